Source: an optimization exercise on an open RTL-to-GDS flow (aim: small area, a short achievable clock period and few clock cycles per item). Production flows keep margins and buffers that such runs may drop. Where RTL was checked, it was by simulation tests only, not by an equivalence proof against the original. Runs are listed by start time; runs that overlapped did not see each other's results, and the first one shown may already differ from the original design. Not every run is shown, and edits may drop behaviour that the tests do not exercise. The RTL of run 4 was laid out without a check of its function. No activity file was given, so power comes from the tool's default toggle rates.

File: flow/design.v
package pe_pkg;
    localparam int INT_BITS   = 4;
    localparam int FRAC_BITS  = 16;
    localparam int DATA_W     = INT_BITS + FRAC_BITS;
    localparam int TILE_ROWS  = 4;
    localparam int TILE_COLS  = 4;
    localparam int TILE_ELEMS = TILE_ROWS * TILE_COLS;
    localparam int ELEM_IDX_W = $clog2(TILE_ELEMS);
    localparam int FIFO_DEPTH = 16;
    localparam int FIFO_PTR_W = $clog2(FIFO_DEPTH);
    localparam int FIFO_CNT_W = $clog2(FIFO_DEPTH + 1);
    localparam int ACC_W      = 48;  
    localparam int TILE_W     = TILE_ELEMS * DATA_W;
    localparam int PAIR_W     = 2 * DATA_W + 1;
endpackage
`timescale 1ns/100ps
module tile_transposer (
    input  logic                      clk,
    input  logic                      i_reset,
    input  logic                      i_load,
    input  logic                      i_mode,
    input  logic [pe_pkg::TILE_W-1:0] i_in,
    input  logic                      i_taken,
    output logic                      o_ready,
    output logic                      o_valid,
    output logic [pe_pkg::TILE_W-1:0] o_tile
);
    localparam int DATA_W    = pe_pkg::DATA_W;
    localparam int TILE_ROWS = pe_pkg::TILE_ROWS;
    localparam int TILE_COLS = pe_pkg::TILE_COLS;
    localparam int TILE_W    = pe_pkg::TILE_W;
    localparam logic EMPTY = 1'b0;
    localparam logic FULL  = 1'b1;
    logic              state;
    logic [TILE_W-1:0] tile_q;
    logic [TILE_W-1:0] tile_t_in;  
    always_comb begin
        for (int r = 0; r < TILE_ROWS; r++) begin
            for (int c = 0; c < TILE_COLS; c++) begin
                tile_t_in[(r*TILE_COLS + c)*DATA_W +: DATA_W] = i_in[(c*TILE_ROWS + r)*DATA_W +: DATA_W];
            end
        end
    end
    always_ff @(posedge clk) begin
        if (i_reset) begin
            state <= EMPTY;
        end else if (state == EMPTY && i_load) begin
            state <= FULL;
        end else if (state == FULL && i_taken) begin
            state <= EMPTY;
        end
    end
    always_ff @(posedge clk) begin
        if (i_load) begin
            tile_q <= i_mode ? i_in : tile_t_in;  
        end
    end
    assign o_ready = (state == EMPTY);
    assign o_valid = (state == FULL);
    assign o_tile  = tile_q;
endmodule
`timescale 1ns/100ps
module sparsity_packer (
    input  logic                          clk,
    input  logic                          i_reset,
    input  logic                          i_valid,
    input  logic [pe_pkg::TILE_W-1:0]     i_tile,
    input  logic [pe_pkg::TILE_W-1:0]     i_w,
    input  logic [pe_pkg::TILE_ELEMS-1:0] i_in_mask,
    input  logic [pe_pkg::TILE_ELEMS-1:0] i_w_mask,
    input  logic                          i_full,
    output logic                          o_taken,
    output logic                          o_push,
    output logic [pe_pkg::PAIR_W-1:0]     o_pair
);
    localparam int DATA_W     = pe_pkg::DATA_W;
    localparam int TILE_ELEMS = pe_pkg::TILE_ELEMS;
    localparam int ELEM_IDX_W = pe_pkg::ELEM_IDX_W;
    localparam int TILE_W     = pe_pkg::TILE_W;
    localparam logic IDLE = 1'b0;
    localparam logic SEND = 1'b1;
    logic                  state;
    logic [TILE_W-1:0]     act_q;
    logic [TILE_W-1:0]     wgt_q;
    logic [TILE_ELEMS-1:0] remaining;  
    logic [TILE_ELEMS-1:0] rest;
    logic [ELEM_IDX_W-1:0] sel_idx;
    logic [DATA_W-1:0]     pair_act;
    logic [DATA_W-1:0]     pair_wgt;
    logic                  pair_last;
    always_comb begin
        sel_idx = '0;
        for (int k = TILE_ELEMS - 1; k >= 0; k--) begin
            if (remaining[k]) begin
                sel_idx = k[ELEM_IDX_W-1:0];
            end
        end
    end
    assign rest    = remaining & (remaining - 1'b1);  
    assign o_taken = (state == IDLE) && i_valid;
    assign o_push  = (state == SEND) && !i_full;
    always_comb begin
        pair_act = '0;
        pair_wgt = '0;
        if (remaining != '0) begin
            pair_act = act_q[sel_idx*DATA_W +: DATA_W];
            pair_wgt = wgt_q[sel_idx*DATA_W +: DATA_W];
        end
        pair_last = (rest == '0);
    end
    assign o_pair = {pair_act, pair_wgt, pair_last};
    always_ff @(posedge clk) begin
        if (i_reset) begin
            state     <= IDLE;
            remaining <= '0;
        end else begin
            case (state)
                IDLE: begin
                    if (o_taken) begin
                        state     <= SEND;
                        remaining <= i_in_mask & i_w_mask;
                    end
                end
                SEND: begin
                    if (o_push) begin
                        remaining <= rest;
                        if (pair_last) begin
                            state <= IDLE;
                        end
                    end
                end
                default: state <= IDLE;
            endcase
        end
    end
    always_ff @(posedge clk) begin
        if (o_taken) begin
            act_q <= i_tile;
            wgt_q <= i_w;
        end
    end
endmodule
`timescale 1ns/100ps
module pair_fifo (
    input  logic                      clk,
    input  logic                      i_reset,
    input  logic                      i_push,
    input  logic [pe_pkg::PAIR_W-1:0] i_pair,
    input  logic                      i_pop,
    output logic [pe_pkg::PAIR_W-1:0] o_pair,
    output logic                      o_empty,
    output logic                      o_full
);
    localparam int FIFO_DEPTH = pe_pkg::FIFO_DEPTH;
    localparam int FIFO_PTR_W = pe_pkg::FIFO_PTR_W;
    localparam int FIFO_CNT_W = pe_pkg::FIFO_CNT_W;
    localparam int PAIR_W     = pe_pkg::PAIR_W;
    logic [PAIR_W-1:0]     mem [0:FIFO_DEPTH-1];
    logic [FIFO_PTR_W-1:0] wr_ptr;
    logic [FIFO_PTR_W-1:0] rd_ptr;
    logic [FIFO_CNT_W-1:0] count;
    logic                  do_push;
    logic                  do_pop;
    assign o_empty = (count == '0);
    assign o_full  = (count == FIFO_DEPTH[FIFO_CNT_W-1:0]);
    assign do_push = i_push && !o_full;
    assign do_pop  = i_pop && !o_empty;
    assign o_pair = mem[rd_ptr];  
    always_ff @(posedge clk) begin
        if (do_push) begin
            mem[wr_ptr] <= i_pair;
        end
    end
    always_ff @(posedge clk) begin
        if (i_reset) begin
            wr_ptr <= '0;
            rd_ptr <= '0;
            count  <= '0;
        end else begin
            if (do_push) begin
                wr_ptr <= wr_ptr + 1'b1;  
            end
            if (do_pop) begin
                rd_ptr <= rd_ptr + 1'b1;
            end
            case ({do_push, do_pop})
                2'b10:   count <= count + 1'b1;
                2'b01:   count <= count - 1'b1;
                default: count <= count;
            endcase
        end
    end
endmodule
`timescale 1ns/100ps
module mac_accumulator (
    input  logic                      clk,
    input  logic                      i_reset,
    input  logic                      i_empty,
    input  logic [pe_pkg::PAIR_W-1:0] i_pair,
    output logic                      o_pop,
    output logic                      o_result_valid,
    output logic [pe_pkg::DATA_W-1:0] o_result
);
    localparam int DATA_W    = pe_pkg::DATA_W;
    localparam int FRAC_BITS = pe_pkg::FRAC_BITS;
    localparam int ACC_W     = pe_pkg::ACC_W;
    logic signed [DATA_W-1:0] pair_act;
    logic signed [DATA_W-1:0] pair_wgt;
    logic                     pair_last;
    logic signed [ACC_W-1:0]  acc;
    logic signed [ACC_W-1:0]  product;
    logic signed [ACC_W-1:0]  sum;
    logic signed [ACC_W-1:0]  scaled;
    assign pair_act  = i_pair[2*DATA_W:DATA_W+1];
    assign pair_wgt  = i_pair[DATA_W:1];
    assign pair_last = i_pair[0];
    assign o_pop = !i_empty;  
    always_comb begin
        product = pair_act * pair_wgt;  
        sum     = acc + product;
        scaled  = sum >>> FRAC_BITS;
    end
    always_ff @(posedge clk) begin
        if (i_reset) begin
            acc            <= '0;
            o_result_valid <= 1'b0;
        end else begin
            o_result_valid <= 1'b0;
            if (o_pop) begin
                if (pair_last) begin
                    acc            <= '0;
                    o_result_valid <= 1'b1;
                end else begin
                    acc <= sum;
                end
            end
        end
    end
    always_ff @(posedge clk) begin
        if (o_pop && pair_last) begin
            o_result <= scaled[DATA_W-1:0];
        end
    end
endmodule
`timescale 1ns/100ps
module pe (
    input  logic                          clk,
    input  logic                          i_reset,
    input  logic                          i_input_ready,
    input  logic                          i_mode,
    input  logic [pe_pkg::TILE_W-1:0]     i_in,
    input  logic [pe_pkg::TILE_W-1:0]     i_w,
    input  logic [pe_pkg::TILE_ELEMS-1:0] i_in_mask,
    input  logic [pe_pkg::TILE_ELEMS-1:0] i_w_mask,
    output logic                          o_ready,
    output logic                          o_result_valid,
    output logic [pe_pkg::DATA_W-1:0]     o_result
);
    localparam int TILE_ELEMS = pe_pkg::TILE_ELEMS;
    localparam int TILE_W     = pe_pkg::TILE_W;
    localparam int PAIR_W     = pe_pkg::PAIR_W;
    logic                  accept;
    logic                  tile_valid;
    logic                  tile_taken;
    logic [TILE_W-1:0]     tile;
    logic [TILE_W-1:0]     w_q;
    logic [TILE_ELEMS-1:0] in_mask_q;
    logic [TILE_ELEMS-1:0] w_mask_q;
    logic                  push;
    logic [PAIR_W-1:0]     push_pair;
    logic                  pop;
    logic [PAIR_W-1:0]     pop_pair;
    logic                  fifo_empty;
    logic                  fifo_full;
    assign accept = i_input_ready && o_ready;  
    always_ff @(posedge clk) begin
        if (accept) begin
            w_q       <= i_w;
            in_mask_q <= i_in_mask;
            w_mask_q  <= i_w_mask;
        end
    end
    tile_transposer u_tile_transposer (
        .clk(clk), .i_reset(i_reset), .i_load(accept), .i_mode(i_mode), .i_in(i_in),
        .i_taken(tile_taken), .o_ready(o_ready), .o_valid(tile_valid), .o_tile(tile)
    );
    sparsity_packer u_sparsity_packer (
        .clk(clk), .i_reset(i_reset), .i_valid(tile_valid), .i_tile(tile), .i_w(w_q),
        .i_in_mask(in_mask_q), .i_w_mask(w_mask_q), .i_full(fifo_full),
        .o_taken(tile_taken), .o_push(push), .o_pair(push_pair)
    );
    pair_fifo u_pair_fifo (
        .clk(clk), .i_reset(i_reset), .i_push(push), .i_pair(push_pair), .i_pop(pop),
        .o_pair(pop_pair), .o_empty(fifo_empty), .o_full(fifo_full)
    );
    mac_accumulator u_mac_accumulator (
        .clk(clk), .i_reset(i_reset), .i_empty(fifo_empty), .i_pair(pop_pair),
        .o_pop(pop), .o_result_valid(o_result_valid), .o_result(o_result)
    );
endmodule
File: flow/run.sh
#!/bin/bash
# synth_recipe.tcl (not shown) runs the flow's synth.tcl, then flattens the netlist and writes it again
# the make line also repeats each setting of config.mk as NAME=value (left out here)
make -C /OpenROAD-flow-scripts/flow DESIGN_CONFIG=/design/flow/config.mk WORK_HOME=/design/flow/orfs CLKGATE_MAP_FILE= SYNTH_SCRIPT=/design/flow/synth_recipe.tcl finish
File: flow/config.mk
export PLATFORM = sky130hd
export DESIGN_NAME = pe
export DESIGN_NICKNAME = pe
export VERILOG_FILES = /design/flow/design.v
export SDC_FILE = /design/flow/constraint.sdc
export NUM_CORES = 4
export LEC_CHECK = 0
export CAP_MARGIN = 20
export CORE_MARGIN = 2
export CORE_UTILIZATION = 40
export SLEW_MARGIN = 20
File: flow/constraint.sdc
create_clock -name core_clock -period 11.0 [get_ports {clk}]
set_input_delay 2.2000 -clock core_clock [delete_from_list [all_inputs] [get_ports {clk}]]
set_output_delay 2.2000 -clock core_clock [all_outputs]
set_load 0.01 [all_outputs]
==> flow_metrics.tcl, run 1 <==
set metrics [dict create \
    dr_total_vias 47500 \
    ctsRootBufferMaster "clkbuf_16" \
    min-delay-start "w_q[261]" \
    maxSlewHeadroom_pct 30.5 \
    finalCritPeriodShare_pct 95.2 \
    r2r_setup_slack_ps 520 \
    fp.dieW_um 480 \
    drc 0 \
    core_area_mm2 0.225 \
    antenna_left 0 \
    seq_area_frac_synth_pct 67.4 \
    max_stage_delay_ps 640 \
    multi_input_area_mm2 0.0272 \
    grt-ovfl-total 0 \
    ys_ff_latch 2060 \
    cap_violations 0 \
    final_net_count 7170 \
    placed_area_mm2 0.102 \
    cts_tree "done" \
    boundaryPins 698 \
    fin_hold_ws_ps 367 \
    min_path_cells 0 \
    netlist.area_leader.share_pct 65.8 \
    num_rows 174 \
    synthFlopType "edfxtp_1" \
    seqCellArea_mm2 0.0612 \
    dp_slack_ps 160 \
    r2r_cells 37 \
    use_met1_pct 26.7 \
    grt_start_max_net_pins 184 \
    cts_buffer_depth 3 \
    antenna_found_initial 81 \
    grt_util_met2_pct 32.5 \
    numCtsBuffers 204 \
    portBuffers 697 \
    area_growth_pct 20.1 \
    synth_warnings 5 \
    postSynth.asyncResetShare_pct 0 \
    grt_pass1_vias 48700 \
    clkTransAtPathRegs_ps 60 \
    setup_slack_ps 525 \
    met3_usage_pct 3.90 \
    vias_per_cell 5.19 \
    final_max_slew_viol_count 0 \
    fmax_ghz 0.0955 \
    die_h_um 480 \
    fillerInstances 19000 \
    period_needed_ps 10480 \
    dp_cells 8731 \
    hold_class "reg2reg" \
    status "timing/DRC/antenna clean" \
    synth_cells 5131 \
    reg2reg_to "u_mac_accumulator.acc[35]" \
    fin_cells 9145 \
    post-dp-hpwl_um 159000 \
    die_area_mm2 0.231 \
    place_congestion 0.871 \
    crit_path_end_kind "flop" \
    cp_common_cell "fa_1" \
    critPathKind "reg2reg" \
    grt_pass1_wl_um 328000 \
    critPathSlowestCell "mux4_2" \
    setup_viol 0 \
    wire_per_inst_um 25.0 \
    min_to "u_sparsity_packer.wgt_q[261]" \
    setup.worst_path.start_class "flop" \
    worstMarginPinSlew_ps 1040 \
    track_usage_pct 19.6 \
    syn_area_mm2 0.0907 \
    start_util_pct 40.3 \
    clock_latency_ps 870 \
    synth_commonest_cells "edfxtp_1 (1988), inv_1 (494), fa_1 (385)" \
    h-tree-depth 4 \
    first_iter_violations 4425 \
    final_area_mm2 0.109 \
    drt_first_pass_iters 7 \
    wirelength_um 229000 \
    holdBufCountCts 0 \
    worst_clock_skew_ps 98.5 \
    drive_gt1_share_pct 17.6 \
    path_max_fanout 14 \
    clock_sinks 2060 \
    synth.largest_area_cell "edfxtp_1" \
    syn_nets 6341 \
    synth_most_common_cell "edfxtp_1" \
    synth_edf_count 1988 \
    crit_required_ps 11660 \
    top_usage_layer "met2" \
    ys_top_cells_by_area "edfxtp_1 (66%), mux4_2 (8.6%), fa_1 (8.5%)" \
    worstPathArrival_ps 11140 \
    yosysUniqueCellTypes 69 \
    hold_viol_final 0 \
    synth.avg_cell_area_um2 17.7 \
]
[metrics by stage]
step	TNS, ps	util [%]
finish	0	48.4
global placement	0	45.3
floorplan	-1125600	-
CTS	0	48.3
global route	-72.2	48.4
detailed placement	0	45.3
[layout by cell type, fill, tap and decap left out, drive strengths merged, types with 17 or more instances in the layout]
cell type,count
a21o,29
a21oi,84
a22oi,105
and2,17
buf,131
bufinv,20
clkbuf,261
clkdlybuf4s50,695
clkinv,92
dfxtp,72
diode,21
edfxtp,1988
fa,385
ha,149
inv,495
mux2,260
mux2i,20
mux4,346
nand2,307
nand2b,30
nand3,17
nor2,313
nor3,22
o21a,23
o21ai,55
xnor2,66
xor2,20
[flip-flops by register name, summed over array words and instances, names as in the netlist, named ones only]
| signal | flops |
|---|---|
| u_sparsity_packer.wgt_q | 320 |
| u_tile_transposer.tile_q | 320 |
| u_pair_fifo.mem | 656 |
| in_mask_q | 16 |
| u_pair_fifo.rd_ptr | 4 |
| u_sparsity_packer.act_q | 320 |
| w_q | 320 |
| u_mac_accumulator.o_result | 20 |
| u_tile_transposer.state | 1 |
| u_sparsity_packer.state | 1 |
| u_mac_accumulator.acc | 36 |
| u_pair_fifo.wr_ptr | 4 |
| u_pair_fifo.count | 5 |
| u_sparsity_packer.remaining | 16 |
| u_mac_accumulator.o_result_valid | 1 |
| w_mask_q | 16 |
[metal layers]
metal | up-vias | part of all wire, %
met5 | - | 0.12
met4 | 44 | 2.3
met3 | 381 | 6.9
met2 | 1701 | 49
met1 | 24500 | 42
li1 | 20800 | -
[kinds of logic (layout without fill, tap and decap cells)]
| family | count (synthesis) | count (layout) | synth area share (%) |
|---|---|---|---|
| flops | 2060 | 2060 | 67.4 |
| simple gates | 750 | 750 | 3.42 |
| buf+inv | 703 | 1703 | 3.02 |
| mux | 625 | 626 | 12.0 |
| fa+ha+maj | 535 | 535 | 10.6 |
| compound gates | 372 | 372 | 2.76 |
| xor+xnor | 86 | 86 | 0.838 |
| other cells | 0 | 21 | 0 |
[cell type report]
class	instances	area share (%)
clock inverters	120	1.31
clock buffers	258	4.87
multi-input cells	2369	24.9
inverters	496	1.71
flip-flops and latches	2060	56.1
well taps	2992	3.43
repair buffers	829	7.59
diodes	21	0.0482
[worst max-delay path, delay by kind of cell, from the launching register on]
family | cells | cell delay [ps]
multiplexers | 2 | 1170
AND/OR/NAND/NOR | 6 | 630
AO/OA/AOI/OAI | 13 | 3060
adder cells (fa/ha/maj) | 9 | 4170
buffers and inverters | 5 | 540
flip-flops | 1 | 420
XOR/XNOR | 2 | 280
[how the worst max path moves through the flow]
stage                  start                         to  slack, ps  cells after the start
5_1_grt                 flop  u_mac_accumulator.acc[35]        -70                     40
3_3_place_gp            flop  u_mac_accumulator.acc[35]        410                     39
4_1_cts                 flop  u_mac_accumulator.acc[35]         80                     39
2_1_floorplan  i_input_ready               in_mask_q[0]      -1670                      1
3_5_place_dp            flop  u_mac_accumulator.acc[35]        160                     39
6_report                flop  u_mac_accumulator.acc[35]        520                     37
[repair_timing]
action | CTS | global route
gates resized for setup | 0 | 28
endpoints found under the setup margin | 0 | 8
setup buffers | 0 | 11
endpoints found under the hold margin | 0 | 0
Testbench counts, summed over its fixed seeds: cycles 29,480, items 4,000.
Power of run 1 is left out: the tool's default activity adds up to more than one toggle a clock period on the data nets, which glitch-free logic cannot reach.
==> inputs of run 2 (changes only) <==
==> flow/design.v (replaced) <==
package pe_pkg;
    localparam int INT_BITS   = 4;
    localparam int FRAC_BITS  = 16;
    localparam int DATA_W     = INT_BITS + FRAC_BITS;
    localparam int TILE_ROWS  = 4;
    localparam int TILE_COLS  = 4;
    localparam int TILE_ELEMS = TILE_ROWS * TILE_COLS;
    localparam int ELEM_IDX_W = $clog2(TILE_ELEMS);
    localparam int FIFO_DEPTH = 16;
    localparam int FIFO_PTR_W = $clog2(FIFO_DEPTH);
    localparam int FIFO_CNT_W = $clog2(FIFO_DEPTH + 1);
    localparam int ACC_W      = 48;  
    localparam int TILE_W     = TILE_ELEMS * DATA_W;
    localparam int PAIR_W     = 2 * DATA_W + 1;
endpackage
`timescale 1ns/100ps
module sparsity_packer (
    input  logic                          clk,
    input  logic                          i_reset,
    input  logic                          i_input_ready,
    input  logic                          i_mode,
    input  logic [pe_pkg::TILE_W-1:0]     i_in,
    input  logic [pe_pkg::TILE_W-1:0]     i_w,
    input  logic [pe_pkg::TILE_ELEMS-1:0] i_in_mask,
    input  logic [pe_pkg::TILE_ELEMS-1:0] i_w_mask,
    output logic                          o_ready,
    output logic [pe_pkg::DATA_W-1:0]     o_act,
    output logic [pe_pkg::DATA_W-1:0]     o_wgt,
    output logic                          o_last
);
    localparam int DATA_W = pe_pkg::DATA_W;
    localparam int NE     = pe_pkg::TILE_ELEMS;
    logic [NE-1:0]     done_q;    
    logic              ready_q;
    logic [NE-1:0]     rem;
    logic [NE-1:0]     sel_w;     
    logic [NE-1:0]     sel_a;     
    logic [NE-1:0]     below;     
    logic [DATA_W-1:0] act;
    logic [DATA_W-1:0] wgt;
    logic              le2;       
    logic [1:0]        cnt;
    logic [NE-1:0]     p;
    assign rem = (i_in_mask & i_w_mask & ~done_q) & {NE{i_input_ready}};
    always_comb begin
        p = rem;
        for (int s = 1; s < NE; s = s * 2) begin
            p = p | (p << s);
        end
        below = p << 1;
        sel_w = rem & ~below;
        for (int k = 0; k < NE; k++) sel_a[k] = i_mode ? sel_w[k] : sel_w[(k%4)*4 + k/4];
    end
    always_comb begin
        act = '0;
        wgt = '0;
        for (int k = 0; k < NE; k++) begin
            act = act | (i_in[k*DATA_W +: DATA_W] & {DATA_W{sel_a[k]}});
            wgt = wgt | (i_w[k*DATA_W +: DATA_W]  & {DATA_W{sel_w[k]}});
        end
    end
    function automatic logic [1:0] sat_add(input logic [1:0] a, input logic [1:0] b);
        logic [2:0] t;
        t = a + b;
        if (t[2]) sat_add = 2'd3;
        else      sat_add = t[1:0];
    endfunction
    logic [1:0] c1 [0:7];
    logic [1:0] c2 [0:3];
    logic [1:0] c3 [0:1];
    always_comb begin
        for (int k = 0; k < 8; k++) c1[k] = {rem[2*k] & rem[2*k+1], rem[2*k] ^ rem[2*k+1]};
        for (int k = 0; k < 4; k++) c2[k] = sat_add(c1[2*k], c1[2*k+1]);
        for (int k = 0; k < 2; k++) c3[k] = sat_add(c2[2*k], c2[2*k+1]);
        cnt = sat_add(c3[0], c3[1]);
        le2 = (cnt != 2'd3);
    end
    always_ff @(posedge clk) begin
        if (i_reset) begin
            done_q  <= '0;
            ready_q <= 1'b0;
        end else if (i_input_ready) begin
            if (ready_q) begin
                done_q  <= '0;
                ready_q <= 1'b0;
            end else begin
                done_q  <= done_q | sel_w;
                ready_q <= le2;
            end
        end
    end
    always_ff @(posedge clk) begin
        o_act  <= act;
        o_wgt  <= wgt;
    end
    always_ff @(posedge clk) begin
        if (i_reset) o_last <= 1'b0;
        else         o_last <= i_input_ready && ready_q;
    end
    assign o_ready = ready_q;
endmodule
`timescale 1ns/100ps
module mac_accumulator (
    input  logic                      clk,
    input  logic                      i_reset,
    input  logic [pe_pkg::DATA_W-1:0] i_act,
    input  logic [pe_pkg::DATA_W-1:0] i_wgt,
    input  logic                      i_last,
    output logic                      o_result_valid,
    output logic [pe_pkg::DATA_W-1:0] o_result
);
    localparam int DATA_W = pe_pkg::DATA_W;
    localparam int FRAC   = pe_pkg::FRAC_BITS;
    localparam int SW     = FRAC + DATA_W;  
    logic [SW-1:0] acc;
    logic          clr_q;
    logic signed [SW-1:0]     prod;
    logic signed [DATA_W-1:0] act_s;
    logic signed [DATA_W-1:0] wgt_s;
    assign act_s = i_act;
    assign wgt_s = i_wgt;
    assign prod  = act_s * wgt_s;  
    always_ff @(posedge clk) begin
        acc <= (clr_q ? '0 : acc) + prod;
    end
    always_ff @(posedge clk) begin
        clr_q          <= i_reset | i_last;
        o_result_valid <= !i_reset && i_last;
    end
    assign o_result = acc[SW-1:FRAC];
endmodule
`timescale 1ns/100ps
module pe (
    input  logic                          clk,
    input  logic                          i_reset,
    input  logic                          i_input_ready,
    input  logic                          i_mode,
    input  logic [pe_pkg::TILE_W-1:0]     i_in,
    input  logic [pe_pkg::TILE_W-1:0]     i_w,
    input  logic [pe_pkg::TILE_ELEMS-1:0] i_in_mask,
    input  logic [pe_pkg::TILE_ELEMS-1:0] i_w_mask,
    output logic                          o_ready,
    output logic                          o_result_valid,
    output logic [pe_pkg::DATA_W-1:0]     o_result
);
    localparam int DATA_W = pe_pkg::DATA_W;
    logic [DATA_W-1:0] act;
    logic [DATA_W-1:0] wgt;
    logic              last;
    sparsity_packer u_sparsity_packer (
        .clk(clk), .i_reset(i_reset), .i_input_ready(i_input_ready), .i_mode(i_mode),
        .i_in(i_in), .i_w(i_w), .i_in_mask(i_in_mask), .i_w_mask(i_w_mask),
        .o_ready(o_ready), .o_act(act), .o_wgt(wgt), .o_last(last)
    );
    mac_accumulator u_mac_accumulator (
        .clk(clk), .i_reset(i_reset), .i_act(act), .i_wgt(wgt), .i_last(last),
        .o_result_valid(o_result_valid), .o_result(o_result)
    );
endmodule
==> flow_metrics.tcl, run 2 <==
set metrics [dict create \
    status "timing/DRC/antenna clean" \
    period_needed_ps 7710 \
    crit_required_ps 11290 \
    post_cts_resized 0 \
    largest_reg_flops 36 \
    cp_common_cell "fa_1" \
    dr_total_vias 23100 \
    vias_per_cell 5.74 \
    h-tree-depth 3 \
    post-dp-hpwl_um 101000 \
    synth_edf_count 0 \
    rsz0062_at_grt "false" \
    maxSlewHeadroom_pct 25.2 \
    antenna_left 0 \
    drive_gt1_share_pct 2.94 \
    num_rows 89 \
    layout_commonest_cell "clkdlybuf4s50_1" \
    ctsRootBufferMaster "clkbuf_16" \
    multi_input_area_mm2 0.0189 \
    fillerInstances 5333 \
    cts_buffer_depth 2 \
    portBuffers 697 \
    worst_clock_skew_ps 13.9 \
    max_stage_delay_ps 800 \
    synth.largest_area_cell "fa_1" \
    top_regs "u_mac_accumulator.acc: 36 flops, u_sparsity_packer.o_act: 20 flops, u_sparsity_packer.o_wgt: 20 flops" \
    ys_top_cells_by_area "fa_1 (36%), inv_1 (8.3%), dfxtp_1 (8.1%)" \
    area_growth_pct 32.8 \
    track_usage_pct 38.8 \
    syn_area_mm2 0.0236 \
    critPathKind "reg2reg" \
    die_h_um 247 \
    postCtsSetupBuffers 0 \
    hold_viol_final 0 \
    core_area_mm2 0.0587 \
    clock_latency_ps 400 \
    critPathSlowestCell "dfxtp_1" \
    clock_sinks 96 \
    wirelength_um 118000 \
    cap_violations 0 \
    final_net_count 4475 \
    top_register "u_mac_accumulator.acc" \
    synth_warnings 5 \
    synth_most_common_cell "inv_1" \
    finalSetupTns_ps 0 \
    antenna_found_initial 28 \
    grt_start_max_net_pins 90 \
    cts_tree "done" \
    hold_class "reg2reg" \
    synth.avg_cell_area_um2 8.78 \
    holdBufCountCts 0 \
    numCtsBuffers 9 \
    drc 0 \
    seq_area_frac_synth_pct 8.14 \
    final_max_slew_viol_count 0 \
    boundaryPins 698 \
    clkTransAtPathRegs_ps 80 \
    first_iter_violations 2104 \
    grt_pass1_wl_um 167000 \
    synth_cells 2687 \
    syn_nets 3935 \
    worstPathArrival_ps 8000 \
    postSynth.asyncResetShare_pct 0 \
    final_cell_mix "clkdlybuf4s50_1 (696), inv_1 (521), fa_1 (430)" \
    fp.dieW_um 247 \
    worstMarginPinSlew_ps 1120 \
    r2r_setup_slack_ps 3290 \
    crit_buf_inv 6 \
    setup_viol 0 \
    finalCritPeriodShare_pct 70.1 \
    path_max_fanout 20 \
    grt_pass1_vias 24400 \
    wire_per_inst_um 29.4 \
    grt-ovfl-total 0 \
    place_congestion 1.05 \
    synth_commonest_cells "inv_1 (521), fa_1 (430), nand2_1 (267)" \
    crit_chain "and2_1 > fa_1 > fa_1 > inv_1 > fa_1 > inv_1 > fa_1 > inv_1 > fa_1 > inv_1 > fa_1 > inv_1 > fa_1 > inv_1 > ha_1 > a21oi_1 > nand2_1 > a221o_1 > a31o_2 > a311o_1 > a311oi_1 > nor2_1 > o311ai_0" \
    yosysUniqueCellTypes 56 \
    drt_first_pass_iters 8 \
    crit_path_end_kind "flop" \
    synthFlopType "dfxtp_1" \
    ys_ff_latch 96 \
    setup.worst_path.start_class "flop" \
    seqCellArea_mm2 0.00192 \
    fmax_ghz 0.130 \
    netlist.area_leader.share_pct 36.5 \
    die_area_mm2 0.0610 \
    start_util_pct 40.2 \
    cpLargestDelayFamily "adder cells" \
]
## run 2: cell count changes after synthesis, moves of 45 or more
cell / previous run / this run
nor2_1: 312 / 28
edfxtp_1: 1988 / 0
a221oi_1: 1 / 101
mux4_2: 345 / 0
mux2_2: 260 / 23
fa_1: 385 / 430
and2_1: 17 / 199
## run 2: worst paths after layout
path	cells after the start	to	start
setup reg to reg	23	u_mac_accumulator.acc[32]	u_sparsity_packer.o_wgt[4]
hold reg to reg	1	u_sparsity_packer.done_q[10]	u_sparsity_packer.done_q[10]
setup / recovery	23	u_mac_accumulator.acc[32]	u_sparsity_packer.o_wgt[4]
hold / removal	1	u_sparsity_packer.done_q[10]	u_sparsity_packer.done_q[10]
## run 2: metal layers
metal | vias to the layer above | global-route usage, % | share of wire [%]
li1 | 9911 | - | -
met4 | 4 | 26.6 | 7.7
met2 | 1286 | 66.7 | 49
met3 | 270 | 6.79 | 8.0
met5 | - | 0 | 0.022
met1 | 11600 | 43.7 | 36
## run 2: layout make-up
| cell class | count | area share [%] |
|---|---|---|
| Clock buffer | 10 | 0.730 |
| Timing Repair Buffer | 732 | 23.1 |
| Tap cell | 773 | 3.09 |
| Clock inverter | 5 | 0.259 |
| Antenna cell | 19 | 0.152 |
| Multi-Input combinational cell | 1867 | 60.3 |
| Inverter | 521 | 6.24 |
| Sequential cell | 96 | 6.13 |
## run 2: cell families (layout without fill, tap and decap cells)
group | Yosys count | after routing | synth area share (%)
buf+inv | 724 | 1268 | 12.0
simple gates | 680 | 680 | 15.0
fa+ha+maj | 572 | 572 | 44.0
compound gates | 520 | 520 | 16.9
flops | 96 | 96 | 8.14
xor+xnor | 50 | 50 | 1.86
mux | 45 | 45 | 2.05
other cells | 0 | 19 | 0
## run 2: metrics by stage
step | setup slack (ps) | cell area, um2 | hold WS [ps] | utilization, % | instances
2_1_floorplan | 4300 | 23600 | 409 | - | 2687
3_3_place_gp | 3600 | 31000 | 438 | 52.8 | 3988
3_5_place_dp | 3460 | 31000 | 446 | 52.8 | 3989
4_1_cts | 3430 | 31300 | 463 | 53.3 | 4004
5_1_grt | 2940 | 31300 | 482 | 53.4 | 4019
6_report | 3290 | 31400 | 461 | 53.4 | 4023
## run 2: worst reg2reg max path, delay by kind of cell, from the launching register on
kind / cells / cell delay (ps)
DFF: 1 / 800
buffers and inverters: 6 / 320
adders and majority gates: 8 / 3740
and+or+nand+nor: 3 / 520
AOI/OAI and AO/OA: 6 / 2240
Testbench counts for the RTL of run 2, summed over its fixed seeds: cycles 25,972, items 4,000.
Power of run 2 is left out for the same reason.
==> inputs of run 3 (changes only) <==
==> flow/design.v (replaced) <==
package pe_pkg;
    localparam int INT_BITS   = 4;
    localparam int FRAC_BITS  = 16;
    localparam int DATA_W     = INT_BITS + FRAC_BITS;
    localparam int TILE_ROWS  = 4;
    localparam int TILE_COLS  = 4;
    localparam int TILE_ELEMS = TILE_ROWS * TILE_COLS;
    localparam int ELEM_IDX_W = $clog2(TILE_ELEMS);
    localparam int FIFO_DEPTH = 16;
    localparam int FIFO_PTR_W = $clog2(FIFO_DEPTH);
    localparam int FIFO_CNT_W = $clog2(FIFO_DEPTH + 1);
    localparam int ACC_W      = 48;  
    localparam int TILE_W     = TILE_ELEMS * DATA_W;
    localparam int PAIR_W     = 2 * DATA_W + 1;
    localparam int LANES      = 1;
    localparam int FIRST_N    = 4;
    localparam int SUM_W      = FRAC_BITS + DATA_W;
endpackage
`timescale 1ns/100ps
module sparsity_packer (
    input  logic                                     clk,
    input  logic                                     i_reset,
    input  logic                                     i_input_ready,
    input  logic                                     i_mode,
    input  logic [pe_pkg::TILE_W-1:0]                i_in,
    input  logic [pe_pkg::TILE_W-1:0]                i_w,
    input  logic [pe_pkg::TILE_ELEMS-1:0]            i_in_mask,
    input  logic [pe_pkg::TILE_ELEMS-1:0]            i_w_mask,
    output logic                                     o_ready,
    output logic [pe_pkg::LANES*pe_pkg::DATA_W-1:0]  o_act,
    output logic [pe_pkg::LANES*pe_pkg::DATA_W-1:0]  o_wgt,
    output logic                                     o_last
);
    localparam int DATA_W  = pe_pkg::DATA_W;
    localparam int NE      = pe_pkg::TILE_ELEMS;
    localparam int LANES   = pe_pkg::LANES;
    localparam int FIRST_N = pe_pkg::FIRST_N;
    logic [NE-1:0]           done_q;              
    logic [NE-1:0]           pick_q [0:LANES-1];  
    logic                    busy_q;              
    logic                    ready_q;
    logic                    first;
    logic [NE-1:0]           m;
    logic [NE-1:0]           fast [0:LANES-1];    
    logic [NE-1:0]           fast_all;
    logic [NE-1:0]           rem;
    logic [NE-1:0]           below;               
    logic [NE-1:0]           above;               
    logic [NE-1:0]           pb;
    logic [NE-1:0]           pa;
    logic [NE-1:0]           sel_w [0:LANES-1];   
    logic [NE-1:0]           picked;
    logic [NE-1:0]           snd_w [0:LANES-1];   
    logic [NE-1:0]           snd_a [0:LANES-1];   
    logic [LANES*DATA_W-1:0] act;
    logic [LANES*DATA_W-1:0] wgt;
    logic                    few;                 
    assign m     = i_in_mask & i_w_mask;
    assign first = i_input_ready && !busy_q;
    always_comb begin
        for (int l = 0; l < LANES; l++) fast[l] = '0;
        for (int k = 0; k < FIRST_N; k++) begin
            fast[0][k] = first && m[k] && !(|(m & ((NE'(1) << k) - NE'(1))));
        end
        if (LANES > 1) begin
            for (int k = NE - FIRST_N; k < NE; k++) begin
                fast[LANES-1][k] = first && m[k] && !(|(m >> (k + 1)));
            end
        end
        fast_all = '0;
        for (int l = 0; l < LANES; l++) fast_all = fast_all | fast[l];
    end
    assign rem = m & ~done_q & ~fast_all & {NE{i_input_ready}};
    always_comb begin
        pb = rem;
        pa = rem;
        for (int s = 1; s < NE; s = s * 2) begin
            pb = pb | (pb << s);
            pa = pa | (pa >> s);
        end
        below = pb << 1;
        above = pa >> 1;
    end
    always_comb begin
        sel_w[0] = rem & ~below;
        if (LANES > 1) sel_w[LANES-1] = rem & ~above & below;
        picked = '0;
        for (int l = 0; l < LANES; l++) picked = picked | sel_w[l];
        if (LANES > 1) few = ~|(rem & below & above);
        else           few = ~|(rem & below);
    end
    always_comb begin
        for (int l = 0; l < LANES; l++) begin
            snd_w[l] = pick_q[l] | fast[l];
            for (int k = 0; k < NE; k++) begin
                snd_a[l][k] = i_mode ? snd_w[l][k] : snd_w[l][(k%4)*4 + k/4];
            end
        end
    end
    always_comb begin
        act = '0;
        wgt = '0;
        for (int l = 0; l < LANES; l++) begin
            for (int k = 0; k < NE; k++) begin
                act[l*DATA_W +: DATA_W] = act[l*DATA_W +: DATA_W]
                                        | (i_in[k*DATA_W +: DATA_W] & {DATA_W{snd_a[l][k]}});
                wgt[l*DATA_W +: DATA_W] = wgt[l*DATA_W +: DATA_W]
                                        | (i_w[k*DATA_W +: DATA_W] & {DATA_W{snd_w[l][k]}});
            end
        end
    end
    always_ff @(posedge clk) begin
        if (i_reset) begin
            done_q  <= '0;
            busy_q  <= 1'b0;
            ready_q <= 1'b0;
            for (int l = 0; l < LANES; l++) pick_q[l] <= '0;
        end else if (i_input_ready) begin
            if (ready_q) begin
                done_q  <= '0;
                busy_q  <= 1'b0;
                ready_q <= 1'b0;
                for (int l = 0; l < LANES; l++) pick_q[l] <= '0;
            end else begin
                done_q  <= done_q | fast_all | picked;
                busy_q  <= 1'b1;
                ready_q <= few;
                for (int l = 0; l < LANES; l++) pick_q[l] <= sel_w[l];
            end
        end
    end
    always_ff @(posedge clk) begin
        o_act <= act;
        o_wgt <= wgt;
    end
    always_ff @(posedge clk) begin
        if (i_reset) o_last <= 1'b0;
        else         o_last <= i_input_ready && ready_q;
    end
    assign o_ready = ready_q;
endmodule
`timescale 1ns/100ps
module mul_tree (
    input  logic [19:0] i_a0,
    input  logic [19:0] i_w0,
    output logic [35:0] o_s,
    output logic [35:0] o_c
);
    logic one0_0_1;
    logic two0_0_2;
    logic neg0_0_3;
    logic p0_0_4;
    logic p0_0_5;
    logic p0_0_6;
    logic p0_0_7;
    logic p0_0_8;
    logic p0_0_9;
    logic p0_0_10;
    logic p0_0_11;
    logic p0_0_12;
    logic p0_0_13;
    logic p0_0_14;
    logic p0_0_15;
    logic p0_0_16;
    logic p0_0_17;
    logic p0_0_18;
    logic p0_0_19;
    logic p0_0_20;
    logic p0_0_21;
    logic p0_0_22;
    logic p0_0_23;
    logic p0_0_24;
    logic one0_1_25;
    logic two0_1_26;
    logic neg0_1_27;
    logic p0_1_28;
    logic p0_1_29;
    logic p0_1_30;
    logic p0_1_31;
    logic p0_1_32;
    logic p0_1_33;
    logic p0_1_34;
    logic p0_1_35;
    logic p0_1_36;
    logic p0_1_37;
    logic p0_1_38;
    logic p0_1_39;
    logic p0_1_40;
    logic p0_1_41;
    logic p0_1_42;
    logic p0_1_43;
    logic p0_1_44;
    logic p0_1_45;
    logic p0_1_46;
    logic p0_1_47;
    logic p0_1_48;
    logic one0_2_49;
    logic two0_2_50;
    logic neg0_2_51;
    logic p0_2_52;
    logic p0_2_53;
    logic p0_2_54;
    logic p0_2_55;
    logic p0_2_56;
    logic p0_2_57;
    logic p0_2_58;
    logic p0_2_59;
    logic p0_2_60;
    logic p0_2_61;
    logic p0_2_62;
    logic p0_2_63;
    logic p0_2_64;
    logic p0_2_65;
    logic p0_2_66;
    logic p0_2_67;
    logic p0_2_68;
    logic p0_2_69;
    logic p0_2_70;
    logic p0_2_71;
    logic p0_2_72;
    logic one0_3_73;
    logic two0_3_74;
    logic neg0_3_75;
    logic p0_3_76;
    logic p0_3_77;
    logic p0_3_78;
    logic p0_3_79;
    logic p0_3_80;
    logic p0_3_81;
    logic p0_3_82;
    logic p0_3_83;
    logic p0_3_84;
    logic p0_3_85;
    logic p0_3_86;
    logic p0_3_87;
    logic p0_3_88;
    logic p0_3_89;
    logic p0_3_90;
    logic p0_3_91;
    logic p0_3_92;
    logic p0_3_93;
    logic p0_3_94;
    logic p0_3_95;
    logic p0_3_96;
    logic one0_4_97;
    logic two0_4_98;
    logic neg0_4_99;
    logic p0_4_100;
    logic p0_4_101;
    logic p0_4_102;
    logic p0_4_103;
    logic p0_4_104;
    logic p0_4_105;
    logic p0_4_106;
    logic p0_4_107;
    logic p0_4_108;
    logic p0_4_109;
    logic p0_4_110;
    logic p0_4_111;
    logic p0_4_112;
    logic p0_4_113;
    logic p0_4_114;
    logic p0_4_115;
    logic p0_4_116;
    logic p0_4_117;
    logic p0_4_118;
    logic p0_4_119;
    logic p0_4_120;
    logic one0_5_121;
    logic two0_5_122;
    logic neg0_5_123;
    logic p0_5_124;
    logic p0_5_125;
    logic p0_5_126;
    logic p0_5_127;
    logic p0_5_128;
    logic p0_5_129;
    logic p0_5_130;
    logic p0_5_131;
    logic p0_5_132;
    logic p0_5_133;
    logic p0_5_134;
    logic p0_5_135;
    logic p0_5_136;
    logic p0_5_137;
    logic p0_5_138;
    logic p0_5_139;
    logic p0_5_140;
    logic p0_5_141;
    logic p0_5_142;
    logic p0_5_143;
    logic p0_5_144;
    logic one0_6_145;
    logic two0_6_146;
    logic neg0_6_147;
    logic p0_6_148;
    logic p0_6_149;
    logic p0_6_150;
    logic p0_6_151;
    logic p0_6_152;
    logic p0_6_153;
    logic p0_6_154;
    logic p0_6_155;
    logic p0_6_156;
    logic p0_6_157;
    logic p0_6_158;
    logic p0_6_159;
    logic p0_6_160;
    logic p0_6_161;
    logic p0_6_162;
    logic p0_6_163;
    logic p0_6_164;
    logic p0_6_165;
    logic p0_6_166;
    logic p0_6_167;
    logic p0_6_168;
    logic one0_7_169;
    logic two0_7_170;
    logic neg0_7_171;
    logic p0_7_172;
    logic p0_7_173;
    logic p0_7_174;
    logic p0_7_175;
    logic p0_7_176;
    logic p0_7_177;
    logic p0_7_178;
    logic p0_7_179;
    logic p0_7_180;
    logic p0_7_181;
    logic p0_7_182;
    logic p0_7_183;
    logic p0_7_184;
    logic p0_7_185;
    logic p0_7_186;
    logic p0_7_187;
    logic p0_7_188;
    logic p0_7_189;
    logic p0_7_190;
    logic p0_7_191;
    logic p0_7_192;
    logic one0_8_193;
    logic two0_8_194;
    logic neg0_8_195;
    logic p0_8_196;
    logic p0_8_197;
    logic p0_8_198;
    logic p0_8_199;
    logic p0_8_200;
    logic p0_8_201;
    logic p0_8_202;
    logic p0_8_203;
    logic p0_8_204;
    logic p0_8_205;
    logic p0_8_206;
    logic p0_8_207;
    logic p0_8_208;
    logic p0_8_209;
    logic p0_8_210;
    logic p0_8_211;
    logic p0_8_212;
    logic p0_8_213;
    logic p0_8_214;
    logic p0_8_215;
    logic one0_9_216;
    logic two0_9_217;
    logic neg0_9_218;
    logic p0_9_219;
    logic p0_9_220;
    logic p0_9_221;
    logic p0_9_222;
    logic p0_9_223;
    logic p0_9_224;
    logic p0_9_225;
    logic p0_9_226;
    logic p0_9_227;
    logic p0_9_228;
    logic p0_9_229;
    logic p0_9_230;
    logic p0_9_231;
    logic p0_9_232;
    logic p0_9_233;
    logic p0_9_234;
    logic p0_9_235;
    logic p0_9_236;
    logic s237;
    logic c238;
    logic s239;
    logic c240;
    logic s241;
    logic c242;
    logic s243;
    logic c244;
    logic s245;
    logic c246;
    logic s247;
    logic c248;
    logic s249;
    logic c250;
    logic s251;
    logic c252;
    logic s253;
    logic c254;
    logic s255;
    logic c256;
    logic s257;
    logic c258;
    logic s259;
    logic c260;
    logic s261;
    logic c262;
    logic s263;
    logic c264;
    logic s265;
    logic c266;
    logic s267;
    logic c268;
    logic s269;
    logic c270;
    logic s271;
    logic c272;
    logic s273;
    logic c274;
    logic s275;
    logic c276;
    logic s277;
    logic c278;
    logic s279;
    logic c280;
    logic s281;
    logic c282;
    logic s283;
    logic c284;
    logic s285;
    logic c286;
    logic s287;
    logic c288;
    logic s289;
    logic c290;
    logic s291;
    logic c292;
    logic s293;
    logic c294;
    logic s295;
    logic c296;
    logic s297;
    logic c298;
    logic s299;
    logic c300;
    logic s301;
    logic c302;
    logic s303;
    logic c304;
    logic s305;
    logic c306;
    logic s307;
    logic c308;
    logic s309;
    logic c310;
    logic s311;
    logic c312;
    logic s313;
    logic c314;
    logic s315;
    logic c316;
    logic s317;
    logic c318;
    logic s319;
    logic c320;
    logic s321;
    logic c322;
    logic s323;
    logic c324;
    logic s325;
    logic c326;
    logic s327;
    logic c328;
    logic s329;
    logic c330;
    logic s331;
    logic c332;
    logic s333;
    logic c334;
    logic s335;
    logic c336;
    logic s337;
    logic c338;
    logic s339;
    logic c340;
    logic s341;
    logic c342;
    logic s343;
    logic c344;
    logic s345;
    logic c346;
    logic s347;
    logic c348;
    logic s349;
    logic c350;
    logic s351;
    logic c352;
    logic s353;
    logic c354;
    logic s355;
    logic c356;
    logic s357;
    logic c358;
    logic s359;
    logic c360;
    logic s361;
    logic c362;
    logic s363;
    logic c364;
    logic s365;
    logic c366;
    logic s367;
    logic c368;
    logic s369;
    logic c370;
    logic s371;
    logic c372;
    logic s373;
    logic c374;
    logic s375;
    logic c376;
    logic s377;
    logic c378;
    logic s379;
    logic c380;
    logic s381;
    logic c382;
    logic s383;
    logic c384;
    logic s385;
    logic c386;
    logic s387;
    logic c388;
    logic s389;
    logic c390;
    logic s391;
    logic c392;
    logic s393;
    logic c394;
    logic s395;
    logic c396;
    logic s397;
    logic c398;
    logic s399;
    logic c400;
    logic s401;
    logic c402;
    logic s403;
    logic c404;
    logic s405;
    logic c406;
    logic s407;
    logic c408;
    logic s409;
    logic c410;
    logic s411;
    logic c412;
    logic s413;
    logic c414;
    logic s415;
    logic c416;
    logic s417;
    logic c418;
    logic s419;
    logic c420;
    logic s421;
    logic c422;
    logic s423;
    logic c424;
    logic s425;
    logic c426;
    logic s427;
    logic c428;
    logic s429;
    logic c430;
    logic s431;
    logic c432;
    logic s433;
    logic c434;
    logic s435;
    logic c436;
    logic s437;
    logic c438;
    logic s439;
    logic c440;
    logic s441;
    logic c442;
    logic s443;
    logic c444;
    logic s445;
    logic c446;
    logic s447;
    logic c448;
    logic s449;
    logic c450;
    logic s451;
    logic c452;
    logic s453;
    logic c454;
    logic s455;
    logic c456;
    logic s457;
    logic c458;
    logic s459;
    logic c460;
    logic s461;
    logic c462;
    logic s463;
    logic c464;
    logic s465;
    logic c466;
    logic s467;
    logic c468;
    logic s469;
    logic c470;
    logic s471;
    logic c472;
    logic s473;
    logic c474;
    logic s475;
    logic c476;
    logic s477;
    logic c478;
    logic s479;
    logic c480;
    logic s481;
    logic c482;
    logic s483;
    logic c484;
    logic s485;
    logic c486;
    logic s487;
    logic c488;
    logic s489;
    logic c490;
    logic s491;
    logic c492;
    logic s493;
    logic c494;
    logic s495;
    logic c496;
    logic s497;
    logic c498;
    logic s499;
    logic c500;
    logic s501;
    logic c502;
    logic s503;
    logic c504;
    logic s505;
    logic c506;
    logic s507;
    logic c508;
    logic s509;
    logic c510;
    logic s511;
    logic c512;
    logic s513;
    logic c514;
    logic s515;
    logic c516;
    logic s517;
    logic c518;
    logic s519;
    logic c520;
    logic s521;
    logic c522;
    logic s523;
    logic c524;
    logic s525;
    logic c526;
    logic s527;
    logic c528;
    logic s529;
    logic c530;
    logic s531;
    logic c532;
    logic s533;
    logic c534;
    logic s535;
    logic c536;
    logic s537;
    logic c538;
    logic s539;
    logic c540;
    logic s541;
    logic c542;
    logic s543;
    logic c544;
    logic s545;
    logic c546;
    logic s547;
    logic c548;
    logic s549;
    logic c550;
    logic s551;
    logic c552;
    logic s553;
    logic c554;
    logic s555;
    logic c556;
    logic s557;
    logic c558;
    logic s559;
    logic c560;
    logic s561;
    logic c562;
    logic s563;
    logic c564;
    logic s565;
    logic c566;
    logic s567;
    logic c568;
    logic s569;
    logic c570;
    logic s571;
    logic c572;
    logic s573;
    logic c574;
    logic s575;
    logic c576;
    logic s577;
    logic c578;
    logic s579;
    logic c580;
    logic s581;
    logic c582;
    logic s583;
    logic c584;
    logic s585;
    logic c586;
    logic s587;
    logic c588;
    logic s589;
    logic c590;
    logic s591;
    logic c592;
    assign one0_0_1 = i_w0[0] ^ 1'b0;
    assign two0_0_2 = (i_w0[1] & ~i_w0[0] & ~1'b0) | (~i_w0[1] & i_w0[0] & 1'b0);
    assign neg0_0_3 = i_w0[1];
    assign p0_0_4 = (one0_0_1 & i_a0[0]) ^ neg0_0_3;
    assign p0_0_5 = ((one0_0_1 & i_a0[1]) | (two0_0_2 & i_a0[0])) ^ neg0_0_3;
    assign p0_0_6 = ((one0_0_1 & i_a0[2]) | (two0_0_2 & i_a0[1])) ^ neg0_0_3;
    assign p0_0_7 = ((one0_0_1 & i_a0[3]) | (two0_0_2 & i_a0[2])) ^ neg0_0_3;
    assign p0_0_8 = ((one0_0_1 & i_a0[4]) | (two0_0_2 & i_a0[3])) ^ neg0_0_3;
    assign p0_0_9 = ((one0_0_1 & i_a0[5]) | (two0_0_2 & i_a0[4])) ^ neg0_0_3;
    assign p0_0_10 = ((one0_0_1 & i_a0[6]) | (two0_0_2 & i_a0[5])) ^ neg0_0_3;
    assign p0_0_11 = ((one0_0_1 & i_a0[7]) | (two0_0_2 & i_a0[6])) ^ neg0_0_3;
    assign p0_0_12 = ((one0_0_1 & i_a0[8]) | (two0_0_2 & i_a0[7])) ^ neg0_0_3;
    assign p0_0_13 = ((one0_0_1 & i_a0[9]) | (two0_0_2 & i_a0[8])) ^ neg0_0_3;
    assign p0_0_14 = ((one0_0_1 & i_a0[10]) | (two0_0_2 & i_a0[9])) ^ neg0_0_3;
    assign p0_0_15 = ((one0_0_1 & i_a0[11]) | (two0_0_2 & i_a0[10])) ^ neg0_0_3;
    assign p0_0_16 = ((one0_0_1 & i_a0[12]) | (two0_0_2 & i_a0[11])) ^ neg0_0_3;
    assign p0_0_17 = ((one0_0_1 & i_a0[13]) | (two0_0_2 & i_a0[12])) ^ neg0_0_3;
    assign p0_0_18 = ((one0_0_1 & i_a0[14]) | (two0_0_2 & i_a0[13])) ^ neg0_0_3;
    assign p0_0_19 = ((one0_0_1 & i_a0[15]) | (two0_0_2 & i_a0[14])) ^ neg0_0_3;
    assign p0_0_20 = ((one0_0_1 & i_a0[16]) | (two0_0_2 & i_a0[15])) ^ neg0_0_3;
    assign p0_0_21 = ((one0_0_1 & i_a0[17]) | (two0_0_2 & i_a0[16])) ^ neg0_0_3;
    assign p0_0_22 = ((one0_0_1 & i_a0[18]) | (two0_0_2 & i_a0[17])) ^ neg0_0_3;
    assign p0_0_23 = ((one0_0_1 & i_a0[19]) | (two0_0_2 & i_a0[18])) ^ neg0_0_3;
    assign p0_0_24 = ~(((one0_0_1 & i_a0[19]) | (two0_0_2 & i_a0[19])) ^ neg0_0_3);
    assign one0_1_25 = i_w0[2] ^ i_w0[1];
    assign two0_1_26 = (i_w0[3] & ~i_w0[2] & ~i_w0[1]) | (~i_w0[3] & i_w0[2] & i_w0[1]);
    assign neg0_1_27 = i_w0[3];
    assign p0_1_28 = (one0_1_25 & i_a0[0]) ^ neg0_1_27;
    assign p0_1_29 = ((one0_1_25 & i_a0[1]) | (two0_1_26 & i_a0[0])) ^ neg0_1_27;
    assign p0_1_30 = ((one0_1_25 & i_a0[2]) | (two0_1_26 & i_a0[1])) ^ neg0_1_27;
    assign p0_1_31 = ((one0_1_25 & i_a0[3]) | (two0_1_26 & i_a0[2])) ^ neg0_1_27;
    assign p0_1_32 = ((one0_1_25 & i_a0[4]) | (two0_1_26 & i_a0[3])) ^ neg0_1_27;
    assign p0_1_33 = ((one0_1_25 & i_a0[5]) | (two0_1_26 & i_a0[4])) ^ neg0_1_27;
    assign p0_1_34 = ((one0_1_25 & i_a0[6]) | (two0_1_26 & i_a0[5])) ^ neg0_1_27;
    assign p0_1_35 = ((one0_1_25 & i_a0[7]) | (two0_1_26 & i_a0[6])) ^ neg0_1_27;
    assign p0_1_36 = ((one0_1_25 & i_a0[8]) | (two0_1_26 & i_a0[7])) ^ neg0_1_27;
    assign p0_1_37 = ((one0_1_25 & i_a0[9]) | (two0_1_26 & i_a0[8])) ^ neg0_1_27;
    assign p0_1_38 = ((one0_1_25 & i_a0[10]) | (two0_1_26 & i_a0[9])) ^ neg0_1_27;
    assign p0_1_39 = ((one0_1_25 & i_a0[11]) | (two0_1_26 & i_a0[10])) ^ neg0_1_27;
    assign p0_1_40 = ((one0_1_25 & i_a0[12]) | (two0_1_26 & i_a0[11])) ^ neg0_1_27;
    assign p0_1_41 = ((one0_1_25 & i_a0[13]) | (two0_1_26 & i_a0[12])) ^ neg0_1_27;
    assign p0_1_42 = ((one0_1_25 & i_a0[14]) | (two0_1_26 & i_a0[13])) ^ neg0_1_27;
    assign p0_1_43 = ((one0_1_25 & i_a0[15]) | (two0_1_26 & i_a0[14])) ^ neg0_1_27;
    assign p0_1_44 = ((one0_1_25 & i_a0[16]) | (two0_1_26 & i_a0[15])) ^ neg0_1_27;
    assign p0_1_45 = ((one0_1_25 & i_a0[17]) | (two0_1_26 & i_a0[16])) ^ neg0_1_27;
    assign p0_1_46 = ((one0_1_25 & i_a0[18]) | (two0_1_26 & i_a0[17])) ^ neg0_1_27;
    assign p0_1_47 = ((one0_1_25 & i_a0[19]) | (two0_1_26 & i_a0[18])) ^ neg0_1_27;
    assign p0_1_48 = ~(((one0_1_25 & i_a0[19]) | (two0_1_26 & i_a0[19])) ^ neg0_1_27);
    assign one0_2_49 = i_w0[4] ^ i_w0[3];
    assign two0_2_50 = (i_w0[5] & ~i_w0[4] & ~i_w0[3]) | (~i_w0[5] & i_w0[4] & i_w0[3]);
    assign neg0_2_51 = i_w0[5];
    assign p0_2_52 = (one0_2_49 & i_a0[0]) ^ neg0_2_51;
    assign p0_2_53 = ((one0_2_49 & i_a0[1]) | (two0_2_50 & i_a0[0])) ^ neg0_2_51;
    assign p0_2_54 = ((one0_2_49 & i_a0[2]) | (two0_2_50 & i_a0[1])) ^ neg0_2_51;
    assign p0_2_55 = ((one0_2_49 & i_a0[3]) | (two0_2_50 & i_a0[2])) ^ neg0_2_51;
    assign p0_2_56 = ((one0_2_49 & i_a0[4]) | (two0_2_50 & i_a0[3])) ^ neg0_2_51;
    assign p0_2_57 = ((one0_2_49 & i_a0[5]) | (two0_2_50 & i_a0[4])) ^ neg0_2_51;
    assign p0_2_58 = ((one0_2_49 & i_a0[6]) | (two0_2_50 & i_a0[5])) ^ neg0_2_51;
    assign p0_2_59 = ((one0_2_49 & i_a0[7]) | (two0_2_50 & i_a0[6])) ^ neg0_2_51;
    assign p0_2_60 = ((one0_2_49 & i_a0[8]) | (two0_2_50 & i_a0[7])) ^ neg0_2_51;
    assign p0_2_61 = ((one0_2_49 & i_a0[9]) | (two0_2_50 & i_a0[8])) ^ neg0_2_51;
    assign p0_2_62 = ((one0_2_49 & i_a0[10]) | (two0_2_50 & i_a0[9])) ^ neg0_2_51;
    assign p0_2_63 = ((one0_2_49 & i_a0[11]) | (two0_2_50 & i_a0[10])) ^ neg0_2_51;
    assign p0_2_64 = ((one0_2_49 & i_a0[12]) | (two0_2_50 & i_a0[11])) ^ neg0_2_51;
    assign p0_2_65 = ((one0_2_49 & i_a0[13]) | (two0_2_50 & i_a0[12])) ^ neg0_2_51;
    assign p0_2_66 = ((one0_2_49 & i_a0[14]) | (two0_2_50 & i_a0[13])) ^ neg0_2_51;
    assign p0_2_67 = ((one0_2_49 & i_a0[15]) | (two0_2_50 & i_a0[14])) ^ neg0_2_51;
    assign p0_2_68 = ((one0_2_49 & i_a0[16]) | (two0_2_50 & i_a0[15])) ^ neg0_2_51;
    assign p0_2_69 = ((one0_2_49 & i_a0[17]) | (two0_2_50 & i_a0[16])) ^ neg0_2_51;
    assign p0_2_70 = ((one0_2_49 & i_a0[18]) | (two0_2_50 & i_a0[17])) ^ neg0_2_51;
    assign p0_2_71 = ((one0_2_49 & i_a0[19]) | (two0_2_50 & i_a0[18])) ^ neg0_2_51;
    assign p0_2_72 = ~(((one0_2_49 & i_a0[19]) | (two0_2_50 & i_a0[19])) ^ neg0_2_51);
    assign one0_3_73 = i_w0[6] ^ i_w0[5];
    assign two0_3_74 = (i_w0[7] & ~i_w0[6] & ~i_w0[5]) | (~i_w0[7] & i_w0[6] & i_w0[5]);
    assign neg0_3_75 = i_w0[7];
    assign p0_3_76 = (one0_3_73 & i_a0[0]) ^ neg0_3_75;
    assign p0_3_77 = ((one0_3_73 & i_a0[1]) | (two0_3_74 & i_a0[0])) ^ neg0_3_75;
    assign p0_3_78 = ((one0_3_73 & i_a0[2]) | (two0_3_74 & i_a0[1])) ^ neg0_3_75;
    assign p0_3_79 = ((one0_3_73 & i_a0[3]) | (two0_3_74 & i_a0[2])) ^ neg0_3_75;
    assign p0_3_80 = ((one0_3_73 & i_a0[4]) | (two0_3_74 & i_a0[3])) ^ neg0_3_75;
    assign p0_3_81 = ((one0_3_73 & i_a0[5]) | (two0_3_74 & i_a0[4])) ^ neg0_3_75;
    assign p0_3_82 = ((one0_3_73 & i_a0[6]) | (two0_3_74 & i_a0[5])) ^ neg0_3_75;
    assign p0_3_83 = ((one0_3_73 & i_a0[7]) | (two0_3_74 & i_a0[6])) ^ neg0_3_75;
    assign p0_3_84 = ((one0_3_73 & i_a0[8]) | (two0_3_74 & i_a0[7])) ^ neg0_3_75;
    assign p0_3_85 = ((one0_3_73 & i_a0[9]) | (two0_3_74 & i_a0[8])) ^ neg0_3_75;
    assign p0_3_86 = ((one0_3_73 & i_a0[10]) | (two0_3_74 & i_a0[9])) ^ neg0_3_75;
    assign p0_3_87 = ((one0_3_73 & i_a0[11]) | (two0_3_74 & i_a0[10])) ^ neg0_3_75;
    assign p0_3_88 = ((one0_3_73 & i_a0[12]) | (two0_3_74 & i_a0[11])) ^ neg0_3_75;
    assign p0_3_89 = ((one0_3_73 & i_a0[13]) | (two0_3_74 & i_a0[12])) ^ neg0_3_75;
    assign p0_3_90 = ((one0_3_73 & i_a0[14]) | (two0_3_74 & i_a0[13])) ^ neg0_3_75;
    assign p0_3_91 = ((one0_3_73 & i_a0[15]) | (two0_3_74 & i_a0[14])) ^ neg0_3_75;
    assign p0_3_92 = ((one0_3_73 & i_a0[16]) | (two0_3_74 & i_a0[15])) ^ neg0_3_75;
    assign p0_3_93 = ((one0_3_73 & i_a0[17]) | (two0_3_74 & i_a0[16])) ^ neg0_3_75;
    assign p0_3_94 = ((one0_3_73 & i_a0[18]) | (two0_3_74 & i_a0[17])) ^ neg0_3_75;
    assign p0_3_95 = ((one0_3_73 & i_a0[19]) | (two0_3_74 & i_a0[18])) ^ neg0_3_75;
    assign p0_3_96 = ~(((one0_3_73 & i_a0[19]) | (two0_3_74 & i_a0[19])) ^ neg0_3_75);
    assign one0_4_97 = i_w0[8] ^ i_w0[7];
    assign two0_4_98 = (i_w0[9] & ~i_w0[8] & ~i_w0[7]) | (~i_w0[9] & i_w0[8] & i_w0[7]);
    assign neg0_4_99 = i_w0[9];
    assign p0_4_100 = (one0_4_97 & i_a0[0]) ^ neg0_4_99;
    assign p0_4_101 = ((one0_4_97 & i_a0[1]) | (two0_4_98 & i_a0[0])) ^ neg0_4_99;
    assign p0_4_102 = ((one0_4_97 & i_a0[2]) | (two0_4_98 & i_a0[1])) ^ neg0_4_99;
    assign p0_4_103 = ((one0_4_97 & i_a0[3]) | (two0_4_98 & i_a0[2])) ^ neg0_4_99;
    assign p0_4_104 = ((one0_4_97 & i_a0[4]) | (two0_4_98 & i_a0[3])) ^ neg0_4_99;
    assign p0_4_105 = ((one0_4_97 & i_a0[5]) | (two0_4_98 & i_a0[4])) ^ neg0_4_99;
    assign p0_4_106 = ((one0_4_97 & i_a0[6]) | (two0_4_98 & i_a0[5])) ^ neg0_4_99;
    assign p0_4_107 = ((one0_4_97 & i_a0[7]) | (two0_4_98 & i_a0[6])) ^ neg0_4_99;
    assign p0_4_108 = ((one0_4_97 & i_a0[8]) | (two0_4_98 & i_a0[7])) ^ neg0_4_99;
    assign p0_4_109 = ((one0_4_97 & i_a0[9]) | (two0_4_98 & i_a0[8])) ^ neg0_4_99;
    assign p0_4_110 = ((one0_4_97 & i_a0[10]) | (two0_4_98 & i_a0[9])) ^ neg0_4_99;
    assign p0_4_111 = ((one0_4_97 & i_a0[11]) | (two0_4_98 & i_a0[10])) ^ neg0_4_99;
    assign p0_4_112 = ((one0_4_97 & i_a0[12]) | (two0_4_98 & i_a0[11])) ^ neg0_4_99;
    assign p0_4_113 = ((one0_4_97 & i_a0[13]) | (two0_4_98 & i_a0[12])) ^ neg0_4_99;
    assign p0_4_114 = ((one0_4_97 & i_a0[14]) | (two0_4_98 & i_a0[13])) ^ neg0_4_99;
    assign p0_4_115 = ((one0_4_97 & i_a0[15]) | (two0_4_98 & i_a0[14])) ^ neg0_4_99;
    assign p0_4_116 = ((one0_4_97 & i_a0[16]) | (two0_4_98 & i_a0[15])) ^ neg0_4_99;
    assign p0_4_117 = ((one0_4_97 & i_a0[17]) | (two0_4_98 & i_a0[16])) ^ neg0_4_99;
    assign p0_4_118 = ((one0_4_97 & i_a0[18]) | (two0_4_98 & i_a0[17])) ^ neg0_4_99;
    assign p0_4_119 = ((one0_4_97 & i_a0[19]) | (two0_4_98 & i_a0[18])) ^ neg0_4_99;
    assign p0_4_120 = ~(((one0_4_97 & i_a0[19]) | (two0_4_98 & i_a0[19])) ^ neg0_4_99);
    assign one0_5_121 = i_w0[10] ^ i_w0[9];
    assign two0_5_122 = (i_w0[11] & ~i_w0[10] & ~i_w0[9]) | (~i_w0[11] & i_w0[10] & i_w0[9]);
    assign neg0_5_123 = i_w0[11];
    assign p0_5_124 = (one0_5_121 & i_a0[0]) ^ neg0_5_123;
    assign p0_5_125 = ((one0_5_121 & i_a0[1]) | (two0_5_122 & i_a0[0])) ^ neg0_5_123;
    assign p0_5_126 = ((one0_5_121 & i_a0[2]) | (two0_5_122 & i_a0[1])) ^ neg0_5_123;
    assign p0_5_127 = ((one0_5_121 & i_a0[3]) | (two0_5_122 & i_a0[2])) ^ neg0_5_123;
    assign p0_5_128 = ((one0_5_121 & i_a0[4]) | (two0_5_122 & i_a0[3])) ^ neg0_5_123;
    assign p0_5_129 = ((one0_5_121 & i_a0[5]) | (two0_5_122 & i_a0[4])) ^ neg0_5_123;
    assign p0_5_130 = ((one0_5_121 & i_a0[6]) | (two0_5_122 & i_a0[5])) ^ neg0_5_123;
    assign p0_5_131 = ((one0_5_121 & i_a0[7]) | (two0_5_122 & i_a0[6])) ^ neg0_5_123;
    assign p0_5_132 = ((one0_5_121 & i_a0[8]) | (two0_5_122 & i_a0[7])) ^ neg0_5_123;
    assign p0_5_133 = ((one0_5_121 & i_a0[9]) | (two0_5_122 & i_a0[8])) ^ neg0_5_123;
    assign p0_5_134 = ((one0_5_121 & i_a0[10]) | (two0_5_122 & i_a0[9])) ^ neg0_5_123;
    assign p0_5_135 = ((one0_5_121 & i_a0[11]) | (two0_5_122 & i_a0[10])) ^ neg0_5_123;
    assign p0_5_136 = ((one0_5_121 & i_a0[12]) | (two0_5_122 & i_a0[11])) ^ neg0_5_123;
    assign p0_5_137 = ((one0_5_121 & i_a0[13]) | (two0_5_122 & i_a0[12])) ^ neg0_5_123;
    assign p0_5_138 = ((one0_5_121 & i_a0[14]) | (two0_5_122 & i_a0[13])) ^ neg0_5_123;
    assign p0_5_139 = ((one0_5_121 & i_a0[15]) | (two0_5_122 & i_a0[14])) ^ neg0_5_123;
    assign p0_5_140 = ((one0_5_121 & i_a0[16]) | (two0_5_122 & i_a0[15])) ^ neg0_5_123;
    assign p0_5_141 = ((one0_5_121 & i_a0[17]) | (two0_5_122 & i_a0[16])) ^ neg0_5_123;
    assign p0_5_142 = ((one0_5_121 & i_a0[18]) | (two0_5_122 & i_a0[17])) ^ neg0_5_123;
    assign p0_5_143 = ((one0_5_121 & i_a0[19]) | (two0_5_122 & i_a0[18])) ^ neg0_5_123;
    assign p0_5_144 = ~(((one0_5_121 & i_a0[19]) | (two0_5_122 & i_a0[19])) ^ neg0_5_123);
    assign one0_6_145 = i_w0[12] ^ i_w0[11];
    assign two0_6_146 = (i_w0[13] & ~i_w0[12] & ~i_w0[11]) | (~i_w0[13] & i_w0[12] & i_w0[11]);
    assign neg0_6_147 = i_w0[13];
    assign p0_6_148 = (one0_6_145 & i_a0[0]) ^ neg0_6_147;
    assign p0_6_149 = ((one0_6_145 & i_a0[1]) | (two0_6_146 & i_a0[0])) ^ neg0_6_147;
    assign p0_6_150 = ((one0_6_145 & i_a0[2]) | (two0_6_146 & i_a0[1])) ^ neg0_6_147;
    assign p0_6_151 = ((one0_6_145 & i_a0[3]) | (two0_6_146 & i_a0[2])) ^ neg0_6_147;
    assign p0_6_152 = ((one0_6_145 & i_a0[4]) | (two0_6_146 & i_a0[3])) ^ neg0_6_147;
    assign p0_6_153 = ((one0_6_145 & i_a0[5]) | (two0_6_146 & i_a0[4])) ^ neg0_6_147;
    assign p0_6_154 = ((one0_6_145 & i_a0[6]) | (two0_6_146 & i_a0[5])) ^ neg0_6_147;
    assign p0_6_155 = ((one0_6_145 & i_a0[7]) | (two0_6_146 & i_a0[6])) ^ neg0_6_147;
    assign p0_6_156 = ((one0_6_145 & i_a0[8]) | (two0_6_146 & i_a0[7])) ^ neg0_6_147;
    assign p0_6_157 = ((one0_6_145 & i_a0[9]) | (two0_6_146 & i_a0[8])) ^ neg0_6_147;
    assign p0_6_158 = ((one0_6_145 & i_a0[10]) | (two0_6_146 & i_a0[9])) ^ neg0_6_147;
    assign p0_6_159 = ((one0_6_145 & i_a0[11]) | (two0_6_146 & i_a0[10])) ^ neg0_6_147;
    assign p0_6_160 = ((one0_6_145 & i_a0[12]) | (two0_6_146 & i_a0[11])) ^ neg0_6_147;
    assign p0_6_161 = ((one0_6_145 & i_a0[13]) | (two0_6_146 & i_a0[12])) ^ neg0_6_147;
    assign p0_6_162 = ((one0_6_145 & i_a0[14]) | (two0_6_146 & i_a0[13])) ^ neg0_6_147;
    assign p0_6_163 = ((one0_6_145 & i_a0[15]) | (two0_6_146 & i_a0[14])) ^ neg0_6_147;
    assign p0_6_164 = ((one0_6_145 & i_a0[16]) | (two0_6_146 & i_a0[15])) ^ neg0_6_147;
    assign p0_6_165 = ((one0_6_145 & i_a0[17]) | (two0_6_146 & i_a0[16])) ^ neg0_6_147;
    assign p0_6_166 = ((one0_6_145 & i_a0[18]) | (two0_6_146 & i_a0[17])) ^ neg0_6_147;
    assign p0_6_167 = ((one0_6_145 & i_a0[19]) | (two0_6_146 & i_a0[18])) ^ neg0_6_147;
    assign p0_6_168 = ~(((one0_6_145 & i_a0[19]) | (two0_6_146 & i_a0[19])) ^ neg0_6_147);
    assign one0_7_169 = i_w0[14] ^ i_w0[13];
    assign two0_7_170 = (i_w0[15] & ~i_w0[14] & ~i_w0[13]) | (~i_w0[15] & i_w0[14] & i_w0[13]);
    assign neg0_7_171 = i_w0[15];
    assign p0_7_172 = (one0_7_169 & i_a0[0]) ^ neg0_7_171;
    assign p0_7_173 = ((one0_7_169 & i_a0[1]) | (two0_7_170 & i_a0[0])) ^ neg0_7_171;
    assign p0_7_174 = ((one0_7_169 & i_a0[2]) | (two0_7_170 & i_a0[1])) ^ neg0_7_171;
    assign p0_7_175 = ((one0_7_169 & i_a0[3]) | (two0_7_170 & i_a0[2])) ^ neg0_7_171;
    assign p0_7_176 = ((one0_7_169 & i_a0[4]) | (two0_7_170 & i_a0[3])) ^ neg0_7_171;
    assign p0_7_177 = ((one0_7_169 & i_a0[5]) | (two0_7_170 & i_a0[4])) ^ neg0_7_171;
    assign p0_7_178 = ((one0_7_169 & i_a0[6]) | (two0_7_170 & i_a0[5])) ^ neg0_7_171;
    assign p0_7_179 = ((one0_7_169 & i_a0[7]) | (two0_7_170 & i_a0[6])) ^ neg0_7_171;
    assign p0_7_180 = ((one0_7_169 & i_a0[8]) | (two0_7_170 & i_a0[7])) ^ neg0_7_171;
    assign p0_7_181 = ((one0_7_169 & i_a0[9]) | (two0_7_170 & i_a0[8])) ^ neg0_7_171;
    assign p0_7_182 = ((one0_7_169 & i_a0[10]) | (two0_7_170 & i_a0[9])) ^ neg0_7_171;
    assign p0_7_183 = ((one0_7_169 & i_a0[11]) | (two0_7_170 & i_a0[10])) ^ neg0_7_171;
    assign p0_7_184 = ((one0_7_169 & i_a0[12]) | (two0_7_170 & i_a0[11])) ^ neg0_7_171;
    assign p0_7_185 = ((one0_7_169 & i_a0[13]) | (two0_7_170 & i_a0[12])) ^ neg0_7_171;
    assign p0_7_186 = ((one0_7_169 & i_a0[14]) | (two0_7_170 & i_a0[13])) ^ neg0_7_171;
    assign p0_7_187 = ((one0_7_169 & i_a0[15]) | (two0_7_170 & i_a0[14])) ^ neg0_7_171;
    assign p0_7_188 = ((one0_7_169 & i_a0[16]) | (two0_7_170 & i_a0[15])) ^ neg0_7_171;
    assign p0_7_189 = ((one0_7_169 & i_a0[17]) | (two0_7_170 & i_a0[16])) ^ neg0_7_171;
    assign p0_7_190 = ((one0_7_169 & i_a0[18]) | (two0_7_170 & i_a0[17])) ^ neg0_7_171;
    assign p0_7_191 = ((one0_7_169 & i_a0[19]) | (two0_7_170 & i_a0[18])) ^ neg0_7_171;
    assign p0_7_192 = ~(((one0_7_169 & i_a0[19]) | (two0_7_170 & i_a0[19])) ^ neg0_7_171);
    assign one0_8_193 = i_w0[16] ^ i_w0[15];
    assign two0_8_194 = (i_w0[17] & ~i_w0[16] & ~i_w0[15]) | (~i_w0[17] & i_w0[16] & i_w0[15]);
    assign neg0_8_195 = i_w0[17];
    assign p0_8_196 = (one0_8_193 & i_a0[0]) ^ neg0_8_195;
    assign p0_8_197 = ((one0_8_193 & i_a0[1]) | (two0_8_194 & i_a0[0])) ^ neg0_8_195;
    assign p0_8_198 = ((one0_8_193 & i_a0[2]) | (two0_8_194 & i_a0[1])) ^ neg0_8_195;
    assign p0_8_199 = ((one0_8_193 & i_a0[3]) | (two0_8_194 & i_a0[2])) ^ neg0_8_195;
    assign p0_8_200 = ((one0_8_193 & i_a0[4]) | (two0_8_194 & i_a0[3])) ^ neg0_8_195;
    assign p0_8_201 = ((one0_8_193 & i_a0[5]) | (two0_8_194 & i_a0[4])) ^ neg0_8_195;
    assign p0_8_202 = ((one0_8_193 & i_a0[6]) | (two0_8_194 & i_a0[5])) ^ neg0_8_195;
    assign p0_8_203 = ((one0_8_193 & i_a0[7]) | (two0_8_194 & i_a0[6])) ^ neg0_8_195;
    assign p0_8_204 = ((one0_8_193 & i_a0[8]) | (two0_8_194 & i_a0[7])) ^ neg0_8_195;
    assign p0_8_205 = ((one0_8_193 & i_a0[9]) | (two0_8_194 & i_a0[8])) ^ neg0_8_195;
    assign p0_8_206 = ((one0_8_193 & i_a0[10]) | (two0_8_194 & i_a0[9])) ^ neg0_8_195;
    assign p0_8_207 = ((one0_8_193 & i_a0[11]) | (two0_8_194 & i_a0[10])) ^ neg0_8_195;
    assign p0_8_208 = ((one0_8_193 & i_a0[12]) | (two0_8_194 & i_a0[11])) ^ neg0_8_195;
    assign p0_8_209 = ((one0_8_193 & i_a0[13]) | (two0_8_194 & i_a0[12])) ^ neg0_8_195;
    assign p0_8_210 = ((one0_8_193 & i_a0[14]) | (two0_8_194 & i_a0[13])) ^ neg0_8_195;
    assign p0_8_211 = ((one0_8_193 & i_a0[15]) | (two0_8_194 & i_a0[14])) ^ neg0_8_195;
    assign p0_8_212 = ((one0_8_193 & i_a0[16]) | (two0_8_194 & i_a0[15])) ^ neg0_8_195;
    assign p0_8_213 = ((one0_8_193 & i_a0[17]) | (two0_8_194 & i_a0[16])) ^ neg0_8_195;
    assign p0_8_214 = ((one0_8_193 & i_a0[18]) | (two0_8_194 & i_a0[17])) ^ neg0_8_195;
    assign p0_8_215 = ((one0_8_193 & i_a0[19]) | (two0_8_194 & i_a0[18])) ^ neg0_8_195;
    assign one0_9_216 = i_w0[18] ^ i_w0[17];
    assign two0_9_217 = (i_w0[19] & ~i_w0[18] & ~i_w0[17]) | (~i_w0[19] & i_w0[18] & i_w0[17]);
    assign neg0_9_218 = i_w0[19];
    assign p0_9_219 = (one0_9_216 & i_a0[0]) ^ neg0_9_218;
    assign p0_9_220 = ((one0_9_216 & i_a0[1]) | (two0_9_217 & i_a0[0])) ^ neg0_9_218;
    assign p0_9_221 = ((one0_9_216 & i_a0[2]) | (two0_9_217 & i_a0[1])) ^ neg0_9_218;
    assign p0_9_222 = ((one0_9_216 & i_a0[3]) | (two0_9_217 & i_a0[2])) ^ neg0_9_218;
    assign p0_9_223 = ((one0_9_216 & i_a0[4]) | (two0_9_217 & i_a0[3])) ^ neg0_9_218;
    assign p0_9_224 = ((one0_9_216 & i_a0[5]) | (two0_9_217 & i_a0[4])) ^ neg0_9_218;
    assign p0_9_225 = ((one0_9_216 & i_a0[6]) | (two0_9_217 & i_a0[5])) ^ neg0_9_218;
    assign p0_9_226 = ((one0_9_216 & i_a0[7]) | (two0_9_217 & i_a0[6])) ^ neg0_9_218;
    assign p0_9_227 = ((one0_9_216 & i_a0[8]) | (two0_9_217 & i_a0[7])) ^ neg0_9_218;
    assign p0_9_228 = ((one0_9_216 & i_a0[9]) | (two0_9_217 & i_a0[8])) ^ neg0_9_218;
    assign p0_9_229 = ((one0_9_216 & i_a0[10]) | (two0_9_217 & i_a0[9])) ^ neg0_9_218;
    assign p0_9_230 = ((one0_9_216 & i_a0[11]) | (two0_9_217 & i_a0[10])) ^ neg0_9_218;
    assign p0_9_231 = ((one0_9_216 & i_a0[12]) | (two0_9_217 & i_a0[11])) ^ neg0_9_218;
    assign p0_9_232 = ((one0_9_216 & i_a0[13]) | (two0_9_217 & i_a0[12])) ^ neg0_9_218;
    assign p0_9_233 = ((one0_9_216 & i_a0[14]) | (two0_9_217 & i_a0[13])) ^ neg0_9_218;
    assign p0_9_234 = ((one0_9_216 & i_a0[15]) | (two0_9_217 & i_a0[14])) ^ neg0_9_218;
    assign p0_9_235 = ((one0_9_216 & i_a0[16]) | (two0_9_217 & i_a0[15])) ^ neg0_9_218;
    assign p0_9_236 = ((one0_9_216 & i_a0[17]) | (two0_9_217 & i_a0[16])) ^ neg0_9_218;
    assign s237 = neg0_8_195 ^ p0_0_20;
    assign c238 = neg0_8_195 & p0_0_20;
    assign s239 = p0_0_21 ^ p0_1_43;
    assign c240 = p0_0_21 & p0_1_43;
    assign s241 = neg0_9_218 ^ p0_0_22 ^ p0_1_44;
    assign c242 = (neg0_9_218 & p0_0_22) | (neg0_9_218 & p0_1_44) | (p0_0_22 & p0_1_44);
    assign s243 = p0_2_66 ^ p0_3_88;
    assign c244 = p0_2_66 & p0_3_88;
    assign s245 = p0_0_23 ^ p0_1_45 ^ p0_2_67;
    assign c246 = (p0_0_23 & p0_1_45) | (p0_0_23 & p0_2_67) | (p0_1_45 & p0_2_67);
    assign s247 = p0_3_89 ^ p0_4_111;
    assign c248 = p0_3_89 & p0_4_111;
    assign s249 = 1'b1 ^ p0_0_24 ^ p0_1_46;
    assign c250 = (1'b1 & p0_0_24) | (1'b1 & p0_1_46) | (p0_0_24 & p0_1_46);
    assign s251 = p0_2_68 ^ p0_3_90 ^ p0_4_112;
    assign c252 = (p0_2_68 & p0_3_90) | (p0_2_68 & p0_4_112) | (p0_3_90 & p0_4_112);
    assign s253 = 1'b1 ^ p0_1_47 ^ p0_2_69;
    assign c254 = (1'b1 & p0_1_47) | (1'b1 & p0_2_69) | (p0_1_47 & p0_2_69);
    assign s255 = p0_3_91 ^ p0_4_113;
    assign c256 = p0_3_91 & p0_4_113;
    assign s257 = p0_1_48 ^ p0_2_70 ^ p0_3_92;
    assign c258 = (p0_1_48 & p0_2_70) | (p0_1_48 & p0_3_92) | (p0_2_70 & p0_3_92);
    assign s259 = 1'b1 ^ p0_2_71;
    assign c260 = 1'b1 & p0_2_71;
    assign s261 = neg0_5_123 ^ p0_0_14;
    assign c262 = neg0_5_123 & p0_0_14;
    assign s263 = p0_0_15 ^ p0_1_37;
    assign c264 = p0_0_15 & p0_1_37;
    assign s265 = neg0_6_147 ^ p0_0_16 ^ p0_1_38;
    assign c266 = (neg0_6_147 & p0_0_16) | (neg0_6_147 & p0_1_38) | (p0_0_16 & p0_1_38);
    assign s267 = p0_2_60 ^ p0_3_82;
    assign c268 = p0_2_60 & p0_3_82;
    assign s269 = p0_0_17 ^ p0_1_39 ^ p0_2_61;
    assign c270 = (p0_0_17 & p0_1_39) | (p0_0_17 & p0_2_61) | (p0_1_39 & p0_2_61);
    assign s271 = p0_3_83 ^ p0_4_105;
    assign c272 = p0_3_83 & p0_4_105;
    assign s273 = neg0_7_171 ^ p0_0_18 ^ p0_1_40;
    assign c274 = (neg0_7_171 & p0_0_18) | (neg0_7_171 & p0_1_40) | (p0_0_18 & p0_1_40);
    assign s275 = p0_2_62 ^ p0_3_84 ^ p0_4_106;
    assign c276 = (p0_2_62 & p0_3_84) | (p0_2_62 & p0_4_106) | (p0_3_84 & p0_4_106);
    assign s277 = p0_5_128 ^ p0_6_150;
    assign c278 = p0_5_128 & p0_6_150;
    assign s279 = p0_0_19 ^ p0_1_41 ^ p0_2_63;
    assign c280 = (p0_0_19 & p0_1_41) | (p0_0_19 & p0_2_63) | (p0_1_41 & p0_2_63);
    assign s281 = p0_3_85 ^ p0_4_107 ^ p0_5_129;
    assign c282 = (p0_3_85 & p0_4_107) | (p0_3_85 & p0_5_129) | (p0_4_107 & p0_5_129);
    assign s283 = p0_6_151 ^ p0_7_173;
    assign c284 = p0_6_151 & p0_7_173;
    assign s285 = p0_1_42 ^ p0_2_64 ^ p0_3_86;
    assign c286 = (p0_1_42 & p0_2_64) | (p0_1_42 & p0_3_86) | (p0_2_64 & p0_3_86);
    assign s287 = p0_4_108 ^ p0_5_130 ^ p0_6_152;
    assign c288 = (p0_4_108 & p0_5_130) | (p0_4_108 & p0_6_152) | (p0_5_130 & p0_6_152);
    assign s289 = p0_7_174 ^ p0_8_196 ^ s237;
    assign c290 = (p0_7_174 & p0_8_196) | (p0_7_174 & s237) | (p0_8_196 & s237);
    assign s291 = p0_2_65 ^ p0_3_87 ^ p0_4_109;
    assign c292 = (p0_2_65 & p0_3_87) | (p0_2_65 & p0_4_109) | (p0_3_87 & p0_4_109);
    assign s293 = p0_5_131 ^ p0_6_153 ^ p0_7_175;
    assign c294 = (p0_5_131 & p0_6_153) | (p0_5_131 & p0_7_175) | (p0_6_153 & p0_7_175);
    assign s295 = p0_8_197 ^ c238 ^ s239;
    assign c296 = (p0_8_197 & c238) | (p0_8_197 & s239) | (c238 & s239);
    assign s297 = p0_4_110 ^ p0_5_132 ^ p0_6_154;
    assign c298 = (p0_4_110 & p0_5_132) | (p0_4_110 & p0_6_154) | (p0_5_132 & p0_6_154);
    assign s299 = p0_7_176 ^ p0_8_198 ^ p0_9_219;
    assign c300 = (p0_7_176 & p0_8_198) | (p0_7_176 & p0_9_219) | (p0_8_198 & p0_9_219);
    assign s301 = c240 ^ s243 ^ s241;
    assign c302 = (c240 & s243) | (c240 & s241) | (s243 & s241);
    assign s303 = p0_5_133 ^ p0_6_155 ^ p0_7_177;
    assign c304 = (p0_5_133 & p0_6_155) | (p0_5_133 & p0_7_177) | (p0_6_155 & p0_7_177);
    assign s305 = p0_8_199 ^ p0_9_220 ^ c244;
    assign c306 = (p0_8_199 & p0_9_220) | (p0_8_199 & c244) | (p0_9_220 & c244);
    assign s307 = s247 ^ c242 ^ s245;
    assign c308 = (s247 & c242) | (s247 & s245) | (c242 & s245);
    assign s309 = p0_5_134 ^ p0_6_156 ^ p0_7_178;
    assign c310 = (p0_5_134 & p0_6_156) | (p0_5_134 & p0_7_178) | (p0_6_156 & p0_7_178);
    assign s311 = p0_8_200 ^ p0_9_221 ^ c248;
    assign c312 = (p0_8_200 & p0_9_221) | (p0_8_200 & c248) | (p0_9_221 & c248);
    assign s313 = c246 ^ s249 ^ s251;
    assign c314 = (c246 & s249) | (c246 & s251) | (s249 & s251);
    assign s315 = p0_5_135 ^ p0_6_157 ^ p0_7_179;
    assign c316 = (p0_5_135 & p0_6_157) | (p0_5_135 & p0_7_179) | (p0_6_157 & p0_7_179);
    assign s317 = p0_8_201 ^ p0_9_222 ^ s255;
    assign c318 = (p0_8_201 & p0_9_222) | (p0_8_201 & s255) | (p0_9_222 & s255);
    assign s319 = c250 ^ c252 ^ s253;
    assign c320 = (c250 & c252) | (c250 & s253) | (c252 & s253);
    assign s321 = p0_4_114 ^ p0_5_136 ^ p0_6_158;
    assign c322 = (p0_4_114 & p0_5_136) | (p0_4_114 & p0_6_158) | (p0_5_136 & p0_6_158);
    assign s323 = p0_7_180 ^ p0_8_202 ^ p0_9_223;
    assign c324 = (p0_7_180 & p0_8_202) | (p0_7_180 & p0_9_223) | (p0_8_202 & p0_9_223);
    assign s325 = c256 ^ c254 ^ s257;
    assign c326 = (c256 & c254) | (c256 & s257) | (c254 & s257);
    assign s327 = p0_3_93 ^ p0_4_115 ^ p0_5_137;
    assign c328 = (p0_3_93 & p0_4_115) | (p0_3_93 & p0_5_137) | (p0_4_115 & p0_5_137);
    assign s329 = p0_6_159 ^ p0_7_181 ^ p0_8_203;
    assign c330 = (p0_6_159 & p0_7_181) | (p0_6_159 & p0_8_203) | (p0_7_181 & p0_8_203);
    assign s331 = p0_9_224 ^ s259 ^ c258;
    assign c332 = (p0_9_224 & s259) | (p0_9_224 & c258) | (s259 & c258);
    assign s333 = p0_2_72 ^ p0_3_94 ^ p0_4_116;
    assign c334 = (p0_2_72 & p0_3_94) | (p0_2_72 & p0_4_116) | (p0_3_94 & p0_4_116);
    assign s335 = p0_5_138 ^ p0_6_160 ^ p0_7_182;
    assign c336 = (p0_5_138 & p0_6_160) | (p0_5_138 & p0_7_182) | (p0_6_160 & p0_7_182);
    assign s337 = p0_8_204 ^ p0_9_225 ^ c260;
    assign c338 = (p0_8_204 & p0_9_225) | (p0_8_204 & c260) | (p0_9_225 & c260);
    assign s339 = 1'b1 ^ p0_3_95 ^ p0_4_117;
    assign c340 = (1'b1 & p0_3_95) | (1'b1 & p0_4_117) | (p0_3_95 & p0_4_117);
    assign s341 = p0_5_139 ^ p0_6_161 ^ p0_7_183;
    assign c342 = (p0_5_139 & p0_6_161) | (p0_5_139 & p0_7_183) | (p0_6_161 & p0_7_183);
    assign s343 = p0_8_205 ^ p0_9_226;
    assign c344 = p0_8_205 & p0_9_226;
    assign s345 = p0_3_96 ^ p0_4_118 ^ p0_5_140;
    assign c346 = (p0_3_96 & p0_4_118) | (p0_3_96 & p0_5_140) | (p0_4_118 & p0_5_140);
    assign s347 = p0_6_162 ^ p0_7_184 ^ p0_8_206;
    assign c348 = (p0_6_162 & p0_7_184) | (p0_6_162 & p0_8_206) | (p0_7_184 & p0_8_206);
    assign s349 = 1'b1 ^ p0_4_119 ^ p0_5_141;
    assign c350 = (1'b1 & p0_4_119) | (1'b1 & p0_5_141) | (p0_4_119 & p0_5_141);
    assign s351 = p0_6_163 ^ p0_7_185;
    assign c352 = p0_6_163 & p0_7_185;
    assign s353 = p0_4_120 ^ p0_5_142 ^ p0_6_164;
    assign c354 = (p0_4_120 & p0_5_142) | (p0_4_120 & p0_6_164) | (p0_5_142 & p0_6_164);
    assign s355 = 1'b1 ^ p0_5_143;
    assign c356 = 1'b1 & p0_5_143;
    assign s357 = neg0_3_75 ^ p0_0_10;
    assign c358 = neg0_3_75 & p0_0_10;
    assign s359 = p0_0_11 ^ p0_1_33;
    assign c360 = p0_0_11 & p0_1_33;
    assign s361 = neg0_4_99 ^ p0_0_12 ^ p0_1_34;
    assign c362 = (neg0_4_99 & p0_0_12) | (neg0_4_99 & p0_1_34) | (p0_0_12 & p0_1_34);
    assign s363 = p0_2_56 ^ p0_3_78;
    assign c364 = p0_2_56 & p0_3_78;
    assign s365 = p0_0_13 ^ p0_1_35 ^ p0_2_57;
    assign c366 = (p0_0_13 & p0_1_35) | (p0_0_13 & p0_2_57) | (p0_1_35 & p0_2_57);
    assign s367 = p0_3_79 ^ p0_4_101;
    assign c368 = p0_3_79 & p0_4_101;
    assign s369 = p0_1_36 ^ p0_2_58 ^ p0_3_80;
    assign c370 = (p0_1_36 & p0_2_58) | (p0_1_36 & p0_3_80) | (p0_2_58 & p0_3_80);
    assign s371 = p0_4_102 ^ p0_5_124 ^ s261;
    assign c372 = (p0_4_102 & p0_5_124) | (p0_4_102 & s261) | (p0_5_124 & s261);
    assign s373 = p0_2_59 ^ p0_3_81 ^ p0_4_103;
    assign c374 = (p0_2_59 & p0_3_81) | (p0_2_59 & p0_4_103) | (p0_3_81 & p0_4_103);
    assign s375 = p0_5_125 ^ c262 ^ s263;
    assign c376 = (p0_5_125 & c262) | (p0_5_125 & s263) | (c262 & s263);
    assign s377 = p0_4_104 ^ p0_5_126 ^ p0_6_148;
    assign c378 = (p0_4_104 & p0_5_126) | (p0_4_104 & p0_6_148) | (p0_5_126 & p0_6_148);
    assign s379 = c264 ^ s267 ^ s265;
    assign c380 = (c264 & s267) | (c264 & s265) | (s267 & s265);
    assign s381 = p0_5_127 ^ p0_6_149 ^ c268;
    assign c382 = (p0_5_127 & p0_6_149) | (p0_5_127 & c268) | (p0_6_149 & c268);
    assign s383 = s271 ^ c266 ^ s269;
    assign c384 = (s271 & c266) | (s271 & s269) | (c266 & s269);
    assign s385 = p0_7_172 ^ c272 ^ s277;
    assign c386 = (p0_7_172 & c272) | (p0_7_172 & s277) | (c272 & s277);
    assign s387 = c270 ^ s273 ^ s275;
    assign c388 = (c270 & s273) | (c270 & s275) | (s273 & s275);
    assign s389 = c278 ^ s283 ^ c274;
    assign c390 = (c278 & s283) | (c278 & c274) | (s283 & c274);
    assign s391 = c276 ^ s279 ^ s281;
    assign c392 = (c276 & s279) | (c276 & s281) | (s279 & s281);
    assign s393 = c284 ^ c280 ^ c282;
    assign c394 = (c284 & c280) | (c284 & c282) | (c280 & c282);
    assign s395 = s285 ^ s287 ^ s289;
    assign c396 = (s285 & s287) | (s285 & s289) | (s287 & s289);
    assign s397 = c286 ^ c288 ^ s291;
    assign c398 = (c286 & c288) | (c286 & s291) | (c288 & s291);
    assign s399 = s293 ^ c290 ^ s295;
    assign c400 = (s293 & c290) | (s293 & s295) | (c290 & s295);
    assign s401 = c292 ^ c294 ^ s297;
    assign c402 = (c292 & c294) | (c292 & s297) | (c294 & s297);
    assign s403 = s299 ^ c296 ^ s301;
    assign c404 = (s299 & c296) | (s299 & s301) | (c296 & s301);
    assign s405 = c298 ^ c300 ^ s303;
    assign c406 = (c298 & c300) | (c298 & s303) | (c300 & s303);
    assign s407 = s305 ^ c302 ^ s307;
    assign c408 = (s305 & c302) | (s305 & s307) | (c302 & s307);
    assign s409 = c304 ^ s309 ^ c306;
    assign c410 = (c304 & s309) | (c304 & c306) | (s309 & c306);
    assign s411 = s311 ^ c308 ^ s313;
    assign c412 = (s311 & c308) | (s311 & s313) | (c308 & s313);
    assign s413 = c310 ^ s315 ^ c312;
    assign c414 = (c310 & s315) | (c310 & c312) | (s315 & c312);
    assign s415 = s317 ^ c314 ^ s319;
    assign c416 = (s317 & c314) | (s317 & s319) | (c314 & s319);
    assign s417 = c316 ^ s321 ^ s323;
    assign c418 = (c316 & s321) | (c316 & s323) | (s321 & s323);
    assign s419 = c318 ^ c320 ^ s325;
    assign c420 = (c318 & c320) | (c318 & s325) | (c320 & s325);
    assign s421 = c322 ^ c324 ^ s327;
    assign c422 = (c322 & c324) | (c322 & s327) | (c324 & s327);
    assign s423 = s329 ^ c326 ^ s331;
    assign c424 = (s329 & c326) | (s329 & s331) | (c326 & s331);
    assign s425 = c328 ^ c330 ^ s333;
    assign c426 = (c328 & c330) | (c328 & s333) | (c330 & s333);
    assign s427 = s335 ^ s337 ^ c332;
    assign c428 = (s335 & s337) | (s335 & c332) | (s337 & c332);
    assign s429 = s343 ^ c334 ^ c336;
    assign c430 = (s343 & c334) | (s343 & c336) | (c334 & c336);
    assign s431 = s339 ^ s341 ^ c338;
    assign c432 = (s339 & s341) | (s339 & c338) | (s341 & c338);
    assign s433 = p0_9_227 ^ c344 ^ c340;
    assign c434 = (p0_9_227 & c344) | (p0_9_227 & c340) | (c344 & c340);
    assign s435 = c342 ^ s345 ^ s347;
    assign c436 = (c342 & s345) | (c342 & s347) | (s345 & s347);
    assign s437 = p0_8_207 ^ p0_9_228 ^ s351;
    assign c438 = (p0_8_207 & p0_9_228) | (p0_8_207 & s351) | (p0_9_228 & s351);
    assign s439 = c346 ^ c348 ^ s349;
    assign c440 = (c346 & c348) | (c346 & s349) | (c348 & s349);
    assign s441 = p0_7_186 ^ p0_8_208 ^ p0_9_229;
    assign c442 = (p0_7_186 & p0_8_208) | (p0_7_186 & p0_9_229) | (p0_8_208 & p0_9_229);
    assign s443 = c352 ^ c350 ^ s353;
    assign c444 = (c352 & c350) | (c352 & s353) | (c350 & s353);
    assign s445 = p0_6_165 ^ p0_7_187 ^ p0_8_209;
    assign c446 = (p0_6_165 & p0_7_187) | (p0_6_165 & p0_8_209) | (p0_7_187 & p0_8_209);
    assign s447 = p0_9_230 ^ s355 ^ c354;
    assign c448 = (p0_9_230 & s355) | (p0_9_230 & c354) | (s355 & c354);
    assign s449 = p0_5_144 ^ p0_6_166 ^ p0_7_188;
    assign c450 = (p0_5_144 & p0_6_166) | (p0_5_144 & p0_7_188) | (p0_6_166 & p0_7_188);
    assign s451 = p0_8_210 ^ p0_9_231 ^ c356;
    assign c452 = (p0_8_210 & p0_9_231) | (p0_8_210 & c356) | (p0_9_231 & c356);
    assign s453 = 1'b1 ^ p0_6_167 ^ p0_7_189;
    assign c454 = (1'b1 & p0_6_167) | (1'b1 & p0_7_189) | (p0_6_167 & p0_7_189);
    assign s455 = p0_8_211 ^ p0_9_232;
    assign c456 = p0_8_211 & p0_9_232;
    assign s457 = p0_6_168 ^ p0_7_190 ^ p0_8_212;
    assign c458 = (p0_6_168 & p0_7_190) | (p0_6_168 & p0_8_212) | (p0_7_190 & p0_8_212);
    assign s459 = 1'b1 ^ p0_7_191;
    assign c460 = 1'b1 & p0_7_191;
    assign s461 = neg0_2_51 ^ p0_0_8;
    assign c462 = neg0_2_51 & p0_0_8;
    assign s463 = p0_0_9 ^ p0_1_31;
    assign c464 = p0_0_9 & p0_1_31;
    assign s465 = p0_1_32 ^ p0_2_54 ^ p0_3_76;
    assign c466 = (p0_1_32 & p0_2_54) | (p0_1_32 & p0_3_76) | (p0_2_54 & p0_3_76);
    assign s467 = p0_2_55 ^ p0_3_77 ^ c358;
    assign c468 = (p0_2_55 & p0_3_77) | (p0_2_55 & c358) | (p0_3_77 & c358);
    assign s469 = p0_4_100 ^ c360 ^ s363;
    assign c470 = (p0_4_100 & c360) | (p0_4_100 & s363) | (c360 & s363);
    assign s471 = c364 ^ s367 ^ c362;
    assign c472 = (c364 & s367) | (c364 & c362) | (s367 & c362);
    assign s473 = c368 ^ c366 ^ s369;
    assign c474 = (c368 & c366) | (c368 & s369) | (c366 & s369);
    assign s475 = c370 ^ s373 ^ c372;
    assign c476 = (c370 & s373) | (c370 & c372) | (s373 & c372);
    assign s477 = c374 ^ s377 ^ c376;
    assign c478 = (c374 & s377) | (c374 & c376) | (s377 & c376);
    assign s479 = c378 ^ s381 ^ c380;
    assign c480 = (c378 & s381) | (c378 & c380) | (s381 & c380);
    assign s481 = c382 ^ s385 ^ c384;
    assign c482 = (c382 & s385) | (c382 & c384) | (s385 & c384);
    assign s483 = c386 ^ c388 ^ s389;
    assign c484 = (c386 & c388) | (c386 & s389) | (c388 & s389);
    assign s485 = c390 ^ c392 ^ s393;
    assign c486 = (c390 & c392) | (c390 & s393) | (c392 & s393);
    assign s487 = c394 ^ s397 ^ c396;
    assign c488 = (c394 & s397) | (c394 & c396) | (s397 & c396);
    assign s489 = c398 ^ s401 ^ c400;
    assign c490 = (c398 & s401) | (c398 & c400) | (s401 & c400);
    assign s491 = c402 ^ s405 ^ c404;
    assign c492 = (c402 & s405) | (c402 & c404) | (s405 & c404);
    assign s493 = c406 ^ s409 ^ c408;
    assign c494 = (c406 & s409) | (c406 & c408) | (s409 & c408);
    assign s495 = c410 ^ s413 ^ c412;
    assign c496 = (c410 & s413) | (c410 & c412) | (s413 & c412);
    assign s497 = s417 ^ c414 ^ c416;
    assign c498 = (s417 & c414) | (s417 & c416) | (c414 & c416);
    assign s499 = c418 ^ s421 ^ s423;
    assign c500 = (c418 & s421) | (c418 & s423) | (s421 & s423);
    assign s501 = c422 ^ s425 ^ s427;
    assign c502 = (c422 & s425) | (c422 & s427) | (s425 & s427);
    assign s503 = c426 ^ s429 ^ s431;
    assign c504 = (c426 & s429) | (c426 & s431) | (s429 & s431);
    assign s505 = c430 ^ s433 ^ s435;
    assign c506 = (c430 & s433) | (c430 & s435) | (s433 & s435);
    assign s507 = s437 ^ c434 ^ c436;
    assign c508 = (s437 & c434) | (s437 & c436) | (c434 & c436);
    assign s509 = s441 ^ c438 ^ c440;
    assign c510 = (s441 & c438) | (s441 & c440) | (c438 & c440);
    assign s511 = c442 ^ s445 ^ c444;
    assign c512 = (c442 & s445) | (c442 & c444) | (s445 & c444);
    assign s513 = c446 ^ s449 ^ s451;
    assign c514 = (c446 & s449) | (c446 & s451) | (s449 & s451);
    assign s515 = s455 ^ c450 ^ s453;
    assign c516 = (s455 & c450) | (s455 & s453) | (c450 & s453);
    assign s517 = p0_9_233 ^ c456 ^ c454;
    assign c518 = (p0_9_233 & c456) | (p0_9_233 & c454) | (c456 & c454);
    assign s519 = p0_8_213 ^ p0_9_234 ^ s459;
    assign c520 = (p0_8_213 & p0_9_234) | (p0_8_213 & s459) | (p0_9_234 & s459);
    assign s521 = p0_7_192 ^ p0_8_214 ^ p0_9_235;
    assign c522 = (p0_7_192 & p0_8_214) | (p0_7_192 & p0_9_235) | (p0_8_214 & p0_9_235);
    assign s523 = 1'b1 ^ p0_8_215;
    assign c524 = 1'b1 & p0_8_215;
    assign s525 = neg0_1_27 ^ p0_0_6;
    assign c526 = neg0_1_27 & p0_0_6;
    assign s527 = p0_0_7 ^ p0_1_29;
    assign c528 = p0_0_7 & p0_1_29;
    assign s529 = p0_1_30 ^ p0_2_52 ^ s461;
    assign c530 = (p0_1_30 & p0_2_52) | (p0_1_30 & s461) | (p0_2_52 & s461);
    assign s531 = p0_2_53 ^ c462 ^ s463;
    assign c532 = (p0_2_53 & c462) | (p0_2_53 & s463) | (c462 & s463);
    assign s533 = c464 ^ s357 ^ s465;
    assign c534 = (c464 & s357) | (c464 & s465) | (s357 & s465);
    assign s535 = s359 ^ c466 ^ s467;
    assign c536 = (s359 & c466) | (s359 & s467) | (c466 & s467);
    assign s537 = s361 ^ c468 ^ s469;
    assign c538 = (s361 & c468) | (s361 & s469) | (c468 & s469);
    assign s539 = s365 ^ c470 ^ s471;
    assign c540 = (s365 & c470) | (s365 & s471) | (c470 & s471);
    assign s541 = s371 ^ c472 ^ s473;
    assign c542 = (s371 & c472) | (s371 & s473) | (c472 & s473);
    assign s543 = s375 ^ c474 ^ s475;
    assign c544 = (s375 & c474) | (s375 & s475) | (c474 & s475);
    assign s545 = s379 ^ c476 ^ s477;
    assign c546 = (s379 & c476) | (s379 & s477) | (c476 & s477);
    assign s547 = s383 ^ c478 ^ s479;
    assign c548 = (s383 & c478) | (s383 & s479) | (c478 & s479);
    assign s549 = s387 ^ c480 ^ s481;
    assign c550 = (s387 & c480) | (s387 & s481) | (c480 & s481);
    assign s551 = s391 ^ c482 ^ s483;
    assign c552 = (s391 & c482) | (s391 & s483) | (c482 & s483);
    assign s553 = s395 ^ c484 ^ s485;
    assign c554 = (s395 & c484) | (s395 & s485) | (c484 & s485);
    assign s555 = s399 ^ c486 ^ s487;
    assign c556 = (s399 & c486) | (s399 & s487) | (c486 & s487);
    assign s557 = s403 ^ c488 ^ s489;
    assign c558 = (s403 & c488) | (s403 & s489) | (c488 & s489);
    assign s559 = s407 ^ c490 ^ s491;
    assign c560 = (s407 & c490) | (s407 & s491) | (c490 & s491);
    assign s561 = s411 ^ c492 ^ s493;
    assign c562 = (s411 & c492) | (s411 & s493) | (c492 & s493);
    assign s563 = s415 ^ c494 ^ s495;
    assign c564 = (s415 & c494) | (s415 & s495) | (c494 & s495);
    assign s565 = s419 ^ c496 ^ s497;
    assign c566 = (s419 & c496) | (s419 & s497) | (c496 & s497);
    assign s567 = c420 ^ c498 ^ s499;
    assign c568 = (c420 & c498) | (c420 & s499) | (c498 & s499);
    assign s569 = c424 ^ s501 ^ c500;
    assign c570 = (c424 & s501) | (c424 & c500) | (s501 & c500);
    assign s571 = c428 ^ s503 ^ c502;
    assign c572 = (c428 & s503) | (c428 & c502) | (s503 & c502);
    assign s573 = c432 ^ s505 ^ c504;
    assign c574 = (c432 & s505) | (c432 & c504) | (s505 & c504);
    assign s575 = s439 ^ s507 ^ c506;
    assign c576 = (s439 & s507) | (s439 & c506) | (s507 & c506);
    assign s577 = s443 ^ c508 ^ s509;
    assign c578 = (s443 & c508) | (s443 & s509) | (c508 & s509);
    assign s579 = s447 ^ c510 ^ s511;
    assign c580 = (s447 & c510) | (s447 & s511) | (c510 & s511);
    assign s581 = c448 ^ s513 ^ c512;
    assign c582 = (c448 & s513) | (c448 & c512) | (s513 & c512);
    assign s583 = c452 ^ s515 ^ c514;
    assign c584 = (c452 & s515) | (c452 & c514) | (s515 & c514);
    assign s585 = s457 ^ c516 ^ s517;
    assign c586 = (s457 & c516) | (s457 & s517) | (c516 & s517);
    assign s587 = c458 ^ s519 ^ c518;
    assign c588 = (c458 & s519) | (c458 & c518) | (s519 & c518);
    assign s589 = c460 ^ s521 ^ c520;
    assign c590 = (c460 & s521) | (c460 & c520) | (s521 & c520);
    assign s591 = p0_9_236 ^ s523 ^ c522;
    assign c592 = (p0_9_236 & s523) | (p0_9_236 & c522) | (s523 & c522);
    assign o_s[0] = neg0_0_3;
    assign o_c[0] = p0_0_4;
    assign o_s[1] = p0_0_5;
    assign o_c[1] = 1'b0;
    assign o_s[2] = p0_1_28;
    assign o_c[2] = s525;
    assign o_s[3] = c526;
    assign o_c[3] = s527;
    assign o_s[4] = c528;
    assign o_c[4] = s529;
    assign o_s[5] = c530;
    assign o_c[5] = s531;
    assign o_s[6] = c532;
    assign o_c[6] = s533;
    assign o_s[7] = c534;
    assign o_c[7] = s535;
    assign o_s[8] = c536;
    assign o_c[8] = s537;
    assign o_s[9] = c538;
    assign o_c[9] = s539;
    assign o_s[10] = c540;
    assign o_c[10] = s541;
    assign o_s[11] = c542;
    assign o_c[11] = s543;
    assign o_s[12] = c544;
    assign o_c[12] = s545;
    assign o_s[13] = c546;
    assign o_c[13] = s547;
    assign o_s[14] = c548;
    assign o_c[14] = s549;
    assign o_s[15] = c550;
    assign o_c[15] = s551;
    assign o_s[16] = c552;
    assign o_c[16] = s553;
    assign o_s[17] = c554;
    assign o_c[17] = s555;
    assign o_s[18] = c556;
    assign o_c[18] = s557;
    assign o_s[19] = c558;
    assign o_c[19] = s559;
    assign o_s[20] = c560;
    assign o_c[20] = s561;
    assign o_s[21] = c562;
    assign o_c[21] = s563;
    assign o_s[22] = c564;
    assign o_c[22] = s565;
    assign o_s[23] = c566;
    assign o_c[23] = s567;
    assign o_s[24] = s569;
    assign o_c[24] = c568;
    assign o_s[25] = c570;
    assign o_c[25] = s571;
    assign o_s[26] = s573;
    assign o_c[26] = c572;
    assign o_s[27] = s575;
    assign o_c[27] = c574;
    assign o_s[28] = c576;
    assign o_c[28] = s577;
    assign o_s[29] = c578;
    assign o_c[29] = s579;
    assign o_s[30] = s581;
    assign o_c[30] = c580;
    assign o_s[31] = s583;
    assign o_c[31] = c582;
    assign o_s[32] = s585;
    assign o_c[32] = c584;
    assign o_s[33] = s587;
    assign o_c[33] = c586;
    assign o_s[34] = s589;
    assign o_c[34] = c588;
    assign o_s[35] = s591;
    assign o_c[35] = c590;
endmodule
module mac_accumulator (
    input  logic                                    clk,
    input  logic                                    i_reset,
    input  logic [pe_pkg::LANES*pe_pkg::DATA_W-1:0] i_act,
    input  logic [pe_pkg::LANES*pe_pkg::DATA_W-1:0] i_wgt,
    input  logic                                    i_last,
    output logic                                    o_result_valid,
    output logic [pe_pkg::DATA_W-1:0]               o_result
);
    localparam int SW   = pe_pkg::SUM_W;
    localparam int FRAC = pe_pkg::FRAC_BITS;
    logic [SW-1:0] s;
    logic [SW-1:0] c;
    logic [SW-1:0] s_q;
    logic [SW-1:0] c_q;
    logic [SW-1:0] acc;
    logic          last_q;
    logic          reset_q;
    logic          reset_qq;
    logic          clr_q;
    mul_tree u_mul_tree (
        .i_a0(i_act[0*pe_pkg::DATA_W +: pe_pkg::DATA_W]), .i_w0(i_wgt[0*pe_pkg::DATA_W +: pe_pkg::DATA_W]),
        .o_s(s), .o_c(c)
    );
    always_ff @(posedge clk) begin
        s_q <= s;
        c_q <= c;
        acc <= (clr_q ? '0 : acc) + s_q + c_q;
    end
    always_ff @(posedge clk) begin
        last_q         <= !i_reset && i_last;
        reset_q        <= i_reset;
        reset_qq       <= reset_q;
        clr_q          <= reset_q | reset_qq | last_q;
        o_result_valid <= !i_reset && last_q;
    end
    assign o_result = acc[SW-1:FRAC];
endmodule
`timescale 1ns/100ps
module pe (
    input  logic                          clk,
    input  logic                          i_reset,
    input  logic                          i_input_ready,
    input  logic                          i_mode,
    input  logic [pe_pkg::TILE_W-1:0]     i_in,
    input  logic [pe_pkg::TILE_W-1:0]     i_w,
    input  logic [pe_pkg::TILE_ELEMS-1:0] i_in_mask,
    input  logic [pe_pkg::TILE_ELEMS-1:0] i_w_mask,
    output logic                          o_ready,
    output logic                          o_result_valid,
    output logic [pe_pkg::DATA_W-1:0]     o_result
);
    localparam int LW = pe_pkg::LANES * pe_pkg::DATA_W;
    logic [LW-1:0] act;
    logic [LW-1:0] wgt;
    logic          last;
    sparsity_packer u_sparsity_packer (
        .clk(clk), .i_reset(i_reset), .i_input_ready(i_input_ready), .i_mode(i_mode),
        .i_in(i_in), .i_w(i_w), .i_in_mask(i_in_mask), .i_w_mask(i_w_mask),
        .o_ready(o_ready), .o_act(act), .o_wgt(wgt), .o_last(last)
    );
    mac_accumulator u_mac_accumulator (
        .clk(clk), .i_reset(i_reset), .i_act(act), .i_wgt(wgt), .i_last(last),
        .o_result_valid(o_result_valid), .o_result(o_result)
    );
endmodule
==> flow_metrics.tcl, run 3 <==
set metrics [dict create \
    boundaryPins 698 \
    critPathKind "in2reg" \
    syn_area_mm2 0.0234 \
    die_h_um 246 \
    synthFlopType "dfxtp_1" \
    p_leak_nw 11.8 \
    critPathSlowestCell "clkdlybuf4s50_1" \
    drive_gt1_share_pct 4.81 \
    synth.avg_cell_area_um2 7.75 \
    setup.worst_path.start_class "input pin" \
    final_cell_mix "clkdlybuf4s50_1 (696), a21oi_1 (285), nand2_1 (278)" \
    hold_class "reg2reg" \
    wire_per_inst_um 32.1 \
    grt-ovfl-total 0 \
    dp_slack_ps 5660 \
    wirelength_um 137000 \
    path_max_fanout 22 \
    grt_pass1_vias 25700 \
    numCtsBuffers 17 \
    post_cts_resized 0 \
    yosysUniqueCellTypes 79 \
    synth_warnings 7 \
    num_rows 88 \
    start_util_pct 40.5 \
    place_congestion 1.06 \
    grt_pass1_wl_um 189000 \
    postCtsSetupBuffers 0 \
    crit_chain "clkdlybuf4s50_1 > a41o_1 > mux2_2 > a222oi_1 > o211ai_1" \
    setup_slack_ps 6080 \
    p_per_area_mw_per_mm2 293 \
    maxSlewHeadroom_pct 25.5 \
    cts_tree "done" \
    drc 0 \
    ys_top_cells_by_area "dfxtp_1 (16%), fa_1 (15%), a21oi_1 (6.1%)" \
    h-tree-depth 4 \
    setup_viol 0 \
    synth_most_common_cell "a21oi_1" \
    fmax_ghz 0.203 \
    seq_area_frac_synth_pct 16.0 \
    worstMarginPinSlew_ps 1120 \
    drt_first_pass_iters 10 \
    vias_per_cell 6.52 \
    core_area_mm2 0.0577 \
    layout_commonest_cell "clkdlybuf4s50_1" \
    final_max_slew_viol_count 0 \
    antenna_found_initial 52 \
    synth_edf_count 0 \
    crit_path_end_kind "flop" \
    final_area_mm2 0.0310 \
    worst_clock_skew_ps 25.7 \
    area_growth_pct 32.7 \
    synth.largest_area_cell "dfxtp_1" \
    clkTransAtPathRegs_ps 100 \
    cpLargestDelayFamily "compound AO/OA/AOI/OAI gates" \
    dp_cells 4185 \
    status "timing/DRC/antenna clean" \
    fp.dieW_um 246 \
    worstPathArrival_ps 5340 \
    netlist.area_leader.share_pct 16.0 \
    crit_required_ps 11420 \
    ys_ff_latch 187 \
    track_usage_pct 43.8 \
    crit_buf_inv 1 \
    cap_violations 0 \
    ctsRootBufferMaster "clkbuf_16" \
    dr_total_vias 27700 \
    synth_cells 3018 \
    finalCritPeriodShare_pct 44.7 \
    antenna_left 0 \
    clock_sinks 187 \
    hold_viol_final 0 \
    period_needed_ps 4920 \
    final_net_count 4358 \
    first_iter_violations 3889 \
    max_stage_delay_ps 1080 \
    placed_area_mm2 0.0304 \
    fin_cells 4256 \
    portBuffers 697 \
    top_regs "u_mac_accumulator.acc: 36 flops, u_mac_accumulator.s_q: 36 flops, u_mac_accumulator.c_q: 35 flops" \
    synth_commonest_cells "a21oi_1 (286), nand2_1 (278), clkbuf_1 (259)" \
    postSynth.asyncResetShare_pct 0 \
    die_area_mm2 0.0604 \
    vdd_drop_max_uv 262 \
    grt_start_max_net_pins 111 \
    syn_nets 3937 \
    rsz0062_at_grt "false" \
    finalSetupTns_ps 0 \
    clock_latency_ps 500 \
    post-dp-hpwl_um 109000 \
    cts_buffer_depth 2 \
    holdBufCountCts 0 \
]
[run 3: worst paths after layout]
kind | start | slack (ps) | cells after the start | endpoint
setup / recovery | i_input_ready | 6080 | 5 | u_sparsity_packer.o_act[0]
hold / removal | u_mac_accumulator.reset_q | 360 | 0 | u_mac_accumulator.reset_qq
setup reg to reg | u_sparsity_packer.o_wgt[4] | 6080 | 12 | u_mac_accumulator.c_q[21]
hold reg to reg | u_mac_accumulator.reset_q | 360 | 0 | u_mac_accumulator.reset_qq
[run 3: worst register-to-register path: stages (launching register included)]
cell	delay, ps
dfxtp_1	390
buf_4	440
clkinv_1	780
o311a_1	620
o22ai_1	240
fa_1	460
fa_1	490
inv_1	50
fa_1	380
inv_1	80
fa_1	400
inv_1	80
fa_1	400
[run 3: logic make-up (layout without fill, tap and decap cells)]
kind of cell               count (synthesis)  after routing  share of synthesized area, %
DFF                                      187            187                          16.0
muxes                                     89             89                          4.02
other                                      0             39                             0
and+or+nand+nor                          728            728                          13.9
buffers and inverters                    534            968                          8.92
xor gates and xnor gates                  71             71                          2.66
AOI/OAI and AO/OA                       1115           1115                          33.5
adders and majority gates                294            294                          21.0
[run 3: where the power goes]
group          leakage (nW)  switching, mW  internal (mW)
logic                  9.96           4.23           2.94
registers              1.57          0.218           1.08
clock network         0.282          0.336          0.304
total                  11.8           4.78           4.32
[run 3: final cells by class]
class | count | area, um2
Antenna cell | 39 | 97.6
Multi-Input combinational cell | 2297 | 17600
Clock buffer | 18 | 429
Clock inverter | 14 | 148
Inverter | 185 | 694
Tap cell | 765 | 957
Sequential cell | 187 | 3770
Fill cell | 5410 | 26700
Timing Repair Buffer | 751 | 7380
[run 3: metal layers]
layer | vias up | global-route usage, % | wire length [um] | part of all wire, %
met5 | - | 0 | 152 | 0.11
met4 | 24 | 26.8 | 8990 | 6.6
met3 | 339 | 11.7 | 14900 | 11
met2 | 2019 | 67.2 | 59800 | 44
met1 | 13400 | 54.7 | 52700 | 39
li1 | 12000 | - | - | -
[run 3: through the flow]
stage | hold WS, ps | power [mW] | util [%]
floorplan | 323 | 5.74 | -
global placement | 328 | 8.06 | 52.6
detailed placement | 343 | 8.26 | 52.6
CTS | 362 | 8.90 | 53.6
global route | 367 | 9.85 | 53.8
finish | 361 | 9.10 | 53.8
Testbench counts for the RTL of run 3, summed over its fixed seeds: cycles 26,579, items 4,000.
==> run 4: too many edits to list; what changed since run 3 <==
flow/design.v: 1471 -> 2648 lines; modules unchanged: 0
  sparsity_packer: edited, 122 -> 119 lines
  mac_accumulator: edited, 38 -> 2480 lines, shown in part
  pe: edited, 27 -> 28 lines
  removed: mul_tree
  code outside the modules changed too, not shown
==> module sparsity_packer, changes in run 4 <==
@@ -11,4 +11,5 @@
     output logic [pe_pkg::LANES*pe_pkg::DATA_W-1:0]  o_act,
     output logic [pe_pkg::LANES*pe_pkg::DATA_W-1:0]  o_wgt,
+    output logic                                     o_valid,
     output logic                                     o_last
 );
@@ -38,5 +39,5 @@
     logic                    few;                 
     assign m     = i_in_mask & i_w_mask;
-    assign first = i_input_ready && !busy_q;
+    assign first = !busy_q;
     always_comb begin
         for (int l = 0; l < LANES; l++) fast[l] = '0;
@@ -52,5 +53,5 @@
         for (int l = 0; l < LANES; l++) fast_all = fast_all | fast[l];
     end
-    assign rem = m & ~done_q & ~fast_all & {NE{i_input_ready}};
+    assign rem = m & ~done_q & ~fast_all;
     always_comb begin
         pb = rem;
@@ -111,12 +112,8 @@
         end
     end
-    always_ff @(posedge clk) begin
-        o_act <= act;
-        o_wgt <= wgt;
-    end
-    always_ff @(posedge clk) begin
-        if (i_reset) o_last <= 1'b0;
-        else         o_last <= i_input_ready && ready_q;
-    end
+    assign o_act  = act;
+    assign o_wgt  = wgt;
+    assign o_valid = i_input_ready;            
+    assign o_last  = i_input_ready && ready_q;  
     assign o_ready = ready_q;
 endmodule
==> module mac_accumulator, changes in run 4, first 62 of 2499 lines <==
@@ -4,35 +4,2477 @@
     input  logic [pe_pkg::LANES*pe_pkg::DATA_W-1:0] i_act,
     input  logic [pe_pkg::LANES*pe_pkg::DATA_W-1:0] i_wgt,
+    input  logic                                    i_valid,
     input  logic                                    i_last,
     output logic                                    o_result_valid,
     output logic [pe_pkg::DATA_W-1:0]               o_result
 );
-    localparam int SW   = pe_pkg::SUM_W;
-    localparam int FRAC = pe_pkg::FRAC_BITS;
-    logic [SW-1:0] s;
-    logic [SW-1:0] c;
-    logic [SW-1:0] s_q;
-    logic [SW-1:0] c_q;
-    logic [SW-1:0] acc;
+    logic [19:0] act_q0;
+    logic [9:0] one_q0;
+    logic [9:0] two_q0;
+    logic [9:0] neg_q0;
+    logic [9:0] one0;
+    logic [9:0] two0;
+    logic [9:0] neg0;
+    logic [19:0] act_q1;
+    logic [9:0] one_q1;
+    logic [9:0] two_q1;
+    logic [9:0] neg_q1;
+    logic [9:0] one1;
+    logic [9:0] two1;
+    logic [9:0] neg1;
+    logic [35:0] row0;
+    logic [35:0] row_q0;
+    logic [35:0] row1;
+    logic [35:0] row_q1;
+    logic [35:0] row2;
+    logic [35:0] row_q2;
+    logic [35:0] acc;
+    logic          valid_q;
+    logic          valid_qq;
     logic          last_q;
-    logic          reset_q;
-    logic          reset_qq;
+    logic          last_qq;
     logic          clr_q;
-    mul_tree u_mul_tree (
-        .i_a0(i_act[0*pe_pkg::DATA_W +: pe_pkg::DATA_W]), .i_w0(i_wgt[0*pe_pkg::DATA_W +: pe_pkg::DATA_W]),
-        .o_s(s), .o_c(c)
-    );
+    logic p0_0_1;
+    logic p0_0_2;
+    logic p0_0_3;
+    logic p0_0_4;
+    logic p0_0_5;
+    logic p0_0_6;
+    logic p0_0_7;
+    logic p0_0_8;
+    logic p0_0_9;
+    logic p0_0_10;
+    logic p0_0_11;
+    logic p0_0_12;
+    logic p0_0_13;
+    logic p0_0_14;
+    logic p0_0_15;
==> module pe, changes in run 4 <==
@@ -15,12 +15,13 @@
     logic [LW-1:0] act;
     logic [LW-1:0] wgt;
+    logic          valid;
     logic          last;
     sparsity_packer u_sparsity_packer (
         .clk(clk), .i_reset(i_reset), .i_input_ready(i_input_ready), .i_mode(i_mode),
         .i_in(i_in), .i_w(i_w), .i_in_mask(i_in_mask), .i_w_mask(i_w_mask),
-        .o_ready(o_ready), .o_act(act), .o_wgt(wgt), .o_last(last)
+        .o_ready(o_ready), .o_act(act), .o_wgt(wgt), .o_valid(valid), .o_last(last)
     );
     mac_accumulator u_mac_accumulator (
-        .clk(clk), .i_reset(i_reset), .i_act(act), .i_wgt(wgt), .i_last(last),
+        .clk(clk), .i_reset(i_reset), .i_act(act), .i_wgt(wgt), .i_valid(valid), .i_last(last),
         .o_result_valid(o_result_valid), .o_result(o_result)
     );
removed: flow/run.sh
==> flow/flow/run.sh (new file) <==
#!/bin/bash
set -euo pipefail
export BUFFER_PORTS_ARGS="-buffer_cell sky130_fd_sc_hd__buf_1"
export SETUP_SLACK_MARGIN=6.5
bash standard.sh finish > standard_flow.log 2>&1
==> flow/standard.sh (new file) <==
#!/bin/bash
# synth_recipe.tcl (not shown) runs the flow's synth.tcl, then flattens the netlist and writes it again
# the make line also repeats each setting of config.mk as NAME=value (left out here)
make -C /OpenROAD-flow-scripts/flow DESIGN_CONFIG=/design/flow/config.mk WORK_HOME=/design/flow/orfs CLKGATE_MAP_FILE= SYNTH_SCRIPT=/design/flow/synth_recipe.tcl "${@:-finish}"
--- a/flow/config.mk
+++ b/flow/config.mk
@@ -6,4 +6,5 @@
 export NUM_CORES = 4
 export LEC_CHECK = 0
+export ABC_AREA = 1
 export CAP_MARGIN = 20
 export CORE_MARGIN = 2
==> flow_metrics.tcl, run 4 <==
set metrics [dict create \
    status "timing/DRC/antenna clean" \
    layout_commonest_cell "inv_1" \
    netlist.area_leader.share_pct 22.9 \
    multi_input_area_mm2 0.0231 \
    worstPathArrival_ps 5020 \
    r2r_setup_slack_ps 6390 \
    ys_ff_latch 268 \
    seqCellArea_mm2 0.00573 \
    grt_pass1_wl_um 268000 \
    antenna_left 0 \
    synth_edf_count 36 \
    h-tree-depth 2 \
    final_max_slew_viol_count 0 \
    numCtsBuffers 36 \
    cts_tree "done" \
    cts_buffer_depth 3 \
    syn_nets 5435 \
    hold_viol_final 0 \
    area_growth_pct 13.7 \
    wirelength_um 194000 \
    die_area_mm2 0.0855 \
    ctsRootBufferMaster "clkbuf_16" \
    path_max_fanout 20 \
    antenna_found_initial 35 \
    boundaryPins 698 \
    dr_total_vias 36100 \
    synth_commonest_cells "inv_1 (783), nand2_1 (653), o22ai_1 (469)" \
    crit_required_ps 11410 \
    drt_first_pass_iters 11 \
    postSynth.asyncResetShare_pct 0 \
    critPathKind "reg2reg" \
    placed_area_mm2 0.0365 \
    start_util_pct 40.5 \
    clock_latency_ps 580 \
    drc 0 \
    finalSetupTns_ps 0 \
    cap_violations 0 \
    synth.avg_cell_area_um2 7.71 \
    period_needed_ps 4610 \
    wire_per_inst_um 32.7 \
    final_cell_mix "inv_1 (764), buf_1 (696), nand2_1 (653)" \
    final_area_mm2 0.0378 \
    die_h_um 292 \
    syn_area_mm2 0.0333 \
    crit_path_start "u_mac_accumulator.act_q0[11]" \
    vias_per_cell 6.09 \
    yosysUniqueCellTypes 52 \
    synth_warnings 7 \
    num_rows 105 \
    track_usage_pct 44.3 \
    maxSlewHeadroom_pct 12.8 \
    first_iter_violations 4262 \
    grt_start_max_net_pins 48 \
    fillerInstances 8551 \
    min-delay-start "u_mac_accumulator.valid_q" \
    core_area_mm2 0.0822 \
    portBuffers 697 \
    setup.worst_path.start_class "flop" \
    clkTransAtPathRegs_ps 60 \
    final_net_count 5941 \
    seq_area_frac_synth_pct 17.2 \
    fmax_ghz 0.217 \
    worstMarginPinSlew_ps 1310 \
    rsz0062_at_grt "false" \
    synthFlopType "dfxtp_1" \
    post-dp-hpwl_um 151000 \
    worst_clock_skew_ps 32.4 \
    hold_class "reg2reg" \
    grt-ovfl-total 0 \
    grt_pass1_vias 36000 \
    drive_gt1_share_pct 5.36 \
    synth.largest_area_cell "fa_1" \
    finalCritPeriodShare_pct 41.9 \
    ys_top_cells_by_area "fa_1 (23%), dfxtp_1 (14%), xor2_1 (12%)" \
    crit_path_end_kind "flop" \
    reg2reg_from "u_mac_accumulator.act_q0[11]" \
    setup_viol 0 \
    fp.dieW_um 292 \
    place_congestion 1.09 \
    synth_cells 4316 \
    clock_sinks 268 \
    top_regs "u_mac_accumulator.acc: 36 flops, u_mac_accumulator.row_q0: 36 flops, u_mac_accumulator.row_q1: 36 flops" \
    synth_most_common_cell "inv_1" \
]
[run 4: cell count changes after synthesis, sizes merged, moves of 66 or more]
cell / delta
clkbuf: -69
xor2: +417
fa: +200
o21ai: -73
o22ai: +400
a21oi: -160
inv: +629
nand2: +393
a22oi: -66
[run 4: layout make-up]
type | count | share of cell area, %
inverter | 819 | 8.21
clock inverter | 20 | 0.556
clock buffer | 46 | 2.75
timing repair buffer | 781 | 8.64
antenna | 15 | 0.0992
multi-input combinational | 2916 | 61.1
sequential | 268 | 15.2
tap | 1070 | 3.54
[run 4: what timing repair did]
action                     in CTS  in global routing
pin swaps                       0                  0
setup buffers                   3                  3
setup endpoints to repair       7                 18
resized for setup               2                 14
hold buffers                    0                  0
[run 4: cell families (layout without fill, tap and decap cells)]
family | Yosys count | after routing | synth area share [%]
xor+xnor | 463 | 463 | 12.2
compound gates | 890 | 890 | 17.3
fa+ha+maj | 443 | 443 | 25.3
flops | 268 | 268 | 17.2
simple gates | 1120 | 1120 | 14.6
other cells | 0 | 15 | 0
buf+inv | 1132 | 1666 | 13.4
[run 4: through the flow]
stage	hold slack [ps]	instances	setup WS (ps)	util, %
finish	400	5935	6390	46.0
global route	449	5928	6500	46.0
CTS	397	5917	6550	45.9
detailed placement	388	5848	6370	44.3
global placement	382	5847	6360	44.3
floorplan	329	4316	7090	-
[run 4: per-layer routing]
| layer | GRT usage (%) | share of wire, % | up-vias |
|---|---|---|---|
| li1 | - | - | 15000 |
| met1 | 53.6 | 37 | 17700 |
| met2 | 64.8 | 41 | 2739 |
| met3 | 22.9 | 16 | 586 |
| met4 | 21.3 | 5.8 | 36 |
| met5 | 1.87 | 0.24 | - |
[run 4: final timing paths]
check	endpoint	cells after the start
worst max-delay path	u_mac_accumulator.row_q1[22]	11
worst min-delay path	u_mac_accumulator.valid_qq	2
worst max register to register	u_mac_accumulator.row_q1[22]	11
worst min register to register	u_mac_accumulator.valid_qq	2
[run 4: worst max-delay path, stage by stage (launching register included)]
cell	delay, ps
dfxtp_1	330
inv_1	930
o22ai_1	210
xor2_1	210
ha_1	320
ha_1	190
nor2_1	380
fa_1	510
fa_1	480
inv_1	50
fa_1	370
fa_1	420
Power of run 4 is left out: the tool's default activity adds up to more than one toggle a clock period on the data nets, which glitch-free logic cannot reach.
==> inputs of run 5 (changes only) <==
--- a/flow/design.v
+++ b/flow/design.v
@@ -14,5 +14,5 @@
     localparam int PAIR_W     = 2 * DATA_W + 1;
     localparam int LANES      = 2;
-    localparam int FIRST_N    = 4;
+    localparam int FIRST_N    = 8;
     localparam int SUM_W      = FRAC_BITS + DATA_W;
 endpackage
@@ -1298,64 +1298,68 @@
     logic s1123;
     logic c1124;
-    assign one0[0] = i_wgt[19:0][0] ^ 1'b0;
-    assign two0[0] = (i_wgt[19:0][1] & ~i_wgt[19:0][0] & ~1'b0) | (~i_wgt[19:0][1] & i_wgt[19:0][0] & 1'b0);
-    assign neg0[0] = i_wgt[19:0][1];
-    assign one0[1] = i_wgt[19:0][2] ^ i_wgt[19:0][1];
-    assign two0[1] = (i_wgt[19:0][3] & ~i_wgt[19:0][2] & ~i_wgt[19:0][1]) | (~i_wgt[19:0][3] & i_wgt[19:0][2] & i_wgt[19:0][1]);
-    assign neg0[1] = i_wgt[19:0][3];
-    assign one0[2] = i_wgt[19:0][4] ^ i_wgt[19:0][3];
-    assign two0[2] = (i_wgt[19:0][5] & ~i_wgt[19:0][4] & ~i_wgt[19:0][3]) | (~i_wgt[19:0][5] & i_wgt[19:0][4] & i_wgt[19:0][3]);
-    assign neg0[2] = i_wgt[19:0][5];
-    assign one0[3] = i_wgt[19:0][6] ^ i_wgt[19:0][5];
-    assign two0[3] = (i_wgt[19:0][7] & ~i_wgt[19:0][6] & ~i_wgt[19:0][5]) | (~i_wgt[19:0][7] & i_wgt[19:0][6] & i_wgt[19:0][5]);
-    assign neg0[3] = i_wgt[19:0][7];
-    assign one0[4] = i_wgt[19:0][8] ^ i_wgt[19:0][7];
-    assign two0[4] = (i_wgt[19:0][9] & ~i_wgt[19:0][8] & ~i_wgt[19:0][7]) | (~i_wgt[19:0][9] & i_wgt[19:0][8] & i_wgt[19:0][7]);
-    assign neg0[4] = i_wgt[19:0][9];
-    assign one0[5] = i_wgt[19:0][10] ^ i_wgt[19:0][9];
-    assign two0[5] = (i_wgt[19:0][11] & ~i_wgt[19:0][10] & ~i_wgt[19:0][9]) | (~i_wgt[19:0][11] & i_wgt[19:0][10] & i_wgt[19:0][9]);
-    assign neg0[5] = i_wgt[19:0][11];
-    assign one0[6] = i_wgt[19:0][12] ^ i_wgt[19:0][11];
-    assign two0[6] = (i_wgt[19:0][13] & ~i_wgt[19:0][12] & ~i_wgt[19:0][11]) | (~i_wgt[19:0][13] & i_wgt[19:0][12] & i_wgt[19:0][11]);
-    assign neg0[6] = i_wgt[19:0][13];
-    assign one0[7] = i_wgt[19:0][14] ^ i_wgt[19:0][13];
-    assign two0[7] = (i_wgt[19:0][15] & ~i_wgt[19:0][14] & ~i_wgt[19:0][13]) | (~i_wgt[19:0][15] & i_wgt[19:0][14] & i_wgt[19:0][13]);
-    assign neg0[7] = i_wgt[19:0][15];
-    assign one0[8] = i_wgt[19:0][16] ^ i_wgt[19:0][15];
-    assign two0[8] = (i_wgt[19:0][17] & ~i_wgt[19:0][16] & ~i_wgt[19:0][15]) | (~i_wgt[19:0][17] & i_wgt[19:0][16] & i_wgt[19:0][15]);
-    assign neg0[8] = i_wgt[19:0][17];
-    assign one0[9] = i_wgt[19:0][18] ^ i_wgt[19:0][17];
-    assign two0[9] = (i_wgt[19:0][19] & ~i_wgt[19:0][18] & ~i_wgt[19:0][17]) | (~i_wgt[19:0][19] & i_wgt[19:0][18] & i_wgt[19:0][17]);
-    assign neg0[9] = i_wgt[19:0][19];
-    assign one1[0] = i_wgt[39:20][0] ^ 1'b0;
-    assign two1[0] = (i_wgt[39:20][1] & ~i_wgt[39:20][0] & ~1'b0) | (~i_wgt[39:20][1] & i_wgt[39:20][0] & 1'b0);
-    assign neg1[0] = i_wgt[39:20][1];
-    assign one1[1] = i_wgt[39:20][2] ^ i_wgt[39:20][1];
-    assign two1[1] = (i_wgt[39:20][3] & ~i_wgt[39:20][2] & ~i_wgt[39:20][1]) | (~i_wgt[39:20][3] & i_wgt[39:20][2] & i_wgt[39:20][1]);
-    assign neg1[1] = i_wgt[39:20][3];
-    assign one1[2] = i_wgt[39:20][4] ^ i_wgt[39:20][3];
-    assign two1[2] = (i_wgt[39:20][5] & ~i_wgt[39:20][4] & ~i_wgt[39:20][3]) | (~i_wgt[39:20][5] & i_wgt[39:20][4] & i_wgt[39:20][3]);
-    assign neg1[2] = i_wgt[39:20][5];
-    assign one1[3] = i_wgt[39:20][6] ^ i_wgt[39:20][5];
-    assign two1[3] = (i_wgt[39:20][7] & ~i_wgt[39:20][6] & ~i_wgt[39:20][5]) | (~i_wgt[39:20][7] & i_wgt[39:20][6] & i_wgt[39:20][5]);
-    assign neg1[3] = i_wgt[39:20][7];
-    assign one1[4] = i_wgt[39:20][8] ^ i_wgt[39:20][7];
-    assign two1[4] = (i_wgt[39:20][9] & ~i_wgt[39:20][8] & ~i_wgt[39:20][7]) | (~i_wgt[39:20][9] & i_wgt[39:20][8] & i_wgt[39:20][7]);
-    assign neg1[4] = i_wgt[39:20][9];
-    assign one1[5] = i_wgt[39:20][10] ^ i_wgt[39:20][9];
-    assign two1[5] = (i_wgt[39:20][11] & ~i_wgt[39:20][10] & ~i_wgt[39:20][9]) | (~i_wgt[39:20][11] & i_wgt[39:20][10] & i_wgt[39:20][9]);
-    assign neg1[5] = i_wgt[39:20][11];
-    assign one1[6] = i_wgt[39:20][12] ^ i_wgt[39:20][11];
-    assign two1[6] = (i_wgt[39:20][13] & ~i_wgt[39:20][12] & ~i_wgt[39:20][11]) | (~i_wgt[39:20][13] & i_wgt[39:20][12] & i_wgt[39:20][11]);
-    assign neg1[6] = i_wgt[39:20][13];
-    assign one1[7] = i_wgt[39:20][14] ^ i_wgt[39:20][13];
-    assign two1[7] = (i_wgt[39:20][15] & ~i_wgt[39:20][14] & ~i_wgt[39:20][13]) | (~i_wgt[39:20][15] & i_wgt[39:20][14] & i_wgt[39:20][13]);
-    assign neg1[7] = i_wgt[39:20][15];
-    assign one1[8] = i_wgt[39:20][16] ^ i_wgt[39:20][15];
-    assign two1[8] = (i_wgt[39:20][17] & ~i_wgt[39:20][16] & ~i_wgt[39:20][15]) | (~i_wgt[39:20][17] & i_wgt[39:20][16] & i_wgt[39:20][15]);
-    assign neg1[8] = i_wgt[39:20][17];
-    assign one1[9] = i_wgt[39:20][18] ^ i_wgt[39:20][17];
-    assign two1[9] = (i_wgt[39:20][19] & ~i_wgt[39:20][18] & ~i_wgt[39:20][17]) | (~i_wgt[39:20][19] & i_wgt[39:20][18] & i_wgt[39:20][17]);
-    assign neg1[9] = i_wgt[39:20][19];
+    logic [19:0] wgt0;
+    assign wgt0 = i_wgt[19:0];
+    assign one0[0] = wgt0[0] ^ 1'b0;
+    assign two0[0] = (wgt0[1] & ~wgt0[0] & ~1'b0) | (~wgt0[1] & wgt0[0] & 1'b0);
+    assign neg0[0] = wgt0[1];
+    assign one0[1] = wgt0[2] ^ wgt0[1];
+    assign two0[1] = (wgt0[3] & ~wgt0[2] & ~wgt0[1]) | (~wgt0[3] & wgt0[2] & wgt0[1]);
+    assign neg0[1] = wgt0[3];
+    assign one0[2] = wgt0[4] ^ wgt0[3];
+    assign two0[2] = (wgt0[5] & ~wgt0[4] & ~wgt0[3]) | (~wgt0[5] & wgt0[4] & wgt0[3]);
+    assign neg0[2] = wgt0[5];
+    assign one0[3] = wgt0[6] ^ wgt0[5];
+    assign two0[3] = (wgt0[7] & ~wgt0[6] & ~wgt0[5]) | (~wgt0[7] & wgt0[6] & wgt0[5]);
+    assign neg0[3] = wgt0[7];
+    assign one0[4] = wgt0[8] ^ wgt0[7];
+    assign two0[4] = (wgt0[9] & ~wgt0[8] & ~wgt0[7]) | (~wgt0[9] & wgt0[8] & wgt0[7]);
+    assign neg0[4] = wgt0[9];
+    assign one0[5] = wgt0[10] ^ wgt0[9];
+    assign two0[5] = (wgt0[11] & ~wgt0[10] & ~wgt0[9]) | (~wgt0[11] & wgt0[10] & wgt0[9]);
+    assign neg0[5] = wgt0[11];
+    assign one0[6] = wgt0[12] ^ wgt0[11];
+    assign two0[6] = (wgt0[13] & ~wgt0[12] & ~wgt0[11]) | (~wgt0[13] & wgt0[12] & wgt0[11]);
+    assign neg0[6] = wgt0[13];
+    assign one0[7] = wgt0[14] ^ wgt0[13];
+    assign two0[7] = (wgt0[15] & ~wgt0[14] & ~wgt0[13]) | (~wgt0[15] & wgt0[14] & wgt0[13]);
+    assign neg0[7] = wgt0[15];
+    assign one0[8] = wgt0[16] ^ wgt0[15];
+    assign two0[8] = (wgt0[17] & ~wgt0[16] & ~wgt0[15]) | (~wgt0[17] & wgt0[16] & wgt0[15]);
+    assign neg0[8] = wgt0[17];
+    assign one0[9] = wgt0[18] ^ wgt0[17];
+    assign two0[9] = (wgt0[19] & ~wgt0[18] & ~wgt0[17]) | (~wgt0[19] & wgt0[18] & wgt0[17]);
+    assign neg0[9] = wgt0[19];
+    logic [19:0] wgt1;
+    assign wgt1 = i_wgt[39:20];
+    assign one1[0] = wgt1[0] ^ 1'b0;
+    assign two1[0] = (wgt1[1] & ~wgt1[0] & ~1'b0) | (~wgt1[1] & wgt1[0] & 1'b0);
+    assign neg1[0] = wgt1[1];
+    assign one1[1] = wgt1[2] ^ wgt1[1];
+    assign two1[1] = (wgt1[3] & ~wgt1[2] & ~wgt1[1]) | (~wgt1[3] & wgt1[2] & wgt1[1]);
+    assign neg1[1] = wgt1[3];
+    assign one1[2] = wgt1[4] ^ wgt1[3];
+    assign two1[2] = (wgt1[5] & ~wgt1[4] & ~wgt1[3]) | (~wgt1[5] & wgt1[4] & wgt1[3]);
+    assign neg1[2] = wgt1[5];
+    assign one1[3] = wgt1[6] ^ wgt1[5];
+    assign two1[3] = (wgt1[7] & ~wgt1[6] & ~wgt1[5]) | (~wgt1[7] & wgt1[6] & wgt1[5]);
+    assign neg1[3] = wgt1[7];
+    assign one1[4] = wgt1[8] ^ wgt1[7];
+    assign two1[4] = (wgt1[9] & ~wgt1[8] & ~wgt1[7]) | (~wgt1[9] & wgt1[8] & wgt1[7]);
+    assign neg1[4] = wgt1[9];
+    assign one1[5] = wgt1[10] ^ wgt1[9];
+    assign two1[5] = (wgt1[11] & ~wgt1[10] & ~wgt1[9]) | (~wgt1[11] & wgt1[10] & wgt1[9]);
+    assign neg1[5] = wgt1[11];
+    assign one1[6] = wgt1[12] ^ wgt1[11];
+    assign two1[6] = (wgt1[13] & ~wgt1[12] & ~wgt1[11]) | (~wgt1[13] & wgt1[12] & wgt1[11]);
+    assign neg1[6] = wgt1[13];
+    assign one1[7] = wgt1[14] ^ wgt1[13];
+    assign two1[7] = (wgt1[15] & ~wgt1[14] & ~wgt1[13]) | (~wgt1[15] & wgt1[14] & wgt1[13]);
+    assign neg1[7] = wgt1[15];
+    assign one1[8] = wgt1[16] ^ wgt1[15];
+    assign two1[8] = (wgt1[17] & ~wgt1[16] & ~wgt1[15]) | (~wgt1[17] & wgt1[16] & wgt1[15]);
+    assign neg1[8] = wgt1[17];
+    assign one1[9] = wgt1[18] ^ wgt1[17];
+    assign two1[9] = (wgt1[19] & ~wgt1[18] & ~wgt1[17]) | (~wgt1[19] & wgt1[18] & wgt1[17]);
+    assign neg1[9] = wgt1[19];
     always_ff @(posedge clk) begin
         act_q0 <= i_act[19:0];
==> flow_metrics.tcl, run 5 <==
set metrics [dict create \
    status "timing/DRC/antenna clean" \
    drive_gt1_share_pct 6.22 \
    synthFlopType "dfxtp_1" \
    min_to "u_mac_accumulator.valid_qq" \
    hold_viol_final 0 \
    track_usage_pct 44.2 \
    seqCellArea_mm2 0.00636 \
    fmax_ghz 0.218 \
    drt-met1-wl_um 85100 \
    ys_top_cells_by_area "fa_1 (21%), dfxtp_1 (14%), xor2_1 (11%)" \
    fillerInstances 9601 \
    r2r_cells 11 \
    first_iter_violations 6522 \
    synth_cells 4926 \
    die_h_um 308 \
    maxSlewHeadroom_pct 24.9 \
    synth_edf_count 36 \
    setup_viol 0 \
    h-tree-depth 2 \
    synth_commonest_cells "inv_1 (893), nand2_1 (791), o22ai_1 (475)" \
    drc 0 \
    place_congestion 1.07 \
    cap_violations 0 \
    final_net_count 6588 \
    area_growth_pct 13.6 \
    rsz0062_at_grt "false" \
    grt_pass1_vias 38300 \
    path_max_fanout 16 \
    netlist.area_leader.share_pct 21.2 \
    cp_common_cell "nand2_1" \
    finalSetupTns_ps 0 \
    crit_path_end_kind "flop" \
    synth_warnings 7 \
    wl_met2_um 87100 \
    die_area_mm2 0.0946 \
    final_cell_mix "inv_1 (886), nand2_1 (789), buf_1 (692)" \
    seq_area_frac_synth_pct 17.2 \
    numCtsBuffers 38 \
    num_rows 111 \
    cts_buffer_depth 3 \
    core_area_mm2 0.0915 \
    antenna_left 0 \
    post-dp-hpwl_um 172000 \
    multi_input_area_mm2 0.0256 \
    worst_clock_skew_ps 42.3 \
    min_path_cells 2 \
    fp.dieW_um 308 \
    grt-ovfl-total 0 \
    wirelength_um 217000 \
    grt_pass1_wl_um 296000 \
    syn_area_mm2 0.0369 \
    cpLargestDelayFamily "simple AND/OR/NAND/NOR gates" \
    critPathSlowestCell "nor3_1" \
    reg2reg_from "u_mac_accumulator.act_q0[16]" \
    min-delay-start "u_mac_accumulator.valid_q" \
    ctsRootBufferMaster "clkbuf_16" \
    vias_per_cell 6.07 \
    portBuffers 697 \
    synth_most_common_cell "inv_1" \
    cts_tree "done" \
    boundaryPins 698 \
    syn_nets 6057 \
    postSynth.asyncResetShare_pct 0 \
    wl_met3_um 33200 \
    clock_latency_ps 620 \
    synth.avg_cell_area_um2 7.49 \
    reg2reg_to "u_mac_accumulator.row_q2[22]" \
    drt_first_pass_iters 8 \
    setup.worst_path.start_class "input pin" \
    worstMarginPinSlew_ps 1130 \
    crit_chain "buf_1 > nand2_1 > inv_1 > nor2_2 > nand3_2 > nand2_2 > inv_1 > nor2_1 > nor3_1 > nand2b_1 > nor2_1 > nand2_1 > nand2_1" \
    clkTransAtPathRegs_ps 60 \
    hold_class "reg2reg" \
    worstPathArrival_ps 5120 \
    grt_start_max_net_pins 52 \
    layout_commonest_cell "inv_1" \
    crit_required_ps 11540 \
    start_util_pct 40.3 \
    antenna_found_initial 63 \
    dr_total_vias 40700 \
    synth.largest_area_cell "fa_1" \
    clock_sinks 299 \
    crit_buf_inv 3 \
    final_max_slew_viol_count 0 \
    yosysUniqueCellTypes 62 \
    holdBufCountCts 0 \
    finalCritPeriodShare_pct 41.7 \
    critPathKind "in2reg" \
    wire_per_inst_um 32.3 \
    max_stage_delay_ps 670 \
    period_needed_ps 4580 \
    r2r_setup_slack_ps 6530 \
    highest_layer "met5" \
    ys_ff_latch 299 \
]
[run 5: cell families after synthesis]
logic type / Yosys count / share of synthesized area [%]
AO/OA/AOI/OAI: 1061 / 18.6
XOR/XNOR: 472 / 11.2
adder cells (fa/ha/maj): 455 / 23.4
buffers and inverters: 1275 / 13.6
flip-flops: 299 / 17.2
AND/OR/NAND/NOR: 1364 / 16.0
[run 5: repair_timing]
action,4_1_cts,5_1_grt
setup endpoints to repair,67,78
cloned,0,2
setup buffers,7,12
pin swaps,0,1
gates resized for setup,10,38
[run 5: how the worst max path moves through the flow]
stage / startpoint / endpoint / cells past startpoint / slack [ps]
floorplan: u_mac_accumulator.neg_q1[1] / u_mac_accumulator.row_q2[23] / 12 / 7020
global route: i_in_mask[11] / u_mac_accumulator.two_q1[1] / 13 / 6500
global placement: i_input_ready / u_sparsity_packer.done_q[3] / 7 / 5430
finish: i_in_mask[10] / u_mac_accumulator.two_q1[1] / 13 / 6420
detailed placement: i_input_ready / u_sparsity_packer.done_q[3] / 7 / 5390
CTS: u_mac_accumulator.neg_q1[4] / u_mac_accumulator.row_q2[21] / 8 / 6520
[run 5: layout make-up]
cell class / count / share of cell area (%)
multi-input cells: 3353 / 61.2
flip-flops and latches: 299 / 15.2
inverters: 980 / 8.99
repair buffers: 784 / 7.82
well taps: 1186 / 3.54
clock buffers: 50 / 2.57
clock inverters: 19 / 0.454
diodes: 39 / 0.233
repair inverters: 1 / 0.0119
[run 5: routing by layer]
| layer | vias to the layer above | global-route usage, % |
|---|---|---|
| li1 | 17100 | - |
| met1 | 19600 | 59.2 |
| met2 | 3403 | 63.2 |
| met3 | 634 | 17.7 |
| met4 | 34 | 17.5 |
| met5 | - | 0 |
[run 5: per-stage QoR]
stage	hold WS (ps)	instance area (um2)	instances	setup WS (ps)	util, %
2_1_floorplan	388	36900	4926	7020	-
3_5_place_dp	390	40200	6581	5390	43.9
3_3_place_gp	387	40200	6581	5430	43.9
6_report	398	41900	6711	6420	45.8
4_1_cts	401	41600	6657	6520	45.4
5_1_grt	429	41900	6700	6500	45.7
[run 5: worst register-to-register path: stages (launching register included)]
cell	delay, ps
dfxtp_1	570
clkinvlp_2	780
o22ai_1	400
xor2_1	120
ha_1	240
fa_1	550
inv_1	50
fa_1	480
inv_1	50
fa_1	560
inv_1	70
fa_1	440
Testbench counts for the RTL of run 5, summed over its fixed seeds: cycles 14,712, items 4,000.
Power of run 5 is left out for the same reason.
==> inputs of run 6 (changes only) <==
==> flow/run.sh (new file) <==
#!/bin/bash
# synth_recipe.tcl (not shown) runs the flow's synth.tcl, then flattens the netlist and writes it again
# the make line also repeats each setting of config.mk as NAME=value (left out here)
make -C /OpenROAD-flow-scripts/flow DESIGN_CONFIG=/design/flow/config.mk WORK_HOME=/design/flow/orfs CLKGATE_MAP_FILE= SYNTH_SCRIPT=/design/flow/synth_recipe.tcl finish
removed: flow/flow/run.sh
removed: flow/standard.sh
==> flow_metrics.tcl, run 6 <==
set metrics [dict create \
    setup_viol 0 \
    hold_viol_final 0 \
    yosys.area_share.adder_pct 23.4 \
    portBuffers 697 \
    drive_gt1_share_pct 4.93 \
    crit_chain "clkdlybuf4s50_1 > nand2_1 > nand2_2 > nor2_2 > nor2_1 > nand2_1 > o21ai_0 > inv_1 > nand2_1 > nand4_1 > a211oi_1 > nand4_1" \
    yosys.area_share.simple_pct 16.0 \
    netlist.area_leader.share_pct 21.2 \
    fp.dieW_um 308 \
    crit_required_ps 11470 \
    critPathSlowestCell "nor2_1" \
    first_iter_violations 5725 \
    reg2reg_from "u_mac_accumulator.neg_q1[1]" \
    status "timing/DRC/antenna clean" \
    cp_common_cell "nand2_1" \
    synthXorXnorAreaFrac_pct 11.2 \
    r2r_setup_slack_ps 5740 \
    post-dp-hpwl_um 171000 \
    synth_edf_count 36 \
    fmax_ghz 0.179 \
    cpLargestDelayFamily "simple AND/OR/NAND/NOR gates" \
    reg2reg_to "u_mac_accumulator.row_q2[23]" \
    crit_path_end_kind "flop" \
    grt_pass1_wl_um 298000 \
    drc 0 \
    dr_total_vias 40100 \
    seq_area_frac_synth_pct 17.2 \
    synth.avg_cell_area_um2 7.49 \
    min_path_cells 2 \
    finalSetupTns_ps 0 \
    maxSlewHeadroom_pct 20.1 \
    cts_tree "done" \
    finalCritPeriodShare_pct 50.9 \
    synth_comb_area_leader "adder cells" \
    synth_commonest_cells "inv_1 (893), nand2_1 (791), o22ai_1 (475)" \
    synth_most_common_cell "inv_1" \
    rsz0062_at_grt "false" \
    period_needed_ps 5590 \
    clock_sinks 299 \
    grt-ovfl-total 0 \
    ctsRootBufferMaster "clkbuf_16" \
    yosysUniqueCellTypes 62 \
    grt_start_max_net_pins 52 \
    postSynth.asyncResetShare_pct 0 \
    path_max_fanout 16 \
    cts_buffer_depth 3 \
    place_congestion 1.06 \
    antenna_left 0 \
    clock_latency_ps 610 \
    critPathKind "in2reg" \
    min_to "u_mac_accumulator.valid_qq" \
    synthFlopType "dfxtp_1" \
    vias_per_cell 6.02 \
    crit_buf_inv 2 \
    track_usage_pct 44.2 \
    boundaryPins 698 \
    r2r_cells 8 \
    syn_nets 6057 \
    post_cts_resized 0 \
    hold_class "reg2reg" \
    min-delay-start "u_mac_accumulator.valid_q" \
    synth.largest_area_cell "fa_1" \
    numCtsBuffers 38 \
    wirelength_um 214000 \
    final_cell_mix "inv_1 (893), nand2_1 (791), clkdlybuf4s50_1 (696)" \
    worst_clock_skew_ps 28.4 \
    layout_commonest_cell "inv_1" \
    worstPathArrival_ps 6060 \
    holdBufCountCts 0 \
    syn_area_mm2 0.0369 \
    ys_top_cells_by_area "fa_1 (21%), dfxtp_1 (14%), xor2_1 (11%)" \
    area_growth_pct 24.3 \
    num_rows 111 \
    ys_ff_latch 299 \
    core_area_mm2 0.0915 \
    die_area_mm2 0.0946 \
    synth_warnings 7 \
    h-tree-depth 2 \
    drt_first_pass_iters 9 \
    synth-compound-area-share_pct 18.6 \
    start_util_pct 40.3 \
    setup.worst_path.start_class "input pin" \
    die_h_um 308 \
    final_max_slew_viol_count 0 \
    worstMarginPinSlew_ps 1190 \
    postCtsSetupBuffers 0 \
    grt_pass1_vias 38800 \
    cap_violations 0 \
    synth_mux_area_share_pct 0 \
    synth_cells 4926 \
    wire_per_inst_um 32.1 \
    final_net_count 6556 \
    antenna_found_initial 35 \
    clkTransAtPathRegs_ps 60 \
    max_stage_delay_ps 800 \
]
-- run 6: how the worst max path moves through the flow --
| stage | from | end | slack [ps] | cells after the start |
|---|---|---|---|---|
| global placement | i_mode | u_mac_accumulator.act_q0[1] | 5030 | 11 |
| global route | i_mode | u_mac_accumulator.act_q0[1] | 5110 | 11 |
| CTS | i_mode | u_mac_accumulator.act_q0[19] | 5680 | 9 |
| detailed placement | i_mode | u_mac_accumulator.act_q0[19] | 5060 | 9 |
| finish | i_in_mask[14] | u_mac_accumulator.act_q1[4] | 5410 | 12 |
| floorplan | u_mac_accumulator.neg_q1[1] | u_mac_accumulator.row_q2[23] | 7020 | 12 |
-- run 6: cell type report --
type                       instances  area, um2
inverter                         980       3690
timing repair buffer             754       7400
sequential                       299       6350
clock inverter                    20        210
tap                             1186       1480
antenna                           26       65.1
fill                            9078      45700
multi-input combinational       3352      25600
clock buffer                      50       1100
-- run 6: cell families (layout without fill, tap and decap cells) --
group | count (synthesis) | after routing
AOI/OAI and AO/OA | 1061 | 1061
xor gates and xnor gates | 472 | 472
and+or+nand+nor | 1364 | 1364
adders and majority gates | 455 | 455
other | 0 | 26
buffers and inverters | 1275 | 1804
DFF | 299 | 299
-- run 6: worst register-to-register path, delay by kind of cell, from the launching register on --
family	cells	cell delay (ps)
flip-flops	1	770
XOR/XNOR	1	930
buffers and inverters	2	980
adder cells (fa/ha/maj)	5	2460
-- run 6: through the flow --
stage / util (%) / setup slack [ps] / hold slack (ps) / cell area (um2) / instances
after floorplan: - / 7020 / 388 / 36900 / 4926
after global placement: 48.6 / 5030 / 384 / 44500 / 6571
after detailed placement: 48.6 / 5060 / 386 / 44500 / 6571
after CTS: 50.0 / 5680 / 395 / 45800 / 6641
after global routing: 50.1 / 5110 / 424 / 45800 / 6663
final: 50.1 / 5410 / 395 / 45900 / 6667
-- run 6: metal layers --
metal	part of all wire, %	wire [um]	GRT usage (%)	vias up
li1	-	-	-	17000
met1	38	81900	56.8	19200
met2	40	85800	62.6	3298
met3	16	34700	21.0	602
met4	5.3	11300	19.4	20
met5	0.24	509	1.50	-
Power of run 6 is left out for the same reason.
==> inputs of run 7 (changes only) <==
==> flow/flow/run.sh (new file) <==
#!/bin/bash
set -euo pipefail
export BUFFER_PORTS_ARGS="-buffer_cell sky130_fd_sc_hd__buf_1"
export SETUP_SLACK_MARGIN=7.5
bash standard.sh finish > standard_flow.log 2>&1
==> flow/standard.sh (new file) <==
#!/bin/bash
# synth_recipe.tcl (not shown) runs the flow's synth.tcl, then flattens the netlist and writes it again
# the make line also repeats each setting of config.mk as NAME=value (left out here)
make -C /OpenROAD-flow-scripts/flow DESIGN_CONFIG=/design/flow/config.mk WORK_HOME=/design/flow/orfs CLKGATE_MAP_FILE= SYNTH_SCRIPT=/design/flow/synth_recipe.tcl "${@:-finish}"
removed: flow/run.sh
==> flow_metrics.tcl, run 7 <==
set metrics [dict create \
    status "timing/DRC/antenna clean" \
    multi_input_area_mm2 0.0293 \
    grt-ovfl-total 0 \
    cap_violations 0 \
    die_area_mm2 0.0946 \
    setup_viol 0 \
    synth.largest_area_cell "fa_1" \
    crit_path_end "u_mac_accumulator.row_q2[27]" \
    fin_cells 7141 \
    period_needed_ps 3810 \
    postSynth.asyncResetShare_pct 0 \
    num_rows 111 \
    vias_per_cell 6.21 \
    seqCellArea_mm2 0.00652 \
    critPathSlowestCell "fa_2" \
    layout_commonest_cell "inv_1" \
    dp_cells 6578 \
    grt_start_max_net_pins 52 \
    drt_first_pass_iters 12 \
    clock_latency_ps 590 \
    core_area_mm2 0.0915 \
    place_congestion 1.14 \
    antenna_left 0 \
    ctsRootBufferMaster "clkbuf_16" \
    syn_area_mm2 0.0369 \
    seq_area_frac_synth_pct 17.2 \
    hold_class "reg2reg" \
    die_h_um 308 \
    wire_per_inst_um 34.0 \
    cts_buffer_depth 3 \
    portBuffers 697 \
    crit_buf_inv 7 \
    hold_viol_final 0 \
    worst_clock_skew_ps 30.7 \
    ys_ff_latch 299 \
    yosysUniqueCellTypes 62 \
    grt_pass1_vias 42400 \
    reg2reg_to "u_mac_accumulator.row_q2[27]" \
    numCtsBuffers 39 \
    worstPathArrival_ps 4320 \
    fillerInstances 8681 \
    synth_warnings 7 \
    clock_sinks 299 \
    cpLargestDelayFamily "adder cells" \
    synthFlopType "dfxtp_1" \
    post-dp-hpwl_um 178000 \
    netlist.area_leader.share_pct 21.2 \
    syn_nets 6057 \
    r2r_cells 14 \
    synth_cells 4926 \
    synth.avg_cell_area_um2 7.49 \
    wirelength_um 243000 \
    synth_most_common_cell "inv_1" \
    start_util_pct 40.3 \
    cp_common_cell "fa_2" \
    grt_pass1_wl_um 320000 \
    finalCritPeriodShare_pct 34.6 \
    final_max_slew_viol_count 0 \
    h-tree-depth 2 \
    first_iter_violations 6007 \
    path_max_fanout 6 \
    final_net_count 7034 \
    r2r_setup_slack_ps 7190 \
    synth_edf_count 36 \
    setup.worst_path.start_class "flop" \
    ys_top_cells_by_area "fa_1 (21%), dfxtp_1 (14%), xor2_1 (11%)" \
    reg2reg_from "u_mac_accumulator.act_q0[12]" \
    max_stage_delay_ps 560 \
    cts_tree "done" \
    critPathKind "reg2reg" \
    path_depth 14 \
    drive_gt1_share_pct 25.3 \
    fin_hold_ws_ps 413 \
    worstMarginPinSlew_ps 1280 \
    rsz0062_at_grt "true" \
    maxSlewHeadroom_pct 14.2 \
    drc 0 \
    boundaryPins 698 \
    crit_chain "buf_6 > buf_12 > clkinvlp_4 > buf_12 > o22ai_4 > xor2_2 > fa_2 > inv_2 > fa_2 > fa_2 > inv_1 > fa_1 > inv_1 > fa_2" \
    fmax_ghz 0.263 \
    crit_path_end_kind "flop" \
    final_cell_mix "inv_1 (783), nand2_1 (701), buf_1 (660)" \
    area_growth_pct 39.5 \
    synth_commonest_cells "inv_1 (893), nand2_1 (791), o22ai_1 (475)" \
    antenna_found_initial 45 \
    track_usage_pct 48.4 \
    dp_slack_ps 5740 \
    clkTransAtPathRegs_ps 70 \
    fp.dieW_um 308 \
    dr_total_vias 44300 \
    finalSetupTns_ps 0 \
    crit_path_start "u_mac_accumulator.act_q0[12]" \
    crit_required_ps 11510 \
    setup_slack_ps 7190 \
]
-- run 7: cell counts after synthesis --
No cell type changed its count.
-- run 7: what timing repair did --
item | in CTS | in global routing
endpoints found under the setup margin | 242 | 172
resized for setup | 714 | 589
hold buffers | 0 | 0
cloned | 33 | 14
pin swaps | 176 | 254
setup buffers | 254 | 169
-- run 7: worst min-delay path, stage by stage (launching register included) --
cell,delay [ps]
dfxtp_1,300
inv_1,50
nor2_1,30
-- run 7: logic make-up after synthesis --
group,share of synthesized area (%)
adders and majority gates,23.4
buffers and inverters,13.6
DFF,17.2
AOI/OAI and AO/OA,18.6
and+or+nand+nor,16.0
xor gates and xnor gates,11.2
-- run 7: how the worst min path moves through the flow --
stage,cells past startpoint,slack (ps),to,start
floorplan,2,390,u_mac_accumulator.last_qq,u_mac_accumulator.last_q
global placement,2,400,u_mac_accumulator.last_qq,u_mac_accumulator.last_q
finish,2,410,u_mac_accumulator.last_qq,u_mac_accumulator.last_q
global route,2,420,u_mac_accumulator.last_qq,u_mac_accumulator.last_q
CTS,2,410,u_mac_accumulator.last_qq,u_mac_accumulator.last_q
detailed placement,2,400,u_mac_accumulator.last_qq,u_mac_accumulator.last_q
-- run 7: area by class of cell --
type | instances | share of cell area, %
multi-input combinational | 3354 | 56.9
tap | 1186 | 2.88
antenna | 22 | 0.107
clock inverter | 26 | 0.657
clock buffer | 45 | 2.06
sequential | 299 | 12.7
inverter | 980 | 8.34
timing repair buffer | 1201 | 16.0
timing repair inverter | 28 | 0.396
-- run 7: metal layers --
layer  vias up  GRT usage, %  routed length [um]
met5         -          1.96                 495
met4        46          35.0               24300
met3      1250          21.8               36000
met2      3911          71.0               98900
met1     21100          55.4               83000
li1      18000             -                   -
-- run 7: metrics by stage --
stage,cell area [um2],utilization [%]
after floorplan,37600,-
after global placement,40600,44.3
after detailed placement,40600,44.3
after CTS,47300,51.6
after global routing,51400,56.1
final,51400,56.2
Power of run 7 is left out for the same reason.
## Run 8: large edit since run 7, in outline
flow/design.v: 2652 -> 2304 lines; modules unchanged: 2
  mac_accumulator: edited, 2484 -> 2128 lines, shown in part
  pe_fa: new, 4 lines
  pe_ha: new, 4 lines
==> module mac_accumulator, changes in run 8, first 53 of 2165 lines <==
@@ -10,17 +10,13 @@
 );
     logic [19:0] act_q0;
+    logic [19:0] wgt_q0;
     logic [9:0] one_q0;
     logic [9:0] two_q0;
     logic [9:0] neg_q0;
-    logic [9:0] one0;
-    logic [9:0] two0;
-    logic [9:0] neg0;
     logic [19:0] act_q1;
+    logic [19:0] wgt_q1;
     logic [9:0] one_q1;
     logic [9:0] two_q1;
     logic [9:0] neg_q1;
-    logic [9:0] one1;
-    logic [9:0] two1;
-    logic [9:0] neg1;
     logic [35:0] row0;
     logic [35:0] row_q0;
@@ -30,4 +26,10 @@
     logic [35:0] row_q2;
     logic [35:0] acc;
+    logic [35:0] acc_in;
+    logic [35:0] s1;
+    logic [35:0] c1;
+    logic [35:0] acc_s;
+    logic [35:0] c2;
+    logic [35:0] acc_c;
     logic          valid_q;
     logic          valid_qq;
@@ -1159,1208 +1161,844 @@
     logic s1123;
     logic c1124;
-    logic [19:0] wgt0;
-    assign wgt0 = i_wgt[19:0];
-    assign one0[0] = wgt0[0] ^ 1'b0;
-    assign two0[0] = (wgt0[1] & ~wgt0[0] & ~1'b0) | (~wgt0[1] & wgt0[0] & 1'b0);
-    assign neg0[0] = wgt0[1];
-    assign one0[1] = wgt0[2] ^ wgt0[1];
-    assign two0[1] = (wgt0[3] & ~wgt0[2] & ~wgt0[1]) | (~wgt0[3] & wgt0[2] & wgt0[1]);
-    assign neg0[1] = wgt0[3];
-    assign one0[2] = wgt0[4] ^ wgt0[3];
-    assign two0[2] = (wgt0[5] & ~wgt0[4] & ~wgt0[3]) | (~wgt0[5] & wgt0[4] & wgt0[3]);
-    assign neg0[2] = wgt0[5];
-    assign one0[3] = wgt0[6] ^ wgt0[5];
-    assign two0[3] = (wgt0[7] & ~wgt0[6] & ~wgt0[5]) | (~wgt0[7] & wgt0[6] & wgt0[5]);
-    assign neg0[3] = wgt0[7];
-    assign one0[4] = wgt0[8] ^ wgt0[7];
-    assign two0[4] = (wgt0[9] & ~wgt0[8] & ~wgt0[7]) | (~wgt0[9] & wgt0[8] & wgt0[7]);
-    assign neg0[4] = wgt0[9];
-    assign one0[5] = wgt0[10] ^ wgt0[9];
-    assign two0[5] = (wgt0[11] & ~wgt0[10] & ~wgt0[9]) | (~wgt0[11] & wgt0[10] & wgt0[9]);
==> module pe_fa as of run 8 <==
module pe_fa (input logic a, input logic b, input logic c, output logic s, output logic co);
    assign s  = a ^ b ^ c;
    assign co = (a & b) | (a & c) | (b & c);
endmodule
==> module pe_ha as of run 8 <==
module pe_ha (input logic a, input logic b, output logic s, output logic co);
    assign s  = a ^ b;
    assign co = a & b;
endmodule
==> flow/flow/run.sh (replaced) <==
#!/bin/bash
set -euo pipefail
export BUFFER_PORTS_ARGS="-buffer_cell sky130_fd_sc_hd__buf_1"
export SETUP_SLACK_MARGIN=6.5
bash standard.sh finish > standard_flow.log 2>&1
==> flow_metrics.tcl, run 8 <==
set metrics [dict create \
    critPathKind "in2reg" \
    first_iter_violations 6140 \
    synth_commonest_cells "nand2_1 (965), inv_1 (736), xor2_1 (432)" \
    crit_path_end_kind "flop" \
    clock_sinks 279 \
    seq_area_frac_synth_pct 16.7 \
    antenna_left 0 \
    cts_tree "done" \
    grt_pass1_vias 38500 \
    period_needed_ps 4650 \
    syn_nets 5883 \
    drt_first_pass_iters 9 \
    synth_most_common_cell "nand2_1" \
    place_congestion 1.11 \
    track_usage_pct 45.1 \
    crit_chain "buf_1 > nand2_4 > nor2_1 > nor2_1 > inv_2 > buf_4 > a221oi_1 > nand3_1 > nor3_1 > o2111ai_1" \
    grt-ovfl-total 0 \
    core_area_mm2 0.0884 \
    num_rows 109 \
    postSynth.asyncResetShare_pct 0 \
    layout_commonest_cell "nand2_1" \
    finalSetupTns_ps 0 \
    seqCellArea_mm2 0.00598 \
    final_net_count 6420 \
    wirelength_um 212000 \
    path_max_fanout 30 \
    wire_per_inst_um 32.4 \
    hold_viol_final 0 \
    final_cell_mix "nand2_1 (950), inv_1 (728), buf_1 (696)" \
    ys_top_cells_by_area "fa_1 (22%), dfxtp_1 (14%), xor2_1 (11%)" \
    maxSlewHeadroom_pct 17.4 \
    synthFlopType "dfxtp_1" \
    cts_buffer_depth 3 \
    synth.largest_area_cell "fa_1" \
    netlist.area_leader.share_pct 21.9 \
    yosys.area_share.simple_pct 17.6 \
    antenna_found_initial 89 \
    grt_start_max_net_pins 53 \
    crit_required_ps 11380 \
    start_util_pct 40.4 \
    area_growth_pct 14.8 \
    dr_total_vias 40500 \
    portBuffers 697 \
    yosys.area_share.adder_pct 24.2 \
    fmax_ghz 0.215 \
    synth_cells 4752 \
    final_max_slew_viol_count 0 \
    synth-compound-area-share_pct 18.4 \
    die_area_mm2 0.0917 \
    synth_edf_count 36 \
    setup.worst_path.start_class "input pin" \
    die_h_um 303 \
    yosysUniqueCellTypes 53 \
    finalCritPeriodShare_pct 42.2 \
    cp_common_cell "nor2_1" \
    min_path_cells 2 \
    r2r_cells 14 \
    worst_clock_skew_ps 36.7 \
    critPathSlowestCell "a221oi_1" \
    drive_gt1_share_pct 6.91 \
    fillerInstances 9225 \
    multi_input_area_mm2 0.0256 \
    synthXorXnorAreaFrac_pct 11.0 \
    hold_class "reg2reg" \
    holdBufCountCts 0 \
    boundaryPins 698 \
    synth.avg_cell_area_um2 7.51 \
    ys_ff_latch 279 \
    synth_mux_area_share_pct 0 \
    status "timing/DRC/antenna clean" \
    setup_viol 0 \
    worstPathArrival_ps 5030 \
    post-dp-hpwl_um 167000 \
    synth_warnings 7 \
    cap_violations 0 \
    rsz0062_at_grt "true" \
    h-tree-depth 2 \
    synth_comb_area_leader "adder cells" \
    max_stage_delay_ps 1030 \
    worstMarginPinSlew_ps 1240 \
    vias_per_cell 6.18 \
    grt_pass1_wl_um 291000 \
    fp.dieW_um 303 \
    clock_latency_ps 580 \
    numCtsBuffers 37 \
    drc 0 \
    ctsRootBufferMaster "clkbuf_16" \
    clkTransAtPathRegs_ps 60 \
    syn_area_mm2 0.0357 \
]
run 8: cell count changes in the layout (fill, tap and decap cells not counted), moves of 44 or more:
cell | previous run | this run
buf_4 | 321 | 117
nand4_1 | 56 | 100
a221oi_1 | 36 | 86
inv_1 | 783 | 728
clkinvlp_4 | 64 | 8
buf_6 | 90 | 4
fa_1 | 335 | 390
fa_2 | 56 | 1
nand2_1 | 701 | 950
buf_12 | 74 | 2
diode_2 | 22 | 71
run 8: layout make-up:
cell class | count | area share [%]
tap | 1165 | 3.56
clock inverter | 12 | 0.174
sequential | 279 | 14.6
timing repair inverter | 1 | 0.0122
clock buffer | 52 | 2.57
timing repair buffer | 824 | 8.86
antenna | 71 | 0.433
inverter | 785 | 7.39
multi-input combinational | 3361 | 62.4
run 8: metrics by stage:
stage / util [%] / hold slack (ps) / setup slack [ps] / instance area [um2] / cells
floorplan: - / 388 / 6840 / 35700 / 4752
global placement: 44.3 / 382 / 5420 / 39200 / 6386
detailed placement: 44.3 / 391 / 5330 / 39200 / 6386
CTS: 45.9 / 398 / 6470 / 40600 / 6469
global route: 46.3 / 433 / 6410 / 40900 / 6520
finish: 46.4 / 396 / 6350 / 41000 / 6550
run 8: path summary, 6_finish.rpt:
| kind | from | slack (ps) | endpoint |
|---|---|---|---|
| hold reg to reg | u_mac_accumulator.valid_q | 400 | u_mac_accumulator.valid_qq |
| setup / recovery | i_w_mask[0] | 6350 | u_mac_accumulator.wgt_q0[13] |
| hold / removal | u_mac_accumulator.valid_q | 400 | u_mac_accumulator.valid_qq |
| setup reg to reg | u_mac_accumulator.wgt_q1[11] | 6520 | u_mac_accumulator.row_q2[24] |
run 8: worst max-delay path: cells and delay by family:
family / cells / cell delay (ps)
and+or+nand+nor: 5 / 820
AOI/OAI and AO/OA: 2 / 1270
buffers and inverters: 3 / 710
run 8: repair_timing:
action	4_1_cts	5_1_grt
gates cloned	0	1
resized for setup	51	46
pin swaps	3	0
endpoints found under the setup margin	83	42
setup buffers	19	8
hold endpoints to repair	0	0
run 8: per-layer routing:
metal	up-vias	global-route usage [%]	share of wire (%)
met5	-	1.04	0.15
met4	40	23.9	6.4
met3	768	21.9	17
met2	3537	64.2	40
met1	19400	55.9	36
li1	16800	-	-
run 8: kinds of logic after synthesis:
logic type | after synthesis
XOR/XNOR | 447
AND/OR/NAND/NOR | 1468
flip-flops | 279
AO/OA/AOI/OAI | 991
buffers and inverters | 1112
adder cells (fa/ha/maj) | 455
Testbench counts for the RTL of run 8, summed over its fixed seeds: cycles 14,712, items 4,000.
Power of run 8 is not shown: the default activity estimate is doubtful for this run.
==> inputs of run 9 (changes only) <==
--- a/flow/design.v
+++ b/flow/design.v
@@ -171,6 +171,5 @@
     logic [35:0] c2;
     logic [35:0] acc_c;
-    logic          valid_q;
-    logic          valid_qq;
+    logic          reset_q;
     logic          last_q;
     logic          last_qq;
@@ -1301,7 +1300,7 @@
     logic c1124;
     always_ff @(posedge clk) begin
-        act_q0 <= ~i_act[19:0];
+        act_q0 <= ~(i_act[19:0] & {20{i_valid}});
         wgt_q0 <= i_wgt[19:0];
-        act_q1 <= ~i_act[39:20];
+        act_q1 <= ~(i_act[39:20] & {20{i_valid}});
         wgt_q1 <= i_wgt[39:20];
     end
@@ -2248,5 +2247,5 @@
     end
     always_ff @(posedge clk) begin
-        if (valid_qq) acc <= acc_s + acc_c;
+        acc <= acc_s + acc_c;
     end
     assign acc_in = clr_q ? '0 : acc;
@@ -2257,9 +2256,8 @@
     assign acc_c = {c2[34:0], 1'b0};
     always_ff @(posedge clk) begin
-        valid_q        <= !i_reset && i_valid;
-        valid_qq       <= !i_reset && valid_q;
+        reset_q        <= i_reset;
         last_q         <= !i_reset && i_last;
         last_qq        <= !i_reset && last_q;
-        clr_q          <= i_reset || last_qq || (clr_q && !valid_qq);
+        clr_q          <= i_reset || reset_q || last_qq;
         o_result_valid <= !i_reset && last_qq;
     end
==> flow_metrics.tcl, run 9 <==
set metrics [dict create \
    synthFlopType "dfxtp_1" \
    wirelength_um 209000 \
    yosysUniqueCellTypes 58 \
    finalSetupTns_ps 0 \
    worstPathArrival_ps 5000 \
    final_cell_mix "nand2_1 (832), inv_1 (760), buf_1 (692)" \
    postSynth.asyncResetShare_pct 0 \
    final_net_count 6457 \
    drive_gt1_share_pct 7.98 \
    ctsRootBufferMaster "clkbuf_16" \
    ys_top_cells_by_area "fa_1 (22%), dfxtp_1 (16%), xor2_1 (10%)" \
    setup.worst_path.start_class "input pin" \
    numCtsBuffers 37 \
    grt_pass1_vias 38100 \
    maxSlewHeadroom_pct 14.2 \
    r2r_cells 15 \
    track_usage_pct 44.5 \
    grt_start_max_net_pins 52 \
    drc 0 \
    grt_pass1_wl_um 289000 \
    crit_required_ps 11520 \
    critPathKind "in2reg" \
    dp_slack_ps 5050 \
    boundaryPins 698 \
    area_growth_pct 16.1 \
    dr_total_vias 40200 \
    crit_path_end_kind "flop" \
    layout_commonest_cell "nand2_1" \
    fillerInstances 9231 \
    die_h_um 302 \
    clock_sinks 278 \
    antenna_found_initial 72 \
    die_area_mm2 0.0914 \
    synth_cells 4774 \
    rsz0062_at_grt "false" \
    setup_viol 0 \
    syn_nets 5905 \
    num_rows 109 \
    path_max_fanout 15 \
    syn_area_mm2 0.0356 \
    netlist.area_leader.share_pct 22.0 \
    reg2reg_to "u_mac_accumulator.row_q2[20]" \
    synth_warnings 7 \
    place_congestion 1.08 \
    min_path_cells 2 \
    vias_per_cell 6.12 \
    fin_hold_ws_ps 425 \
    clock_latency_ps 580 \
    synth.avg_cell_area_um2 7.46 \
    worstMarginPinSlew_ps 1290 \
    cts_buffer_depth 3 \
    ys_ff_latch 278 \
    portBuffers 697 \
    synth_edf_count 0 \
    drt_first_pass_iters 8 \
    seq_area_frac_synth_pct 15.6 \
    period_needed_ps 4490 \
    cap_violations 0 \
    finalCritPeriodShare_pct 40.8 \
    reg2reg_from "u_mac_accumulator.wgt_q1[17]" \
    cts_tree "done" \
    synth_most_common_cell "nand2_1" \
    hold_viol_final 0 \
    grt-ovfl-total 0 \
    worst_clock_skew_ps 30.9 \
    h-tree-depth 2 \
    fp.dieW_um 302 \
    wire_per_inst_um 31.8 \
    status "timing/DRC/antenna clean" \
    clkTransAtPathRegs_ps 70 \
    synth.largest_area_cell "fa_1" \
    min_to "u_mac_accumulator.last_qq" \
    fmax_ghz 0.223 \
    hold_class "reg2reg" \
    core_area_mm2 0.0882 \
    setup_slack_ps 6510 \
    antenna_left 0 \
    final_max_slew_viol_count 0 \
    min-delay-start "u_mac_accumulator.last_q" \
    r2r_setup_slack_ps 6580 \
    synth_commonest_cells "nand2_1 (858), inv_1 (776), o22ai_1 (463)" \
    start_util_pct 40.3 \
    holdBufCountCts 0 \
    first_iter_violations 5810 \
    post-dp-hpwl_um 163000 \
]
run 9: how the worst max path moves through the flow:
stage,from,end,cells past startpoint
after floorplan,u_mac_accumulator.wgt_q0[11],u_mac_accumulator.row_q2[24],14
after global placement,u_mac_accumulator.wgt_q1[15],u_mac_accumulator.row_q2[24],13
after detailed placement,u_mac_accumulator.wgt_q1[15],u_mac_accumulator.row_q2[24],13
after CTS,u_mac_accumulator.wgt_q1[11],u_mac_accumulator.row_q2[19],14
after global routing,u_mac_accumulator.clr_q,u_mac_accumulator.acc[35],20
final,i_w_mask[0],u_mac_accumulator.act_q0[7],15
run 9: final cells by class:
| class | count | area, um2 | area share (%) |
|---|---|---|---|
| sequential | 278 | 5600 | 13.6 |
| antenna | 56 | 140 | 0.339 |
| timing repair buffer | 852 | 3920 | 9.49 |
| timing repair inverter | 1 | 7.51 | 0.0182 |
| clock inverter | 13 | 160 | 0.388 |
| clock buffer | 53 | 1090 | 2.64 |
| tap | 1165 | 1460 | 3.53 |
| inverter | 810 | 3130 | 7.58 |
| multi-input combinational | 3346 | 25800 | 62.5 |
run 9: worst max-delay path, cell delays in order:
cell and delay (ps):
buf_1 300, nand2_2 230, nand2_2 190, nor2_4 70, nor2_2 240, nand2_1 110, o21ai_2 80, buf_6 300
clkinvlp_4 300, buf_4 220, nand2_1 50, o211ai_1 90, nor4_1 410, nand2_1 110, nand2_1 80
run 9: routing by layer:
layer	up-vias	GRT usage, %	wire length, um
li1	16900	-	-
met1	19300	58.7	81000
met2	3324	62.1	83300
met3	653	18.7	32300
met4	34	21.8	12300
met5	-	0	211
run 9: through the flow:
step	instances	util (%)	instance area, um2
2_1_floorplan	4774	-	35600
3_3_place_gp	6388	44.1	38900
3_5_place_dp	6388	44.1	38900
4_1_cts	6494	46.2	40700
5_1_grt	6560	46.8	41300
6_report	6574	46.8	41300
run 9: what timing repair did:
| item | 4_1_cts | 5_1_grt |
|---|---|---|
| pin swaps | 7 | 5 |
| endpoints found under the hold margin | 0 | 0 |
| setup buffers | 39 | 23 |
| setup endpoints to repair | 137 | 79 |
| gates resized for setup | 62 | 70 |
| cloned | 1 | 1 |
run 9: logic make-up (layout without fill, tap and decap cells):
kind of cell / after synthesis / after routing / share of synthesized area, %
AOI/OAI and AO/OA: 1065 / 1066 / 19.5
xor gates and xnor gates: 442 / 442 / 10.9
adders and majority gates: 455 / 455 / 24.2
buffers and inverters: 1151 / 1729 / 12.7
DFF: 278 / 278 / 15.6
other: 0 / 56 / 0
and+or+nand+nor: 1383 / 1383 / 17.0
Testbench counts for the RTL of run 9, summed over its fixed seeds: cycles 14,712, items 4,000.
Power of run 9 is not shown: the default activity estimate is doubtful for this run.
==> inputs of run 10 (changes only) <==
--- a/flow/config.mk
+++ b/flow/config.mk
@@ -10,3 +10,3 @@
 export CORE_MARGIN = 2
 export CORE_UTILIZATION = 40
-export SLEW_MARGIN = 20
+export SLEW_MARGIN = 50
==> flow_metrics.tcl, run 10 <==
set metrics [dict create \
    status "timing/DRC/antenna clean" \
    seqCellArea_mm2 0.00561 \
    num_rows 109 \
    place_congestion 1.08 \
    crit_chain "buf_1 > nand2_2 > nand2_2 > nor2_4 > nor2_2 > nand2_1 > o21ai_2 > buf_4 > inv_1 > nand2_1 > o211ai_1 > nor4_1 > nand2_1 > nand2_1" \
    clkTransAtPathRegs_ps 70 \
    portBuffers 697 \
    grt_pass1_wl_um 287000 \
    postSynth.asyncResetShare_pct 0 \
    area_growth_pct 15.8 \
    post-dp-hpwl_um 163000 \
    synth_edf_count 0 \
    maxSlewHeadroom_pct 45.0 \
    synth_cells 4774 \
    ys_top_cells_by_area "fa_1 (22%), dfxtp_1 (16%), xor2_1 (10%)" \
    syn_nets 5905 \
    core_area_mm2 0.0882 \
    cts_tree "done" \
    wirelength_um 208000 \
    yosysUniqueCellTypes 58 \
    antenna_left 0 \
    rsz0062_at_grt "true" \
    path_max_fanout 15 \
    fp.dieW_um 302 \
    vias_per_cell 6.15 \
    seq_area_frac_synth_pct 15.6 \
    track_usage_pct 44.2 \
    hold_viol_final 0 \
    setup_viol 0 \
    ctsRootBufferMaster "clkbuf_16" \
    final_cell_mix "nand2_1 (830), inv_1 (757), buf_1 (691)" \
    crit_required_ps 11530 \
    clock_latency_ps 600 \
    synthFlopType "dfxtp_1" \
    worstMarginPinSlew_ps 825 \
    synth_commonest_cells "nand2_1 (858), inv_1 (776), o22ai_1 (463)" \
    h-tree-depth 2 \
    setup.worst_path.start_class "input pin" \
    finalSetupTns_ps 0 \
    syn_area_mm2 0.0356 \
    dr_total_vias 40300 \
    finalCritPeriodShare_pct 41.4 \
    period_needed_ps 4550 \
    wire_per_inst_um 31.7 \
    netlist.area_leader.share_pct 22.0 \
    numCtsBuffers 37 \
    fmax_ghz 0.220 \
    drt_first_pass_iters 10 \
    final_max_slew_viol_count 0 \
    ys_ff_latch 278 \
    worstPathArrival_ps 5080 \
    drc 0 \
    synth.avg_cell_area_um2 7.46 \
    cp_common_cell "nand2_1" \
    die_area_mm2 0.0914 \
    critPathSlowestCell "nor4_1" \
    grt_start_max_net_pins 52 \
    start_util_pct 40.3 \
    boundaryPins 698 \
    synth_most_common_cell "nand2_1" \
    critPathKind "in2reg" \
    grt_pass1_vias 38300 \
    layout_commonest_cell "nand2_1" \
    fillerInstances 9125 \
    first_iter_violations 6126 \
    hold_class "reg2reg" \
    crit_path_end_kind "flop" \
    synth.largest_area_cell "fa_1" \
    drive_gt1_share_pct 8.08 \
    grt-ovfl-total 0 \
    final_net_count 6440 \
    clock_sinks 278 \
    die_h_um 302 \
    cts_buffer_depth 3 \
    cap_violations 0 \
    synth_warnings 7 \
    multi_input_area_mm2 0.0258 \
    max_stage_delay_ps 440 \
    antenna_found_initial 79 \
    worst_clock_skew_ps 40.2 \
]
## run 10: layout make-up
| cell class | instances | area share, % |
|---|---|---|
| multi-input cells | 3346 | 62.6 |
| flip-flops and latches | 278 | 13.6 |
| repair buffers | 836 | 9.15 |
| inverters | 810 | 7.55 |
| well taps | 1165 | 3.54 |
| clock buffers | 45 | 2.47 |
| clock inverters | 21 | 0.698 |
| diodes | 61 | 0.370 |
## run 10: cells by family after synthesis
kind of cell,after synthesis,share of synthesized area (%)
buf+inv,1151,12.7
xor+xnor,442,10.9
fa+ha+maj,455,24.2
compound gates,1065,19.5
flops,278,15.6
simple gates,1383,17.0
## run 10: worst paths after layout
path                                startpoint                      endpoint  slack, ps  cells after the start
hold / removal        u_mac_accumulator.last_q     u_mac_accumulator.last_qq        420                      2
setup / recovery                   i_w_mask[0]   u_mac_accumulator.act_q0[7]       6450                     14
setup reg to reg  u_mac_accumulator.wgt_q1[13]  u_mac_accumulator.row_q2[19]       6580                     13
hold reg to reg       u_mac_accumulator.last_q     u_mac_accumulator.last_qq        420                      2
## run 10: metrics by stage
step	hold slack, ps	area, um2	instances	setup WS (ps)	util [%]
final	422	41200	6562	6450	46.7
after global routing	452	41200	6548	6440	46.7
after detailed placement	405	39100	6389	5640	44.3
after CTS	425	40800	6489	6500	46.2
after global placement	403	38900	6388	5060	44.1
after floorplan	382	35600	4774	6720	-
## run 10: timing repair
item | in CTS | in global routing
hold buffers | 0 | 0
setup buffers | 33 | 12
pin swaps | 5 | 8
gates cloned | 1 | 0
hold endpoints to repair | 0 | 0
endpoints found under the setup margin | 73 | 72
gates resized for setup | 28 | 57
## run 10: routing by layer
layer	track usage, %	routed length [um]	part of all wire, %
met2	61.8	82900	40
met5	0.673	476	0.23
met4	21.6	12400	6.0
met1	58.7	79900	38
met3	17.8	32400	16
## run 10: critical path: cells and delay by family
kind                   cells  cell delay [ps]
AO/OA/AOI/OAI              2              170
buffers and inverters      3             1020
AND/OR/NAND/NOR            9             1660
Power of run 10 is not shown: the default activity estimate is doubtful for this run.
==> inputs of run 11 (changes only) <==
==> flow/flow/run.sh (replaced) <==
#!/bin/bash
set -euo pipefail
export BUFFER_PORTS_ARGS="-buffer_cell sky130_fd_sc_hd__buf_1"
export SETUP_SLACK_MARGIN=7.0
bash standard.sh finish > standard_flow.log 2>&1
--- a/flow/config.mk
+++ b/flow/config.mk
@@ -10,3 +10,3 @@
 export CORE_MARGIN = 2
 export CORE_UTILIZATION = 40
-export SLEW_MARGIN = 50
+export SLEW_MARGIN = 20
==> flow_metrics.tcl, run 11 <==
set metrics [dict create \
    status "timing/DRC/antenna clean" \
    worstPathArrival_ps 4660 \
    synthFlopType "dfxtp_1" \
    postSynth.asyncResetShare_pct 0 \
    dr_total_vias 41600 \
    syn_area_mm2 0.0356 \
    synth_edf_count 0 \
    grt_pass1_wl_um 302000 \
    worstMarginPinSlew_ps 1170 \
    numCtsBuffers 37 \
    grt_util_met2_pct 67.5 \
    fp.dieW_um 302 \
    boundaryPins 698 \
    wirelength_um 223000 \
    cp_common_cell "fa_2" \
    synth_cells 4774 \
    drt_first_pass_iters 9 \
    fillerInstances 8974 \
    grt_start_max_net_pins 52 \
    grt-ovfl-total 0 \
    final_cell_mix "nand2_1 (800), inv_1 (732), buf_1 (675)" \
    start_util_pct 40.3 \
    final_max_slew_viol_count 0 \
    hold_viol_final 0 \
    layout_commonest_cell "nand2_1" \
    cts_buffer_depth 3 \
    min-delay-start "u_mac_accumulator.reset_q" \
    dp_slack_ps 5240 \
    h-tree-depth 2 \
    wire_per_inst_um 33.3 \
    ctsRootBufferMaster "clkbuf_16" \
    post-dp-hpwl_um 168000 \
    critPathKind "reg2reg" \
    grt_pass1_vias 39700 \
    critPathSlowestCell "fa_1" \
    worst_clock_skew_ps 35.6 \
    maxSlewHeadroom_pct 21.8 \
    antenna_left 0 \
    yosysUniqueCellTypes 58 \
    die_h_um 302 \
    ys_top_cells_by_area "fa_1 (22%), dfxtp_1 (16%), xor2_1 (10%)" \
    syn_nets 5905 \
    fin_cells 6704 \
    synth_most_common_cell "nand2_1" \
    synth.largest_area_cell "fa_1" \
    reg2reg_from "u_mac_accumulator.wgt_q1[5]" \
    final_net_count 6582 \
    rsz0062_at_grt "true" \
    crit_chain "buf_12 > clkinvlp_4 > o21ai_4 > buf_12 > o22ai_2 > xor2_1 > fa_2 > fa_2 > inv_1 > fa_2 > fa_1 > inv_2 > fa_2" \
    finalSetupTns_ps 0 \
    die_area_mm2 0.0914 \
    vias_per_cell 6.20 \
    track_usage_pct 46.9 \
    clock_sinks 278 \
    cap_violations 0 \
    synth.avg_cell_area_um2 7.46 \
    reg2reg_to "u_mac_accumulator.row_q2[24]" \
    seq_area_frac_synth_pct 15.6 \
    max_stage_delay_ps 560 \
    drc 0 \
    first_iter_violations 6179 \
    ys_ff_latch 278 \
    dp_cells 6386 \
    clock_latency_ps 590 \
    min_path_cells 2 \
    finalCritPeriodShare_pct 37.5 \
    core_area_mm2 0.0882 \
    clkTransAtPathRegs_ps 70 \
    crit_required_ps 11530 \
    setup_slack_ps 6870 \
    fmax_ghz 0.242 \
    min_to "u_mac_accumulator.clr_q" \
    netlist.area_leader.share_pct 22.0 \
    portBuffers 697 \
    drive_gt1_share_pct 13.8 \
    synth_warnings 7 \
    period_needed_ps 4130 \
    num_rows 109 \
    area_growth_pct 23.7 \
    setup_viol 0 \
    crit_path_end_kind "flop" \
    place_congestion 1.09 \
    r2r_cells 13 \
    path_max_fanout 5 \
    use_met1_pct 60.5 \
    met3_usage_pct 19.4 \
    setup.worst_path.start_class "flop" \
    top_usage_layer "met2" \
    synth_commonest_cells "nand2_1 (858), inv_1 (776), o22ai_1 (463)" \
    cts_tree "done" \
    fin_hold_ws_ps 422 \
    antenna_found_initial 75 \
    r2r_setup_slack_ps 6870 \
    hold_class "reg2reg" \
]
## run 11: cell counts after synthesis
Identical to the previous run, type by type.
## run 11: worst max path at each step
stage,start,end,cells after the start
2_1_floorplan,u_mac_accumulator.wgt_q0[11],u_mac_accumulator.row_q2[22],15
3_3_place_gp,u_mac_accumulator.wgt_q0[7],u_mac_accumulator.row_q2[21],13
3_5_place_dp,u_mac_accumulator.wgt_q0[9],u_mac_accumulator.row_q2[24],12
4_1_cts,u_mac_accumulator.wgt_q1[5],u_mac_accumulator.row_q2[24],14
5_1_grt,u_mac_accumulator.wgt_q1[13],u_mac_accumulator.row_q2[24],15
6_report,u_mac_accumulator.wgt_q1[5],u_mac_accumulator.row_q2[24],13
## run 11: cells by family after synthesis
group / synth area share [%]
compound gates: 19.5
buf+inv: 12.7
flops: 15.6
xor+xnor: 10.9
simple gates: 17.0
fa+ha+maj: 24.2
## run 11: final cells by class
class                      instances  area [um2]  share of cell area (%)
inverter                         810        3240                    7.37
multi-input combinational       3352       26900                    61.1
antenna                           62         155                   0.352
tap                             1165        1460                    3.31
timing repair inverter             5        35.0                  0.0796
clock buffer                      47        1060                    2.40
clock inverter                    18         213                   0.483
sequential                       278        5660                    12.9
timing repair buffer             967        5310                    12.1
## run 11: critical path, delay by kind of cell, from the launching register on
family,cells,cell delay (ps)
fa+ha+maj,5,2430
buf+inv,5,650
xor+xnor,1,240
compound gates,2,330
flops,1,410
## run 11: timing repair
action / in CTS / in global routing
setup buffers: 128 / 43
resized for setup: 301 / 201
hold buffers: 0 / 0
setup endpoints to repair: 184 / 117
endpoints found under the hold margin: 0 / 0
cloned: 10 / 10
pin swaps: 41 / 87
## run 11: metrics by stage
step                cell area, um2  utilization, %
floorplan                    35700               -
global placement             39000            44.2
detailed placement           39000            44.2
CTS                          42600            48.3
global route                 44000            49.8
finish                       44000            49.9
## run 11: per-layer routing
metal	up-vias	share of wire, %
met5	-	0.069
met1	20000	37
met3	853	15
li1	17100	-
met4	26	6.7
met2	3609	41
Power of run 11 is not shown: the default activity estimate is doubtful for this run.
==> inputs of run 12 (changes only) <==
==> flow/flow/run.sh (replaced) <==
#!/bin/bash
set -euo pipefail
export BUFFER_PORTS_ARGS="-buffer_cell sky130_fd_sc_hd__buf_1"
export SETUP_SLACK_MARGIN=6.0
bash standard.sh finish > standard_flow.log 2>&1
==> flow_metrics.tcl, run 12 <==
set metrics [dict create \
    finalCritPeriodShare_pct 45.9 \
    die_h_um 302 \
    syn_nets 5905 \
    drc 0 \
    maxSlewHeadroom_pct 12.8 \
    first_iter_violations 5932 \
    grt_start_max_net_pins 52 \
    core_area_mm2 0.0882 \
    ys_ff_latch 278 \
    dp_cells 6388 \
    boundaryPins 698 \
    wire_per_inst_um 31.8 \
    start_util_pct 40.3 \
    portBuffers 697 \
    final_max_slew_viol_count 0 \
    syn_area_mm2 0.0356 \
    yosysUniqueCellTypes 58 \
    fin_cells 6537 \
    final_cell_mix "nand2_1 (854), inv_1 (767), buf_1 (695)" \
    synth_edf_count 0 \
    cts_tree "done" \
    synth.avg_cell_area_um2 7.46 \
    clock_sinks 278 \
    antenna_left 0 \
    numCtsBuffers 37 \
    status "timing/DRC/antenna clean" \
    wirelength_um 208000 \
    track_usage_pct 44.2 \
    die_area_mm2 0.0914 \
    setup_viol 0 \
    synth_cells 4774 \
    vias_per_cell 6.13 \
    fp.dieW_um 302 \
    fmax_ghz 0.198 \
    h-tree-depth 2 \
    multi_input_area_mm2 0.0256 \
    worst_clock_skew_ps 28.8 \
    worstPathArrival_ps 5400 \
    clkTransAtPathRegs_ps 70 \
    postSynth.asyncResetShare_pct 0 \
    drive_gt1_share_pct 6.50 \
    synthFlopType "dfxtp_1" \
    synth_most_common_cell "nand2_1" \
    dr_total_vias 40000 \
    cts_buffer_depth 3 \
    antenna_found_initial 73 \
    fin_util_pct 46.1 \
    crit_path_end_kind "flop" \
    fillerInstances 9283 \
    grt_pass1_wl_um 287000 \
    synth_warnings 7 \
    synth.largest_area_cell "fa_1" \
    period_needed_ps 5050 \
    drt_first_pass_iters 8 \
    final_net_count 6423 \
    post-dp-hpwl_um 163000 \
    rsz0062_at_grt "true" \
    num_rows 109 \
    grt_pass1_vias 37800 \
    place_congestion 1.08 \
    netlist.area_leader.share_pct 22.0 \
    seq_area_frac_synth_pct 15.6 \
    area_growth_pct 14.3 \
    path_max_fanout 19 \
    grt-ovfl-total 0 \
    holdBufCountCts 0 \
    worstMarginPinSlew_ps 1310 \
    synth_commonest_cells "nand2_1 (858), inv_1 (776), o22ai_1 (463)" \
    seqCellArea_mm2 0.00558 \
    hold_viol_final 0 \
    hold_class "reg2reg" \
    cap_violations 0 \
    ctsRootBufferMaster "clkbuf_16" \
    setup.worst_path.start_class "input pin" \
    clock_latency_ps 580 \
    ys_top_cells_by_area "fa_1 (22%), dfxtp_1 (16%), xor2_1 (10%)" \
    finalSetupTns_ps 0 \
    layout_commonest_cell "nand2_1" \
    critPathKind "in2reg" \
    crit_required_ps 11360 \
]
-- run 12: cell counts after synthesis --
Identical to the previous run, type by type.
-- run 12: repair_timing --
item / 4_1_cts / 5_1_grt
setup buffers: 2 / 27
resized for setup: 15 / 19
pin swaps: 1 / 2
setup endpoints to repair: 57 / 33
gates cloned: 0 / 1
-- run 12: layer usage --
layer,GRT usage [%],share of wire (%)
met4,20.9,5.8
met2,61.7,40
met5,0,0.11
met1,58.6,39
met3,18.7,16
-- run 12: worst paths after layout --
check | from | depth (start not counted) | to | slack [ps]
setup / recovery | i_w_mask[14] | 9 | u_mac_accumulator.wgt_q1[2] | 5950
hold / removal | u_mac_accumulator.last_q | 2 | u_mac_accumulator.last_qq | 420
setup reg to reg | u_mac_accumulator.wgt_q1[15] | 13 | u_mac_accumulator.row_q2[24] | 6080
hold reg to reg | u_mac_accumulator.last_q | 2 | u_mac_accumulator.last_qq | 420
-- run 12: logic make-up after synthesis --
family                   count (synthesis)  synth area share, %
XOR/XNOR                               442                 10.9
buffers and inverters                 1151                 12.7
AND/OR/NAND/NOR                       1383                 17.0
AO/OA/AOI/OAI                         1065                 19.5
adder cells (fa/ha/maj)                455                 24.2
flip-flops                             278                 15.6
-- run 12: worst max-delay path, stage by stage --
cell and delay, ps:
buf_1 430, nand2_1 270, nand3_1 250, nor2_2 80
nor2_4 160, clkinv_1 780, a22o_1 520, a221oi_1 410
nand4_1 280
-- run 12: layout make-up --
type | count | share of cell area, %
sequential | 278 | 13.7
clock buffer | 53 | 2.67
inverter | 810 | 7.57
clock inverter | 13 | 0.394
timing repair buffer | 819 | 8.72
antenna | 53 | 0.326
tap | 1165 | 3.58
multi-input combinational | 3346 | 63.0
-- run 12: stage by stage --
step           hold slack (ps)  cell area (um2)  setup slack, ps
2_1_floorplan              382            35600             6720
3_3_place_gp               403            38900             5060
3_5_place_dp               403            38900             5050
4_1_cts                    424            40300             6000
5_1_grt                    445            40700             5970
6_report                   420            40700             5950
Power of run 12 is not shown: the default activity estimate is doubtful for this run.

-- what the ideal ports hide --
How much do the figures lean on ideal ports? The routed layouts below were timed once more, with nothing changed but the port constraints. Step 1 assumes that a clkbuf_16 drives the clock port and a buf_2 every other input. Step 2 times the ports against the registers' clock, not the clock port: input delays grow and output delays shrink by t, the midpoint of the rising clock arrivals with the driver on. Three values: ideal, step 1, step 2; two values: the first two.
run	shift t [ns]	setup WS [ns]	worst slew at a driven data input, ns
run 1	0.927	0.525 / 0.525 / 0.525	0.19
run 2	0.448	3.291 / 3.291 / 3.291	0.21
run 3	0.556	6.079 / 6.027 / 5.471	0.26
run 4	0.636	6.395 / 6.395 / 6.221	0.40
run 5	0.655	6.418 / 6.453 / 5.798	0.32
run 6	0.650	5.406 / 5.435 / 4.785	0.30
run 7	0.659	7.193 / 7.193 / 6.568	0.34
run 8	0.645	6.353 / 6.405 / 5.761	0.34
run 9	0.645	6.511 / 6.531 / 5.887	0.32
run 10	0.659	6.446 / 6.505 / 5.845	0.32
run 11	0.655	6.870 / 6.870 / 6.243	0.33
run 12	0.643	5.953 / 6.002 / 5.359	0.31
After both steps setup and hold are still met in every run listed. For run 11, which loses most, drivers alone change the setup slack by 0.000 ns; drivers and shift together by -0.627 ns.
